This design comes from an exercise in tuning for small area, a short achievable clock period and few clock cycles per item on the open sky130 flow, not from production work.
Where RTL was checked, it was by simulation tests only, not by an equivalence proof against the original.
The runs stand in the order in which they began. Some may have run side by side, so a run need not build on the results above it, and the first need not be the original design.
The series may have gaps, and a smaller design here may also do less where the tests do not look.
Only the layout flow was run in runs 2 to 8, 10 to 14 and 18 to 20; the RTL was not checked for function there.
Power figures rest on the tool's default switching activity, not on a simulated workload.

<file path="design/flow/config.mk">
export PLATFORM = sky130hd
export DESIGN_NAME = mdu_alu
export DESIGN_NICKNAME = mdu_alu
export VERILOG_FILES = /design/flow/design.v
export SDC_FILE = /design/flow/constraint.sdc
export NUM_CORES = 4
export LEC_CHECK = 0
export CAP_MARGIN = 20
export CORE_MARGIN = 2
export CORE_UTILIZATION = 40
export SLEW_MARGIN = 20
</file>
<file path="design/flow/constraint.sdc">
create_clock -name core_clock -period 11.0 [get_ports {clk}]
set_input_delay 2.2000 -clock core_clock [delete_from_list [all_inputs] [get_ports {clk}]]
set_output_delay 2.2000 -clock core_clock [all_outputs]
set_load 0.01 [all_outputs]
</file>
<file path="design/flow/design.v">
module mdu_alu #(
    parameter int XLEN    = 32,
    parameter int SHAMT_W = $clog2(XLEN)
) (
    input  logic            clk,
    input  logic            rst,
    input  logic            in_valid,
    output logic            in_ready,
    input  logic [4:0]      in_op,
    input  logic [XLEN-1:0] in_a,
    input  logic [XLEN-1:0] in_b,
    input  logic            kill,
    output logic            out_valid,
    input  logic            out_ready,
    output logic [XLEN-1:0] out_result,
    output logic            out_illegal
);
    localparam logic [4:0] OP_ADD    = 5'd0;
    localparam logic [4:0] OP_SUB    = 5'd1;
    localparam logic [4:0] OP_SLL    = 5'd2;
    localparam logic [4:0] OP_SLT    = 5'd3;
    localparam logic [4:0] OP_SLTU   = 5'd4;
    localparam logic [4:0] OP_XOR    = 5'd5;
    localparam logic [4:0] OP_SRL    = 5'd6;
    localparam logic [4:0] OP_SRA    = 5'd7;
    localparam logic [4:0] OP_OR     = 5'd8;
    localparam logic [4:0] OP_AND    = 5'd9;
    localparam logic [4:0] OP_EQ     = 5'd10;
    localparam logic [4:0] OP_NE     = 5'd11;
    localparam logic [4:0] OP_GE     = 5'd12;
    localparam logic [4:0] OP_GEU    = 5'd13;
    localparam logic [4:0] OP_MUL    = 5'd16;
    localparam logic [4:0] OP_MULH   = 5'd17;
    localparam logic [4:0] OP_MULHSU = 5'd18;
    localparam logic [4:0] OP_MULHU  = 5'd19;
    localparam logic [4:0] OP_DIV    = 5'd20;
    localparam logic [4:0] OP_DIVU   = 5'd21;
    localparam logic [4:0] OP_REM    = 5'd22;
    localparam logic [4:0] OP_REMU   = 5'd23;
    localparam logic [XLEN-1:0] MIN_NEG = {1'b1, {(XLEN-1){1'b0}}};
    localparam logic [XLEN-1:0] ZPAD    = '0;
    typedef enum logic {S_IDLE, S_DIV} state_e;
    state_e             state_q, state_d;
    logic               out_valid_q, out_valid_d;
    logic [XLEN-1:0]    out_result_q, out_result_d;
    logic               out_illegal_q, out_illegal_d;
    logic [XLEN-1:0]    rem_q, rem_d;
    logic [XLEN-1:0]    quo_q, quo_d;
    logic [XLEN-1:0]    dvs_q, dvs_d;
    logic [SHAMT_W-1:0] cnt_q, cnt_d;
    logic               qneg_q, qneg_d;
    logic               rneg_q, rneg_d;
    logic               want_rem_q, want_rem_d;
    logic [SHAMT_W-1:0] shamt;
    logic [XLEN-1:0]    alu_res;
    logic               alu_ill;
    logic               is_div;
    logic [2*XLEN-1:0]  mul_a, mul_b, mul_p;
    logic               div_sgn, div_rem, b_zero, ovf, fast;
    logic [XLEN-1:0]    abs_a, abs_b, fast_res;
    logic [XLEN:0]      rem_sh;
    logic [XLEN-1:0]    rem_sub, rem_nx, quo_nx;
    logic               fits;
    logic               accept;
    assign shamt = in_b[SHAMT_W-1:0];
    always_comb begin
        mul_a = {{XLEN{in_a[XLEN-1] & ((in_op == OP_MULH) || (in_op == OP_MULHSU))}}, in_a};
        mul_b = {{XLEN{in_b[XLEN-1] & (in_op == OP_MULH)}}, in_b};
        mul_p = mul_a * mul_b;
    end
    always_comb begin
        alu_res = '0;
        alu_ill = 1'b0;
        is_div  = 1'b0;
        case (in_op)
            OP_ADD:    alu_res = in_a + in_b;
            OP_SUB:    alu_res = in_a - in_b;
            OP_SLL:    alu_res = in_a << shamt;
            OP_SLT:    alu_res = {ZPAD[XLEN-1:1], $signed(in_a) < $signed(in_b)};
            OP_SLTU:   alu_res = {ZPAD[XLEN-1:1], in_a < in_b};
            OP_XOR:    alu_res = in_a ^ in_b;
            OP_SRL:    alu_res = in_a >> shamt;
            OP_SRA:    alu_res = $signed(in_a) >>> shamt;
            OP_OR:     alu_res = in_a | in_b;
            OP_AND:    alu_res = in_a & in_b;
            OP_EQ:     alu_res = {ZPAD[XLEN-1:1], in_a == in_b};
            OP_NE:     alu_res = {ZPAD[XLEN-1:1], in_a != in_b};
            OP_GE:     alu_res = {ZPAD[XLEN-1:1], $signed(in_a) >= $signed(in_b)};
            OP_GEU:    alu_res = {ZPAD[XLEN-1:1], in_a >= in_b};
            OP_MUL:    alu_res = mul_p[XLEN-1:0];
            OP_MULH,
            OP_MULHSU,
            OP_MULHU:  alu_res = mul_p[2*XLEN-1:XLEN];
            OP_DIV,
            OP_DIVU,
            OP_REM,
            OP_REMU:   is_div = 1'b1;
            default:   alu_ill = 1'b1;
        endcase
    end
    always_comb begin
        div_sgn = (in_op == OP_DIV) || (in_op == OP_REM);
        div_rem = (in_op == OP_REM) || (in_op == OP_REMU);
        b_zero  = (in_b == '0);
        ovf     = div_sgn && (in_a == MIN_NEG) && (in_b == '1);
        fast    = b_zero || ovf;
        abs_a   = (div_sgn && in_a[XLEN-1]) ? -in_a : in_a;
        abs_b   = (div_sgn && in_b[XLEN-1]) ? -in_b : in_b;
        if (b_zero) fast_res = div_rem ? in_a : '1;
        else        fast_res = div_rem ? '0 : in_a;
    end
    always_comb begin
        rem_sh  = {rem_q, quo_q[XLEN-1]};
        fits    = rem_sh >= {1'b0, dvs_q};
        rem_sub = rem_sh[XLEN-1:0] - dvs_q;
        rem_nx  = fits ? rem_sub : rem_sh[XLEN-1:0];
        quo_nx  = {quo_q[XLEN-2:0], fits};
    end
    assign in_ready = !kill && (state_q == S_IDLE) && (!out_valid_q || out_ready);
    assign accept   = in_valid && in_ready;
    always_comb begin
        state_d       = state_q;
        out_valid_d   = out_valid_q && !out_ready;
        out_result_d  = out_result_q;
        out_illegal_d = out_illegal_q;
        rem_d         = rem_q;
        quo_d         = quo_q;
        dvs_d         = dvs_q;
        cnt_d         = cnt_q;
        qneg_d        = qneg_q;
        rneg_d        = rneg_q;
        want_rem_d    = want_rem_q;
        case (state_q)
            S_IDLE: begin
                if (accept) begin
                    if (is_div && !fast) begin
                        state_d    = S_DIV;
                        rem_d      = '0;
                        quo_d      = abs_a;
                        dvs_d      = abs_b;
                        cnt_d      = SHAMT_W'(XLEN - 1);
                        qneg_d     = div_sgn && (in_a[XLEN-1] ^ in_b[XLEN-1]);
                        rneg_d     = div_sgn && in_a[XLEN-1];
                        want_rem_d = div_rem;
                    end else begin
                        out_valid_d   = 1'b1;
                        out_result_d  = is_div ? fast_res : alu_res;
                        out_illegal_d = alu_ill;
                    end
                end
            end
            S_DIV: begin
                rem_d = rem_nx;
                quo_d = quo_nx;
                cnt_d = cnt_q - 1'b1;
                if (cnt_q == '0) begin
                    state_d       = S_IDLE;
                    out_valid_d   = 1'b1;
                    out_illegal_d = 1'b0;
                    if (want_rem_q) out_result_d = rneg_q ? -rem_nx : rem_nx;
                    else            out_result_d = qneg_q ? -quo_nx : quo_nx;
                end
            end
            default: state_d = S_IDLE;
        endcase
        if (kill) begin
            state_d     = S_IDLE;
            out_valid_d = 1'b0;
        end
    end
    always_ff @(posedge clk or posedge rst) begin
        if (rst) begin
            state_q       <= S_IDLE;
            out_valid_q   <= 1'b0;
            out_result_q  <= '0;
            out_illegal_q <= 1'b0;
            rem_q         <= '0;
            quo_q         <= '0;
            dvs_q         <= '0;
            cnt_q         <= '0;
            qneg_q        <= 1'b0;
            rneg_q        <= 1'b0;
            want_rem_q    <= 1'b0;
        end else begin
            state_q       <= state_d;
            out_valid_q   <= out_valid_d;
            out_result_q  <= out_result_d;
            out_illegal_q <= out_illegal_d;
            rem_q         <= rem_d;
            quo_q         <= quo_d;
            dvs_q         <= dvs_d;
            cnt_q         <= cnt_d;
            qneg_q        <= qneg_d;
            rneg_q        <= rneg_d;
            want_rem_q    <= want_rem_d;
        end
    end
    assign out_valid   = out_valid_q;
    assign out_result  = out_result_q;
    assign out_illegal = out_illegal_q;
endmodule
</file>
<file path="design/flow/run.sh">
#!/bin/bash
# synth_recipe.tcl (not shown) runs the flow's synth.tcl, then flattens the netlist and writes it again
# the make line also repeats each setting of config.mk as NAME=value (left out here)
make -C /OpenROAD-flow-scripts/flow DESIGN_CONFIG=/design/flow/config.mk WORK_HOME=/design/flow/orfs CLKGATE_MAP_FILE= SYNTH_SCRIPT=/design/flow/synth_recipe.tcl finish
</file>
==> run summary, run 1 <==
worst path arrival time=around 11000 ps; Yosys top cell area share=38.85%; Worst R2R Setup Slack=roughly 4800 ps; post-route antenna net violation count=0; first-pass GRT wire length=between 300 and 400 mm; GPL Wtd Cong=around 1; # port buffers=~110; net count after synthesis=8634; share of layout cells above drive strength 1=between 10% and 20%; Critical Path Fanout Max=8; Rel. slew slack=17.34%; Netlist Area Pre-Place=slightly below 0.06 sq mm; nets=slightly below 9000; post-synth top area cell=fa_1; r2r startpoint=rem_q[7]; largest net degree at the start of global routing=86; Layout Utilization=between 40% and 50%; crit-path max cell delay=~650 ps; via count=roughly 54000; Final Hold Vio Count=0; Yosys reg bits=approximately 140; worst clock skew=13.64 ps; floorplan row count=approximately 140; share of flip-flops with an asynchronous set or reset=100.0%; H-tree levels=4; 1st-iter DRT viols=about 5700; CP max-delay cell=fa_2; hpwl dp=215.5 mm; CTS Buf Count=17; critical path's most frequent cell=fa_1; Worst-Skew Late Latency=450 ps; top cells by area, synth=fa_1, inv_1, ha_1; commonest cells after routing, fill and taps aside=inv_1, fa_1, nand2_1; Synthesis Warnings=1; cells on worst reg2reg path=16; critical path data required time=between 10000 and 15000 ps; Critical Path Sink Type=flip-flop; Main synth FF type=dfrtp_1; unrepaired setup endpoints after global routing=yes; min-delay src=out_illegal_q; number of detailed-route iterations in the first pass=8; top-level port count=roughly 110; CTS tree=done; fin crit period=10750 ps; WL per Instance=28.71 um; Remaining DRCs=0; r2r endpoint=out_result_q[16]; Die ar.=approximately 0.15 sq mm; vias per cell=a little under 6; min-delay worst type=reg -> reg; Slew @ Worst Pin=1230 ps; WHS Path Cells=2; syn avg cell area=just over 8 sq um; Post-synth EDFFs=0; buffer depth of the longest clock path=2; TNS Setup=0 ps; Critical Path Start Type=primary input; total wire length=about 270 mm; fmax=about 0.093 GHz; Max Slew Vio Count=0; run status=finished clean; total gr overflow=0; Core ar.=roughly 0.14 sq mm; Seq/Total Area, Yosys=under 10%; initial core utilization=roughly 40%; DIE HEIGHT=385.2 um; number of global-route vias before repair=between 50000 and 60000; Final Setup Violations=0; WS Path Type=in -> reg; CTS Sinks=139; Mapped Cells=between 7000 and 8000; final period utilization=a little over nine tenths; root buffer cell=clkbuf_16; Max-cap violations=0; area growth from synthesis to layout=11.95%; All-Layer GR Usage=35.83%; Hold Path End=out_illegal_q; initial antenna violation count=24; most common cell after layout, fill and taps aside=inv_1; Synth cell types=92; Die Width=just under 400 um; Clock Pin Slew Worst Setup and Hold Paths=70 ps
==> cell type report <==
cell class | count | area (sq um)
clock buffer | 19 | 442.9
tap | 1903 | 2381
timing repair buffer | 685 | 5533
multi-input combinational | 5124 | 47960
inverter | 1350 | 5081
sequential | 139 | 3480
clock inverter | 13 | 165.2
antenna | 11 | 27.53
fill | 14450 | 78930
==> state kept, by name, summed over array words and instances (netlist names) <==
name and count:
qneg_q 1, want_rem_q 1, state_q 1, out_valid_q 1, out_result_q 32, out_illegal_q 1, rneg_q 1, dvs_q 32
cnt_q 5, quo_q 32, rem_q 32
==> per-layer routing <==
| layer | GRT usage, % | wire length (um) | up-vias |
|---|---|---|---|
| met5 | 0 | 253 | - |
| met4 | 17.72 | 15690 | 22 |
| met3 | 9.108 | 27790 | 662 |
| met2 | 54.88 | 115900 | 2952 |
| met1 | 47.10 | 105700 | 27900 |
| li1 | - | - | 22960 |
==> through the flow <==
stage,hold slack [ps],instances,setup WS [ps],cell area [sq um]
6_report,476.8,9244,253.5,65070
3_5_place_dp,465.1,9198,-240.0,64350
2_1_floorplan,448.5,7084,1.368,58160
5_1_grt,492.4,9233,-37.68,65040
3_3_place_gp,456.6,9198,-190.7,64350
4_1_cts,479.3,9230,193.1,64960
==> cells in the mapped netlist (65+ instances only) <==
cell	number
nand3_1	86
nor3_1	90
ha_1	348
inv_1	1331
mux4_2	65
o21ai_0	263
fa_1	1128
nor2_1	654
nand2_1	1019
clkbuf_1	343
dfrtp_1	139
a21o_1	65
a21oi_1	275
buf_1	105
xnor2_1	135
xor2_1	69
==> worst max-delay path by stage <==
stage | from | to | slack (ps) | cells after the start
4_1_cts | in_op[0] | out_result_q[23] | 190 | 34
3_5_place_dp | in_op[0] | out_result_q[23] | -240 | 34
5_1_grt | in_op[4] | out_result_q[31] | -40 | 32
2_1_floorplan | in_op[4] | out_result_q[30] | 1 | 32
6_report | in_op[4] | out_result_q[31] | 250 | 31
3_3_place_gp | in_op[4] | out_result_q[8] | -190 | 36
==> worst max-delay path, delay by kind of cell <==
family / cells / cell delay (ps)
simple gates: 3 / 720
mux: 1 / 390
compound gates: 9 / 1590
buf+inv: 9 / 1640
fa+ha+maj: 9 / 4480
==> cell families (layout without fill, tap and decap cells) <==
logic type	count (synthesis)	in the layout	synth area share, %
compound gates	1149	1149	13.05
simple gates	2158	2158	15.91
fa+ha+maj	1476	1476	46.34
buf+inv	1821	2067	11.83
other cells	0	11	0
flops	139	139	5.984
xor+xnor	205	205	3.113
mux	136	136	3.776
==> timing repair <==
action | CTS | global route
setup buffers | 0 | 3
hold buffers | 0 | 0
gates resized for setup | 0 | 17
setup endpoints to repair | 0 | 17
Testbench counts, summed over its fixed seeds: cycles 113,928, items 16,000.
Power of run 1 is left out: the tool's default activity adds up to more than one toggle a clock period on the data nets, which glitch-free logic cannot reach.
==> inputs of run 2 (changes only) <==
==> design/flow/design.v (replaced) <==
module mdu_alu #(
    parameter int XLEN    = 32,
    parameter int SHAMT_W = $clog2(XLEN)
) (
    input  logic            clk,
    input  logic            rst,
    input  logic            in_valid,
    output logic            in_ready,
    input  logic [4:0]      in_op,
    input  logic [XLEN-1:0] in_a,
    input  logic [XLEN-1:0] in_b,
    input  logic            kill,
    output logic            out_valid,
    input  logic            out_ready,
    output logic [XLEN-1:0] out_result,
    output logic            out_illegal
);
    localparam logic [1:0] C_ALU = 2'd0;
    localparam logic [1:0] C_MUL = 2'd1;
    localparam logic [1:0] C_DIV = 2'd2;
    localparam logic [1:0] C_ILL = 2'd3;
    function automatic logic [5:0] len32(input logic [31:0] v);
        len32 = '0;
        for (int i = 0; i < 32; i++) if (v[i]) len32 = 6'(i + 1);
    endfunction
    function automatic logic [2:0] nchunk(input logic [32:0] v);
        if (&v[32:7] || ~|v[32:7])        nchunk = 3'd0;
        else if (&v[32:15] || ~|v[32:15]) nchunk = 3'd1;
        else if (&v[32:23] || ~|v[32:23]) nchunk = 3'd2;
        else if (&v[32:31] || ~|v[32:31]) nchunk = 3'd3;
        else                              nchunk = 3'd4;
    endfunction
    function automatic logic [127:0] csa(input logic [63:0] a, input logic [63:0] b,
                                         input logic [63:0] c);
        csa = {a ^ b ^ c, ((a & b) | (a & c) | (b & c)) << 1};
    endfunction
    logic        v_q;        
    logic        first_q;    
    logic [1:0]  cls_q;
    logic [3:0]  aop_q;
    logic        hi_q;       
    logic        drem_q;     
    logic        qneg_q;
    logic        rneg_q;
    logic [32:0] x_q;        
    logic [32:0] y_q;        
    logic [63:0] acc_q;      
    logic [4:0]  cnt_q;
    logic        ov_q;
    logic [31:0] or_q;
    logic        oneg_q;
    logic        oill_q;
    logic [1:0]  cls_in;
    logic        mul_sa, mul_sb, div_s, nega, negb, swap;
    logic [32:0] ea, eb, x_in, y_in;
    logic [2:0]  na, nb;
    always_comb begin
        if (in_op[4] == 1'b0)   cls_in = (in_op[3:1] == 3'b111) ? C_ILL : C_ALU;
        else if (in_op[3])      cls_in = C_ILL;
        else                    cls_in = in_op[2] ? C_DIV : C_MUL;
        mul_sa = (in_op[1:0] != 2'd3);
        mul_sb = (in_op[1:0] == 2'd0) || (in_op[1:0] == 2'd1);
        div_s  = !in_op[0];
        nega   = (cls_in == C_DIV) && div_s && in_a[31];
        negb   = (cls_in == C_DIV) && div_s && in_b[31];
        ea     = {(cls_in == C_MUL) && mul_sa && in_a[31], nega ? -in_a : in_a};
        eb     = {(cls_in == C_MUL) && mul_sb && in_b[31], negb ? -in_b : in_b};
        na     = nchunk(ea);
        nb     = nchunk(eb);
        swap   = (cls_in == C_MUL) && (nb < na);
        x_in   = swap ? eb : ea;
        y_in   = swap ? ea : eb;
    end
    logic        inv;
    logic [33:0] sum1;
    assign inv  = (cls_q == C_DIV) || (aop_q != 4'd0);
    assign sum1 = {1'b0, x_q} + {1'b0, y_q ^ {33{inv}}} + 34'(inv);
    logic        sh_left;
    logic [32:0] sh_in, sh_rin, sh_rout, sh_out;
    logic [4:0]  sh_amt;
    logic [5:0]  la, lb;
    logic [6:0]  dlen;
    logic [4:0]  dsh_amt;
    always_comb begin
        la      = len32(x_q[31:0]);
        lb      = len32(y_q[31:0]);
        dlen    = {1'b0, la} - {1'b0, lb};
        dsh_amt = dlen[4:0] | 5'd1;
    end
    always_comb begin
        if (cls_q == C_DIV) begin
            sh_left = 1'b1;
            sh_in   = {1'b0, y_q[31:0]};
            sh_amt  = dsh_amt;
        end else begin
            sh_left = (aop_q == 4'd2);
            sh_in   = {(aop_q == 4'd7) & x_q[31], x_q[31:0]};
            sh_amt  = y_q[4:0];
        end
        for (int i = 0; i < 33; i++) sh_rin[i] = sh_left ? sh_in[32 - i] : sh_in[i];
        sh_rout = 33'($signed({!sh_left && sh_in[32], sh_rin}) >>> sh_amt);
        for (int i = 0; i < 33; i++) sh_out[i] = sh_left ? sh_rout[32 - i] : sh_rout[i];
    end
    logic [31:0] alu_res;
    logic        ltu, lts, eq;
    always_comb begin
        ltu = !sum1[33];
        lts = (x_q[31] != y_q[31]) ? x_q[31] : ltu;
        eq  = (x_q[31:0] == y_q[31:0]);
        case (aop_q)
            4'd0, 4'd1:      alu_res = sum1[31:0];
            4'd2, 4'd6, 4'd7: alu_res = sh_out[31:0];
            4'd3:            alu_res = {31'd0, lts};
            4'd4:            alu_res = {31'd0, ltu};
            4'd5:            alu_res = x_q[31:0] ^ y_q[31:0];
            4'd8:            alu_res = x_q[31:0] | y_q[31:0];
            4'd9:            alu_res = x_q[31:0] & y_q[31:0];
            4'd10:           alu_res = {31'd0, eq};
            4'd11:           alu_res = {31'd0, !eq};
            4'd12:           alu_res = {31'd0, !lts};
            default:         alu_res = {31'd0, !ltu};
        endcase
    end
    logic [63:0] acc_n;
    always_comb begin
        logic [40:0]  xe;
        logic [8:0]   ch;
        logic [2:0]   g;
        logic [33:0]  w;
        logic         ng;
        logic [63:0]  pp [4];
        logic [63:0]  aop;
        logic [6:0]   nbits;
        logic [127:0] t1, t2, t3, t4;
        xe    = {{7{x_q[32]}}, x_q, 1'b0};
        ch    = xe[8*cnt_q[2:0] +: 9];
        nbits = '0;
        for (int j = 0; j < 4; j++) begin
            g  = ch[2*j +: 3];
            ng = g[2] && !(g[1] && g[0]);
            case (g)
                3'b001, 3'b010, 3'b101, 3'b110: w = {y_q[32], y_q};
                3'b011, 3'b100:                 w = {y_q, 1'b0};
                default:                        w = '0;
            endcase
            w     = w ^ {34{ng}};
            pp[j] = 64'({~w[33], w[32:0]}) << (2 * j);
            nbits[2*j] = ng;
        end
        aop = (first_q ? 64'd0 : (acc_q << 8)) | 64'(nbits);
        t1  = csa(pp[0], pp[1], pp[2]);
        t2  = csa(pp[3], aop, -(64'd85 << 33));
        t3  = csa(t1[127:64], t1[63:0], t2[127:64]);
        t4  = csa(t3[127:64], t3[63:0], t2[63:0]);
        acc_n = t4[127:64] + t4[63:0];
    end
    logic        f1, f2;
    logic [32:0] rem1, rem2;
    logic [33:0] sub2;
    always_comb begin
        f1   = sum1[33];
        rem1 = f1 ? sum1[32:0] : x_q;
        sub2 = {1'b0, rem1} + {1'b0, ~{1'b0, y_q[32:1]}} + 34'd1;
        f2   = sub2[33];
        rem2 = f2 ? sub2[32:0] : rem1;
    end
    logic        done;
    logic [31:0] res;
    logic        res_neg, res_ill;
    logic        out_free, accept;
    logic [31:0] quo_n;
    always_comb begin
        quo_n   = {acc_q[29:0], f1, f2};
        done    = 1'b1;
        res     = alu_res;
        res_neg = 1'b0;
        res_ill = 1'b0;
        case (cls_q)
            C_ALU: ;
            C_ILL: begin
                res     = '0;
                res_ill = 1'b1;
            end
            C_MUL: begin
                done = (cnt_q[2:0] == 3'd0);
                res  = hi_q ? acc_n[63:32] : acc_n[31:0];
            end
            default: begin
                if (first_q) begin
                    done = (lb == 6'd0) || dlen[6];
                    if (drem_q) begin
                        res     = x_q[31:0];
                        res_neg = rneg_q;
                    end else begin
                        res     = (lb == 6'd0) ? '1 : '0;
                    end
                end else begin
                    done = (cnt_q == 5'd0);
                    if (drem_q) begin
                        res     = rem2[31:0];
                        res_neg = rneg_q;
                    end else begin
                        res     = quo_n;
                        res_neg = qneg_q;
                    end
                end
            end
        endcase
    end
    assign out_free = !ov_q || out_ready;
    assign in_ready = !kill && (!v_q || (done && out_free));
    assign accept   = in_valid && in_ready;
    always_ff @(posedge clk or posedge rst) begin
        if (rst) begin
            v_q  <= 1'b0;
            ov_q <= 1'b0;
        end else if (kill) begin
            v_q  <= 1'b0;
            ov_q <= 1'b0;
        end else begin
            if (accept)                       v_q <= 1'b1;
            else if (v_q && done && out_free) v_q <= 1'b0;
            if (v_q && done && out_free)      ov_q <= 1'b1;
            else if (out_ready)               ov_q <= 1'b0;
        end
    end
    always_ff @(posedge clk) begin
        if (accept) begin
            first_q <= 1'b1;
            cls_q   <= cls_in;
            aop_q   <= in_op[3:0];
            hi_q    <= (in_op[1:0] != 2'd0);
            drem_q  <= in_op[1];
            qneg_q  <= div_s && (in_a[31] ^ in_b[31]);
            rneg_q  <= div_s && in_a[31];
            x_q     <= x_in;
            y_q     <= y_in;
            cnt_q   <= {2'd0, swap ? nb : na};
        end else if (v_q && !done) begin
            first_q <= 1'b0;
            if (cls_q == C_MUL) begin
                acc_q <= acc_n;
                cnt_q <= cnt_q - 5'd1;
            end else if (first_q) begin
                y_q   <= sh_out;
                cnt_q <= dlen[5:1];
                acc_q <= '0;
            end else begin
                x_q   <= rem2;
                y_q   <= {2'b00, y_q[32:2]};
                acc_q <= {32'd0, quo_n};
                cnt_q <= cnt_q - 5'd1;
            end
        end
        if (v_q && done && out_free) begin
            or_q   <= res;
            oneg_q <= res_neg;
            oill_q <= res_ill;
        end
    end
    assign out_valid   = ov_q;
    assign out_result  = oneg_q ? -or_q : or_q;
    assign out_illegal = oill_q;
endmodule
--- a/design/flow/config.mk
+++ b/design/flow/config.mk
@@ -6,6 +6,8 @@
 export NUM_CORES = 4
 export LEC_CHECK = 0
+export ABC_CLOCK_PERIOD_IN_PS = 5000
 export CAP_MARGIN = 20
 export CORE_MARGIN = 2
 export CORE_UTILIZATION = 40
+export SETUP_SLACK_MARGIN = 5
 export SLEW_MARGIN = 20
==> run summary, run 2 <==
unrepaired setup endpoints after global routing=yes; most common cell after layout, fill and taps aside=buf_4; floorplan row count=105 (-24%); Post-synth EDFFs=168 (+168); worst clock skew=37.25 ps (+23.61 ps); net count after synthesis=4623 (-46%); Yosys reg bits=173 (+24%); Slew @ Worst Pin=1333 ps (+103.1 ps); TNS Setup=0 ps (unchanged); largest register by flop count=acc_q; nets=5020 (-43%); post-route antenna net violation count=0 (unchanged); largest net degree at the start of global routing=58 (-33%); CTS tree=done; commonest cells in the netlist=inv_1, a21oi_1, xnor2_1, nand2_1, ha_1; Worst path top cell family by delay=compound AO/OA/AOI/OAI gates; CTS Sinks=173 (+24%); Layout Utilization=55.47% (+10 points); cells on worst reg2reg path=26 (+10); # port buffers=108 (unchanged); worst path arrival time=7820 ps (-3240 ps); min-delay src=cnt_q[3]; Netlist Area Pre-Place=0.03311 sq mm (-43%); CP max-delay cell=mux4_2; DIE HEIGHT=291.7 um (-24%); Critical Path Start Type=flip-flop; syn avg cell area=7.950 sq um (-3.1%); number of flip-flops in the largest register=between 50 and 60; top-level port count=109 (unchanged); post-synthesis simple-gate area fraction=15.68% (-0.22 points); Worst R2R Setup Slack=3440 ps (-1340 ps); initial core utilization=40.38% (about the same); Main synth FF type=edfxtp_1; Final Setup Violations=0 (unchanged); run status=finished clean; fmax=0.1323 GHz (+42%); Post-CTS Hold Fix Bufs=0 (unchanged); post-synthesis mux area share=8.908% (+5.1 points); Seq/Total Area, Yosys=15.57% (+9.6 points); Hold Path End=cnt_q[3]; WHS Path Cells=2 (unchanged); Final WS setup=3442 ps (+3189 ps); Die Width=291.7 um (-24%); worst path bufs/invs=4 (-5); H-tree levels=4 (unchanged); Die ar.=0.08508 sq mm (-43%); initial antenna violation count=8 (-67%); top flop regs=acc_q: 56 flops, x_q: 33 flops, y_q: 33 flops; 1st-iter DRT viols=5942 (+4.4%); vias per cell=6.779 (+15%); Clock Pin Slew Worst Setup and Hold Paths=90 ps (+20 ps); Rel. slew slack=11.14% (-6.2 points); total gr overflow=0 (unchanged); top cells by area, synth=edfxtp_1, ha_1, xnor2_1; Synthesis Warnings=2 (+1); first-pass GRT wire length=255.8 mm (-34%); post-synth top area cell=edfxtp_1; area growth from synthesis to layout=37.35%; share of layout cells above drive strength 1=31.13% (+20 points); Core ar.=0.08198 sq mm (-43%); Critical Path Fanout Max=9 (+1); fin crit period=7558 ps (-3189 ps); number of detailed-route iterations in the first pass=7 (-1); Synth cell types=100 (+8.7%); commonest cells after routing, fill and taps aside=buf_4, inv_1, nand2_1; share of flip-flops with an asynchronous set or reset=1.156% (-99 points); min-delay worst type=reg -> reg; Max-cap violations=0 (unchanged); final period utilization=68.71% (-29 points); All-Layer GR Usage=41.54% (+5.7 points); number of global-route vias before repair=34900 (-37%); Mapped Cells=4164 (-41%); XOR/XNOR Fraction of Synth Area=9.895% (+6.8 points); Final Hold Vio Count=0 (unchanged); post-synthesis adder-cell area fraction=16.73% (-30 points); hpwl dp=130.1 mm (-40%); WS Path Type=reg -> reg; crit-path max cell delay=520 ps (-130 ps); via count=38270 (-30%); CTS Buf Count=17 (unchanged); Worst-Skew Late Latency=540 ps (+90 ps); r2r startpoint=x_q[30]; Critical Path Sink Type=flip-flop; critical path data required time=11260 ps (-60 ps); WL per Instance=33.37 um (+16%); most common cell in the netlist=inv_1; GPL Wtd Cong=1.096 (+6.4%); Remaining DRCs=0 (unchanged); buffer depth of the longest clock path=2 (unchanged); Yosys top cell area share=15.24% (-24 points); Layout fillers=7422 (-49%); main combinational cell family by area after synthesis=compound AO/OA/AOI/OAI gates; dpl ws=2219 ps (+2459 ps); r2r endpoint=or_q[30]; Compound-Gate Fraction of Synth Area=25.72% (+13 points); critical path's most frequent cell=a211o_1; root buffer cell=clkbuf_16; total wire length=188.4 mm (-29%); Max Slew Vio Count=0 (unchanged)
==> run 2: cell count changes after synthesis, moves of 110 or more <==
cell and change:
fa_1 -1032, inv_1 -981, nand2_1 -725, nor2_1 -379, edfxtp_1 +168, xnor2_1 +160
a22oi_1 +147, dfrtp_1 -137, clkbuf_1 -110
==> run 2: metrics by stage <==
stage	std cells	instance area, sq um	hold slack [ps]
finish	5646	45470	530.4
global route	5644	45470	537.5
CTS	5438	41140	513.4
detailed placement	5158	36030	501.9
global placement	5158	36030	489.1
floorplan	4164	34240	449.4
==> run 2: per-layer routing <==
layer	wire (um)	GRT usage, %
met2	79150	61.87
met5	18	0
met4	17980	30.86
met3	24520	13.09
met1	66740	50.19
==> run 2: how the worst max path moves through the flow <==
stage	startpoint	slack (ps)	end	depth (start not counted)
after detailed placement	aop_q[3]	2220	or_q[0]	26
after CTS	x_q[2]	3620	in_ready	22
final	x_q[30]	3440	or_q[30]	26
after floorplan	cnt_q[0]	4110	or_q[30]	27
after global placement	aop_q[3]	2230	or_q[0]	26
after global routing	cnt_q[0]	3340	or_q[30]	27
==> run 2: kinds of logic after synthesis <==
logic type	Yosys count
xor+xnor	374
buf+inv	638
compound gates	1288
fa+ha+maj	385
mux	254
flops	173
simple gates	1052
==> run 2: worst register-to-register path: stages (launching register included) <==
cell	delay [ps]
edfxtp_1	350
buf_6	230
clkinvlp_4	220
mux4_2	520
o21a_1	260
ha_2	290
mux2_4	360
buf_12	170
a22oi_1	170
xor2_1	180
ha_1	270
fa_1	510
fa_1	490
inv_1	40
ha_1	450
nand3_1	240
nand2b_1	210
nor2_1	100
and2_1	170
a211o_1	270
a21o_1	180
a211o_1	290
or3_4	370
a311oi_4	370
o2bb2ai_2	170
a221oi_2	110
a211o_1	330
==> run 2: what timing repair did <==
| item | in CTS | in global routing |
|---|---|---|
| resized for setup | 603 | 586 |
| pin swaps | 129 | 193 |
| endpoints found under the setup margin | 335 | 259 |
| cloned | 18 | 14 |
| setup buffers | 230 | 189 |
==> run 2: cell type report <==
type / instances / area, sq um / area share, %
multi-input combinational: 3371 / 30760 / 67.65
clock inverter: 15 / 150.1 / 0.3302
antenna: 2 / 5.005 / 0.01101
inverter: 354 / 1401 / 3.082
sequential: 173 / 5159 / 11.35
timing repair buffer: 644 / 6232 / 13.71
tap: 1070 / 1339 / 2.944
clock buffer: 17 / 425.4 / 0.9356
Power of run 2 is left out for the same reason.
==> inputs of run 3 (changes only) <==
--- a/design/flow/design.v
+++ b/design/flow/design.v
@@ -47,4 +47,5 @@
     logic [63:0] acc_q;      
     logic [4:0]  cnt_q;
+    logic        inv_q;
     logic        ov_q;
     logic [31:0] or_q;
@@ -52,5 +53,5 @@
     logic        oill_q;
     logic [1:0]  cls_in;
-    logic        mul_sa, mul_sb, div_s, nega, negb, swap;
+    logic        mul_sa, mul_sb, div_s, nega, negb, swap, inv_in;
     logic [32:0] ea, eb, x_in, y_in;
     logic [2:0]  na, nb;
@@ -71,10 +72,13 @@
         x_in   = swap ? eb : ea;
         y_in   = swap ? ea : eb;
-    end
-    logic        inv;
+        inv_in = (cls_in == C_DIV) ||
+                 ((cls_in == C_ALU) && (in_op[3:0] == 4'd1 || in_op[3:0] == 4'd3 || in_op[3:0] == 4'd4 ||
+                                    in_op[3:0] == 4'd10 || in_op[3:0] == 4'd11 ||
+                                    in_op[3:0] == 4'd12 || in_op[3:0] == 4'd13));
+        if (inv_in) y_in = ~y_in;
+    end
     logic [33:0] sum1;
-    assign inv  = (cls_q == C_DIV) || (aop_q != 4'd0);
-    assign sum1 = {1'b0, x_q} + {1'b0, y_q ^ {33{inv}}} + 34'(inv);
-    logic        sh_left;
+    assign sum1 = {1'b0, x_q} + {1'b0, y_q} + 34'(inv_q);
+    logic        sh_left, sh_fill;
     logic [32:0] sh_in, sh_rin, sh_rout, sh_out;
     logic [4:0]  sh_amt;
@@ -84,5 +88,5 @@
     always_comb begin
         la      = len32(x_q[31:0]);
-        lb      = len32(y_q[31:0]);
+        lb      = len32(~y_q[31:0]);
         dlen    = {1'b0, la} - {1'b0, lb};
         dsh_amt = dlen[4:0] | 5'd1;
@@ -91,13 +95,15 @@
         if (cls_q == C_DIV) begin
             sh_left = 1'b1;
-            sh_in   = {1'b0, y_q[31:0]};
+            sh_fill = 1'b1;
+            sh_in   = y_q;
             sh_amt  = dsh_amt;
         end else begin
             sh_left = (aop_q == 4'd2);
             sh_in   = {(aop_q == 4'd7) & x_q[31], x_q[31:0]};
+            sh_fill = sh_left ? 1'b0 : sh_in[32];
             sh_amt  = y_q[4:0];
         end
         for (int i = 0; i < 33; i++) sh_rin[i] = sh_left ? sh_in[32 - i] : sh_in[i];
-        sh_rout = 33'($signed({!sh_left && sh_in[32], sh_rin}) >>> sh_amt);
+        sh_rout = 33'($signed({sh_fill, sh_rin}) >>> sh_amt);
         for (int i = 0; i < 33; i++) sh_out[i] = sh_left ? sh_rout[32 - i] : sh_rout[i];
     end
@@ -106,6 +112,6 @@
     always_comb begin
         ltu = !sum1[33];
-        lts = (x_q[31] != y_q[31]) ? x_q[31] : ltu;
-        eq  = (x_q[31:0] == y_q[31:0]);
+        lts = (x_q[31] == y_q[31]) ? x_q[31] : ltu;
+        eq  = &(x_q[31:0] ^ y_q[31:0]);
         case (aop_q)
             4'd0, 4'd1:      alu_res = sum1[31:0];
@@ -161,5 +167,5 @@
         f1   = sum1[33];
         rem1 = f1 ? sum1[32:0] : x_q;
-        sub2 = {1'b0, rem1} + {1'b0, ~{1'b0, y_q[32:1]}} + 34'd1;
+        sub2 = {1'b0, rem1} + {2'b01, y_q[32:1]} + 34'd1;
         f2   = sub2[33];
         rem2 = f2 ? sub2[32:0] : rem1;
@@ -237,4 +243,5 @@
             y_q     <= y_in;
             cnt_q   <= {2'd0, swap ? nb : na};
+            inv_q   <= inv_in;
         end else if (v_q && !done) begin
             first_q <= 1'b0;
@@ -248,5 +255,5 @@
             end else begin
                 x_q   <= rem2;
-                y_q   <= {2'b00, y_q[32:2]};
+                y_q   <= {2'b11, y_q[32:2]};
                 acc_q <= {32'd0, quo_n};
                 cnt_q <= cnt_q - 5'd1;
--- a/design/flow/config.mk
+++ b/design/flow/config.mk
@@ -6,5 +6,4 @@
 export NUM_CORES = 4
 export LEC_CHECK = 0
-export ABC_CLOCK_PERIOD_IN_PS = 5000
 export CAP_MARGIN = 20
 export CORE_MARGIN = 2
==> run summary, run 3 <==
Cell Area, Placed=0.03620 sq mm (+0.47%); commonest cells after routing, fill and taps aside=buf_4, inv_1, nand2_1; critical path data required time=11310 ps (+50 ps); total wire length=210.5 mm (+12%); Seq/Total Area, Yosys=15.52% (-0.053 points); CTS Sinks=174 (+0.58%); Final Hold Vio Count=0 (unchanged); syn avg cell area=7.812 sq um (-1.7%); buffer depth of the longest clock path=2 (unchanged); Critical Path Start Type=flip-flop; Max Slew Vio Count=0 (unchanged); 1st-iter DRT viols=5369 (-9.6%); root buffer cell=clkbuf_16; top-level port count=109 (unchanged); worst clock skew=22.87 ps (-14.38 ps); number of detailed-route iterations in the first pass=9 (+2); H-tree levels=4 (unchanged); Critical Path Fanout Max=8 (-1); fmax=0.1363 GHz (+3.0%); post-route antenna net violation count=0 (unchanged); vias per cell=7.020 (+3.6%); WS Path Type=reg -> reg; Final Setup Violations=0 (unchanged); Die ar.=0.08586 sq mm (+0.91%); GPL Wtd Cong=1.154 (+5.3%); Post-CTS Hold Fix Bufs=0 (unchanged); largest register by flop count=acc_q; Rel. slew slack=13.36% (+2.2 points); run status=finished clean; Max-cap violations=0 (unchanged); Synth cell types=100 (unchanged); worst path arrival time=7640 ps (-180 ps); Remaining DRCs=0 (unchanged); most common cell in the netlist=inv_1; Post-synth EDFFs=169 (+0.60%); Critical Path Sink Type=flip-flop; WL per Instance=36.34 um (+8.9%); All-Layer GR Usage=46.61% (+5.1 points); commonest cells in the netlist=inv_1, a21oi_1, nand2_1, clkbuf_1, o21ai_0; number of flip-flops in the largest register=56 (unchanged); unrepaired setup endpoints after global routing=yes; Inst Count DP=5252 (+1.8%); Yosys reg bits=174 (+0.58%); top cells by area, synth=edfxtp_1, ha_1, xnor2_1; initial antenna violation count=17 (+9); final period utilization=66.68% (-2.0 points); CTS Buf Count=17 (unchanged); share of layout cells above drive strength 1=31.87% (+0.73 points); Slew @ Worst Pin=1290 ps (-42.55 ps); Clock Pin Slew Worst Setup and Hold Paths=100 ps (about the same); number of global-route vias before repair=37040 (+6.1%); Worst-Skew Late Latency=530 ps (about the same); post-synth top area cell=edfxtp_1; hpwl dp=142.8 mm (+9.8%); Synthesis Warnings=2 (unchanged); fin crit period=7335 ps (-223.0 ps); # port buffers=108 (unchanged); total gr overflow=0 (unchanged); via count=40660 (+6.2%); share of flip-flops with an asynchronous set or reset=1.149% (-0.0066 points); most common cell after layout, fill and taps aside=buf_4; Netlist Area Pre-Place=0.03341 sq mm (+0.93%); first-pass GRT wire length=283.4 mm (+11%); floorplan row count=105 (unchanged); Yosys top cell area share=15.19% (-0.050 points); WHS=507.7 ps (-22.71 ps); DIE HEIGHT=293.0 um (+0.46%); fin cells=5792 (+2.6%); Finished Cell Area=0.04644 sq mm (+2.1%); area growth from synthesis to layout=39.00%; net count after synthesis=4705 (+1.8%); top flop regs=acc_q: 56 flops, x_q: 33 flops, y_q: 33 flops; Main synth FF type=edfxtp_1; largest net degree at the start of global routing=58 (unchanged); Mapped Cells=4277 (+2.7%); initial core utilization=40.56% (+0.18 points); Layout fillers=7305 (-1.6%); min-delay worst type=reg -> reg; TNS Setup=0 ps (unchanged); nets=5119 (+2.0%); Core ar.=0.08237 sq mm (+0.48%); CTS tree=done; Die Width=293.0 um (+0.46%)
## run 3: changes by cell type in the layout (fill, tap and decap cells not counted), sizes merged, moves of 31 or more
cell	previous run	this run
buf	546	610
ha	289	257
mux2	92	58
mux2i	148	108
nor2	275	244
nor3	66	110
xnor2	295	249
## run 3: final cells by class
cell class                      count  area [sq um]  share of cell area [%]
Clock buffer                       17         425.4                  0.9160
Timing Repair Buffer              711          6777                   14.59
Tap cell                         1070          1339                   2.883
Inverter                          343          1369                   2.947
Antenna cell                       18         45.04                 0.09699
Sequential cell                   174          5189                   11.17
Multi-Input combinational cell   3444         31130                   67.04
Clock inverter                     15         165.2                  0.3556
## run 3: per-stage QoR
stage	utilization, %	setup slack, ps
final	56.38	3666
after global placement	43.94	2051
after detailed placement	43.95	2044
after global routing	56.33	3724
after floorplan	-	4544
after CTS	51.70	3952
## run 3: worst paths after layout
check,startpoint,cells after the start,to,slack [ps]
setup reg to reg,x_q[26],27,or_q[31],3670
hold / removal,cnt_q[3],2,cnt_q[3],510
min in group asynchronous,rst,2,ov_q,1830
hold reg to reg,cnt_q[3],2,cnt_q[3],510
max in group asynchronous,rst,2,v_q,9070
setup / recovery,x_q[26],27,or_q[31],3670
## run 3: kinds of logic (layout without fill, tap and decap cells)
family / count (synthesis) / count (layout) / synth area share [%]
compound gates: 1398 / 1401 / 28.01
xor+xnor: 340 / 340 / 8.913
fa+ha+maj: 354 / 354 / 15.44
buf+inv: 682 / 1086 / 7.931
flops: 174 / 174 / 15.52
mux: 196 / 202 / 7.415
other cells: 0 / 18 / 0
simple gates: 1133 / 1147 / 16.78
## run 3: repair_timing
| item | 4_1_cts | 5_1_grt |
|---|---|---|
| setup endpoints to repair | 276 | 195 |
| gates cloned | 21 | 8 |
| pin swaps | 193 | 215 |
| gates resized for setup | 728 | 493 |
| setup buffers | 284 | 177 |
## run 3: critical path, stage by stage, from the launching register on
cell	delay, ps
edfxtp_1	380
buf_12	120
clkinvlp_4	180
mux4_2	550
o21a_1	240
ha_4	180
mux2_8	350
buf_12	150
a22oi_1	160
xnor2_1	120
fa_1	550
inv_1	60
fa_1	390
fa_1	510
inv_1	60
ha_4	280
a21oi_4	200
nor2_1	130
a221oi_4	340
o21ai_2	120
nand4bb_4	230
o211ai_1	520
a221oi_2	190
a221oi_2	280
mux2i_1	140
a21oi_2	280
nor3_2	70
a211oi_2	320
## run 3: layer usage
metal | vias to the layer above | share of wire (%) | GRT usage [%]
li1 | 16610 | - | -
met1 | 19380 | 33 | 51.73
met2 | 3450 | 41 | 68.32
met3 | 1209 | 14 | 20.01
met4 | 14 | 12 | 40.10
met5 | - | 0.099 | 1.134
Power of run 3 is left out for the same reason.
==> inputs of run 4 (changes only) <==
--- a/design/flow/config.mk
+++ b/design/flow/config.mk
@@ -9,4 +9,3 @@
 export CORE_MARGIN = 2
 export CORE_UTILIZATION = 40
-export SETUP_SLACK_MARGIN = 5
 export SLEW_MARGIN = 20
==> run summary, run 4 <==
DIE HEIGHT=293.0 um (unchanged); Post-synth EDFFs=169 (unchanged); Worst R2R Setup Slack=1890 ps (-1770 ps); initial antenna violation count=18 (+1); buffer depth of the longest clock path=2 (unchanged); hpwl dp=143.6 mm (+0.56%); H-tree levels=4 (unchanged); Yosys reg bits=174 (unchanged); area growth from synthesis to layout=8.722%; worst path arrival time=9310 ps (+1670 ps); share of layout cells above drive strength 1=7.820% (-24 points); crit-path max cell delay=810 ps (+260 ps); Final Setup Violations=0 (unchanged); largest register by flop count=acc_q; Main synth FF type=edfxtp_1; Worst-Skew Late Latency=550 ps (+20 ps); CTS Sinks=174 (unchanged); most common cell in the netlist=inv_1; All-Layer GR Usage=41.97% (-4.6 points); Yosys top cell area share=15.19% (unchanged); via count=36230 (-11%); post-route antenna net violation count=0 (unchanged); Inst Count DP=5259 (+0.13%); fin cells=5304 (-8.4%); fin crit period=9106 ps (+1771 ps); TNS Setup=0 ps (unchanged); run status=finished clean; final period utilization=82.78% (+16 points); Slew @ Worst Pin=1208 ps (-82.72 ps); WL per Instance=34.84 um (-4.1%); total wire length=184.8 mm (-12%); top cells by area, synth=edfxtp_1, ha_1, xnor2_1; net count after synthesis=4705 (unchanged); number of detailed-route iterations in the first pass=9 (unchanged); post-CTS sizing=0 (-100%); GPL Wtd Cong=1.088 (-5.7%); Setup Buffers After CTS=0 (-100%); fmax=0.1098 GHz (-19%); vias per cell=6.830 (-2.7%); worst clock skew=23.74 ps (+0.8702 ps); syn avg cell area=7.812 sq um (unchanged); Die ar.=0.08586 sq mm (unchanged); Rel. slew slack=19.01% (+5.6 points); critical path, cell by cell=inv_1 > ha_1 > nand3_1 > a21oi_1 > nand3b_1 > a41oi_1 > o211a_1 > o211a_1 > o21ai_2 > buf_4 > o21ai_0 > ha_1 > o21a_1 > o2111ai_1 > a21o_1 > a211o_1 > a21oi_1 > nor3_1 > o21bai_1 > and3_1 > nor2_1 > buf_4 > a211oi_1 > o21ai_0; commonest cells after routing, fill and taps aside=inv_1, a21oi_1, nand2_1; floorplan row count=105 (unchanged); top-level port count=109 (unchanged); most common cell after layout, fill and taps aside=inv_1; # port buffers=108 (unchanged); Mapped Cells=4277 (unchanged); post-synth top area cell=edfxtp_1; CTS Buf Count=17 (unchanged); nets=4636 (-9.4%); Synth cell types=100 (unchanged); Critical Path Sink Type=flip-flop; min-delay worst type=reg -> reg; Critical Path Fanout Max=24 (+16); number of global-route vias before repair=33370 (-9.9%); Core ar.=0.08237 sq mm (unchanged); Worst path top cell family by delay=compound AO/OA/AOI/OAI gates; worst path bufs/invs=3 (-2); Synthesis Warnings=2 (unchanged); Post-CTS Hold Fix Bufs=0 (unchanged); Netlist Area Pre-Place=0.03341 sq mm (unchanged); WS Path Type=reg -> reg; first-pass GRT wire length=255.9 mm (-9.7%); top flop regs=acc_q: 56 flops, x_q: 33 flops, y_q: 33 flops; Max Slew Vio Count=0 (unchanged); commonest cells in the netlist=inv_1, a21oi_1, nand2_1, clkbuf_1, o21ai_0; Worst path depth=24 (-11%); Final Hold Vio Count=0 (unchanged); Max-cap violations=0 (unchanged); CTS tree=done; total gr overflow=0 (unchanged); cells on worst reg2reg path=24 (-11%); initial core utilization=40.56% (unchanged); critical path data required time=11200 ps (-110 ps); number of flip-flops in the largest register=56 (unchanged); Die Width=293.0 um (unchanged); Setup crit start=x_q[3]; Layout fillers=8403 (+15%); root buffer cell=clkbuf_16; largest net degree at the start of global routing=64 (+10%); Remaining DRCs=0 (unchanged); Setup crit end=or_q[10]; CP max-delay cell=edfxtp_1; Critical Path Start Type=flip-flop; r2r startpoint=x_q[3]; Seq/Total Area, Yosys=15.52% (unchanged); share of flip-flops with an asynchronous set or reset=1.149% (unchanged); r2r endpoint=or_q[10]; unrepaired setup endpoints after global routing=no; Clock Pin Slew Worst Setup and Hold Paths=80 ps (-20 ps); 1st-iter DRT viols=4757 (-11%)
[run 4: cell types whose count changed in the layout (fill, tap and decap cells not counted), sizes merged, moves of 4 or more]
cell           delta
diode             -4
dlymetal6s2s     -17
nor2              -4
inv              +14
buf             -467
clkdlybuf4s50    +54
nand2             -7
mux2              -6
clkinvlp         -20
clkinv            +4
dlygate4sd2      -20
clkbuf            -9
[run 4: layer usage]
layer / GRT usage (%) / vias up / wire length [um]
met5: 1.361 / - / 148
met4: 34.71 / 10 / 18120
met3: 12.10 / 638 / 19680
met2: 63.04 / 2421 / 78610
met1: 49.55 / 17540 / 68240
li1: - / 15620 / -
[run 4: layout make-up]
cell class	instances	area [sq um]	share of cell area, %
Antenna cell	14	35.03	0.09644
Clock buffer	17	425.4	1.171
Clock inverter	14	178.9	0.4925
Inverter	343	1289	3.548
Multi-Input combinational cell	3421	25720	70.79
Sequential cell	174	5189	14.28
Tap cell	1070	1339	3.685
Timing Repair Buffer	251	2155	5.931
[run 4: worst min-delay path: stages (launching register included)]
cell and delay (ps):
dfxtp_1 320, o21ai_0 60, o21ai_0 70
[run 4: kinds of logic (layout without fill, tap and decap cells)]
group           after synthesis  in the layout  share of synthesized area [%]
buf+inv                     682            625                          7.931
flops                       174            174                          15.52
fa+ha+maj                   354            354                          15.44
simple gates               1133           1133                          16.78
compound gates             1398           1398                          28.01
mux                         196            196                          7.415
other cells                   0             14                              0
xor+xnor                    340            340                          8.913
[run 4: worst min-delay path by stage]
stage	start	to	slack, ps	cells past startpoint
after detailed placement	cnt_q[3]	cnt_q[3]	480	2
after global routing	cnt_q[3]	cnt_q[3]	570	2
after global placement	cnt_q[3]	cnt_q[3]	470	2
after floorplan	cnt_q[3]	cnt_q[3]	450	2
final	cnt_q[3]	cnt_q[3]	490	2
after CTS	cnt_q[3]	cnt_q[3]	490	2
[run 4: metrics by stage]
stage / utilization, % / setup WS, ps / hold slack [ps] / instance area, sq um
after floorplan: - / 3330 / 448.9 / 33410
after global routing: 44.06 / 1625 / 566.3 / 36300
after CTS: 44.04 / 2171 / 492.8 / 36280
after global placement: 43.31 / 2287 / 472.2 / 35670
final: 44.10 / 1894 / 493.3 / 36330
after detailed placement: 43.31 / 2221 / 484.5 / 35670
Power of run 4 is left out for the same reason.
==> inputs of run 5 (changes only) <==
==> design/flow/design.v (replaced) <==
module mdu_alu #(
    parameter int XLEN    = 32,
    parameter int SHAMT_W = $clog2(XLEN)
) (
    input  logic            clk,
    input  logic            rst,
    input  logic            in_valid,
    output logic            in_ready,
    input  logic [4:0]      in_op,
    input  logic [XLEN-1:0] in_a,
    input  logic [XLEN-1:0] in_b,
    input  logic            kill,
    output logic            out_valid,
    input  logic            out_ready,
    output logic [XLEN-1:0] out_result,
    output logic            out_illegal
);
    localparam logic [1:0] C_ALU = 2'd0;
    localparam logic [1:0] C_MUL = 2'd1;
    localparam logic [1:0] C_DIV = 2'd2;
    localparam logic [1:0] C_ILL = 2'd3;
    function automatic logic [5:0] len32(input logic [31:0] v);
        len32 = '0;
        for (int i = 0; i < 32; i++) if (v[i]) len32 = 6'(i + 1);
    endfunction
    function automatic logic lowones(input logic [31:0] v);
        lowones = 1'b1;
        for (int i = 0; i < 31; i++) if (v[i + 1] && !v[i]) lowones = 1'b0;
    endfunction
    function automatic logic [2:0] nchunk(input logic [32:0] v);
        if (&v[32:7] || ~|v[32:7])        nchunk = 3'd0;
        else if (&v[32:15] || ~|v[32:15]) nchunk = 3'd1;
        else if (&v[32:23] || ~|v[32:23]) nchunk = 3'd2;
        else if (&v[32:31] || ~|v[32:31]) nchunk = 3'd3;
        else                              nchunk = 3'd4;
    endfunction
    function automatic logic [11:0] booth(input logic [32:0] v, input logic [2:0] c);
        logic [40:0] ve;
        logic [8:0]  ch;
        logic [2:0]  g;
        ve = {{7{v[32]}}, v, 1'b0};
        ch = ve[8*c +: 9];
        for (int j = 0; j < 4; j++) begin
            g = ch[2*j +: 3];
            booth[3*j]     = g[0] ^ g[1];
            booth[3*j + 1] = (g == 3'b011) || (g == 3'b100);
            booth[3*j + 2] = g[2] && !(g[1] && g[0]);
        end
    endfunction
    function automatic logic [127:0] csa(input logic [63:0] a, input logic [63:0] b,
                                         input logic [63:0] c);
        csa = {a ^ b ^ c, ((a & b) | (a & c) | (b & c)) << 1};
    endfunction
    logic        v_q;        
    logic        first_q;    
    logic [1:0]  cls_q;
    logic [3:0]  aop_q;
    logic        hi_q;       
    logic        drem_q;     
    logic        qneg_q;
    logic        rneg_q;
    logic        inv_q;      
    logic [32:0] x_q;        
    logic [32:0] y_q;        
    logic [63:0] accs_q;     
    logic [63:0] accc_q;     
    logic [11:0] dig_q;      
    logic [4:0]  cnt_q;
    logic [5:0]  la_q, lb_q;  
    logic        ov_q;
    logic [31:0] orx_q, ory_q;
    logic        orc_q;
    logic        oill_q;
    logic [1:0]  cls_in;
    logic        mul_sa, mul_sb, div_s, nega, negb, swap, inv_in;
    logic [32:0] ea, eb, x_in, y_in;
    logic [2:0]  na, nb;
    logic [11:0] dig_in;
    logic [31:0] oca, ocb;
    logic [5:0]  la_in, lb_in;
    always_comb begin
        if (in_op[4] == 1'b0)   cls_in = (in_op[3:1] == 3'b111) ? C_ILL : C_ALU;
        else if (in_op[3])      cls_in = C_ILL;
        else                    cls_in = in_op[2] ? C_DIV : C_MUL;
        mul_sa = (in_op[1:0] != 2'd3);
        mul_sb = (in_op[1:0] == 2'd0) || (in_op[1:0] == 2'd1);
        div_s  = !in_op[0];
        nega   = (cls_in == C_DIV) && div_s && in_a[31];
        negb   = (cls_in == C_DIV) && div_s && in_b[31];
        ea     = {(cls_in == C_MUL) && mul_sa && in_a[31], nega ? -in_a : in_a};
        eb     = {(cls_in == C_MUL) && mul_sb && in_b[31], negb ? -in_b : in_b};
        na     = nchunk({mul_sa && in_a[31], in_a});
        nb     = nchunk({mul_sb && in_b[31], in_b});
        swap   = (cls_in == C_MUL) && (nb < na);
        dig_in = swap ? booth({mul_sb && in_b[31], in_b}, nb)
                      : booth({mul_sa && in_a[31], in_a}, na);
        x_in   = swap ? eb : ea;
        y_in   = swap ? ea : eb;
        inv_in = (cls_in == C_DIV) ||
                 ((cls_in == C_ALU) && (in_op[3:0] == 4'd1 || in_op[3:0] == 4'd3 ||
                                        in_op[3:0] == 4'd4 || in_op[3:0] == 4'd10 ||
                                        in_op[3:0] == 4'd11 || in_op[3:0] == 4'd12 ||
                                        in_op[3:0] == 4'd13));
        if (inv_in) y_in = ~y_in;
        oca    = (div_s && in_a[31]) ? ~in_a : in_a;
        ocb    = (div_s && in_b[31]) ? ~in_b : in_b;
        la_in  = len32(oca) + 6'(div_s && in_a[31] && lowones(oca));
        lb_in  = len32(ocb) + 6'(div_s && in_b[31] && lowones(ocb));
    end
    logic [33:0] sum1;
    assign sum1 = {1'b0, x_q} + {1'b0, y_q} + 34'(inv_q);
    logic        sh_left, sh_fill;
    logic [32:0] sh_in, sh_rin, sh_rout, sh_out;
    logic [4:0]  sh_amt;
    logic [6:0]  dlen;
    assign dlen = {1'b0, la_q} - {1'b0, lb_q};
    always_comb begin
        if (cls_q == C_DIV) begin
            sh_left = 1'b1;
            sh_fill = 1'b1;
            sh_in   = y_q;
            sh_amt  = dlen[4:0] | 5'd1;
        end else begin
            sh_left = (aop_q == 4'd2);
            sh_in   = {(aop_q == 4'd7) & x_q[31], x_q[31:0]};
            sh_fill = sh_left ? 1'b0 : sh_in[32];
            sh_amt  = y_q[4:0];
        end
        for (int i = 0; i < 33; i++) sh_rin[i] = sh_left ? sh_in[32 - i] : sh_in[i];
        sh_rout = 33'($signed({sh_fill, sh_rin}) >>> sh_amt);
        for (int i = 0; i < 33; i++) sh_out[i] = sh_left ? sh_rout[32 - i] : sh_rout[i];
    end
    logic [31:0] alu_res;
    logic        ltu, lts, eq;
    always_comb begin
        ltu = !sum1[33];
        lts = (x_q[31] == y_q[31]) ? x_q[31] : ltu;
        eq  = &(x_q[31:0] ^ y_q[31:0]);
        case (aop_q)
            4'd0, 4'd1:       alu_res = sum1[31:0];
            4'd2, 4'd6, 4'd7: alu_res = sh_out[31:0];
            4'd3:             alu_res = {31'd0, lts};
            4'd4:             alu_res = {31'd0, ltu};
            4'd5:             alu_res = x_q[31:0] ^ y_q[31:0];
            4'd8:             alu_res = x_q[31:0] | y_q[31:0];
            4'd9:             alu_res = x_q[31:0] & y_q[31:0];
            4'd10:            alu_res = {31'd0, eq};
            4'd11:            alu_res = {31'd0, !eq};
            4'd12:            alu_res = {31'd0, !lts};
            default:          alu_res = {31'd0, !ltu};
        endcase
    end
    logic [63:0] mul_s, mul_c;
    logic        mul_cy;
    logic [11:0] dig_nx;
    always_comb begin
        logic [33:0]  w;
        logic [63:0]  pp [4];
        logic [63:0]  sa, ca;
        logic [6:0]   nbits;
        logic [127:0] t0, t1, t2, t3, t4;
        logic [32:0]  lo_sum;
        nbits = '0;
        for (int j = 0; j < 4; j++) begin
            w = '0;
            if (dig_q[3*j])     w = {y_q[32], y_q};
            if (dig_q[3*j + 1]) w = {y_q, 1'b0};
            w     = w ^ {34{dig_q[3*j + 2]}};
            pp[j] = 64'({~w[33], w[32:0]}) << (2 * j);
            nbits[2*j] = dig_q[3*j + 2];
        end
        sa = first_q ? 64'(nbits) : ((accs_q << 8) | 64'(nbits));
        ca = first_q ? 64'd0 : (accc_q << 8);
        t0 = csa(sa, ca, -(64'd85 << 33));
        t1 = csa(pp[0], pp[1], pp[2]);
        t2 = csa(pp[3], t0[127:64], t0[63:0]);
        t3 = csa(t1[127:64], t1[63:0], t2[127:64]);
        t4 = csa(t3[127:64], t3[63:0], t2[63:0]);
        mul_s  = t4[127:64];
        mul_c  = t4[63:0];
        lo_sum = {1'b0, mul_s[31:0]} + {1'b0, mul_c[31:0]};
        mul_cy = lo_sum[32];
        dig_nx = booth(x_q, cnt_q[2:0] - 3'd1);
    end
    logic        f1, f2;
    logic [32:0] rem2;
    logic [33:0] subb;
    logic [34:0] subc, cs_s, cs_c;
    always_comb begin
        logic [34:0] p, q, r;
        f1   = sum1[33];
        subb = {1'b0, x_q} + {2'b01, y_q[32:1]} + 34'd1;
        p    = {2'b00, x_q};
        q    = {2'b00, y_q};
        r    = {2'b00, 1'b1, y_q[32:1]};
        cs_s = p ^ q ^ r;
        cs_c = {((p & q) | (p & r) | (q & r)), 1'b1};
        subc = cs_s + cs_c + 35'd1;
        f2   = f1 ? subc[34] : subb[33];
        if (f1) rem2 = f2 ? subc[32:0] : sum1[32:0];
        else    rem2 = f2 ? subb[32:0] : x_q;
    end
    logic        done;
    logic [31:0] resx, resy, dres;
    logic        resc, res_ill, dneg;
    logic        out_free, accept;
    logic [31:0] quo_n;
    logic        triv;
    always_comb begin
        quo_n   = {accs_q[29:0], f1, f2};
        triv    = (lb_q == 6'd0) || dlen[6];
        done    = 1'b1;
        resx    = alu_res;
        resy    = '0;
        resc    = 1'b0;
        res_ill = 1'b0;
        dres    = '0;
        dneg    = 1'b0;
        if (first_q) begin
            if (drem_q) begin
                dres = x_q[31:0];
                dneg = rneg_q;
            end else begin
                dres = (lb_q == 6'd0) ? '1 : '0;
            end
        end else begin
            if (drem_q) begin
                dres = rem2[31:0];
                dneg = rneg_q;
            end else begin
                dres = quo_n;
                dneg = qneg_q;
            end
        end
        case (cls_q)
            C_ALU: ;
            C_ILL: begin
                resx    = '0;
                res_ill = 1'b1;
            end
            C_MUL: begin
                done = (cnt_q[2:0] == 3'd0);
                resx = hi_q ? mul_s[63:32] : mul_s[31:0];
                resy = hi_q ? mul_c[63:32] : mul_c[31:0];
                resc = hi_q && mul_cy;
            end
            default: begin
                done = first_q ? triv : (cnt_q == 5'd0);
                resx = dres ^ {32{dneg}};
                resc = dneg;
            end
        endcase
    end
    assign out_free = !ov_q || out_ready;
    assign in_ready = !kill && (!v_q || (done && out_free));
    assign accept   = in_valid && in_ready;
    always_ff @(posedge clk or posedge rst) begin
        if (rst) begin
            v_q  <= 1'b0;
            ov_q <= 1'b0;
        end else if (kill) begin
            v_q  <= 1'b0;
            ov_q <= 1'b0;
        end else begin
            if (accept)                       v_q <= 1'b1;
            else if (v_q && done && out_free) v_q <= 1'b0;
            if (v_q && done && out_free)      ov_q <= 1'b1;
            else if (out_ready)               ov_q <= 1'b0;
        end
    end
    always_ff @(posedge clk) begin
        if (accept) begin
            first_q <= 1'b1;
            cls_q   <= cls_in;
            aop_q   <= in_op[3:0];
            hi_q    <= (in_op[1:0] != 2'd0);
            drem_q  <= in_op[1];
            qneg_q  <= div_s && (in_a[31] ^ in_b[31]);
            rneg_q  <= div_s && in_a[31];
            x_q     <= x_in;
            y_q     <= y_in;
            cnt_q   <= {2'd0, swap ? nb : na};
            inv_q   <= inv_in;
            dig_q   <= dig_in;
            la_q    <= la_in;
            lb_q    <= lb_in;
        end else if (v_q && !done) begin
            first_q <= 1'b0;
            if (cls_q == C_MUL) begin
                accs_q <= mul_s;
                accc_q <= mul_c;
                dig_q  <= dig_nx;
                cnt_q  <= cnt_q - 5'd1;
            end else if (first_q) begin
                y_q    <= sh_out;
                cnt_q  <= dlen[5:1];
                accs_q <= '0;
            end else begin
                x_q    <= rem2;
                y_q    <= {2'b11, y_q[32:2]};
                accs_q <= {32'd0, quo_n};
                cnt_q  <= cnt_q - 5'd1;
            end
        end
        if (v_q && done && out_free) begin
            orx_q  <= resx;
            ory_q  <= resy;
            orc_q  <= resc;
            oill_q <= res_ill;
        end
    end
    assign out_valid   = ov_q;
    assign out_result  = orx_q + ory_q + 32'(orc_q);
    assign out_illegal = oill_q;
endmodule
==> run summary, run 5 <==
number of flip-flops in the largest register=56 (unchanged); Yosys reg bits=283 (+63%); first-pass GRT wire length=265.7 mm (+3.8%); Die ar.=0.1057 sq mm (+23%); dpl ws=3110 ps (+889.4 ps); run status=finished clean; # port buffers=108 (unchanged); GPL Wtd Cong=1.068 (-1.8%); Setup crit start=orx_q[0]; Final Hold Vio Count=0 (unchanged); root buffer cell=clkbuf_16; Setup Buffers After CTS=0 (unchanged); Seq/Total Area, Yosys=20.51% (+5.0 points); peak supply drop=~180 uV; WHS=495.5 ps (+2.239 ps); vias per cell=6.268 (-8.2%); CTS Buf Count=35 (+18); 1st-iter DRT viols=4350 (-8.6%); Finished Cell Area=0.04464 sq mm (+23%); critical path data required time=8800 ps (-2400 ps); nets=5473 (+18%); top flop regs=accs_q: 56 flops, accc_q: 53 flops; post-synth top area cell=edfxtp_1; Core ar.=0.1020 sq mm (+24%); Setup crit end=out_result[30]; Final Setup Violations=0 (unchanged); post-CTS sizing=0 (unchanged); Synthesis Warnings=2 (unchanged); Netlist Area Pre-Place=0.04124 sq mm (+23%); top-level port count=109 (unchanged); Critical Path Fanout Max=4 (-83%); P per Cell Area=slightly below 300 mW/mm^2; via count=39390 (+8.7%); post-route antenna net violation count=0 (unchanged); Critical Path Start Type=flip-flop; Final WS setup=3252 ps (+1358 ps); worst clock skew=37.41 ps (+13.68 ps); H-tree levels=2 (-2); largest net degree at the start of global routing=84 (+31%); Clock Pin Slew Worst Setup and Hold Paths=60 ps (-20 ps); total power=13150 uW; largest register by flop count=accs_q; Yosys top cell area share=20.24% (+5.1 points); Post-CTS Hold Fix Bufs=0 (unchanged); All-Layer GR Usage=34.03% (-7.9 points); final period utilization=70.43% (-12 points); CTS tree=done; DIE HEIGHT=325.1 um (+11%); number of global-route vias before repair=37620 (+13%); min-delay worst type=reg -> reg; buffer depth of the longest clock path=3 (+1); number of detailed-route iterations in the first pass=6 (-3); Slew @ Worst Pin=1322 ps (+114.3 ps); r2r endpoint=orx_q[4]; floorplan row count=117 (+11%); Mapped Cells=5001 (+17%); fmax=0.1291 GHz (+18%); Critical Path Sink Type=output pin; most common cell in the netlist=nand2_1; total gr overflow=0 (unchanged); Worst R2R Setup Slack=4120 ps (+2230 ps); initial antenna violation count=6 (-12); syn avg cell area=8.247 sq um (+5.6%); commonest cells in the netlist=nand2_1, inv_1, nor2_1, o21ai_0, ha_1; initial core utilization=40.42% (-0.14 points); Main synth FF type=edfxtp_1; top cells by area, synth=edfxtp_1, ha_1, fa_1; Pleak=0.01846 uW; Max-cap violations=0 (unchanged); Die Width=325.1 um (+11%); cells on worst reg2reg path=13 (-46%); total wire length=185.7 mm (+0.47%); most common cell after layout, fill and taps aside=nand2_1; worst path arrival time=5550 ps (-3760 ps); net count after synthesis=5585 (+19%); area growth from synthesis to layout=8.246%; Cell Area, Placed=0.04354 sq mm (+22%); CTS Sinks=283 (+63%); Post-synth EDFFs=278 (+64%); Rel. slew slack=11.87% (-7.1 points); commonest cells after routing, fill and taps aside=nand2_1, inv_1, nor2_1; Max Slew Vio Count=0 (unchanged); unrepaired setup endpoints after global routing=no; Remaining DRCs=0 (unchanged); hpwl dp=144.2 mm (+0.44%); Worst-Skew Late Latency=580 ps (+30 ps); r2r startpoint=y_q[6]; TNS Setup=0 ps (unchanged); WS Path Type=reg -> out; share of flip-flops with an asynchronous set or reset=0.7067% (-0.44 points); fin crit period=7748 ps (-1358 ps); share of layout cells above drive strength 1=7.285% (-0.53 points); WL per Instance=29.54 um (-15%); Synth cell types=103 (+3.0%)
[run 5: cell types whose count changed in the layout (fill, tap and decap cells not counted), sizes merged, moves of 63 or more]
cell | previous run | this run
mux2i | 108 | 230
ha | 257 | 350
edfxtp | 169 | 278
nand2 | 314 | 452
nor2 | 240 | 360
o21ai | 283 | 368
fa | 97 | 160
[run 5: logic make-up after synthesis]
| family | Yosys count | share of synthesized area, % |
|---|---|---|
| AOI/OAI and AO/OA | 1392 | 21.95 |
| xor gates and xnor gates | 350 | 7.433 |
| adders and majority gates | 510 | 18.38 |
| buffers and inverters | 766 | 7.220 |
| DFF | 283 | 20.51 |
| muxes | 341 | 9.107 |
| and+or+nand+nor | 1359 | 15.40 |
[run 5: power by group]
group | switching (uW) | internal (uW) | total [uW]
Clock | 490 | 651 | 1140
Sequential | 273 | 1540 | 1810
Combinational | 6500 | 3700 | 10200
[run 5: final cells by class]
cell class / instances / area [sq um]
Fill cell: 10230 / 57390
Multi-Input combinational cell: 3952 / 29960
Sequential cell: 283 / 8462
Timing Repair Buffer: 220 / 1922
Tap cell: 1368 / 1712
Inverter: 397 / 1491
Clock buffer: 46 / 938.4
Clock inverter: 16 / 150.1
Antenna cell: 3 / 7.507
[run 5: how the worst min path moves through the flow]
stage	start	endpoint	slack, ps	cells after the start
3_3_place_gp	cnt_q[4]	cnt_q[4]	490	2
5_1_grt	cnt_q[4]	cnt_q[4]	520	2
4_1_cts	cnt_q[4]	cnt_q[4]	490	2
2_1_floorplan	cnt_q[4]	cnt_q[4]	450	2
3_5_place_dp	cnt_q[4]	cnt_q[4]	480	2
6_report	cnt_q[4]	cnt_q[4]	500	2
[run 5: worst max-delay path, cell delays in order, from the launching register on]
cell,delay (ps)
edfxtp_1,350
inv_1,90
fa_1,210
inv_1,60
fa_1,420
a21o_1,190
a21oi_1,210
o21ai_0,140
a31o_2,270
a21oi_1,330
o21ai_0,250
a2111oi_0,650
nor3_1,200
o221ai_1,360
a21oi_1,160
a21oi_1,210
o21ai_0,120
xor2_1,210
clkdlybuf4s50_1,580
[run 5: layer usage]
metal	vias to the layer above	routed length (um)	global-route usage [%]
li1	17630	-	-
met1	19030	69540	40.94
met2	2157	82390	53.72
met3	571	17040	7.110
met4	4	16660	25.12
met5	-	24	0
[run 5: stage by stage]
step	util [%]	instances
finish	43.75	6285
global route	43.75	6282
CTS	43.74	6282
detailed placement	42.68	6220
global placement	42.67	6220
floorplan	-	5001
==> inputs of run 6 (changes only) <==
--- a/design/flow/design.v
+++ b/design/flow/design.v
@@ -68,7 +68,10 @@
     logic [4:0]  cnt_q;
     logic [5:0]  la_q, lb_q;  
-    logic        ov_q;
+    logic        av_q;       
     logic [31:0] orx_q, ory_q;
     logic        orc_q;
+    logic        aill_q;
+    logic        ov_q;       
+    logic [31:0] out_q;
     logic        oill_q;
     logic [1:0]  cls_in;
@@ -252,5 +255,7 @@
         endcase
     end
-    assign out_free = !ov_q || out_ready;
+    logic b_free;
+    assign b_free   = !ov_q || out_ready;
+    assign out_free = !av_q || b_free;
     assign in_ready = !kill && (!v_q || (done && out_free));
     assign accept   = in_valid && in_ready;
@@ -258,12 +263,16 @@
         if (rst) begin
             v_q  <= 1'b0;
+            av_q <= 1'b0;
             ov_q <= 1'b0;
         end else if (kill) begin
             v_q  <= 1'b0;
+            av_q <= 1'b0;
             ov_q <= 1'b0;
         end else begin
             if (accept)                       v_q <= 1'b1;
             else if (v_q && done && out_free) v_q <= 1'b0;
-            if (v_q && done && out_free)      ov_q <= 1'b1;
+            if (v_q && done && out_free)      av_q <= 1'b1;
+            else if (b_free)                  av_q <= 1'b0;
+            if (av_q && b_free)               ov_q <= 1'b1;
             else if (out_ready)               ov_q <= 1'b0;
         end
@@ -307,9 +316,13 @@
             ory_q  <= resy;
             orc_q  <= resc;
-            oill_q <= res_ill;
+            aill_q <= res_ill;
+        end
+        if (av_q && b_free) begin
+            out_q  <= orx_q + ory_q + 32'(orc_q);
+            oill_q <= aill_q;
         end
     end
     assign out_valid   = ov_q;
-    assign out_result  = orx_q + ory_q + 32'(orc_q);
+    assign out_result  = out_q;
     assign out_illegal = oill_q;
 endmodule
==> run summary, run 6 <==
run status=finished clean; share of flip-flops with an asynchronous set or reset=0.9464% (+0.24 points); Core ar.=0.1068 sq mm (+4.6%); DIE HEIGHT=331.7 um (+2.0%); top-level port count=109 (unchanged); net count after synthesis=5753 (+3.0%); peak supply drop=167.4 uV (-7.4%); multi-input logic area=0.03056 sq mm (+2.0%); Synthesis Warnings=2 (unchanged); total gr overflow=0 (unchanged); Clock Pin Slew Worst Setup and Hold Paths=60 ps (about the same); Seq/Total Area, Yosys=22.06% (+1.5 points); Yosys top cell area share=21.74% (+1.5 points); initial antenna violation count=16 (+10); Critical Path Start Type=primary input; root buffer cell=clkbuf_16; Final Hold Vio Count=0 (unchanged); WHS=419.2 ps (-76.38 ps); share of layout cells above drive strength 1=6.935% (-0.35 points); Final Setup Violations=0 (unchanged); unrepaired setup endpoints after global routing=no; post-synth top area cell=edfxtp_1; P_int=6020 uW (+2.2%); main combinational cell family by area after synthesis=compound AO/OA/AOI/OAI gates; Flop pwr share=14.9% (+1.1 points); commonest cells after routing, fill and taps aside=nand2_1, nor2_1, inv_1; CTS Buf Count=39 (+11%); total wire length=200.4 mm (+8.0%); Rel. slew slack=14.05% (+2.2 points); fmax=0.1430 GHz (+11%); # port buffers=108 (unchanged); Max Slew Vio Count=0 (unchanged); Die Width=331.7 um (+2.0%); Mapped Cells=5169 (+3.4%); vias per cell=6.403 (+2.2%); WS Path Type=in -> reg; number of global-route vias before repair=39800 (+5.8%); Die ar.=0.1100 sq mm (+4.1%); Layout fillers=10690 (+4.6%); nets=5631 (+2.9%); syn avg cell area=8.310 sq um (+0.76%); number of detailed-route iterations in the first pass=6 (unchanged); top flop regs=accs_q: 56 flops, accc_q: 53 flops; largest net degree at the start of global routing=83 (-1.2%); worst clock skew=44.53 ps (+7.113 ps); Switch Pwr=7249 uW (-0.19%); WL per Instance=30.91 um (+4.7%); critical path data required time=11290 ps (+2490 ps); TNS Setup=0 ps (unchanged); via count=41520 (+5.4%); Remaining DRCs=0 (unchanged); Slew @ Worst Pin=1289 ps (-32.66 ps); Critical Path Sink Type=flip-flop; min-delay worst type=reg -> reg; floorplan row count=120 (+2.6%); worst path arrival time=7290 ps (+1740 ps); GPL Wtd Cong=1.048 (-1.9%); Setup Buffers After CTS=0 (unchanged); XOR/XNOR Fraction of Synth Area=6.933% (-0.50 points); first-pass GRT wire length=285.0 mm (+7.2%); Clk pwr share=10.2% (+1.5 points); post-route antenna net violation count=0 (unchanged); Critical Path Fanout Max=82 (+78); top cells by area, synth=edfxtp_1, ha_1, fa_1; most common cell in the netlist=nand2_1; post-synthesis mux area share=8.419% (-0.69 points); 1st-iter DRT viols=5052 (+16%); Post-synth EDFFs=311 (+12%); All-Layer GR Usage=35.35% (+1.3 points); Max-cap violations=0 (unchanged); largest register by flop count=accs_q; most common cell after layout, fill and taps aside=nand2_1; number of flip-flops in the largest register=56 (unchanged); commonest cells in the netlist=nand2_1, nor2_1, inv_1, ha_1, a21oi_1; area growth from synthesis to layout=8.416%; hpwl dp=154.5 mm (+7.1%); fin crit period=6994 ps (-753.5 ps); Sequential Area=0.009478 sq mm (+12%); Main synth FF type=edfxtp_1; Yosys reg bits=317 (+12%); CTS tree=done; H-tree levels=2 (unchanged); Worst-Skew Late Latency=620 ps (+40 ps); buffer depth of the longest clock path=3 (unchanged); post-CTS sizing=0 (unchanged); initial core utilization=40.24% (-0.18 points); P per Cell Area=284.9 mW/mm^2 (-3.3%); post-synthesis simple-gate area fraction=15.70% (+0.30 points); final period utilization=63.58% (-6.9 points); Post-CTS Hold Fix Bufs=0 (unchanged); Sw Ratio=54.63% (-0.58 points); CTS Sinks=317 (+12%); Pleak=0.01896 uW (+2.7%); combinational share of power=75.0% (-2.6 points); post-synthesis adder-cell area fraction=17.65% (-0.73 points); Synth cell types=99 (-3.9%); Netlist Area Pre-Place=0.04295 sq mm (+4.1%); Compound-Gate Fraction of Synth Area=22.05% (+0.10 points)
## run 6: layer usage
metal	global-route usage (%)	share of wire, %
met4	24.25	8.2
met5	0	0.050
met2	56.70	45
met1	43.13	38
met3	6.498	8.9
## run 6: through the flow
step | power [uW] | area (sq um) | setup slack [ps] | util (%) | cells
floorplan | 7886 | 42950 | 5247 | - | 5169
global placement | 11570 | 45270 | 3429 | 42.41 | 6409
detailed placement | 11610 | 45270 | 3389 | 42.41 | 6409
CTS | 12990 | 46540 | 3794 | 43.60 | 6479
global route | 14030 | 46550 | 3630 | 43.61 | 6479
finish | 13270 | 46570 | 4006 | 43.62 | 6484
## run 6: critical path, stage by stage
cell,delay (ps)
clkdlybuf4s50_1,830
nand2_1,310
or4_1,570
nor4_1,540
nor2_1,290
and2_1,280
inv_1,160
ha_1,250
o21a_1,100
o21a_1,200
nor3_4,150
buf_4,760
mux2i_1,290
xor2_1,90
nor2_1,120
a31oi_1,50
## run 6: final timing paths
path / depth (start not counted) / to / from / slack (ps)
min in group asynchronous: 2 / v_q / rst / 1780
setup reg to reg: 16 / orx_q[30] / cls_q[0] / 4110
hold reg to reg: 0 / oill_q / aill_q / 420
hold / removal: 0 / oill_q / aill_q / 420
setup / recovery: 16 / y_q[31] / in_a[31] / 4010
max in group asynchronous: 2 / av_q / rst / 9100
## run 6: cell type report
type	count	share of cell area [%]
Multi-Input combinational cell	4060	65.63
Sequential cell	317	20.35
Timing Repair Buffer	224	4.218
Tap cell	1403	3.770
Inverter	405	3.270
Clock buffer	42	2.120
Clock inverter	28	0.6072
Antenna cell	5	0.02687
## run 6: power groups by stage
stage	combinational (uW)	clock, uW	sequential, uW
after floorplan	6050	0	1840
after global placement	9600	0	1980
after detailed placement	9630	0	1970
after CTS	9680	1360	1950
after global routing	10700	1410	1970
final	9950	1350	1970
## run 6: kinds of logic after synthesis
family | after synthesis
muxes | 313
buffers and inverters | 792
and+or+nand+nor | 1428
adders and majority gates | 510
DFF | 317
AOI/OAI and AO/OA | 1469
xor gates and xnor gates | 340
==> inputs of run 7 (changes only) <==
--- a/design/flow/design.v
+++ b/design/flow/design.v
@@ -69,6 +69,5 @@
     logic [5:0]  la_q, lb_q;  
     logic        av_q;       
-    logic [31:0] orx_q, ory_q;
-    logic        orc_q;
+    logic        ahi_q;      
     logic        aill_q;
     logic        ov_q;       
@@ -155,5 +154,4 @@
     end
     logic [63:0] mul_s, mul_c;
-    logic        mul_cy;
     logic [11:0] dig_nx;
     always_comb begin
@@ -163,5 +161,4 @@
         logic [6:0]   nbits;
         logic [127:0] t0, t1, t2, t3, t4;
-        logic [32:0]  lo_sum;
         nbits = '0;
         for (int j = 0; j < 4; j++) begin
@@ -182,6 +179,4 @@
         mul_s  = t4[127:64];
         mul_c  = t4[63:0];
-        lo_sum = {1'b0, mul_s[31:0]} + {1'b0, mul_c[31:0]};
-        mul_cy = lo_sum[32];
         dig_nx = booth(x_q, cnt_q[2:0] - 3'd1);
     end
@@ -206,5 +201,5 @@
     logic        done;
     logic [31:0] resx, resy, dres;
-    logic        resc, res_ill, dneg;
+    logic        res_ill, dneg;
     logic        out_free, accept;
     logic [31:0] quo_n;
@@ -216,5 +211,4 @@
         resx    = alu_res;
         resy    = '0;
-        resc    = 1'b0;
         res_ill = 1'b0;
         dres    = '0;
@@ -244,16 +238,17 @@
             C_MUL: begin
                 done = (cnt_q[2:0] == 3'd0);
-                resx = hi_q ? mul_s[63:32] : mul_s[31:0];
-                resy = hi_q ? mul_c[63:32] : mul_c[31:0];
-                resc = hi_q && mul_cy;
+                resx = mul_s[31:0];
+                resy = mul_c[31:0];
             end
             default: begin
                 done = first_q ? triv : (cnt_q == 5'd0);
                 resx = dres ^ {32{dneg}};
-                resc = dneg;
+                resy = {31'd0, dneg};
             end
         endcase
     end
-    logic b_free;
+    logic        b_free;
+    logic [63:0] acc_sum;
+    assign acc_sum  = accs_q + accc_q;
     assign b_free   = !ov_q || out_ready;
     assign out_free = !av_q || b_free;
@@ -294,5 +289,5 @@
             la_q    <= la_in;
             lb_q    <= lb_in;
-        end else if (v_q && !done) begin
+        end else if (v_q && !done && out_free) begin
             first_q <= 1'b0;
             if (cls_q == C_MUL) begin
@@ -313,11 +308,11 @@
         end
         if (v_q && done && out_free) begin
-            orx_q  <= resx;
-            ory_q  <= resy;
-            orc_q  <= resc;
+            accs_q <= {mul_s[63:32], resx};
+            accc_q <= {mul_c[63:32], resy};
+            ahi_q  <= (cls_q == C_MUL) && hi_q;
             aill_q <= res_ill;
         end
         if (av_q && b_free) begin
-            out_q  <= orx_q + ory_q + 32'(orc_q);
+            out_q  <= ahi_q ? acc_sum[63:32] : acc_sum[31:0];
             oill_q <= aill_q;
         end
--- a/design/flow/config.mk
+++ b/design/flow/config.mk
@@ -9,3 +9,4 @@
 export CORE_MARGIN = 2
 export CORE_UTILIZATION = 40
+export SETUP_SLACK_MARGIN = 5
 export SLEW_MARGIN = 20
==> run summary, run 7 <==
dpl ws=4062 ps (+672.9 ps); initial antenna violation count=9 (-7); worst clock skew=31.90 ps (-12.63 ps); post-synth top area cell=edfxtp_1; number of flip-flops in the largest register=64 (+14%); total power=12010 uW (-9.5%); Flop pwr share=15.8% (+0.9 points); top flop regs=accs_q: 64 flops, accc_q: 62 flops; Critical Path Start Type=flip-flop; Hold Path End=oill_q; Worst R2R Setup Slack=5040 ps (+930 ps); Core ar.=0.1054 sq mm (-1.3%); Max Slew Vio Count=0 (unchanged); share of flip-flops with an asynchronous set or reset=1.111% (+0.16 points); syn avg cell area=7.831 sq um (-5.8%); DIE HEIGHT=330.4 um (-0.38%); combinational share of power=74.3% (-0.7 points); Max-cap violations=0 (unchanged); min-delay worst type=reg -> reg; CTS Sinks=270 (-15%); largest register by flop count=accs_q; floorplan row count=119 (-0.83%); WL per Instance=27.06 um (-12%); r2r startpoint=y_q[15]; largest net degree at the start of global routing=72 (-13%); top-level port count=109 (unchanged); Sw Ratio=53.95% (-0.68 points); post-route antenna net violation count=0 (unchanged); busiest layer in global routing=met2; Final WS setup=5039 ps (+1034 ps); vias per cell=6.188 (-3.4%); Main synth FF type=edfxtp_1; min-delay src=aill_q; Critical Path Fanout Max=45 (-45%); M1 GR Usage=42.46% (-0.66 points); Worst-Skew Late Latency=580 ps (-40 ps); r2r endpoint=accs_q[8]; Critical Path Sink Type=flip-flop; Clk pwr share=9.9% (-0.3 points); WS Path Type=reg -> reg; Post-CTS Hold Fix Bufs=0 (unchanged); fin crit period=5961 ps (-1034 ps); most common cell after layout, fill and taps aside=nand2_1; TNS Setup=0 ps (unchanged); Pleak=0.01977 uW (+4.3%); buffer depth of the longest clock path=3 (unchanged); Layout Utilization=44.01% (+0.39 points); Remaining DRCs=0 (unchanged); WHS Path Cells=0 (unchanged); Rel. slew slack=13.06% (-0.99 points); final period utilization=54.19% (-9.4 points); Post-synth EDFFs=264 (-15%); Synthesis Warnings=2 (unchanged); top cells by area, synth=edfxtp_1, ha_1, fa_1; Mapped Cells=5442 (+5.3%); Clock Pin Slew Worst Setup and Hold Paths=70 ps (about the same); GR Util met2=50.86% (-5.8 points); worst path arrival time=6240 ps (-1050 ps); Seq/Total Area, Yosys=18.92% (-3.1 points); Die ar.=0.1092 sq mm (-0.77%); critical path data required time=11280 ps (about the same); P per Cell Area=258.9 mW/mm^2 (-9.1%); P_int=5531 uW (-8.1%); share of layout cells above drive strength 1=6.850% (-0.085 points); WHS=458.0 ps (+38.88 ps); Final Setup Violations=0 (unchanged); Yosys top cell area share=18.60% (-3.1 points); nets=5921 (+5.2%); net count after synthesis=6030 (+4.8%); first-pass GRT wire length=267.1 mm (-6.3%); Slew @ Worst Pin=1290 ps (+1.231 ps); most common cell in the netlist=nand2_1; unrepaired setup endpoints after global routing=yes; 1st-iter DRT viols=4647 (-8.0%); All-Layer GR Usage=32.78% (-2.6 points); total gr overflow=0 (unchanged); CTS Buf Count=35 (-10%); H-tree levels=2 (unchanged); run status=finished clean; total wire length=182.8 mm (-8.8%); Synth cell types=101 (+2.0%); Final Hold Vio Count=0 (unchanged); number of global-route vias before repair=39410 (-0.96%); Die Width=330.4 um (-0.38%); GPL Wtd Cong=1.063 (+1.5%); # port buffers=108 (unchanged); Yosys reg bits=270 (-15%); Netlist Area Pre-Place=0.04262 sq mm (-0.78%); initial core utilization=40.43% (+0.19 points); fmax=0.1678 GHz (+17%); root buffer cell=clkbuf_16; via count=41790 (+0.66%); commonest cells after routing, fill and taps aside=nand2_1, o21ai_0, a21oi_1; hpwl dp=140.1 mm (-9.3%); area growth from synthesis to layout=8.860%; cells on worst reg2reg path=16 (unchanged); met3 Track Usage GR=5.755% (-0.74 points); Switch Pwr=6480 uW (-11%); CTS tree=done; peak supply drop=157.8 uV (-5.7%); commonest cells in the netlist=nand2_1, o21ai_0, a21oi_1, inv_1, ha_1; number of detailed-route iterations in the first pass=6 (unchanged)
run 7: changes by cell type after synthesis, sizes merged, moves of 22 or more:
| cell | previous run | this run |
|---|---|---|
| mux2 | 77 | 38 |
| o211ai | 91 | 58 |
| a21oi | 342 | 415 |
| o21ai | 382 | 452 |
| nand2 | 430 | 752 |
| xnor2 | 256 | 199 |
| and2 | 44 | 66 |
| edfxtp | 311 | 264 |
| nand2b | 99 | 46 |
| xor2 | 84 | 182 |
| a21o | 89 | 131 |
| nor2 | 406 | 355 |
| a22oi | 135 | 37 |
run 7: what timing repair did:
item | in CTS | in global routing
endpoints found under the setup margin | 89 | 82
pin swaps | 1 | 1
gates resized for setup | 17 | 43
setup buffers | 17 | 15
run 7: logic make-up (layout without fill, tap and decap cells):
kind of cell	after synthesis	count (layout)	synth area share, %
fa+ha+maj	514	514	17.89
mux	273	273	7.618
xor+xnor	381	381	7.830
compound gates	1536	1536	22.63
other cells	0	4	0
flops	270	270	18.92
simple gates	1691	1691	17.99
buf+inv	777	693	7.125
run 7: worst max path at each step:
stage	slack, ps	start	cells past startpoint	end
after global routing	4880	y_q[4]	17	accs_q[16]
final	5040	y_q[15]	16	accs_q[8]
after floorplan	5410	out_ready	12	accs_q[27]
after CTS	5000	y_q[5]	15	accs_q[9]
after global placement	4120	in_a[31]	15	y_q[0]
after detailed placement	4060	in_b[16]	16	y_q[0]
run 7: critical path: stages (launching register included):
cell      delay [ps]
edfxtp_1         950
inv_1            170
ha_1             560
nand4_1          200
and2b_1          260
nand2_1           70
nor3_1           480
o311a_1          450
o21ai_4          140
buf_4            350
a31oi_4          290
clkbuf_8         410
mux2i_1          140
nor2_1           500
o21ai_0          300
o22ai_1          210
a21oi_1           60
run 7: cell type report:
| cell class | count | area (sq um) |
|---|---|---|
| multi-input cells | 4395 | 31810 |
| fillers | 10570 | 59020 |
| diodes | 4 | 10.01 |
| flip-flops and latches | 270 | 8066 |
| clock buffers | 44 | 950.9 |
| well taps | 1391 | 1740 |
| inverters | 388 | 1463 |
| repair buffers | 243 | 2157 |
| clock inverters | 18 | 197.7 |
run 7: stage by stage:
step	instance area, sq um	cells
4_1_cts	46140	6734
5_1_grt	46380	6749
6_report	46390	6753
3_5_place_dp	44820	6655
2_1_floorplan	42640	5442
3_3_place_gp	44820	6654
run 7: routing by layer:
metal / wire length (um) / vias to the layer above / part of all wire [%]
met3: 17640 / 503 / 9.7
met5: 54 / - / 0.030
met2: 79240 / 2323 / 43
li1: - / 18990 / -
met4: 13420 / 10 / 7.3
met1: 72400 / 19960 / 40
run 7: power groups by stage:
stage	logic [uW]	registers (uW)	clock network [uW]
finish	8920	1900	1190
global route	9650	1900	1240
CTS	8630	1890	1210
detailed placement	8520	1930	0
global placement	8480	1930	0
floorplan	5670	1710	0
==> inputs of run 8 (changes only) <==
--- a/design/flow/config.mk
+++ b/design/flow/config.mk
@@ -9,4 +9,4 @@
 export CORE_MARGIN = 2
 export CORE_UTILIZATION = 40
-export SETUP_SLACK_MARGIN = 5
+export SETUP_SLACK_MARGIN = 4
 export SLEW_MARGIN = 20
==> run summary, run 8 <==
Worst-Skew Late Latency=610 ps (+30 ps); run status=finished clean; Pleak=0.01944 uW (-1.7%); fmax=0.1445 GHz (-14%); final period utilization=62.93% (+8.7 points); WHS=481.6 ps (+23.53 ps); Max-cap violations=0 (unchanged); GPL Wtd Cong=1.070 (+0.67%); initial antenna violation count=3 (-6); total gr overflow=0 (unchanged); Mapped Cells=5442 (unchanged); post-route antenna net violation count=0 (unchanged); # port buffers=108 (unchanged); top-level port count=109 (unchanged); critical path data required time=11330 ps (+50 ps); Synth cell types=101 (unchanged); Seq/Total Area, Yosys=18.92% (unchanged); hpwl dp=142.8 mm (+1.9%); worst clock skew=66.13 ps (+34.23 ps); commonest cells in the netlist=nand2_1, o21ai_0, a21oi_1, inv_1, ha_1; Clock Pin Slew Worst Setup and Hold Paths=60 ps (about the same); Post-CTS Hold Fix Bufs=0 (unchanged); Yosys top cell area share=18.60% (unchanged); number of flip-flops in the largest register=64 (unchanged); Critical Path Start Type=flip-flop; first-pass GRT wire length=271.1 mm (+1.5%); initial core utilization=40.43% (unchanged); net count after synthesis=6030 (unchanged); largest net degree at the start of global routing=77 (+6.9%); area growth from synthesis to layout=8.059%; fin crit period=6922 ps (+961.9 ps); Slew @ Worst Pin=1242 ps (-48.73 ps); top flop regs=accs_q: 64 flops, accc_q: 62 flops; Main synth FF type=edfxtp_1; largest register by flop count=accs_q; share of layout cells above drive strength 1=6.021% (-0.83 points); vias per cell=6.212 (+0.39%); CTS Sinks=270 (unchanged); post-CTS sizing=0 (-17); floorplan row count=119 (unchanged); syn avg cell area=7.831 sq um (unchanged); Netlist Area Pre-Place=0.04262 sq mm (unchanged); All-Layer GR Usage=33.40% (+0.61 points); Worst R2R Setup Slack=4080 ps (-960 ps); root buffer cell=clkbuf_16; unrepaired setup endpoints after global routing=no; Final Hold Vio Count=0 (unchanged); Die Width=330.4 um (unchanged); P per Cell Area=260.5 mW/mm^2 (+0.61%); min-delay worst type=reg -> reg; CP max-delay cell=mux2i_1; CTS Buf Count=36 (+2.9%); Critical Path Fanout Max=37 (-18%); worst path arrival time=7250 ps (+1010 ps); WS Path Type=reg -> reg; Remaining DRCs=0 (unchanged); Rel. slew slack=14.85% (+1.8 points); TNS Setup=0 ps (unchanged); total power=12000 uW (-0.13%); most common cell after layout, fill and taps aside=nand2_1; peak supply drop=143.5 uV (-9.1%); DIE HEIGHT=330.4 um (unchanged); via count=41760 (-0.060%); CTS tree=done; critical path, cell by cell=inv_1 > ha_1 > nor2b_1 > o21ai_1 > a21boi_0 > o211ai_1 > a211o_1 > a311oi_2 > o2111ai_2 > a31oi_4 > buf_4 > mux2i_1 > mux4_2 > nand2_1 > o21ai_0 > a21oi_1; most common cell in the netlist=nand2_1; commonest cells after routing, fill and taps aside=nand2_1, o21ai_0, a21oi_1; share of flip-flops with an asynchronous set or reset=1.111% (unchanged); top cells by area, synth=edfxtp_1, ha_1, fa_1; number of detailed-route iterations in the first pass=6 (unchanged); H-tree levels=2 (unchanged); WL per Instance=27.53 um (+1.7%); Post-synth EDFFs=264 (unchanged); Die ar.=0.1092 sq mm (unchanged); nets=5891 (-0.51%); number of global-route vias before repair=39660 (+0.62%); 1st-iter DRT viols=4681 (+0.73%); post-synth top area cell=edfxtp_1; Setup Buffers After CTS=0 (-17); Layout fillers=10730 (+1.5%); Max Slew Vio Count=0 (unchanged); Core ar.=0.1054 sq mm (unchanged); buffer depth of the longest clock path=3 (unchanged); crit-path max cell delay=860 ps (-90 ps); total wire length=185.1 mm (+1.3%); Final Setup Violations=0 (unchanged); Yosys reg bits=270 (unchanged); Synthesis Warnings=2 (unchanged); Critical Path Sink Type=flip-flop
-- run 8: path summary, 6_finish.rpt --
check,startpoint,to,depth (start not counted)
min,aill_q,oill_q,0
min reg2reg,aill_q,oill_q,0
max,x_q[0],accs_q[9],16
max in group asynchronous,rst,v_q,2
max reg2reg,x_q[0],accs_q[9],16
min in group asynchronous,rst,ov_q,2
-- run 8: final cells by class --
cell class	count	area, sq um	area share (%)
Multi-Input combinational cell	4395	31730	68.89
Sequential cell	270	8066	17.52
Timing Repair Buffer	212	1878	4.078
Tap cell	1391	1740	3.779
Inverter	388	1459	3.168
Clock buffer	43	937.1	2.035
Clock inverter	23	242.7	0.5271
Antenna cell	1	2.502	0.005434
-- run 8: cells by family after synthesis --
logic type / after synthesis / share of synthesized area [%]
simple gates: 1691 / 17.99
compound gates: 1536 / 22.63
buf+inv: 777 / 7.125
fa+ha+maj: 514 / 17.89
xor+xnor: 381 / 7.830
mux: 273 / 7.618
flops: 270 / 18.92
-- run 8: where the power goes --
part / switching [uW] / internal (uW)
sequential: 403 / 1530
combinational: 5580 / 3270
clock: 525 / 689
-- run 8: through the flow --
stage	utilization [%]	cell area, sq um	std cells	worst slack [ps]
after CTS	43.64	46010	6721	4455
after detailed placement	42.52	44830	6655	3900
after global routing	43.68	46050	6722	4064
after global placement	42.52	44820	6655	4081
after floorplan	-	42630	5442	3958
final	43.69	46050	6723	4078
-- run 8: metal layers --
metal | GRT usage, % | wire [um] | vias to the layer above
met5 | 0 | 27 | -
met4 | 21.40 | 13620 | 4
met3 | 6.588 | 17830 | 522
met2 | 51.92 | 81330 | 2276
met1 | 42.37 | 72270 | 20030
li1 | - | - | 18940
-- run 8: critical path, delay by kind of cell, from the launching register on --
kind | cells | cell delay, ps
adder cells (fa/ha/maj) | 1 | 320
multiplexers | 2 | 1290
flip-flops | 1 | 740
buffers and inverters | 2 | 860
AO/OA/AOI/OAI | 9 | 3250
AND/OR/NAND/NOR | 2 | 160
==> inputs of run 9 (changes only) <==
--- a/design/flow/design.v
+++ b/design/flow/design.v
@@ -54,4 +54,8 @@
     logic        v_q;        
     logic        first_q;    
+    logic        one_q;      
+    logic        last_q;     
+    logic        dfirst_q;   
+    logic        lb0_q;      
     logic [1:0]  cls_q;
     logic [3:0]  aop_q;
@@ -207,6 +211,6 @@
     always_comb begin
         quo_n   = {accs_q[29:0], f1, f2};
-        triv    = (lb_q == 6'd0) || dlen[6];
-        done    = 1'b1;
+        triv    = lb0_q || (la_q < lb_q);
+        done    = one_q || last_q || (dfirst_q && triv);
         resx    = alu_res;
         resy    = '0;
@@ -219,5 +223,5 @@
                 dneg = rneg_q;
             end else begin
-                dres = (lb_q == 6'd0) ? '1 : '0;
+                dres = lb0_q ? '1 : '0;
             end
         end else begin
@@ -237,10 +241,8 @@
             end
             C_MUL: begin
-                done = (cnt_q[2:0] == 3'd0);
                 resx = mul_s[31:0];
                 resy = mul_c[31:0];
             end
             default: begin
-                done = first_q ? triv : (cnt_q == 5'd0);
                 resx = dres ^ {32{dneg}};
                 resy = {31'd0, dneg};
@@ -276,4 +278,8 @@
         if (accept) begin
             first_q <= 1'b1;
+            one_q   <= (cls_in == C_ALU) || (cls_in == C_ILL);
+            last_q  <= (cls_in == C_MUL) && ((swap ? nb : na) == 3'd0);
+            dfirst_q <= (cls_in == C_DIV);
+            lb0_q   <= (in_b == '0);
             cls_q   <= cls_in;
             aop_q   <= in_op[3:0];
@@ -290,6 +296,8 @@
             lb_q    <= lb_in;
         end else if (v_q && !done && out_free) begin
-            first_q <= 1'b0;
+            first_q  <= 1'b0;
+            dfirst_q <= 1'b0;
             if (cls_q == C_MUL) begin
+                last_q <= (cnt_q[2:0] == 3'd1);
                 accs_q <= mul_s;
                 accc_q <= mul_c;
@@ -299,4 +307,5 @@
                 y_q    <= sh_out;
                 cnt_q  <= dlen[5:1];
+                last_q <= (dlen[5:1] == 5'd0);
                 accs_q <= '0;
             end else begin
@@ -305,4 +314,5 @@
                 accs_q <= {32'd0, quo_n};
                 cnt_q  <= cnt_q - 5'd1;
+                last_q <= (cnt_q == 5'd1);
             end
         end
--- a/design/flow/config.mk
+++ b/design/flow/config.mk
@@ -9,4 +9,4 @@
 export CORE_MARGIN = 2
 export CORE_UTILIZATION = 40
-export SETUP_SLACK_MARGIN = 4
+export SETUP_SLACK_MARGIN = 5
 export SLEW_MARGIN = 20
==> run summary, run 9 <==
run status=finished clean; GPL Wtd Cong=1.085 (+1.4%); fmax=0.1676 GHz (+16%); top-level port count=109 (unchanged); CP max-delay cell=clkdlybuf4s50_1; crit-path max cell delay=720 ps (-140 ps); total wire length=188.7 mm (+1.9%); critical path's most frequent cell=nor2_1; largest net degree at the start of global routing=80 (+3.9%); H-tree levels=2 (unchanged); WL per Instance=27.46 um (-0.24%); Max Slew Vio Count=0 (unchanged); post-route antenna net violation count=0 (unchanged); Post-synth EDFFs=268 (+1.5%); WHS=496.8 ps (+15.24 ps); via count=43090 (+3.2%); Remaining DRCs=0 (unchanged); Main synth FF type=edfxtp_1; root buffer cell=clkbuf_16; # port buffers=108 (unchanged); Post-CTS Hold Fix Bufs=0 (unchanged); cells on worst reg2reg path=15 (-1); net count after synthesis=6148 (+2.0%); worst clock skew=50.38 ps (-15.75 ps); Final Hold Vio Count=0 (unchanged); post-synth top area cell=edfxtp_1; commonest cells in the netlist=nand2_1, o21ai_0, a21oi_1, inv_1, nor2_1; Worst-Skew Late Latency=630 ps (+20 ps); initial core utilization=40.20% (-0.23 points); hpwl dp=146.2 mm (+2.4%); Yosys reg bits=274 (+1.5%); total gr overflow=0 (unchanged); WS Path Type=in -> reg; Die ar.=0.1099 sq mm (+0.68%); number of global-route vias before repair=40290 (+1.6%); Worst R2R Setup Slack=5060 ps (+980 ps); peak supply drop=123.3 uV (-14%); 1st-iter DRT viols=5030 (+7.5%); share of flip-flops with an asynchronous set or reset=1.095% (-0.016 points); share of layout cells above drive strength 1=6.353% (+0.33 points); CTS Sinks=274 (+1.5%); Final Setup Violations=0 (unchanged); Clk pwr share=13.5% (+3.4 points); Switch Pwr=4786 uW (-26%); CTS tree=done; critical path, cell by cell=clkdlybuf4s50_1 > or3_1 > a211oi_1 > a31oi_1 > a222oi_1 > buf_4 > nor2_1 > nor2_1 > o21ai_0 > a221oi_1 > nor3_1 > a21oi_1 > o32ai_1 > o211ai_1 > ha_1 > ha_1 > o21ai_0 > nand2_1 > nor2_1; Max-cap violations=0 (unchanged); TNS Setup=0 ps (unchanged); worst path arrival time=6290 ps (-960 ps); All-Layer GR Usage=33.20% (-0.19 points); Hold Path End=cnt_q[4]; Finished Cell Area=0.04667 sq mm (+1.3%); nets=6020 (+2.2%); WHS Path Cells=2 (+2); Layout fillers=10850 (+1.1%); Netlist Area Pre-Place=0.04291 sq mm (+0.69%); Critical Path Sink Type=flip-flop; Pleak=0.01959 uW (+0.77%); unrepaired setup endpoints after global routing=yes; P_int=4382 uW (-20%); Clock Pin Slew Worst Setup and Hold Paths=60 ps (about the same); min-delay src=cnt_q[4]; first-pass GRT wire length=274.6 mm (+1.3%); Synth cell types=95 (-5.9%); Rel. slew slack=6.085% (-8.8 points); top flop regs=accs_q: 64 flops, accc_q: 62 flops; Seq/Total Area, Yosys=19.07% (+0.15 points); Core ar.=0.1068 sq mm (+1.3%); fin crit period=5967 ps (-955.5 ps); Flop pwr share=17.6% (+1.5 points); Mapped Cells=5565 (+2.3%); buffer depth of the longest clock path=3 (unchanged); CTS Buf Count=35 (-2.8%); DIE HEIGHT=331.5 um (+0.34%); Die Width=331.5 um (+0.34%); Slew @ Worst Pin=1370 ps (+127.8 ps); largest register by flop count=accs_q; most common cell after layout, fill and taps aside=nand2_1; commonest cells after routing, fill and taps aside=nand2_1, o21ai_0, a21oi_1; critical path data required time=11330 ps (about the same); r2r endpoint=accs_q[12]; number of detailed-route iterations in the first pass=9 (+3); area growth from synthesis to layout=8.753%; most common cell in the netlist=nand2_1; Critical Path Fanout Max=12 (-68%); syn avg cell area=7.711 sq um (-1.5%); combinational share of power=68.9% (-4.9 points); floorplan row count=120 (+0.84%); final period utilization=54.25% (-8.7 points); top cells by area, synth=edfxtp_1, ha_1, fa_1; number of flip-flops in the largest register=64 (unchanged); r2r startpoint=y_q[11]; min-delay worst type=reg -> reg; Cell Area, Placed=0.04509 sq mm (+0.59%); initial antenna violation count=5 (+2); Yosys top cell area share=18.75% (+0.15 points); Sw Ratio=52.20% (-2.0 points); Critical Path Start Type=primary input; Synthesis Warnings=2 (unchanged); vias per cell=6.272 (+0.96%); P per Cell Area=196.4 mW/mm^2 (-25%)
## run 9: cell types whose count changed in the layout (fill, tap and decap cells not counted), moves of 22 or more
cell	change
a31oi_1	+46
nor2b_1	+32
a22oi_1	-23
nand2_1	+22
and2_1	-34
buf_4	+36
nor3_1	+30
## run 9: metrics by stage
stage	setup slack [ps]	cells	power [uW]	util [%]
4_1_cts	5037	6845	8941	43.49
3_5_place_dp	3792	6771	7651	42.24
5_1_grt	4875	6865	9683	43.70
2_1_floorplan	5004	5565	5494	-
6_report	5033	6870	9168	43.72
3_3_place_gp	3847	6771	7636	42.24
## run 9: worst max path at each step
stage              start        end  slack, ps
6_report         in_b[7]    lb_q[4]       5030
5_1_grt          in_b[7]    lb_q[4]       4880
4_1_cts         in_a[31]    y_q[19]       5040
3_5_place_dp    in_b[24]    y_q[24]       3790
3_3_place_gp    in_b[24]    y_q[26]       3850
2_1_floorplan  out_ready  accc_q[0]       5000
## run 9: per-layer routing
layer	part of all wire, %	up-vias	GRT usage [%]
met3	9.9	514	6.244
met1	40	20690	43.26
met2	43	2467	50.98
met4	7.3	0	20.12
met5	0	-	0
li1	-	19420	-
## run 9: repair_timing
| action | in CTS | in global routing |
|---|---|---|
| gates resized for setup | 23 | 26 |
| setup endpoints to repair | 100 | 83 |
| setup buffers | 9 | 18 |
| pin swaps | 4 | 2 |
| cloned | 3 | 0 |
## run 9: power groups by stage
stage	clock network, uW	logic, uW	registers, uW
after floorplan	0	3970	1530
after global placement	0	6000	1640
after detailed placement	0	6020	1640
after CTS	1240	6090	1610
after global routing	1280	6790	1610
final	1240	6320	1610
## run 9: worst max-delay path, delay by kind of cell
kind,cells,cell delay (ps)
simple gates,6,890
compound gates,9,1800
fa+ha+maj,2,500
buf+inv,2,900
## run 9: kinds of logic (layout without fill, tap and decap cells)
kind of cell / count (synthesis) / in the layout / share of synthesized area (%)
other: 0 / 5 / 0
adder cells (fa/ha/maj): 509 / 509 / 17.62
multiplexers: 236 / 236 / 6.033
AND/OR/NAND/NOR: 1758 / 1758 / 18.54
XOR/XNOR: 394 / 394 / 8.042
buffers and inverters: 804 / 699 / 7.211
flip-flops: 274 / 274 / 19.07
AO/OA/AOI/OAI: 1590 / 1592 / 23.49
## run 9: area by class of cell
class                           count  area [sq um]  share of cell area, %
Multi-Input combinational cell   4489         31860                  68.27
Sequential cell                   274          8187                  17.54
Timing Repair Buffer              251          2223                  4.764
Tap cell                         1403          1755                  3.762
Inverter                          385          1451                  3.110
Clock buffer                       41         898.4                  1.925
Clock inverter                     21         276.5                 0.5925
Antenna cell                        5         12.51                0.02681
Timing Repair inverter              1         5.005                0.01072
Testbench counts for the RTL of run 9, summed over its fixed seeds: cycles 29,752, items 16,000.
==> inputs of run 10 (changes only) <==
--- a/design/flow/design.v
+++ b/design/flow/design.v
@@ -64,5 +64,6 @@
     logic        qneg_q;
     logic        rneg_q;
-    logic        inv_q;      
+    logic        inv_q;
+    logic        swap_q;     
     logic [32:0] x_q;        
     logic [32:0] y_q;        
@@ -101,6 +102,6 @@
         dig_in = swap ? booth({mul_sb && in_b[31], in_b}, nb)
                       : booth({mul_sa && in_a[31], in_a}, na);
-        x_in   = swap ? eb : ea;
-        y_in   = swap ? ea : eb;
+        x_in   = ea;
+        y_in   = eb;
         inv_in = (cls_in == C_DIV) ||
                  ((cls_in == C_ALU) && (in_op[3:0] == 4'd1 || in_op[3:0] == 4'd3 ||
@@ -159,4 +160,6 @@
     logic [63:0] mul_s, mul_c;
     logic [11:0] dig_nx;
+    logic [32:0] mcand;
+    assign mcand = swap_q ? x_q : y_q;
     always_comb begin
         logic [33:0]  w;
@@ -168,6 +171,6 @@
         for (int j = 0; j < 4; j++) begin
             w = '0;
-            if (dig_q[3*j])     w = {y_q[32], y_q};
-            if (dig_q[3*j + 1]) w = {y_q, 1'b0};
+            if (dig_q[3*j])     w = {mcand[32], mcand};
+            if (dig_q[3*j + 1]) w = {mcand, 1'b0};
             w     = w ^ {34{dig_q[3*j + 2]}};
             pp[j] = 64'({~w[33], w[32:0]}) << (2 * j);
@@ -183,5 +186,5 @@
         mul_s  = t4[127:64];
         mul_c  = t4[63:0];
-        dig_nx = booth(x_q, cnt_q[2:0] - 3'd1);
+        dig_nx = booth(swap_q ? y_q : x_q, cnt_q[2:0] - 3'd1);
     end
     logic        f1, f2;
@@ -255,5 +258,8 @@
     assign b_free   = !ov_q || out_ready;
     assign out_free = !av_q || b_free;
-    assign in_ready = !kill && (!v_q || (done && out_free));
+    logic rdy_now, rdy_if_taken;
+    assign rdy_now      = !v_q || (done && (!av_q || !ov_q));
+    assign rdy_if_taken = done;
+    assign in_ready     = !kill && (rdy_now || (rdy_if_taken && out_ready));
     assign accept   = in_valid && in_ready;
     always_ff @(posedge clk or posedge rst) begin
@@ -289,4 +295,5 @@
             rneg_q  <= div_s && in_a[31];
             x_q     <= x_in;
+            swap_q  <= swap;
             y_q     <= y_in;
             cnt_q   <= {2'd0, swap ? nb : na};
==> run summary, run 10 <==
Seq/Total Area, Yosys=19.72% (+0.65 points); 1st-iter DRT viols=5247 (+4.3%); Compound-Gate Fraction of Synth Area=24.51% (+1.0 points); worst path arrival time=6340 ps (+50 ps); number of global-route vias before repair=38780 (-3.8%); top flop regs=accs_q: 64 flops, accc_q: 62 flops; Max-cap violations=0 (unchanged); Netlist Area Pre-Place=0.04165 sq mm (-2.9%); Final Hold Vio Count=0 (unchanged); post-synthesis simple-gate area fraction=16.47% (-2.1 points); top-level port count=109 (unchanged); floorplan row count=118 (-1.7%); Remaining DRCs=0 (unchanged); top cells by area, synth=edfxtp_1, ha_1, fa_1; H-tree levels=2 (unchanged); Worst-Skew Late Latency=600 ps (-30 ps); Slew @ Worst Pin=1297 ps (-72.68 ps); peak supply drop=102.3 uV (-17%); vias per cell=6.362 (+1.4%); post-synthesis mux area share=6.020% (-0.013 points); Synthesis Warnings=2 (unchanged); Post-synth EDFFs=269 (+0.37%); Die ar.=0.1067 sq mm (-2.9%); CTS Sinks=275 (+0.36%); net count after synthesis=5780 (-6.0%); P per Cell Area=193.5 mW/mm^2 (-1.5%); GPL Wtd Cong=1.054 (-2.8%); syn avg cell area=8.014 sq um (+3.9%); area growth from synthesis to layout=10.54%; Sequential Area=0.008217 sq mm (+0.37%); WL per Instance=28.76 um (+4.7%); post-synthesis adder-cell area fraction=18.16% (+0.53 points); root buffer cell=clkbuf_16; commonest cells in the netlist=nand2_1, inv_1, a21oi_1, nor2_1, ha_1; fmax=0.1664 GHz (-0.70%); critical path data required time=11330 ps (about the same); final period utilization=54.63% (+0.38 points); most common cell in the netlist=nand2_1; main combinational cell family by area after synthesis=compound AO/OA/AOI/OAI gates; first-pass GRT wire length=271.2 mm (-1.2%); fin cells=6558 (-4.5%); XOR/XNOR Fraction of Synth Area=8.117% (+0.075 points); Critical Path Start Type=flip-flop; Rel. slew slack=12.63% (+6.5 points); All-Layer GR Usage=34.40% (+1.2 points); via count=41720 (-3.2%); Core ar.=0.1033 sq mm (-3.2%); Max Slew Vio Count=0 (unchanged); largest net degree at the start of global routing=65 (-19%); share of layout cells above drive strength 1=6.885% (+0.53 points); Layout fillers=10490 (-3.3%); Yosys reg bits=275 (+0.36%); Critical Path Sink Type=flip-flop; Critical Path Fanout Max=28 (+16); worst clock skew=22.13 ps (-28.26 ps); min-delay worst type=reg -> reg; Final Setup Violations=0 (unchanged); number of detailed-route iterations in the first pass=7 (-2); initial core utilization=40.30% (+0.10 points); CTS tree=done; initial antenna violation count=19 (+14); Yosys top cell area share=19.39% (+0.64 points); post-synth top area cell=edfxtp_1; nets=5723 (-4.9%); DIE HEIGHT=326.7 um (-1.5%); Clock Pin Slew Worst Setup and Hold Paths=60 ps (about the same); WS Path Type=reg -> reg; post-route antenna net violation count=0 (unchanged); fin crit period=6009 ps (+42.29 ps); Main synth FF type=edfxtp_1; CTS Buf Count=39 (+11%); Synth cell types=95 (unchanged); total gr overflow=0 (unchanged); Die Width=326.7 um (-1.5%); unrepaired setup endpoints after global routing=no; Inst Count DP=6440 (-4.9%); run status=finished clean; buffer depth of the longest clock path=3 (unchanged); Mapped Cells=5197 (-6.6%); most common cell after layout, fill and taps aside=nand2_1; hpwl dp=143.8 mm (-1.7%); number of flip-flops in the largest register=64 (unchanged); total wire length=188.6 mm (about the same); Pleak=0.01906 uW (-2.7%); multi-input logic area=0.03079 sq mm (-3.3%); TNS Setup=0 ps (unchanged); largest register by flop count=accs_q; share of flip-flops with an asynchronous set or reset=1.091% (-0.0040 points); # port buffers=108 (unchanged); commonest cells after routing, fill and taps aside=nand2_1, inv_1, a21oi_1
## run 10: cell types whose count changed after synthesis, sizes merged, moves of 14 or more
| cell | previous run | this run |
|---|---|---|
| a21oi | 404 | 380 |
| a22oi | 15 | 151 |
| clkbuf | 330 | 272 |
| mux2 | 31 | 17 |
| mux2i | 190 | 168 |
| nand2 | 778 | 534 |
| o21ai | 456 | 376 |
| o31ai | 47 | 27 |
| xnor2 | 213 | 291 |
| xor2 | 181 | 95 |
## run 10: cells by family after synthesis
| logic type | count (synthesis) |
|---|---|
| AO/OA/AOI/OAI | 1580 |
| AND/OR/NAND/NOR | 1479 |
| buffers and inverters | 755 |
| adder cells (fa/ha/maj) | 509 |
| XOR/XNOR | 386 |
| flip-flops | 275 |
| multiplexers | 213 |
## run 10: cell type report
class	count	share of cell area (%)
Clock buffer	44	2.161
Sequential cell	275	17.85
Tap cell	1380	3.751
Multi-Input combinational cell	4167	66.89
Inverter	392	3.215
Timing Repair inverter	1	0.01087
Antenna cell	7	0.03805
Timing Repair Buffer	264	5.248
Clock inverter	28	0.8398
## run 10: path summary, 6_finish.rpt
path                         endpoint  cells after the start     start  slack [ps]
hold reg to reg              cnt_q[4]                      2  cnt_q[4]         490
setup / recovery           accs_q[19]                     15    y_q[9]        4990
max in group asynchronous        av_q                      2       rst        9090
setup reg to reg           accs_q[19]                     15    y_q[9]        4990
min in group asynchronous        ov_q                      2       rst        1770
hold / removal               cnt_q[4]                      2  cnt_q[4]         490
## run 10: routing by layer
| metal | share of wire, % | global-route usage [%] |
|---|---|---|
| met1 | 40 | 44.87 |
| met2 | 42 | 50.00 |
| met3 | 10 | 8.301 |
| met4 | 8.0 | 23.80 |
| met5 | 0.066 | 0 |
## run 10: stage by stage
stage	power (uW)	utilization, %	area (sq um)	setup WS [ps]	hold slack [ps]
after detailed placement	7248	42.63	44060	3895	473.5
after global routing	9384	44.53	46020	4993	534.1
after floorplan	5109	-	41680	5333	400.3
after global placement	7235	42.62	44050	3978	471.3
after CTS	8677	44.05	45530	5006	483.3
final	8910	44.55	46040	4991	487.7
## run 10: where the power goes
group / switching, uW / internal [uW] / leakage, uW
combinational: 3800 / 2120 / 0.0158
clock: 539 / 847 / 0.000667
sequential: 208 / 1390 / 0.00260
total: 4550 / 4360 / 0.0191
## run 10: worst max-delay path, cell delays in order (launching register included)
cell and delay, ps:
edfxtp_1 990, inv_1 320, ha_1 600, nand4_1 130, nor3_1 350, nand4_1 170, nor3_2 270, a211oi_4 120
o21ai_4 300, o22a_1 390, buf_4 460, a211oi_1 90, a31oi_1 870, a221oi_1 250, xnor2_1 230, o221ai_1 150
## run 10: timing repair
action                                  CTS  global route
setup buffers                             6            30
resized for setup                        10            34
endpoints found under the setup margin   23            39
cloned                                    1             0
pin swaps                                 2             6
hold buffers                              0             0
==> inputs of run 11 (changes only) <==
==> design/flow/flow/run.sh (new file) <==
#!/bin/bash
set -euo pipefail
sed 's/SETUP_SLACK_MARGIN=[0-9.]*/SETUP_SLACK_MARGIN=5.5/' standard.sh > standard_margin.sh
grep -q 'SETUP_SLACK_MARGIN=5.5' standard_margin.sh
bash standard_margin.sh finish > standard_margin.log 2>&1
==> design/flow/standard.sh (new file) <==
#!/bin/bash
# synth_recipe.tcl (not shown) runs the flow's synth.tcl, then flattens the netlist and writes it again
# the make line also repeats each setting of config.mk as NAME=value (left out here)
make -C /OpenROAD-flow-scripts/flow DESIGN_CONFIG=/design/flow/config.mk WORK_HOME=/design/flow/orfs CLKGATE_MAP_FILE= SYNTH_SCRIPT=/design/flow/synth_recipe.tcl "${@:-finish}"
removed: design/flow/run.sh
==> run summary, run 11 <==
run status=finished clean; most common cell in the netlist=nand2_1; floorplan row count=118 (unchanged); Post-synth EDFFs=269 (unchanged); H-tree levels=2 (unchanged); fin crit period=5514 ps (-495.4 ps); Netlist Area Pre-Place=0.04165 sq mm (unchanged); cells on worst reg2reg path=13 (-2); min-delay src=aill_q; post-route antenna net violation count=0 (unchanged); largest register by flop count=accs_q; share of layout cells above drive strength 1=8.226% (+1.3 points); critical path data required time=11340 ps (about the same); Layout fillers=10500 (+0.12%); DIE HEIGHT=326.7 um (unchanged); CTS tree=done; Yosys reg bits=275 (unchanged); Yosys top cell area share=19.39% (unchanged); Main synth FF type=edfxtp_1; total gr overflow=0 (unchanged); Synthesis Warnings=2 (unchanged); largest net degree at the start of global routing=69 (+6.2%); peak supply drop=111.4 uV (+8.8%); commonest cells in the netlist=nand2_1, inv_1, a21oi_1, nor2_1, ha_1; Cell Area, Placed=0.04413 sq mm (+0.16%); P per Cell Area=192.2 mW/mm^2 (-0.70%); Rel. slew slack=19.78% (+7.1 points); unrepaired setup endpoints after global routing=yes; WL per Instance=29.16 um (+1.4%); Synth cell types=95 (unchanged); post-synthesis mux area share=6.020% (unchanged); share of flip-flops with an asynchronous set or reset=1.091% (unchanged); Critical Path Fanout Max=59 (+110%); Core ar.=0.1033 sq mm (unchanged); Pleak=0.01950 uW (+2.3%); initial core utilization=40.30% (unchanged); 1st-iter DRT viols=5167 (-1.5%); Critical Path Start Type=flip-flop; post-synthesis simple-gate area fraction=16.47% (unchanged); total wire length=192.5 mm (+2.1%); vias per cell=6.396 (+0.54%); worst clock skew=36.39 ps (+14.27 ps); r2r startpoint=aop_q[0]; initial antenna violation count=22 (+3); Slew @ Worst Pin=1195 ps (-101.6 ps); Worst R2R Setup Slack=5490 ps (+500 ps); via count=42230 (+1.2%); area growth from synthesis to layout=11.64%; Die Width=326.7 um (unchanged); top cells by area, synth=edfxtp_1, ha_1, fa_1; number of flip-flops in the largest register=64 (unchanged); WHS Path Cells=0 (-2); TNS Setup=0 ps (unchanged); Critical Path Sink Type=flip-flop; nets=5760 (+0.65%); All-Layer GR Usage=35.01% (+0.61 points); Hold Path End=oill_q; commonest cells after routing, fill and taps aside=nand2_1, inv_1, a21oi_1; Die ar.=0.1067 sq mm (unchanged); Remaining DRCs=0 (unchanged); number of detailed-route iterations in the first pass=7 (unchanged); Compound-Gate Fraction of Synth Area=24.51% (unchanged); most common cell after layout, fill and taps aside=nand2_1; Final Setup Violations=0 (unchanged); Finished Cell Area=0.04650 sq mm (+1.0%); CTS Sinks=275 (unchanged); # port buffers=108 (unchanged); XOR/XNOR Fraction of Synth Area=8.117% (unchanged); post-synthesis adder-cell area fraction=18.16% (unchanged); syn avg cell area=8.014 sq um (unchanged); WS Path Type=reg -> reg; Max Slew Vio Count=0 (unchanged); r2r endpoint=accs_q[19]; final period utilization=50.13% (-4.5 points); buffer depth of the longest clock path=3 (unchanged); CTS Buf Count=38 (-2.6%); Mapped Cells=5197 (unchanged); net count after synthesis=5780 (unchanged); Seq/Total Area, Yosys=19.72% (unchanged); total power=8936 uW (+0.29%); Clock Pin Slew Worst Setup and Hold Paths=60 ps (about the same); hpwl dp=144.3 mm (+0.36%); GPL Wtd Cong=1.040 (-1.4%); worst path arrival time=5850 ps (-490 ps); top-level port count=109 (unchanged); number of global-route vias before repair=39140 (+0.93%); fmax=0.1814 GHz (+9.0%); min-delay worst type=reg -> reg; Worst-Skew Late Latency=610 ps (about the same); top flop regs=accs_q: 64 flops, accc_q: 62 flops; Final Hold Vio Count=0 (unchanged); Max-cap violations=0 (unchanged); post-synth top area cell=edfxtp_1; root buffer cell=clkbuf_16; first-pass GRT wire length=274.8 mm (+1.3%); main combinational cell family by area after synthesis=compound AO/OA/AOI/OAI gates
[run 11: cell counts after synthesis]
Identical to the previous run, type by type.
[run 11: critical path: stages (launching register included)]
cell,delay (ps)
edfxtp_1,610
or4b_1,800
nand2_2,130
buf_4,570
a31oi_1,320
mux2i_1,370
mux2i_1,170
mux2i_1,330
nand2_1,100
a31o_2,270
o21ai_1,910
o21ai_0,220
a21oi_1,250
o221ai_1,150
[run 11: metal layers]
layer  track usage [%]  routed length (um)
met1             44.97               75980
met2             51.41               81200
met3             9.564               20280
met4             23.14               14990
met5                 0                  85
[run 11: layout make-up]
cell class | count | area (sq um) | share of cell area [%]
Antenna cell | 19 | 47.55 | 0.1023
Clock buffer | 43 | 969.7 | 2.085
Clock inverter | 23 | 286.5 | 0.6162
Inverter | 392 | 1491 | 3.208
Multi-Input combinational cell | 4167 | 30940 | 66.54
Sequential cell | 275 | 8217 | 17.67
Tap cell | 1380 | 1727 | 3.713
Timing Repair Buffer | 303 | 2820 | 6.065
[run 11: metrics by stage]
stage	util [%]	setup WS [ps]	cells	hold slack, ps
global placement	42.69	3970	6448	464.7
detailed placement	42.70	3911	6449	475.3
CTS	44.46	5306	6562	486.4
floorplan	-	5556	5197	400.3
global route	44.94	5351	6583	475.0
finish	44.99	5486	6602	464.6
[run 11: cells by family (layout without fill, tap and decap cells)]
kind of cell,Yosys count,after routing
multiplexers,213,213
AND/OR/NAND/NOR,1479,1479
AO/OA/AOI/OAI,1580,1580
flip-flops,275,275
XOR/XNOR,386,386
other,0,19
buffers and inverters,755,761
adder cells (fa/ha/maj),509,509
[run 11: report_power, final]
part / internal [uW] / switching [uW]
registers: 1390 / 164
clock network: 760 / 555
logic: 2170 / 3900
total: 4320 / 4620
[run 11: worst max-delay path by stage]
stage               startpoint         end  cells after the start
floorplan             in_a[17]   dig_q[10]                     20
global placement      in_a[31]    cnt_q[1]                     14
detailed placement    in_a[31]    cnt_q[1]                     14
CTS                   in_a[18]    dig_q[7]                     15
global route          in_a[19]    dig_q[7]                     15
finish                aop_q[0]  accs_q[19]                     13
[run 11: repair_timing]
action,in CTS,in global routing
setup buffers,47,18
cloned,0,2
hold buffers,0,0
resized for setup,55,106
setup endpoints to repair,50,57
pin swaps,5,14
==> inputs of run 12 (changes only) <==
==> design/flow/run.sh (new file) <==
#!/bin/bash
# synth_recipe.tcl (not shown) runs the flow's synth.tcl, then flattens the netlist and writes it again
# the make line also repeats each setting of config.mk as NAME=value (left out here)
make -C /OpenROAD-flow-scripts/flow DESIGN_CONFIG=/design/flow/config.mk WORK_HOME=/design/flow/orfs CLKGATE_MAP_FILE= SYNTH_SCRIPT=/design/flow/synth_recipe.tcl finish
--- a/design/flow/config.mk
+++ b/design/flow/config.mk
@@ -6,4 +6,5 @@
 export NUM_CORES = 4
 export LEC_CHECK = 0
+export ABC_AREA = 1
 export CAP_MARGIN = 20
 export CORE_MARGIN = 2
removed: design/flow/flow/run.sh
removed: design/flow/standard.sh
==> run summary, run 12 <==
Final Hold Vio Count=0 (unchanged); Critical Path Sink Type=flip-flop; CTS Sinks=275 (unchanged); Final Setup Violations=0 (unchanged); commonest cells after routing, fill and taps aside=nand2_1, inv_1, o21ai_0, nor2_1, a21oi_1; peak supply drop=103.5 uV (-7.0%); post-synthesis simple-gate area fraction=21.99% (+5.5 points); Max Slew Vio Count=0 (unchanged); Mapped Cells=5905 (+14%); 1st-iter DRT viols=5213 (+0.89%); post-route antenna net violation count=0 (unchanged); Critical Path Fanout Max=52 (-12%); Main synth FF type=edfxtp_1; buffer depth of the longest clock path=3 (unchanged); WS Path Type=reg -> reg; Yosys reg bits=275 (unchanged); critical path's most frequent cell=nand2_2; nets=6481 (+13%); first-pass GRT wire length=290.9 mm (+5.9%); floorplan row count=116 (-1.7%); post-synthesis mux area share=0.2461% (-5.8 points); WL per Instance=28.03 um (-3.9%); Synthesis Warnings=2 (unchanged); Worst path top cell family by delay=simple AND/OR/NAND/NOR gates; number of global-route vias before repair=41060 (+4.9%); top cells by area, synth=edfxtp_1, nand2_1, ha_1; Yosys top cell area share=19.86% (+0.47 points); top flop regs=accs_q: 64 flops, accc_q: 62 flops; P per Cell Area=186.7 mW/mm^2 (-2.8%); Sw Ratio=52.59% (+0.92 points); Final WS setup=5116 ps (-370.5 ps); number of detailed-route iterations in the first pass=6 (-1); Critical Path Start Type=flip-flop; Die ar.=0.1042 sq mm (-2.3%); worst clock skew=35.29 ps (-1.107 ps); largest net degree at the start of global routing=85 (+23%); share of layout cells above drive strength 1=4.706% (-3.5 points); run status=finished clean; Remaining DRCs=0 (unchanged); crit-path max cell delay=950 ps (+40 ps); Post-synth EDFFs=269 (unchanged); CP max-delay cell=edfxtp_1; area growth from synthesis to layout=9.928%; initial antenna violation count=10 (-55%); Seq/Total Area, Yosys=20.19% (+0.48 points); Layout fillers=10620 (+1.1%); final period utilization=53.49% (+3.4 points); CTS Buf Count=39 (+2.6%); CTS tree=done; Compound-Gate Fraction of Synth Area=20.52% (-4.0 points); GPL Wtd Cong=1.080 (+3.9%); # port buffers=108 (unchanged); critical path data required time=11370 ps (+30 ps); dpl ws=4112 ps (+201.2 ps); Die Width=322.9 um (-1.2%); Core ar.=0.1004 sq mm (-2.8%); Pleak=0.02051 uW (+5.2%); Rel. slew slack=18.83% (-0.95 points); most common cell after layout, fill and taps aside=nand2_1; Max-cap violations=0 (unchanged); main combinational cell family by area after synthesis=simple AND/OR/NAND/NOR gates; most common cell in the netlist=nand2_1; min-delay worst type=reg -> reg; top-level port count=109 (unchanged); unrepaired setup endpoints after global routing=yes; share of flip-flops with an asynchronous set or reset=1.091% (unchanged); post-synth top area cell=edfxtp_1; H-tree levels=2 (unchanged); Flop pwr share=19.7% (+2.3 points); Post-CTS Hold Fix Bufs=0 (unchanged); worst path bufs/invs=3 (+2); commonest cells in the netlist=nand2_1, inv_1, nor2_1, o21ai_0, a21oi_1; P_int=3957 uW (-8.3%); largest register by flop count=accs_q; number of flip-flops in the largest register=64 (unchanged); Switch Pwr=4391 uW (-4.9%); worst path arrival time=6250 ps (+400 ps); post-synthesis adder-cell area fraction=18.59% (+0.44 points); fmax=0.1699 GHz (-6.3%); total gr overflow=0 (unchanged); syn avg cell area=6.887 sq um (-14%); net count after synthesis=6488 (+12%); fin crit period=5884 ps (+370.5 ps); All-Layer GR Usage=38.70% (+3.7 points); via count=43390 (+2.8%); XOR/XNOR Fraction of Synth Area=8.227% (+0.11 points); Netlist Area Pre-Place=0.04067 sq mm (-2.4%); root buffer cell=clkbuf_16; DIE HEIGHT=322.9 um (-1.2%); Worst-Skew Late Latency=620 ps (about the same); hpwl dp=160.8 mm (+11%); TNS Setup=0 ps (unchanged); Clock Pin Slew Worst Setup and Hold Paths=60 ps (about the same); Slew @ Worst Pin=1218 ps (+22.25 ps); total wire length=204.3 mm (+6.1%); vias per cell=5.953 (-6.9%); combinational share of power=64.3% (-3.6 points); initial core utilization=40.49% (+0.19 points); Synth cell types=71 (-25%); Clk pwr share=16.0% (+1.3 points)
-- run 12: what timing repair did --
action / CTS / global route
gates cloned: 1 / 1
setup buffers: 0 / 6
resized for setup: 10 / 20
endpoints found under the setup margin: 18 / 75
pin swaps: 1 / 2
-- run 12: through the flow --
step                      instances  total power, uW  area [sq um]  hold WS [ps]  util, %
after detailed placement       7203             6849         43200         494.6    43.01
final                          7290             8348         44710         541.1    44.51
after global routing           7286             8899         44700         552.7    44.50
after CTS                      7276             8213         44530         526.7    44.33
after global placement         7203             6868         43200         492.8    43.01
after floorplan                5905             4915         40670         400.3        -
-- run 12: per-layer routing --
layer	global-route usage (%)	share of wire (%)	vias up	routed length, um
li1	-	-	19780	-
met1	47.32	38	20530	77830
met2	60.02	43	2459	88560
met3	7.256	8.9	613	18240
met4	30.32	9.6	10	19610
met5	0	0.038	-	77
-- run 12: path summary, 6_finish.rpt --
check	startpoint	end	slack [ps]	cells past startpoint
setup / recovery	y_q[9]	accs_q[10]	5120	26
hold / removal	cnt_q[4]	cnt_q[4]	540	2
setup reg to reg	y_q[9]	accs_q[10]	5120	26
hold reg to reg	cnt_q[4]	cnt_q[4]	540	2
max in group asynchronous	rst	v_q	9100	2
min in group asynchronous	rst	ov_q	1770	2
-- run 12: kinds of logic after synthesis --
logic type,Yosys count
buffers and inverters,1074
muxes,10
adders and majority gates,509
DFF,275
and+or+nand+nor,2207
xor gates and xnor gates,382
AOI/OAI and AO/OA,1448
-- run 12: layout make-up --
cell class	count	area [sq um]	area share (%)
diodes	4	10.01	0.02239
clock buffers	44	1005	2.247
clock inverters	28	294.0	0.6577
inverters	802	3018	6.750
multi-input cells	4558	28470	63.68
flip-flops and latches	275	8217	18.38
well taps	1357	1698	3.798
repair buffers	222	1998	4.470
-- run 12: power by group through the flow --
stage | registers, uW | logic (uW) | clock network (uW)
2_1_floorplan | 1550 | 3370 | 0
3_3_place_gp | 1660 | 5210 | 0
3_5_place_dp | 1660 | 5190 | 0
4_1_cts | 1630 | 5240 | 1340
5_1_grt | 1640 | 5890 | 1370
6_report | 1650 | 5370 | 1330
-- run 12: worst register-to-register path, delay by kind of cell (launching register included) --
| family | cells | cell delay (ps) |
|---|---|---|
| adder cells (fa/ha/maj) | 1 | 470 |
| AND/OR/NAND/NOR | 20 | 2740 |
| AO/OA/AOI/OAI | 2 | 230 |
| buffers and inverters | 3 | 1290 |
| flip-flops | 1 | 950 |
==> inputs of run 13 (changes only) <==
--- a/design/flow/design.v
+++ b/design/flow/design.v
@@ -76,7 +76,4 @@
     logic        ahi_q;      
     logic        aill_q;
-    logic        ov_q;       
-    logic [31:0] out_q;
-    logic        oill_q;
     logic [1:0]  cls_in;
     logic        mul_sa, mul_sb, div_s, nega, negb, swap, inv_in;
@@ -256,8 +253,8 @@
     logic [63:0] acc_sum;
     assign acc_sum  = accs_q + accc_q;
-    assign b_free   = !ov_q || out_ready;
+    assign b_free   = out_ready;
     assign out_free = !av_q || b_free;
     logic rdy_now, rdy_if_taken;
-    assign rdy_now      = !v_q || (done && (!av_q || !ov_q));
+    assign rdy_now      = !v_q || (done && !av_q);
     assign rdy_if_taken = done;
     assign in_ready     = !kill && (rdy_now || (rdy_if_taken && out_ready));
@@ -267,9 +264,7 @@
             v_q  <= 1'b0;
             av_q <= 1'b0;
-            ov_q <= 1'b0;
         end else if (kill) begin
             v_q  <= 1'b0;
             av_q <= 1'b0;
-            ov_q <= 1'b0;
         end else begin
             if (accept)                       v_q <= 1'b1;
@@ -277,6 +272,4 @@
             if (v_q && done && out_free)      av_q <= 1'b1;
             else if (b_free)                  av_q <= 1'b0;
-            if (av_q && b_free)               ov_q <= 1'b1;
-            else if (out_ready)               ov_q <= 1'b0;
         end
     end
@@ -330,11 +323,7 @@
             aill_q <= res_ill;
         end
-        if (av_q && b_free) begin
-            out_q  <= ahi_q ? acc_sum[63:32] : acc_sum[31:0];
-            oill_q <= aill_q;
-        end
     end
-    assign out_valid   = ov_q;
-    assign out_result  = out_q;
-    assign out_illegal = oill_q;
+    assign out_valid   = av_q;
+    assign out_result  = ahi_q ? acc_sum[63:32] : acc_sum[31:0];
+    assign out_illegal = aill_q;
 endmodule
==> design/flow/flow/run.sh (new file) <==
#!/bin/bash
set -euo pipefail
MARGIN=6.0
sed -e "s/SETUP_SLACK_MARGIN=[0-9.]*/SETUP_SLACK_MARGIN=$MARGIN/" \
    -e "s/\"\${@:-finish}\"/MATCH_CELL_FOOTPRINT=0 'BUFFER_PORTS_ARGS=-buffer_cell sky130_fd_sc_hd__buf_4' \"\${@:-finish}\"/" \
    standard.sh > standard_tuned.sh
grep -q "SETUP_SLACK_MARGIN=$MARGIN" standard_tuned.sh
grep -q "MATCH_CELL_FOOTPRINT=0" standard_tuned.sh
bash standard_tuned.sh finish > standard_tuned.log 2>&1
==> design/flow/standard.sh (new file) <==
#!/bin/bash
# synth_recipe.tcl (not shown) runs the flow's synth.tcl, then flattens the netlist and writes it again
# the make line also repeats each setting of config.mk as NAME=value (left out here)
make -C /OpenROAD-flow-scripts/flow DESIGN_CONFIG=/design/flow/config.mk WORK_HOME=/design/flow/orfs CLKGATE_MAP_FILE= SYNTH_SCRIPT=/design/flow/synth_recipe.tcl "${@:-finish}"
removed: design/flow/run.sh
==> run summary, run 13 <==
Layout fillers=10200 (-3.9%); Final Hold Vio Count=0 (unchanged); commonest cells after routing, fill and taps aside=nand2_1, inv_1, nor2_1; via count=43060 (-0.77%); fin crit period=5998 ps (+114.0 ps); CP max-delay cell=edfxtp_1; Final Setup Violations=0 (unchanged); peak supply drop=93.73 uV (-9.4%); r2r startpoint=cls_q[1]; largest register by flop count=accs_q; Layout Utilization=46.61% (+2.1 points); Mapped Cells=5828 (-1.3%); r2r endpoint=accs_q[28]; number of flip-flops in the largest register=64 (unchanged); net count after synthesis=6411 (-1.2%); hpwl dp=146.0 mm (-9.2%); Max-cap violations=0 (unchanged); Post-synth EDFFs=236 (-12%); WL per Instance=26.22 um (-6.5%); Post-CTS Hold Fix Bufs=0 (unchanged); final period utilization=54.53% (+1.0 points); H-tree levels=2 (unchanged); buffer depth of the longest clock path=3 (unchanged); min-delay src=cnt_q[4]; floorplan row count=115 (-0.86%); most common cell after layout, fill and taps aside=nand2_1; top flop regs=accs_q: 64 flops, accc_q: 62 flops; Yosys reg bits=241 (-12%); commonest cells in the netlist=nand2_1, inv_1, o21ai_0, nor2_1, a21oi_1; Rel. slew slack=13.43% (-5.4 points); post-synthesis mux area share=0.4043% (+0.16 points); min-delay worst type=reg -> reg; Critical Path Sink Type=output pin; Critical Path Start Type=flip-flop; Yosys top cell area share=17.89% (-2.0 points); Compound-Gate Fraction of Synth Area=21.63% (+1.1 points); fmax=0.1667 GHz (-1.9%); critical path, cell by cell=ha_4 > nand3_2 > nand2_2 > buf_4 > buf_4 > buf_4 > buf_4 > buf_4 > buf_4 > buf_4 > buf_4 > buf_4 > buf_4 > buf_4 > buf_4 > buf_4 > a21oi_1 > o21ai_0 > o21ai_1 > buf_4; Core ar.=0.09828 sq mm (-2.2%); total power=7399 uW (-11%); TNS Setup=0 ps (unchanged); most common cell in the netlist=nand2_1; root buffer cell=clkbuf_16; WHS Path Cells=2 (unchanged); post-synth top area cell=edfxtp_1; Netlist Area Pre-Place=0.03961 sq mm (-2.6%); multi-input logic area=0.02947 sq mm (+3.5%); Synthesis Warnings=2 (unchanged); cells on worst reg2reg path=20 (-23%); number of global-route vias before repair=40860 (-0.49%); Hold Path End=cnt_q[4]; nets=6552 (+1.1%); Main synth FF type=edfxtp_1; Worst R2R Setup Slack=6070 ps (+950 ps); run status=finished clean; GPL Wtd Cong=1.045 (-3.3%); total gr overflow=0 (unchanged); post-synthesis simple-gate area fraction=21.50% (-0.49 points); # port buffers=108 (unchanged); All-Layer GR Usage=36.07% (-2.6 points); area growth from synthesis to layout=15.63%; worst path arrival time=3800 ps (-2450 ps); Cell Area, Placed=0.04162 sq mm (-3.6%); CTS Sinks=241 (-12%); Die ar.=0.1016 sq mm (-2.6%); share of flip-flops with an asynchronous set or reset=0.8299% (-0.26 points); 1st-iter DRT viols=4796 (-8.0%); critical path data required time=8800 ps (-2570 ps); share of layout cells above drive strength 1=12.09% (+7.4 points); first-pass GRT wire length=271.5 mm (-6.7%); top cells by area, synth=edfxtp_1, nand2_1, ha_1; top-level port count=109 (unchanged); post-synthesis adder-cell area fraction=19.09% (+0.50 points); Synth cell types=67 (-5.6%); WHS=521.6 ps (-19.53 ps); initial antenna violation count=6 (-4); Sequential Area=0.007201 sq mm (-12%); CTS tree=done; Critical Path Fanout Max=3 (-94%); initial core utilization=40.31% (-0.19 points); Seq/Total Area, Yosys=18.17% (-2.0 points); syn avg cell area=6.797 sq um (-1.3%); Worst-Skew Late Latency=610 ps (about the same); worst clock skew=45.32 ps (+10.04 ps); Finished Cell Area=0.04580 sq mm (+2.5%); crit-path max cell delay=430 ps (-520 ps); XOR/XNOR Fraction of Synth Area=8.447% (+0.22 points); WS Path Type=reg -> out; main combinational cell family by area after synthesis=compound AO/OA/AOI/OAI gates; Pleak=0.02131 uW (+3.9%); Max Slew Vio Count=0 (unchanged); P per Cell Area=161.5 mW/mm^2 (-13%); Clock Pin Slew Worst Setup and Hold Paths=60 ps (about the same); Die Width=318.7 um (-1.3%); number of detailed-route iterations in the first pass=8 (+2); total wire length=191.0 mm (-6.5%); DIE HEIGHT=318.7 um (-1.3%); Remaining DRCs=0 (unchanged); critical path's most frequent cell=buf_4; unrepaired setup endpoints after global routing=yes; CTS Buf Count=35 (-10%); post-route antenna net violation count=0 (unchanged); vias per cell=5.911 (-0.70%); largest net degree at the start of global routing=92 (+8.2%); Slew @ Worst Pin=1290 ps (+72.32 ps)
==> run 13: changes by cell type after synthesis, moves of 8 or more <==
cell      delta
inv_1       +40
edfxtp_1    -33
o211ai_2    +15
nand3_1     -15
o21a_1       +8
o21ai_1     -12
nand2_1     -79
nor2_1      -23
buf_2       +11
a21oi_1     +16
a31oi_1     +15
clkbuf_1    -20
==> run 13: where the power goes <==
group	leakage (uW)	switching [uW]	internal [uW]
logic	0.0185	3090	1730
registers	0.00227	135	1210
clock network	0.000570	518	721
==> run 13: kinds of logic after synthesis <==
| kind of cell | Yosys count |
|---|---|
| DFF | 241 |
| xor gates and xnor gates | 382 |
| buffers and inverters | 1105 |
| adders and majority gates | 509 |
| AOI/OAI and AO/OA | 1478 |
| and+or+nand+nor | 2097 |
| muxes | 16 |
==> run 13: worst max-delay path by stage <==
stage | start | end | slack, ps | cells after the start
6_report | accc_q[2] | out_result[3] | 5000 | 20
3_5_place_dp | in_a[31] | dig_q[7] | 4630 | 21
2_1_floorplan | out_ready | accc_q[0] | 5850 | 7
5_1_grt | accs_q[0] | out_result[30] | 4910 | 25
4_1_cts | accs_q[0] | out_result[30] | 5040 | 25
3_3_place_gp | in_a[31] | dig_q[4] | 4740 | 21
==> run 13: metal layers <==
metal / wire [um] / up-vias / GRT usage [%]
li1: - / 19810 / -
met5: 48 / - / 0.1891
met2: 86080 / 2392 / 58.44
met3: 17190 / 639 / 7.072
met1: 70040 / 20220 / 42.27
met4: 17650 / 8 / 27.02
==> run 13: cell type report <==
| cell class | instances | area share, % |
|---|---|---|
| Multi-Input combinational cell | 4488 | 64.35 |
| Sequential cell | 241 | 15.72 |
| Inverter | 839 | 7.001 |
| Timing Repair Buffer | 362 | 6.756 |
| Tap cell | 1287 | 3.516 |
| Clock buffer | 40 | 1.997 |
| Clock inverter | 23 | 0.6174 |
| Timing Repair inverter | 2 | 0.02732 |
| Antenna cell | 3 | 0.01639 |
==> run 13: what timing repair did <==
action,CTS,global route
endpoints found under the hold margin,0,0
cloned,3,7
pin swaps,34,62
endpoints found under the setup margin,125,194
resized for setup,163,168
setup buffers,114,70
==> run 13: worst max-delay path, delay by kind of cell (launching register included) <==
family / cells / cell delay, ps
buffers and inverters: 14 / 1770
AO/OA/AOI/OAI: 3 / 550
flip-flops: 1 / 430
adder cells (fa/ha/maj): 1 / 280
AND/OR/NAND/NOR: 2 / 190
==> run 13: stage by stage <==
step,setup WS (ps),std cells
5_1_grt,4910,7282
4_1_cts,5036,7204
6_report,5002,7285
2_1_floorplan,5851,5828
3_5_place_dp,4632,7024
3_3_place_gp,4736,7024
==> inputs of run 14 (changes only) <==
--- a/design/flow/flow/run.sh
+++ b/design/flow/flow/run.sh
@@ -1,5 +1,5 @@
 #!/bin/bash
 set -euo pipefail
-MARGIN=6.0
+MARGIN=5.5
 sed -e "s/SETUP_SLACK_MARGIN=[0-9.]*/SETUP_SLACK_MARGIN=$MARGIN/" \
     -e "s/\"\${@:-finish}\"/MATCH_CELL_FOOTPRINT=0 'BUFFER_PORTS_ARGS=-buffer_cell sky130_fd_sc_hd__buf_4' \"\${@:-finish}\"/" \
==> run summary, run 14 <==
run status=finished clean; first-pass GRT wire length=268.7 mm (-1.0%); share of layout cells above drive strength 1=8.870% (-3.2 points); Max Slew Vio Count=0 (unchanged); CTS Sinks=241 (unchanged); number of global-route vias before repair=39870 (-2.4%); Final Setup Violations=0 (unchanged); Max-cap violations=0 (unchanged); top-level port count=109 (unchanged); largest register by flop count=accs_q; WL per Instance=26.26 um (+0.17%); post-synth top area cell=edfxtp_1; CTS Buf Count=36 (+2.9%); critical path data required time=8800 ps (about the same); Slew @ Worst Pin=1191 ps (-99.05 ps); commonest cells in the netlist=nand2_1, inv_1, o21ai_0, nor2_1, a21oi_1; dpl ws=4677 ps (+44.76 ps); total gr overflow=0 (unchanged); hpwl dp=149.2 mm (+2.2%); worst clock skew=32.44 ps (-12.88 ps); Final Hold Vio Count=0 (unchanged); Layout fillers=10270 (+0.67%); most common cell after layout, fill and taps aside=nand2_1; Core ar.=0.09828 sq mm (unchanged); Die Width=318.7 um (unchanged); Critical Path Fanout Max=3 (unchanged); unrepaired setup endpoints after global routing=yes; via count=42480 (-1.4%); peak supply drop=92.84 uV (-0.95%); syn avg cell area=6.797 sq um (unchanged); worst path arrival time=3780 ps (-20 ps); Post-CTS Hold Fix Bufs=0 (unchanged); Critical Path Start Type=flip-flop; buffer depth of the longest clock path=3 (unchanged); # port buffers=108 (unchanged); Main synth FF type=edfxtp_1; min-delay worst type=reg -> reg; Mapped Cells=5828 (unchanged); largest net degree at the start of global routing=79 (-14%); Post-synth EDFFs=236 (unchanged); Netlist Area Pre-Place=0.03961 sq mm (unchanged); total wire length=188.7 mm (-1.2%); Final WS setup=5024 ps (+22.87 ps); Pleak=0.02064 uW (-3.1%); Die ar.=0.1016 sq mm (unchanged); fin crit period=5976 ps (-22.87 ps); net count after synthesis=6411 (unchanged); top flop regs=accs_q: 64 flops, accc_q: 62 flops; All-Layer GR Usage=35.73% (-0.33 points); Synthesis Warnings=2 (unchanged); nets=6455 (-1.5%); most common cell in the netlist=nand2_1; fmax=0.1673 GHz (+0.38%); final period utilization=54.32% (-0.21 points); Rel. slew slack=20.08% (+6.6 points); GPL Wtd Cong=1.059 (+1.4%); area growth from synthesis to layout=11.60%; Clock Pin Slew Worst Setup and Hold Paths=60 ps (about the same); P per Cell Area=163.1 mW/mm^2 (+0.97%); Seq/Total Area, Yosys=18.17% (unchanged); number of detailed-route iterations in the first pass=9 (+1); initial core utilization=40.31% (unchanged); WS Path Type=reg -> out; total power=7211 uW (-2.5%); Remaining DRCs=0 (unchanged); post-route antenna net violation count=0 (unchanged); Worst-Skew Late Latency=600 ps (about the same); Critical Path Sink Type=output pin; DIE HEIGHT=318.7 um (unchanged); H-tree levels=2 (unchanged); share of flip-flops with an asynchronous set or reset=0.8299% (unchanged); commonest cells after routing, fill and taps aside=nand2_1, inv_1, nor2_1; Yosys top cell area share=17.89% (unchanged); 1st-iter DRT viols=4784 (-0.25%); Synth cell types=67 (unchanged); initial antenna violation count=5 (-1); root buffer cell=clkbuf_16; floorplan row count=115 (unchanged); vias per cell=5.912 (about the same); CTS tree=done; TNS Setup=0 ps (unchanged); number of flip-flops in the largest register=64 (unchanged); Yosys reg bits=241 (unchanged); top cells by area, synth=edfxtp_1, nand2_1, ha_1
==> run 14: final timing paths <==
check	startpoint	to	slack [ps]	depth (start not counted)
min in group asynchronous	rst	av_q	1460	2
worst max-delay path	accs_q[0]	out_result[30]	5020	25
worst max register to register	y_q[14]	accs_q[30]	5600	21
worst min-delay path	cnt_q[3]	cnt_q[3]	520	2
max in group asynchronous	rst	v_q	9430	2
worst min register to register	cnt_q[3]	cnt_q[3]	520	2
==> run 14: stage by stage <==
stage / instances / hold slack (ps) / cell area [sq um] / utilization (%)
after CTS: 7146 / 522.3 / 43580 / 44.34
final: 7185 / 522.2 / 44200 / 44.98
after global routing: 7183 / 545.5 / 44200 / 44.98
after floorplan: 5828 / 469.1 / 39640 / -
after global placement: 7028 / 501.8 / 41570 / 42.30
after detailed placement: 7028 / 508.9 / 41570 / 42.30
==> run 14: where the power goes <==
group / leakage (uW) / internal, uW / switching, uW
Combinational: 0.0179 / 1670 / 3040
Sequential: 0.00227 / 1210 / 153
Clock: 0.000520 / 626 / 510
==> run 14: cell families after synthesis <==
group	count (synthesis)	synth area share, %
xor gates and xnor gates	382	8.447
AOI/OAI and AO/OA	1478	21.63
buffers and inverters	1105	10.75
and+or+nand+nor	2097	21.50
muxes	16	0.4043
DFF	241	18.17
adders and majority gates	509	19.09
==> run 14: layer usage <==
layer	vias up	routed length, um	track usage [%]
met2	2389	86910	59.14
met4	4	14780	22.83
met5	-	27	0
met3	564	16950	7.008
met1	19930	70020	42.36
li1	19600	-	-
==> run 14: critical path: stages, from the launching register on <==
cell and delay [ps]:
edfxtp_1 470, ha_4 220, ha_4 150, nand3_2 70, o21ai_2 70, nand3_1 80, nand2_2 90, nand2_2 90
nand2_4 60, nand3_2 70, nand2_2 60, nand2_2 80, nand2_4 60, a21oi_4 200, o21ai_4 80, nand3_2 70
o211ai_1 140, a21o_1 250, a21oi_2 200, inv_2 60, nand2_1 80, nand3_1 70, nand2_1 80, nand3_2 140
o21ai_2 100, buf_4 130
==> run 14: repair_timing <==
item                       in CTS  in global routing
setup endpoints to repair      60                 77
gates cloned                    0                  2
setup buffers                  56                 34
pin swaps                      33                 38
gates resized for setup       122                 75
==> run 14: cell type report <==
cell class / instances / area [sq um] / share of cell area, %
multi-input cells: 4483 / 29010 / 65.63
flip-flops and latches: 241 / 7201 / 16.29
inverters: 839 / 3158 / 7.144
repair buffers: 271 / 2147 / 4.857
well taps: 1287 / 1610 / 3.643
clock buffers: 42 / 923.4 / 2.089
clock inverters: 20 / 148.9 / 0.3368
diodes: 2 / 5.005 / 0.01132
==> inputs of run 15 (changes only) <==
--- a/design/flow/design.v
+++ b/design/flow/design.v
@@ -76,4 +76,7 @@
     logic        ahi_q;      
     logic        aill_q;
+    logic        ov_q;       
+    logic [31:0] out_q;
+    logic        oill_q;
     logic [1:0]  cls_in;
     logic        mul_sa, mul_sb, div_s, nega, negb, swap, inv_in;
@@ -204,57 +207,43 @@
     end
     logic        done;
-    logic [31:0] resx, resy, dres;
     logic        res_ill, dneg;
     logic        out_free, accept;
     logic [31:0] quo_n;
     logic        triv;
+    logic        dlast, rem_late;
+    logic [31:0] acc_lo_early, accs_lo_n, accc_lo_n;
     always_comb begin
         quo_n   = {accs_q[29:0], f1, f2};
         triv    = lb0_q || (la_q < lb_q);
         done    = one_q || last_q || (dfirst_q && triv);
-        resx    = alu_res;
-        resy    = '0;
-        res_ill = 1'b0;
-        dres    = '0;
-        dneg    = 1'b0;
-        if (first_q) begin
-            if (drem_q) begin
-                dres = x_q[31:0];
-                dneg = rneg_q;
-            end else begin
-                dres = lb0_q ? '1 : '0;
-            end
-        end else begin
-            if (drem_q) begin
-                dres = rem2[31:0];
-                dneg = rneg_q;
-            end else begin
-                dres = quo_n;
-                dneg = qneg_q;
-            end
-        end
+        res_ill = (cls_q == C_ILL);
+        dlast   = (cls_q == C_DIV) && last_q;
+        rem_late = dlast && drem_q;
         case (cls_q)
-            C_ALU: ;
-            C_ILL: begin
-                resx    = '0;
-                res_ill = 1'b1;
-            end
-            C_MUL: begin
-                resx = mul_s[31:0];
-                resy = mul_c[31:0];
-            end
+            C_ALU: acc_lo_early = alu_res;
+            C_ILL: acc_lo_early = '0;
+            C_MUL: acc_lo_early = mul_s[31:0];
             default: begin
-                resx = dres ^ {32{dneg}};
-                resy = {31'd0, dneg};
+                if (dfirst_q) begin
+                    if (!triv)       acc_lo_early = '0;
+                    else if (drem_q) acc_lo_early = x_q[31:0] ^ {32{rneg_q}};
+                    else             acc_lo_early = lb0_q ? '1 : '0;
+                end else begin
+                    acc_lo_early = quo_n ^ {32{dlast && qneg_q}};
+                end
             end
         endcase
+        accs_lo_n = rem_late ? (rem2[31:0] ^ {32{rneg_q}}) : acc_lo_early;
+        dneg = (cls_q == C_DIV) && done && (drem_q ? rneg_q : (qneg_q && !dfirst_q));
+        if (cls_q == C_MUL) accc_lo_n = mul_c[31:0];
+        else                accc_lo_n = {31'd0, dneg};
     end
     logic        b_free;
     logic [63:0] acc_sum;
     assign acc_sum  = accs_q + accc_q;
-    assign b_free   = out_ready;
+    assign b_free   = !ov_q || out_ready;
     assign out_free = !av_q || b_free;
     logic rdy_now, rdy_if_taken;
-    assign rdy_now      = !v_q || (done && !av_q);
+    assign rdy_now      = !v_q || (done && (!av_q || !ov_q));
     assign rdy_if_taken = done;
     assign in_ready     = !kill && (rdy_now || (rdy_if_taken && out_ready));
@@ -264,7 +253,9 @@
             v_q  <= 1'b0;
             av_q <= 1'b0;
+            ov_q <= 1'b0;
         end else if (kill) begin
             v_q  <= 1'b0;
             av_q <= 1'b0;
+            ov_q <= 1'b0;
         end else begin
             if (accept)                       v_q <= 1'b1;
@@ -272,4 +263,6 @@
             if (v_q && done && out_free)      av_q <= 1'b1;
             else if (b_free)                  av_q <= 1'b0;
+            if (av_q && b_free)               ov_q <= 1'b1;
+            else if (out_ready)               ov_q <= 1'b0;
         end
     end
@@ -300,6 +293,4 @@
             if (cls_q == C_MUL) begin
                 last_q <= (cnt_q[2:0] == 3'd1);
-                accs_q <= mul_s;
-                accc_q <= mul_c;
                 dig_q  <= dig_nx;
                 cnt_q  <= cnt_q - 5'd1;
@@ -308,22 +299,26 @@
                 cnt_q  <= dlen[5:1];
                 last_q <= (dlen[5:1] == 5'd0);
-                accs_q <= '0;
             end else begin
                 x_q    <= rem2;
                 y_q    <= {2'b11, y_q[32:2]};
-                accs_q <= {32'd0, quo_n};
                 cnt_q  <= cnt_q - 5'd1;
                 last_q <= (cnt_q == 5'd1);
             end
         end
+        if (v_q && out_free) begin
+            accs_q <= {mul_s[63:32], accs_lo_n};
+            accc_q <= {mul_c[63:32], accc_lo_n};
+        end
         if (v_q && done && out_free) begin
-            accs_q <= {mul_s[63:32], resx};
-            accc_q <= {mul_c[63:32], resy};
             ahi_q  <= (cls_q == C_MUL) && hi_q;
             aill_q <= res_ill;
         end
+        if (av_q && b_free) begin
+            out_q  <= ahi_q ? acc_sum[63:32] : acc_sum[31:0];
+            oill_q <= aill_q;
+        end
     end
-    assign out_valid   = av_q;
-    assign out_result  = ahi_q ? acc_sum[63:32] : acc_sum[31:0];
-    assign out_illegal = aill_q;
+    assign out_valid   = ov_q;
+    assign out_result  = out_q;
+    assign out_illegal = oill_q;
 endmodule
==> run summary, run 15 <==
worst path bufs/invs=3 (+1); Rel. slew slack=11.17% (-8.9 points); Synthesis Warnings=2 (unchanged); WL per Instance=27.51 um (+4.7%); CP max-delay cell=o211ai_1; crit-path max cell delay=640 ps (+170 ps); DIE HEIGHT=320.7 um (+0.62%); critical path's most frequent cell=o21ai_0; post-synth top area cell=edfxtp_1; Worst path top cell family by delay=compound AO/OA/AOI/OAI gates; Clock Pin Slew Worst Setup and Hold Paths=70 ps (about the same); CTS Sinks=275 (+14%); largest register by flop count=accs_q; nets=6220 (-3.6%); top cells by area, synth=edfxtp_1, nand2_1, ha_1; total gr overflow=0 (unchanged); number of flip-flops in the largest register=64 (unchanged); Synth cell types=78 (+16%); Slew @ Worst Pin=1319 ps (+127.7 ps); Worst R2R Setup Slack=5470 ps (-130 ps); WS Path Type=reg -> reg; commonest cells after routing, fill and taps aside=nand2_1, inv_1, nor2_1; Pleak=0.01951 uW (-5.5%); critical path, cell by cell=nand2_2 > buf_6 > inv_4 > buf_4 > o211ai_1 > o21ai_0 > nand2_1 > o21ai_0 > nand2_1 > o21ai_1 > o21ai_1 > o21ai_1 > o21ai_0 > o21ai_1 > nand2_1 > a31oi_1 > o21ai_0 > o21ai_0; largest net degree at the start of global routing=82 (+3.8%); Seq/Total Area, Yosys=20.47% (+2.3 points); Die ar.=0.1028 sq mm (+1.2%); # port buffers=108 (unchanged); fin crit period=5531 ps (-444.9 ps); Flop pwr share=21.3% (+2.4 points); Final Hold Vio Count=0 (unchanged); number of global-route vias before repair=39060 (-2.0%); initial antenna violation count=14 (+9); multi-input logic area=0.02838 sq mm (-2.2%); Layout fillers=10490 (+2.2%); H-tree levels=2 (unchanged); share of layout cells above drive strength 1=7.007% (-1.9 points); Netlist Area Pre-Place=0.04011 sq mm (+1.3%); met3 Track Usage GR=8.966% (+2.0 points); Finished Cell Area=0.04364 sq mm (-1.3%); Core ar.=0.09971 sq mm (+1.5%); run status=finished clean; vias per cell=6.027 (+2.0%); M1 GR Usage=45.79% (+3.4 points); unrepaired setup endpoints after global routing=yes; Max-cap violations=0 (unchanged); Switch Pwr=3564 uW (-3.7%); worst path arrival time=5860 ps (+2080 ps); initial core utilization=40.23% (-0.077 points); WHS Path Cells=0 (-2); Inst Count DP=6877 (-2.1%); CTS Buf Count=38 (+5.6%); buffer depth of the longest clock path=3 (unchanged); Clk pwr share=18.8% (+3.0 points); Remaining DRCs=0 (unchanged); Yosys top cell area share=20.14% (+2.2 points); P_int=3543 uW (+1.0%); post-route antenna net violation count=0 (unchanged); Sw Ratio=50.15% (-1.2 points); CTS tree=done; most common cell after layout, fill and taps aside=nand2_1; Cell Area, Placed=0.04204 sq mm (+1.1%); Critical Path Start Type=flip-flop; busiest layer in global routing=met2; Layout Utilization=43.77% (-1.2 points); 1st-iter DRT viols=5026 (+5.1%); area growth from synthesis to layout=8.796%; r2r startpoint=cls_q[1]; floorplan row count=116 (+0.87%); hpwl dp=151.2 mm (+1.3%); top-level port count=109 (unchanged); cells on worst reg2reg path=18 (-14%); first-pass GRT wire length=273.7 mm (+1.8%); Critical Path Fanout Max=39 (+36); most common cell in the netlist=nand2_1; Yosys reg bits=275 (+14%); Sequential Area=0.008214 sq mm (+14%); final period utilization=50.28% (-4.0 points); min-delay worst type=reg -> reg; r2r endpoint=accs_q[6]; Hold Path End=oill_q; total wire length=191.7 mm (+1.6%); fmax=0.1808 GHz (+8.0%); WHS=464.4 ps (-57.83 ps); root buffer cell=clkbuf_16; share of flip-flops with an asynchronous set or reset=1.091% (+0.26 points); worst clock skew=31.85 ps (-0.5973 ps); All-Layer GR Usage=36.31% (+0.57 points); Main synth FF type=edfxtp_1; combinational share of power=60.0% (-5.3 points); peak supply drop=121.0 uV (+30%); min-delay src=aill_q; TNS Setup=0 ps (unchanged); top flop regs=accs_q: 64 flops, accc_q: 62 flops; GR Util met2=55.50% (-3.6 points); Max Slew Vio Count=0 (unchanged); number of detailed-route iterations in the first pass=8 (-1); Mapped Cells=5667 (-2.8%); net count after synthesis=6250 (-2.5%); Post-synth EDFFs=269 (+14%); Critical Path Sink Type=flip-flop; GPL Wtd Cong=1.134 (+7.1%); Die Width=320.7 um (+0.62%); critical path data required time=11330 ps (+2530 ps); Worst-Skew Late Latency=610 ps (about the same); syn avg cell area=7.078 sq um (+4.1%); Post-CTS Hold Fix Bufs=0 (unchanged); Final Setup Violations=0 (unchanged); via count=42020 (-1.1%); fin cells=6971 (-3.0%); P per Cell Area=162.9 mW/mm^2 (-0.16%); commonest cells in the netlist=nand2_1, inv_1, o21ai_0, nor2_1, a21oi_1
-- run 15: cell types whose count changed after synthesis, moves of 21 or more --
| cell | change |
|---|---|
| inv_1 | -174 |
| o21ai_1 | +113 |
| o21ai_0 | -68 |
| nor2_1 | -49 |
| nand3_1 | -40 |
| edfxtp_1 | +33 |
| a21oi_1 | -21 |
-- run 15: kinds of logic (layout without fill, tap and decap cells) --
logic type	Yosys count	count (layout)	synth area share (%)
xor+xnor	392	392	8.559
simple gates	2010	2013	20.45
mux	7	7	0.1747
buf+inv	952	948	9.292
fa+ha+maj	509	509	18.85
compound gates	1522	1522	22.20
other cells	0	7	0
flops	275	275	20.47
-- run 15: per-layer routing --
layer  vias up  part of all wire, %
li1      19170                    -
met1     19730                   39
met2      2501                   43
met3       611                   11
met4        10                  7.6
met5         -                0.034
-- run 15: final cells by class --
type | instances | area share [%]
inverter | 680 | 5.903
clock inverter | 24 | 0.5963
multi-input combinational | 4443 | 65.04
antenna | 7 | 0.04014
clock buffer | 45 | 2.311
tap | 1298 | 3.721
sequential | 275 | 18.82
timing repair buffer | 199 | 3.564
-- run 15: power by group through the flow --
stage	combinational [uW]	clock [uW]	sequential, uW
2_1_floorplan	2640	0	1450
3_3_place_gp	4070	0	1530
3_5_place_dp	4080	0	1530
4_1_cts	4110	1340	1510
5_1_grt	4620	1370	1510
6_report	4260	1330	1510
-- run 15: timing repair --
item / in CTS / in global routing
gates cloned: 0 / 3
setup endpoints to repair: 128 / 128
setup buffers: 0 / 12
gates resized for setup: 9 / 33
pin swaps: 0 / 5
-- run 15: worst max path at each step --
stage	from	to	slack [ps]	depth (start not counted)
after floorplan	out_ready	accc_q[0]	5620	6
after global placement	in_a[31]	dig_q[7]	4830	20
after detailed placement	in_a[31]	dig_q[7]	4700	20
after CTS	cls_q[0]	accs_q[6]	5410	20
after global routing	in_op[0]	la_q[4]	5360	39
final	cls_q[1]	accs_q[6]	5470	18
-- run 15: per-stage QoR --
step	power (uW)	setup WS, ps
floorplan	4085	5620
global placement	5596	4827
detailed placement	5604	4701
CTS	6959	5414
global route	7509	5365
finish	7107	5469
Testbench counts for the RTL of run 15, summed over its fixed seeds: cycles 29,752, items 16,000.
==> inputs of run 16 (changes only) <==
--- a/design/flow/flow/run.sh
+++ b/design/flow/flow/run.sh
@@ -1,5 +1,5 @@
 #!/bin/bash
 set -euo pipefail
-MARGIN=5.5
+MARGIN=6.0
 sed -e "s/SETUP_SLACK_MARGIN=[0-9.]*/SETUP_SLACK_MARGIN=$MARGIN/" \
     -e "s/\"\${@:-finish}\"/MATCH_CELL_FOOTPRINT=0 'BUFFER_PORTS_ARGS=-buffer_cell sky130_fd_sc_hd__buf_4' \"\${@:-finish}\"/" \
==> run summary, run 16 <==
run status=finished clean; commonest cells in the netlist=nand2_1, inv_1, o21ai_0, nor2_1, a21oi_1; Worst path depth=10 (-8); largest register by flop count=accs_q; CTS tree=done; share of layout cells above drive strength 1=8.523% (+1.5 points); Critical Path Start Type=primary input; crit-path max cell delay=120 ps (-520 ps); most common cell after layout, fill and taps aside=nand2_1; Slew @ Worst Pin=1105 ps (-213.6 ps); post-route antenna net violation count=0 (unchanged); XOR/XNOR Fraction of Synth Area=8.559% (unchanged); Remaining DRCs=0 (unchanged); P per Cell Area=157.5 mW/mm^2 (-3.3%); Main synth FF type=edfxtp_1; GPL Wtd Cong=1.089 (-4.0%); All-Layer GR Usage=34.17% (-2.1 points); fmax=0.1944 GHz (+7.5%); Netlist Area Pre-Place=0.04011 sq mm (unchanged); area growth from synthesis to layout=10.33%; worst path bufs/invs=5 (+2); WL per Instance=25.72 um (-6.5%); fin crit period=5143 ps (-387.8 ps); WS Path Type=in -> out; final period utilization=46.75% (-3.5 points); Max Slew Vio Count=0 (unchanged); worst path arrival time=2940 ps (-2920 ps); largest net degree at the start of global routing=81 (-1.2%); Core ar.=0.09971 sq mm (unchanged); peak supply drop=135.8 uV (+12%); number of global-route vias before repair=38450 (-1.6%); critical path's most frequent cell=nand2_2; post-synthesis mux area share=0.1747% (unchanged); post-synthesis adder-cell area fraction=18.85% (unchanged); Worst-Skew Late Latency=610 ps (about the same); top cells by area, synth=edfxtp_1, nand2_1, ha_1; via count=41690 (-0.77%); nets=6257 (+0.59%); TNS Setup=0 ps (unchanged); DIE HEIGHT=320.7 um (unchanged); first-pass GRT wire length=259.6 mm (-5.2%); unrepaired setup endpoints after global routing=yes; Critical Path Fanout Max=2 (-95%); Compound-Gate Fraction of Synth Area=22.20% (unchanged); Critical Path Sink Type=output pin; CTS Sinks=275 (unchanged); Pleak=0.01973 uW (+1.1%); Worst path top cell family by delay=buffers and inverters; most common cell in the netlist=nand2_1; Final Setup Violations=0 (unchanged); commonest cells after routing, fill and taps aside=nand2_1, inv_1, o21ai_0; total gr overflow=0 (unchanged); Rel. slew slack=25.56% (+14 points); # port buffers=108 (unchanged); syn avg cell area=7.078 sq um (unchanged); top-level port count=109 (unchanged); number of flip-flops in the largest register=64 (unchanged); initial antenna violation count=11 (-3); CTS Buf Count=37 (-2.6%); cells on worst reg2reg path=15 (-3); Max-cap violations=0 (unchanged); Yosys reg bits=275 (unchanged); Post-CTS Hold Fix Bufs=0 (unchanged); total power=6971 uW (-1.9%); Post-synth EDFFs=269 (unchanged); total wire length=180.2 mm (-6.0%); initial core utilization=40.23% (unchanged); share of flip-flops with an asynchronous set or reset=1.091% (unchanged); 1st-iter DRT viols=5205 (+3.6%); Die Width=320.7 um (unchanged); min-delay worst type=reg -> reg; hpwl dp=140.6 mm (-7.0%); critical path, cell by cell=buf_4 > inv_4 > nand2_2 > nor2_4 > inv_1 > nand2_2 > nand2_2 > nand2_4 > inv_2 > buf_6; root buffer cell=clkbuf_16; number of detailed-route iterations in the first pass=7 (-1); Yosys top cell area share=20.14% (unchanged); post-synthesis simple-gate area fraction=20.45% (unchanged); buffer depth of the longest clock path=3 (unchanged); Mapped Cells=5667 (unchanged); vias per cell=5.951 (-1.3%); Die ar.=0.1028 sq mm (unchanged); Final Hold Vio Count=0 (unchanged); worst clock skew=41.15 ps (+9.301 ps); H-tree levels=2 (unchanged); net count after synthesis=6250 (unchanged); post-synth top area cell=edfxtp_1; Seq/Total Area, Yosys=20.47% (unchanged); CP max-delay cell=buf_4; Synth cell types=78 (unchanged); critical path data required time=8800 ps (-2530 ps); main combinational cell family by area after synthesis=compound AO/OA/AOI/OAI gates; top flop regs=accs_q: 64 flops, accc_q: 62 flops; Synthesis Warnings=2 (unchanged); floorplan row count=116 (unchanged); Clock Pin Slew Worst Setup and Hold Paths=60 ps (about the same); WHS Path Cells=0 (unchanged)
run 16: cell counts after synthesis:
Identical to the previous run, type by type.
run 16: power by group:
group | switching [uW] | internal [uW] | leakage, uW
sequential | 149 | 1360 | 0.00259
combinational | 2760 | 1450 | 0.0166
clock | 534 | 720 | 0.000577
total | 3440 | 3530 | 0.0197
run 16: routing by layer:
layer  GRT usage (%)  vias up  share of wire, %
met2           51.87     2358                42
met4           20.97        6               7.5
met5               0        -             0.023
li1                -    19250                 -
met3           7.299      534                10
met1           44.35    19550                40
run 16: what timing repair did:
item	CTS	global route
endpoints found under the setup margin	121	140
gates resized for setup	28	108
gates cloned	3	3
setup buffers	36	21
pin swaps	10	21
hold endpoints to repair	0	0
run 16: cell type report:
cell class                      count  area, sq um
Multi-Input combinational cell   4444        28590
Clock inverter                     23        249.0
Fill cell                       10340        55450
Tap cell                         1298         1624
Inverter                          680         2601
Clock buffer                       44        952.2
Antenna cell                        6        15.01
Timing Repair Buffer              235         2003
Timing Repair inverter              1        8.758
Sequential cell                   275         8214
run 16: metrics by stage:
stage	setup slack, ps	cells	utilization, %	area [sq um]	hold WS [ps]
2_1_floorplan	6004	5667	-	40140	400.3
3_3_place_gp	4892	6869	42.11	41990	411.3
3_5_place_dp	4797	6870	42.14	42020	415.2
4_1_cts	5765	6976	43.81	43680	429.3
5_1_grt	5779	7000	44.37	44240	449.8
6_report	5857	7006	44.38	44260	426.0
run 16: worst reg2reg max path, stage by stage, from the launching register on:
cell and delay (ps):
edfxtp_1 320, buf_4 430, buf_8 430, nand2_1 130, o21ai_1 440, o22ai_1 180
xor2_1 210, fa_1 580, inv_1 60, fa_1 530, inv_1 60, fa_1 550
nand2_1 120, nand2_1 80, o21ai_0 420, o21ai_1 210
run 16: cells by family after synthesis:
kind of cell | after synthesis
XOR/XNOR | 392
buffers and inverters | 952
adder cells (fa/ha/maj) | 509
multiplexers | 7
flip-flops | 275
AO/OA/AOI/OAI | 1522
AND/OR/NAND/NOR | 2010
run 16: worst paths after layout:
check | start | end | slack (ps)
min in group asynchronous | rst | av_q | 1490
max in group asynchronous | rst | ov_q | 9370
min reg2reg | aill_q | oill_q | 430
min | aill_q | oill_q | 430
max reg2reg | swap_q | accs_q[13] | 5970
max | out_ready | in_ready | 5860
==> inputs of run 17 (changes only) <==
--- a/design/flow/flow/run.sh
+++ b/design/flow/flow/run.sh
@@ -1,5 +1,5 @@
 #!/bin/bash
 set -euo pipefail
-MARGIN=6.0
+MARGIN=6.3
 sed -e "s/SETUP_SLACK_MARGIN=[0-9.]*/SETUP_SLACK_MARGIN=$MARGIN/" \
     -e "s/\"\${@:-finish}\"/MATCH_CELL_FOOTPRINT=0 'BUFFER_PORTS_ARGS=-buffer_cell sky130_fd_sc_hd__buf_4' \"\${@:-finish}\"/" \
==> run summary, run 17 <==
combinational share of power=60.4% (about the same); final period utilization=46.99% (+0.24 points); All-Layer GR Usage=36.84% (+2.7 points); Clock Pin Slew Worst Setup and Hold Paths=60 ps (about the same); DIE HEIGHT=320.7 um (unchanged); vias per cell=6.108 (+2.6%); fmax=0.1935 GHz (-0.51%); Worst-Skew Late Latency=630 ps (+20 ps); Netlist Area Pre-Place=0.04011 sq mm (unchanged); Rel. slew slack=11.23% (-14 points); CTS tree=done; GPL Wtd Cong=1.120 (+2.9%); Max Slew Vio Count=0 (unchanged); top-level port count=109 (unchanged); largest net degree at the start of global routing=80 (-1.2%); top cells by area, synth=edfxtp_1, nand2_1, ha_1; post-synth top area cell=edfxtp_1; H-tree levels=2 (unchanged); Critical Path Start Type=flip-flop; most common cell in the netlist=nand2_1; critical path data required time=8800 ps (about the same); Core ar.=0.09971 sq mm (unchanged); min-delay src=aill_q; top flop regs=accs_q: 64 flops, accc_q: 62 flops; Inst Count DP=6879 (+0.13%); CTS Sinks=275 (unchanged); Switch Pwr=3656 uW (+6.2%); WHS=420.3 ps (-5.796 ps); root buffer cell=clkbuf_16; fin crit period=5169 ps (+26.11 ps); Flop pwr share=20.5% (-1.1 points); Remaining DRCs=0 (unchanged); Final Setup Violations=0 (unchanged); total gr overflow=0 (unchanged); Die ar.=0.1028 sq mm (unchanged); TNS Setup=0 ps (unchanged); Sw Ratio=49.72% (+0.32 points); commonest cells after routing, fill and taps aside=nand2_1, inv_1, nor2_1; unrepaired setup endpoints after global routing=yes; P_int=3698 uW (+4.8%); number of flip-flops in the largest register=64 (unchanged); worst clock skew=20.28 ps (-20.87 ps); Yosys top cell area share=20.14% (unchanged); total wire length=196.7 mm (+9.2%); most common cell after layout, fill and taps aside=nand2_1; Max-cap violations=0 (unchanged); buffer depth of the longest clock path=3 (unchanged); peak supply drop=118.9 uV (-12%); P per Cell Area=157.9 mW/mm^2 (+0.22%); Critical Path Fanout Max=2 (unchanged); area growth from synthesis to layout=16.13%; Pleak=0.02072 uW (+5.0%); Slew @ Worst Pin=1327 ps (+221.8 ps); floorplan row count=116 (unchanged); # port buffers=108 (unchanged); share of flip-flops with an asynchronous set or reset=1.091% (unchanged); WHS Path Cells=0 (unchanged); Synth cell types=78 (unchanged); via count=43440 (+4.2%); min-delay worst type=reg -> reg; Synthesis Warnings=2 (unchanged); cells on worst reg2reg path=35 (+20); WL per Instance=27.66 um (+7.5%); largest register by flop count=accs_q; CTS Buf Count=39 (+5.4%); hpwl dp=149.1 mm (+6.0%); nets=6361 (+1.7%); initial antenna violation count=15 (+4); Main synth FF type=edfxtp_1; run status=finished clean; first-pass GRT wire length=277.3 mm (+6.8%); net count after synthesis=6250 (unchanged); Yosys reg bits=275 (unchanged); Die Width=320.7 um (unchanged); share of layout cells above drive strength 1=12.86% (+4.3 points); syn avg cell area=7.078 sq um (unchanged); commonest cells in the netlist=nand2_1, inv_1, o21ai_0, nor2_1, a21oi_1; Setup crit start=la_q[0]; Post-synth EDFFs=269 (unchanged); post-route antenna net violation count=0 (unchanged); Mapped Cells=5667 (unchanged); fin cells=7113 (+1.5%); number of global-route vias before repair=39880 (+3.7%); WS Path Type=reg -> out; Critical Path Sink Type=output pin; Seq/Total Area, Yosys=20.47% (unchanged); initial core utilization=40.23% (unchanged); worst path arrival time=2970 ps (+30 ps); 1st-iter DRT viols=6017 (+16%); r2r startpoint=la_q[0]; number of detailed-route iterations in the first pass=10 (+3); Final Hold Vio Count=0 (unchanged); Clk pwr share=19.1% (+1.1 points); Layout fillers=10100 (-2.3%)
-- run 17: worst paths after layout --
check	to	slack (ps)
setup / recovery	in_ready	5830
hold / removal	oill_q	420
max in group asynchronous	v_q	9420
hold reg to reg	oill_q	420
setup reg to reg	accs_q[15]	6010
min in group asynchronous	ov_q	1450
-- run 17: kinds of logic after synthesis --
| kind of cell | synth area share [%] |
|---|---|
| AND/OR/NAND/NOR | 20.45 |
| adder cells (fa/ha/maj) | 18.85 |
| multiplexers | 0.1747 |
| XOR/XNOR | 8.559 |
| AO/OA/AOI/OAI | 22.20 |
| buffers and inverters | 9.292 |
| flip-flops | 20.47 |
-- run 17: worst max-delay path, stage by stage (launching register included) --
cell and delay, ps:
edfxtp_1 470, nor2_2 130, inv_2 50, fa_2 350, a21oi_2 150, o21ai_2 70, a21oi_1 120, nor2_1 60
o21bai_1 150, nand2_1 110, inv_1 80, nor3_2 40, buf_6 160, inv_6 80, nand2_4 60, nand2_4 70
nand2_4 50, inv_2 50, buf_6 90
-- run 17: per-stage QoR --
step	setup WS (ps)	total power (uW)	util (%)	cell area (sq um)
6_report	5831	7354	46.72	46580
3_3_place_gp	4844	5570	42.29	42170
5_1_grt	5717	7749	46.70	46570
2_1_floorplan	6105	4090	-	40280
4_1_cts	5922	7071	44.86	44730
3_5_place_dp	4774	5575	42.30	42170
-- run 17: power by group through the flow --
stage / Combinational (uW) / Clock, uW / Sequential (uW)
final: 4440 / 1400 / 1510
after global routing: 4800 / 1440 / 1510
after CTS: 4160 / 1410 / 1500
after detailed placement: 4050 / 0 / 1520
after global placement: 4050 / 0 / 1520
after floorplan: 2640 / 0 / 1440
-- run 17: cell type report --
| type | count | area, sq um | share of cell area [%] |
|---|---|---|---|
| Multi-Input combinational cell | 4448 | 29560 | 63.46 |
| Sequential cell | 275 | 8214 | 17.63 |
| Timing Repair Buffer | 334 | 3133 | 6.726 |
| Inverter | 680 | 2683 | 5.759 |
| Tap cell | 1298 | 1624 | 3.487 |
| Clock buffer | 44 | 1015 | 2.178 |
| Clock inverter | 28 | 339.1 | 0.7279 |
| Antenna cell | 6 | 15.01 | 0.03223 |
-- run 17: repair_timing --
action / in CTS / in global routing
setup buffers: 92 / 52
endpoints found under the setup margin: 190 / 173
cloned: 4 / 8
pin swaps: 21 / 75
hold buffers: 0 / 0
gates resized for setup: 122 / 305
-- run 17: routing by layer --
layer	global-route usage [%]	vias up	part of all wire [%]
li1	-	19470	-
met5	0	-	0.048
met1	46.99	20520	38
met4	23.51	16	8.1
met3	10.26	668	12
met2	54.67	2768	42
==> inputs of run 18 (changes only) <==
--- a/design/flow/design.v
+++ b/design/flow/design.v
@@ -77,4 +77,5 @@
     logic        aill_q;
     logic        ov_q;       
+    logic        afull_q;    
     logic [31:0] out_q;
     logic        oill_q;
@@ -245,24 +246,37 @@
     assign out_free = !av_q || b_free;
     logic rdy_now, rdy_if_taken;
-    assign rdy_now      = !v_q || (done && (!av_q || !ov_q));
+    assign rdy_now      = !v_q || (done && !afull_q);
     assign rdy_if_taken = done;
     assign in_ready     = !kill && (rdy_now || (rdy_if_taken && out_ready));
     assign accept   = in_valid && in_ready;
+    logic v_d, av_d, ov_d;
+    always_comb begin
+        v_d  = v_q;
+        av_d = av_q;
+        ov_d = ov_q;
+        if (kill) begin
+            v_d  = 1'b0;
+            av_d = 1'b0;
+            ov_d = 1'b0;
+        end else begin
+            if (accept)                       v_d = 1'b1;
+            else if (v_q && done && out_free) v_d = 1'b0;
+            if (v_q && done && out_free)      av_d = 1'b1;
+            else if (b_free)                  av_d = 1'b0;
+            if (av_q && b_free)               ov_d = 1'b1;
+            else if (out_ready)               ov_d = 1'b0;
+        end
+    end
     always_ff @(posedge clk or posedge rst) begin
         if (rst) begin
-            v_q  <= 1'b0;
-            av_q <= 1'b0;
-            ov_q <= 1'b0;
-        end else if (kill) begin
-            v_q  <= 1'b0;
-            av_q <= 1'b0;
-            ov_q <= 1'b0;
+            v_q     <= 1'b0;
+            av_q    <= 1'b0;
+            ov_q    <= 1'b0;
+            afull_q <= 1'b0;
         end else begin
-            if (accept)                       v_q <= 1'b1;
-            else if (v_q && done && out_free) v_q <= 1'b0;
-            if (v_q && done && out_free)      av_q <= 1'b1;
-            else if (b_free)                  av_q <= 1'b0;
-            if (av_q && b_free)               ov_q <= 1'b1;
-            else if (out_ready)               ov_q <= 1'b0;
+            v_q     <= v_d;
+            av_q    <= av_d;
+            ov_q    <= ov_d;
+            afull_q <= av_d && ov_d;
         end
     end
@@ -271,5 +285,5 @@
             first_q <= 1'b1;
             one_q   <= (cls_in == C_ALU) || (cls_in == C_ILL);
-            last_q  <= (cls_in == C_MUL) && ((swap ? nb : na) == 3'd0);
+            last_q  <= (cls_in == C_MUL) && (na == 3'd0 || nb == 3'd0);
             dfirst_q <= (cls_in == C_DIV);
             lb0_q   <= (in_b == '0);
--- a/design/flow/flow/run.sh
+++ b/design/flow/flow/run.sh
@@ -1,5 +1,5 @@
 #!/bin/bash
 set -euo pipefail
-MARGIN=6.3
+MARGIN=6.0
 sed -e "s/SETUP_SLACK_MARGIN=[0-9.]*/SETUP_SLACK_MARGIN=$MARGIN/" \
     -e "s/\"\${@:-finish}\"/MATCH_CELL_FOOTPRINT=0 'BUFFER_PORTS_ARGS=-buffer_cell sky130_fd_sc_hd__buf_4' \"\${@:-finish}\"/" \
==> run summary, run 18 <==
run status=finished clean; fin crit period=4987 ps (-182.0 ps); worst path arrival time=5300 ps (+2330 ps); commonest cells in the netlist=nand2_1, inv_1, nor2_1, a21oi_1, o21ai_0; CTS Buf Count=41 (+5.1%); Remaining DRCs=0 (unchanged); Max Slew Vio Count=0 (unchanged); min-delay src=aill_q; min-delay worst type=reg -> reg; syn avg cell area=7.133 sq um (+0.78%); floorplan row count=116 (unchanged); top cells by area, synth=edfxtp_1, nand2_1, ha_1; share of flip-flops with an asynchronous set or reset=1.449% (+0.36 points); Worst-Skew Late Latency=630 ps (about the same); Core ar.=0.1003 sq mm (+0.58%); post-synth top area cell=edfxtp_1; area growth from synthesis to layout=10.42%; 1st-iter DRT viols=5383 (-11%); Critical Path Sink Type=flip-flop; unrepaired setup endpoints after global routing=yes; peak supply drop=126.5 uV (+6.4%); Main synth FF type=edfxtp_1; worst clock skew=34.23 ps (+13.96 ps); initial core utilization=40.41% (+0.18 points); number of detailed-route iterations in the first pass=8 (-2); Post-synth EDFFs=269 (unchanged); Critical Path Start Type=flip-flop; Max-cap violations=0 (unchanged); H-tree levels=2 (unchanged); Die Width=322.3 um (+0.51%); via count=42520 (-2.1%); Setup crit start=swap_q; Mapped Cells=5681 (+0.25%); post-route antenna net violation count=0 (unchanged); largest net degree at the start of global routing=94 (+18%); GPL Wtd Cong=1.100 (-1.8%); P per Cell Area=178.6 mW/mm^2 (+13%); net count after synthesis=6264 (+0.22%); initial antenna violation count=11 (-4); first-pass GRT wire length=272.3 mm (-1.8%); most common cell in the netlist=nand2_1; vias per cell=5.986 (-2.0%); Seq/Total Area, Yosys=20.33% (-0.15 points); total wire length=191.0 mm (-2.9%); TNS Setup=0 ps (unchanged); WS Path Type=reg -> reg; # port buffers=108 (unchanged); largest register by flop count=accs_q; Critical Path Fanout Max=59 (+57); total gr overflow=0 (unchanged); critical path data required time=11320 ps (+2520 ps); All-Layer GR Usage=35.95% (-0.89 points); most common cell after layout, fill and taps aside=nand2_1; top-level port count=109 (unchanged); WL per Instance=26.89 um (-2.8%); nets=6296 (-1.0%); Final Hold Vio Count=0 (unchanged); number of global-route vias before repair=39430 (-1.1%); Pleak=0.01979 uW (-4.5%); Yosys reg bits=276 (+0.36%); final period utilization=45.34% (-1.7 points); Final Setup Violations=0 (unchanged); Layout fillers=10480 (+3.8%); share of layout cells above drive strength 1=9.123% (-3.7 points); buffer depth of the longest clock path=3 (unchanged); Final WS setup=6013 ps (+182.0 ps); CTS Sinks=276 (+0.36%); dpl ws=4917 ps (+142.7 ps); Worst R2R Setup Slack=6010 ps (about the same); r2r startpoint=swap_q; Rel. slew slack=14.20% (+3.0 points); root buffer cell=clkbuf_16; CTS tree=done; Synthesis Warnings=2 (unchanged); Die ar.=0.1039 sq mm (+1.0%); hpwl dp=146.6 mm (-1.6%); fmax=0.2005 GHz (+3.6%); Yosys top cell area share=19.93% (-0.21 points); Post-CTS Hold Fix Bufs=0 (unchanged); Synth cell types=90 (+15%); top flop regs=accs_q: 64 flops, accc_q: 62 flops; Slew @ Worst Pin=1284 ps (-42.92 ps); number of flip-flops in the largest register=64 (unchanged); Netlist Area Pre-Place=0.04053 sq mm (+1.0%); Clock Pin Slew Worst Setup and Hold Paths=60 ps (about the same); commonest cells after routing, fill and taps aside=nand2_1, inv_1, nor2_1; DIE HEIGHT=322.3 um (+0.51%)
## run 18: cell count changes in the layout (fill, tap and decap cells not counted), moves of 24 or more
cell,delta
buf_12,-24
buf_6,-47
o21ai_0,-24
o21ai_1,+64
nand2_1,+36
nand3_1,-26
## run 18: repair_timing
action,in CTS,in global routing
setup endpoints to repair,85,87
gates resized for setup,31,77
pin swaps,6,18
setup buffers,11,51
endpoints found under the hold margin,0,0
gates cloned,3,4
## run 18: final cells by class
cell class,count,area [sq um],share of cell area (%)
diodes,3,7.507,0.01678
flip-flops and latches,276,8239,18.41
repair buffers,249,1958,4.376
well taps,1357,1698,3.794
multi-input cells,4440,28830,64.42
clock buffers,47,1070,2.391
inverters,705,2751,6.148
clock inverters,27,197.7,0.4418
## run 18: worst max-delay path: stages, from the launching register on
cell and delay, ps:
edfxtp_1 320, buf_4 500, buf_6 500, nand2_1 100, o21ai_1 460, o22ai_1 180, xor2_1 200, fa_1 490
fa_1 580, fa_1 420, a221oi_1 800, a32oi_1 110
## run 18: through the flow
| stage | power (uW) | hold slack, ps | cells | instance area, sq um | utilization (%) |
|---|---|---|---|---|---|
| after floorplan | 4706 | 400.3 | 5681 | 40550 | - |
| after global placement | 6410 | 410.4 | 6956 | 42460 | 42.33 |
| after detailed placement | 6400 | 416.8 | 6956 | 42460 | 42.34 |
| after CTS | 7785 | 434.2 | 7044 | 43960 | 43.83 |
| after global routing | 8480 | 438.2 | 7101 | 44740 | 44.61 |
| final | 7994 | 428.3 | 7104 | 44750 | 44.62 |
## run 18: cell families (layout without fill, tap and decap cells)
group / count (synthesis) / count (layout) / synth area share (%)
other: 0 / 3 / 0
XOR/XNOR: 385 / 385 / 8.339
adder cells (fa/ha/maj): 509 / 509 / 18.66
multiplexers: 7 / 7 / 0.1729
buffers and inverters: 972 / 1028 / 9.651
flip-flops: 276 / 276 / 20.33
AO/OA/AOI/OAI: 1562 / 1563 / 22.82
AND/OR/NAND/NOR: 1970 / 1976 / 20.03
## run 18: where the power goes
part / internal, uW / switching (uW)
logic: 1710 / 3350
registers: 1430 / 175
clock network: 726 / 600
## run 18: path summary, 6_finish.rpt
check	depth (start not counted)	end
max	11	accs_q[29]
min	0	oill_q
max reg2reg	11	accs_q[29]
min reg2reg	0	oill_q
max in group asynchronous	2	v_q
min in group asynchronous	2	ov_q
## run 18: per-layer routing
layer | part of all wire, % | track usage (%) | wire length, um
met5 | 0.038 | 0 | 73
met4 | 8.0 | 23.62 | 15280
met3 | 10 | 8.087 | 19060
met2 | 43 | 55.45 | 83020
met1 | 39 | 45.11 | 73600
==> inputs of run 19 (changes only) <==
--- a/design/flow/design.v
+++ b/design/flow/design.v
@@ -82,5 +82,5 @@
     logic [1:0]  cls_in;
     logic        mul_sa, mul_sb, div_s, nega, negb, swap, inv_in;
-    logic [32:0] ea, eb, x_in, y_in;
+    logic [32:0] ea, x_in, y_in;
     logic [2:0]  na, nb;
     logic [11:0] dig_in;
@@ -97,5 +97,4 @@
         negb   = (cls_in == C_DIV) && div_s && in_b[31];
         ea     = {(cls_in == C_MUL) && mul_sa && in_a[31], nega ? -in_a : in_a};
-        eb     = {(cls_in == C_MUL) && mul_sb && in_b[31], negb ? -in_b : in_b};
         na     = nchunk({mul_sa && in_a[31], in_a});
         nb     = nchunk({mul_sb && in_b[31], in_b});
@@ -104,5 +103,4 @@
                       : booth({mul_sa && in_a[31], in_a}, na);
         x_in   = ea;
-        y_in   = eb;
         inv_in = (cls_in == C_DIV) ||
                  ((cls_in == C_ALU) && (in_op[3:0] == 4'd1 || in_op[3:0] == 4'd3 ||
@@ -110,5 +108,6 @@
                                         in_op[3:0] == 4'd11 || in_op[3:0] == 4'd12 ||
                                         in_op[3:0] == 4'd13));
-        if (inv_in) y_in = ~y_in;
+        y_in[31:0] = negb ? (in_b - 32'd1) : (in_b ^ {32{inv_in}});
+        y_in[32]   = ((cls_in == C_MUL) && mul_sb && in_b[31]) ^ inv_in;
         oca    = (div_s && in_a[31]) ? ~in_a : in_a;
         ocb    = (div_s && in_b[31]) ? ~in_b : in_b;
==> run summary, run 19 <==
peak supply drop=131.8 uV (+4.2%); Post-synth EDFFs=269 (unchanged); share of layout cells above drive strength 1=7.956% (-1.2 points); Clock Pin Slew Worst Setup and Hold Paths=60 ps (about the same); vias per cell=5.887 (-1.6%); Netlist Area Pre-Place=0.04022 sq mm (-0.76%); initial core utilization=40.28% (-0.13 points); P per Cell Area=177.9 mW/mm^2 (-0.43%); WHS=419.6 ps (-8.779 ps); Setup crit start=la_q[0]; Layout fillers=10400 (-0.85%); CP max-delay cell=edfxtp_1; number of detailed-route iterations in the first pass=8 (unchanged); # port buffers=108 (unchanged); worst clock skew=45.78 ps (+11.55 ps); Die ar.=0.1031 sq mm (-0.75%); CTS Sinks=276 (unchanged); nets=6386 (+1.4%); WHS Path Cells=0 (unchanged); number of global-route vias before repair=39620 (+0.49%); syn avg cell area=6.947 sq um (-2.6%); Mapped Cells=5789 (+1.9%); top cells by area, synth=edfxtp_1, nand2_1, ha_1; min-delay worst type=reg -> reg; Final Hold Vio Count=0 (unchanged); post-synth top area cell=edfxtp_1; Final Setup Violations=0 (unchanged); TNS Setup=0 ps (unchanged); Yosys reg bits=276 (unchanged); DIE HEIGHT=321.1 um (-0.37%); Slew @ Worst Pin=1243 ps (-40.30 ps); hpwl dp=143.3 mm (-2.3%); min-delay src=aill_q; Die Width=321.1 um (-0.37%); top-level port count=109 (unchanged); All-Layer GR Usage=34.80% (-1.1 points); H-tree levels=2 (unchanged); root buffer cell=clkbuf_16; top flop regs=accs_q: 64 flops, accc_q: 62 flops; Worst R2R Setup Slack=6070 ps (+60 ps); Post-CTS Hold Fix Bufs=0 (unchanged); r2r startpoint=aop_q[1]; first-pass GRT wire length=265.2 mm (-2.6%); unrepaired setup endpoints after global routing=yes; fin crit period=5166 ps (+179.2 ps); Seq/Total Area, Yosys=20.48% (+0.15 points); Cell Area, Placed=0.04201 sq mm (-1.1%); most common cell after layout, fill and taps aside=nand2_1; worst path arrival time=2970 ps (-2330 ps); WL per Instance=25.76 um (-4.2%); run status=finished clean; total gr overflow=0 (unchanged); Hold Path End=oill_q; commonest cells after routing, fill and taps aside=nand2_1, inv_1, o21ai_0; Main synth FF type=edfxtp_1; Finished Cell Area=0.04442 sq mm (-0.74%); most common cell in the netlist=nand2_1; CTS Buf Count=41 (unchanged); Critical Path Fanout Max=4 (-93%); commonest cells in the netlist=nand2_1, inv_1, o21ai_0, nor2_1, a21oi_1; share of flip-flops with an asynchronous set or reset=1.449% (unchanged); Critical Path Sink Type=output pin; critical path, cell by cell=nor2_2 > inv_2 > fa_2 > a21oi_2 > o21ai_2 > a21oi_2 > nor2_1 > o21bai_1 > nand2_1 > inv_1 > nor3_2 > buf_4 > nor2_1 > o21ai_1 > inv_1 > buf_6; cells on worst reg2reg path=19 (+8); Worst-Skew Late Latency=660 ps (+30 ps); area growth from synthesis to layout=10.44% (about the same); Remaining DRCs=0 (unchanged); Critical Path Start Type=flip-flop; Synth cell types=73 (-19%); critical path data required time=8800 ps (-2520 ps); crit-path max cell delay=370 ps (-430 ps); Rel. slew slack=16.22% (+2.0 points); WS Path Type=reg -> out; via count=42000 (-1.2%); Max Slew Vio Count=0 (unchanged); Yosys top cell area share=20.08% (+0.15 points); largest register by flop count=accs_q; Pleak=0.02005 uW (+1.3%); 1st-iter DRT viols=4505 (-16%); buffer depth of the longest clock path=3 (unchanged); largest net degree at the start of global routing=89 (-5.3%); Max-cap violations=0 (unchanged); Synthesis Warnings=2 (unchanged); number of flip-flops in the largest register=64 (unchanged); post-route antenna net violation count=0 (unchanged); Core ar.=0.09986 sq mm (-0.43%); floorplan row count=116 (unchanged); net count after synthesis=6372 (+1.7%); fmax=0.1936 GHz (-3.5%); initial antenna violation count=6 (-5); final period utilization=46.96% (+1.6 points); GPL Wtd Cong=1.078 (-1.9%); r2r endpoint=accs_q[21]; total wire length=183.7 mm (-3.8%); CTS tree=done
[run 19: cell types whose count changed after synthesis, sizes merged, moves of 25 or more]
cell / change
o211ai: -28
nand2: +41
nand3: +121
a21oi: +25
nor2: +52
a32o: -25
[run 19: per-stage QoR]
| stage | utilization [%] | std cells | worst slack (ps) | total power (uW) |
|---|---|---|---|---|
| final | 44.48 | 7134 | 5834 | 7901 |
| after global routing | 44.47 | 7130 | 5713 | 8434 |
| after CTS | 43.68 | 7079 | 5831 | 7732 |
| after detailed placement | 42.07 | 6983 | 4494 | 6314 |
| after global placement | 42.06 | 6982 | 4615 | 6319 |
| after floorplan | - | 5789 | 6012 | 4635 |
[run 19: how the worst max path moves through the flow]
| stage | slack [ps] | endpoint |
|---|---|---|
| floorplan | 6010 | la_q[4] |
| CTS | 5830 | in_ready |
| global route | 5710 | in_ready |
| finish | 5830 | in_ready |
| detailed placement | 4490 | dig_q[1] |
| global placement | 4610 | dig_q[1] |
[run 19: where the power goes]
part	switching, uW	internal [uW]	total (uW)
logic	3230	1680	4910
registers	206	1430	1640
clock network	588	762	1350
[run 19: cell type report]
| class | count | area (sq um) | share of cell area (%) |
|---|---|---|---|
| Inverter | 690 | 2661 | 5.992 |
| Antenna cell | 4 | 10.01 | 0.02254 |
| Multi-Input combinational cell | 4547 | 28600 | 64.40 |
| Clock inverter | 21 | 235.2 | 0.5296 |
| Sequential cell | 276 | 8242 | 18.56 |
| Tap cell | 1298 | 1624 | 3.656 |
| Timing Repair Buffer | 247 | 1978 | 4.454 |
| Clock buffer | 51 | 1064 | 2.394 |
[run 19: logic make-up after synthesis]
family	Yosys count	share of synthesized area, %
xor gates and xnor gates	355	7.731
and+or+nand+nor	2157	21.83
adders and majority gates	509	18.80
muxes	7	0.1742
AOI/OAI and AO/OA	1514	21.42
DFF	276	20.48
buffers and inverters	971	9.560
[run 19: repair_timing]
item	in CTS	in global routing
cloned	3	2
pin swaps	11	25
setup endpoints to repair	92	131
setup buffers	21	48
gates resized for setup	32	110
[run 19: metal layers]
layer | up-vias | share of wire (%) | global-route usage (%)
met2 | 2136 | 44 | 54.30
met3 | 452 | 9.3 | 7.165
met5 | - | 0.024 | 0
met1 | 19840 | 39 | 43.77
li1 | 19570 | - | -
met4 | 6 | 7.6 | 22.31
[run 19: worst max-delay path, delay by kind of cell, from the launching register on]
| family | cells | cell delay [ps] |
|---|---|---|
| fa+ha+maj | 1 | 340 |
| buf+inv | 5 | 490 |
| flops | 1 | 370 |
| compound gates | 5 | 640 |
| simple gates | 5 | 470 |
==> inputs of run 20 (changes only) <==
--- a/design/flow/config.mk
+++ b/design/flow/config.mk
@@ -9,5 +9,5 @@
 export CAP_MARGIN = 20
 export CORE_MARGIN = 2
-export CORE_UTILIZATION = 40
+export CORE_UTILIZATION = 50
 export SETUP_SLACK_MARGIN = 5
 export SLEW_MARGIN = 20
==> run summary, run 20 <==
Cell Area, Placed=0.04173 sq mm (-0.66%); Post-synth EDFFs=269 (unchanged); post-synthesis simple-gate area fraction=21.83% (unchanged); Worst path top cell family by delay=compound AO/OA/AOI/OAI gates; Critical Path Sink Type=output pin; Core ar.=0.08003 sq mm (-20%); r2r startpoint=x_q[2]; Critical Path Fanout Max=4 (unchanged); Max-cap violations=0 (unchanged); Max Slew Vio Count=0 (unchanged); most common cell after layout, fill and taps aside=nand2_1; commonest cells in the netlist=nand2_1, inv_1, o21ai_0, nor2_1, a21oi_1; fmax=0.1975 GHz (+2.0%); most common cell in the netlist=nand2_1; CTS Buf Count=40 (-2.4%); CTS Sinks=276 (unchanged); share of flip-flops with an asynchronous set or reset=1.449% (unchanged); Setup crit start=lb_q[0]; DIE HEIGHT=287.6 um (-10%); critical path data required time=8800 ps (about the same); Die Width=287.6 um (-10%); Main synth FF type=edfxtp_1; worst clock skew=37.80 ps (-7.983 ps); multi-input logic area=0.02861 sq mm (about the same); # port buffers=108 (unchanged); Final WS setup=5936 ps (+102.3 ps); buffer depth of the longest clock path=3 (unchanged); fin crit period=5064 ps (-102.3 ps); Yosys reg bits=276 (unchanged); TNS Setup=0 ps (unchanged); vias per cell=6.228 (+5.8%); first-pass GRT wire length=263.7 mm (-0.57%); fin cells=6912 (-3.1%); number of detailed-route iterations in the first pass=8 (unchanged); floorplan row count=104 (-10%); commonest cells after routing, fill and taps aside=nand2_1, inv_1, nor2_1; share of layout cells above drive strength 1=8.207% (+0.25 points); Synth cell types=73 (unchanged); area growth from synthesis to layout=10.37% (about the same); largest register by flop count=accs_q; Yosys top cell area share=20.08% (unchanged); min-delay src=aill_q; top cells by area, synth=edfxtp_1, nand2_1, ha_1; worst path arrival time=2860 ps (-110 ps); root buffer cell=clkbuf_16; total gr overflow=0 (unchanged); Sequential Area=0.008242 sq mm (unchanged); post-synth top area cell=edfxtp_1; top-level port count=109 (unchanged); Final Hold Vio Count=0 (unchanged); peak supply drop=131.5 uV (-0.26%); Final Setup Violations=0 (unchanged); Layout fillers=8007 (-23%); XOR/XNOR Fraction of Synth Area=7.731% (unchanged); Clock Pin Slew Worst Setup and Hold Paths=60 ps (about the same); final period utilization=46.03% (-0.93 points); run status=finished clean; post-synthesis adder-cell area fraction=18.80% (unchanged); Rel. slew slack=14.28% (-1.9 points); Critical Path Start Type=flip-flop; post-route antenna net violation count=0 (unchanged); worst path bufs/invs=5 (unchanged); total wire length=183.6 mm (about the same); syn avg cell area=6.947 sq um (unchanged); Synthesis Warnings=2 (unchanged); Netlist Area Pre-Place=0.04022 sq mm (unchanged); post-synthesis mux area share=0.1742% (unchanged); Die ar.=0.08272 sq mm (-20%); P per Cell Area=180.4 mW/mm^2 (+1.4%); Compound-Gate Fraction of Synth Area=21.42% (unchanged); unrepaired setup endpoints after global routing=yes; initial antenna violation count=1 (-5); top flop regs=accs_q: 64 flops, accc_q: 62 flops; WL per Instance=26.56 um (+3.1%); Seq/Total Area, Yosys=20.48% (unchanged); Pleak=0.02017 uW (+0.59%); CTS tree=done; number of global-route vias before repair=39720 (+0.25%); nets=6402 (+0.25%); hpwl dp=140.9 mm (-1.7%); WHS=434.0 ps (+14.45 ps); net count after synthesis=6372 (unchanged); Finished Cell Area=0.04439 sq mm (about the same); initial core utilization=50.26% (+10 points); crit-path max cell delay=360 ps (about the same); All-Layer GR Usage=43.19% (+8.4 points); CP max-delay cell=edfxtp_1; largest net degree at the start of global routing=75 (-16%); Post-CTS Hold Fix Bufs=0 (unchanged); Mapped Cells=5789 (unchanged); 1st-iter DRT viols=5537 (+23%); critical path, cell by cell=inv_1 > nor2_1 > inv_1 > fa_2 > a21oi_2 > o21ai_2 > a21oi_2 > nor2_1 > o21bai_1 > nand2_1 > inv_2 > nor3_4 > o21ai_1 > o21ai_1 > inv_2 > buf_6; Remaining DRCs=0 (unchanged); via count=43050 (+2.5%); H-tree levels=2 (unchanged); WS Path Type=reg -> out; dpl ws=4670 ps (+175.7 ps); Worst-Skew Late Latency=610 ps (-50 ps); min-delay worst type=reg -> reg; Slew @ Worst Pin=1272 ps (+28.84 ps); GPL Wtd Cong=1.075 (-0.31%); Inst Count DP=6746 (-3.4%); number of flip-flops in the largest register=64 (unchanged); main combinational cell family by area after synthesis=simple AND/OR/NAND/NOR gates
-- run 20: cell counts after synthesis --
Identical to the previous run, type by type.
-- run 20: path summary, 6_finish.rpt --
check,depth (start not counted),end,slack (ps)
min,0,oill_q,430
max,16,in_ready,5940
min in group asynchronous,2,av_q,1490
max in group asynchronous,2,ov_q,9360
min reg2reg,0,oill_q,430
max reg2reg,21,accs_q[30],6080
-- run 20: per-layer routing --
layer / vias up / GRT usage (%) / part of all wire, %
met5: - / 0 / 0
met3: 561 / 9.913 / 11
met4: 0 / 27.07 / 7.8
met2: 2593 / 65.65 / 43
met1: 20280 / 55.38 / 38
li1: 19620 / - / -
-- run 20: power breakdown --
part	leakage, uW	total [uW]	switching, uW	internal, uW
combinational	0.0169	4970	3270	1700
sequential	0.00262	1660	224	1430
clock	0.000636	1380	573	805
-- run 20: per-stage QoR --
step | power [uW] | util (%)
floorplan | 4635 | -
global placement | 6317 | 52.14
detailed placement | 6327 | 52.15
CTS | 7770 | 54.28
global route | 8490 | 55.46
finish | 8005 | 55.47
-- run 20: repair_timing --
item / in CTS / in global routing
setup endpoints to repair: 91 / 79
hold endpoints to repair: 0 / 0
pin swaps: 9 / 30
resized for setup: 35 / 114
setup buffers: 26 / 57
cloned: 3 / 4
-- run 20: logic make-up after synthesis --
logic type / after synthesis
AND/OR/NAND/NOR: 2157
AO/OA/AOI/OAI: 1514
buffers and inverters: 971
adder cells (fa/ha/maj): 509
XOR/XNOR: 355
flip-flops: 276
multiplexers: 7
-- run 20: cell type report --
type / count / share of cell area (%)
diodes: 3 / 0.01691
clock buffers: 53 / 2.410
clock inverters: 19 / 0.5609
inverters: 690 / 6.004
multi-input cells: 4547 / 64.45
flip-flops and latches: 276 / 18.57
well taps: 1060 / 2.988
repair buffers: 263 / 4.984
repair inverters: 1 / 0.01973
==> inputs of run 21 (changes only) <==
--- a/design/flow/design.v
+++ b/design/flow/design.v
@@ -48,4 +48,73 @@
         end
     endfunction
+    function automatic logic [63:0] add64(input logic [63:0] x, input logic [63:0] y);
+        logic [63:0] p, g, c;
+        logic [15:0] bg, bp, bc;
+        logic [3:0]  gg, gp, gc;
+        p = x ^ y;
+        g = x & y;
+        for (int k = 0; k < 16; k++) begin
+            bg[k] = g[4*k+3] | (p[4*k+3] & g[4*k+2]) | (p[4*k+3] & p[4*k+2] & g[4*k+1]) |
+                    (p[4*k+3] & p[4*k+2] & p[4*k+1] & g[4*k]);
+            bp[k] = &p[4*k +: 4];
+        end
+        for (int m = 0; m < 4; m++) begin
+            gg[m] = bg[4*m+3] | (bp[4*m+3] & bg[4*m+2]) | (bp[4*m+3] & bp[4*m+2] & bg[4*m+1]) |
+                    (bp[4*m+3] & bp[4*m+2] & bp[4*m+1] & bg[4*m]);
+            gp[m] = &bp[4*m +: 4];
+        end
+        gc[0] = 1'b0;
+        gc[1] = gg[0];
+        gc[2] = gg[1] | (gp[1] & gg[0]);
+        gc[3] = gg[2] | (gp[2] & gg[1]) | (gp[2] & gp[1] & gg[0]);
+        for (int m = 0; m < 4; m++) begin
+            bc[4*m]   = gc[m];
+            bc[4*m+1] = bg[4*m] | (bp[4*m] & gc[m]);
+            bc[4*m+2] = bg[4*m+1] | (bp[4*m+1] & bg[4*m]) | (bp[4*m+1] & bp[4*m] & gc[m]);
+            bc[4*m+3] = bg[4*m+2] | (bp[4*m+2] & bg[4*m+1]) | (bp[4*m+2] & bp[4*m+1] & bg[4*m]) |
+                        (bp[4*m+2] & bp[4*m+1] & bp[4*m] & gc[m]);
+        end
+        for (int k = 0; k < 16; k++) begin
+            c[4*k]   = bc[k];
+            c[4*k+1] = g[4*k] | (p[4*k] & bc[k]);
+            c[4*k+2] = g[4*k+1] | (p[4*k+1] & g[4*k]) | (p[4*k+1] & p[4*k] & bc[k]);
+            c[4*k+3] = g[4*k+2] | (p[4*k+2] & g[4*k+1]) | (p[4*k+2] & p[4*k+1] & g[4*k]) |
+                       (p[4*k+2] & p[4*k+1] & p[4*k] & bc[k]);
+        end
+        add64 = p ^ c;
+    endfunction
+    function automatic logic [35:0] add36(input logic [35:0] x, input logic [35:0] y,
+                                          input logic cin);
+        logic [35:0] p, g, c;
+        logic [8:0]  bg, bp, bc;
+        logic [2:0]  gg, gp, gc;
+        p = x ^ y;
+        g = x & y;
+        for (int k = 0; k < 9; k++) begin
+            bg[k] = g[4*k+3] | (p[4*k+3] & g[4*k+2]) | (p[4*k+3] & p[4*k+2] & g[4*k+1]) |
+                    (p[4*k+3] & p[4*k+2] & p[4*k+1] & g[4*k]);
+            bp[k] = &p[4*k +: 4];
+        end
+        for (int m = 0; m < 3; m++) begin
+            gg[m] = bg[3*m+2] | (bp[3*m+2] & bg[3*m+1]) | (bp[3*m+2] & bp[3*m+1] & bg[3*m]);
+            gp[m] = &bp[3*m +: 3];
+        end
+        gc[0] = cin;
+        gc[1] = gg[0] | (gp[0] & cin);
+        gc[2] = gg[1] | (gp[1] & gg[0]) | (gp[1] & gp[0] & cin);
+        for (int m = 0; m < 3; m++) begin
+            bc[3*m]   = gc[m];
+            bc[3*m+1] = bg[3*m] | (bp[3*m] & gc[m]);
+            bc[3*m+2] = bg[3*m+1] | (bp[3*m+1] & bg[3*m]) | (bp[3*m+1] & bp[3*m] & gc[m]);
+        end
+        for (int k = 0; k < 9; k++) begin
+            c[4*k]   = bc[k];
+            c[4*k+1] = g[4*k] | (p[4*k] & bc[k]);
+            c[4*k+2] = g[4*k+1] | (p[4*k+1] & g[4*k]) | (p[4*k+1] & p[4*k] & bc[k]);
+            c[4*k+3] = g[4*k+2] | (p[4*k+2] & g[4*k+1]) | (p[4*k+2] & p[4*k+1] & g[4*k]) |
+                       (p[4*k+2] & p[4*k+1] & p[4*k] & bc[k]);
+        end
+        add36 = p ^ c;
+    endfunction
     function automatic logic [127:0] csa(input logic [63:0] a, input logic [63:0] b,
                                          input logic [63:0] c);
@@ -116,5 +185,7 @@
     end
     logic [33:0] sum1;
-    assign sum1 = {1'b0, x_q} + {1'b0, y_q} + 34'(inv_q);
+    logic [35:0] sum1_w;
+    assign sum1_w = add36({3'b000, x_q}, {3'b000, y_q}, inv_q);
+    assign sum1   = sum1_w[33:0];
     logic        sh_left, sh_fill;
     logic [32:0] sh_in, sh_rin, sh_rout, sh_out;
@@ -192,8 +263,10 @@
     logic [33:0] subb;
     logic [34:0] subc, cs_s, cs_c;
+    logic [35:0] subb_w, subc_w;
     always_comb begin
         logic [34:0] p, q, r;
         f1   = sum1[33];
-        subb = {1'b0, x_q} + {2'b01, y_q[32:1]} + 34'd1;
+        subb_w = add36({3'b000, x_q}, {3'b000, 1'b1, y_q[32:1]}, 1'b1);
+        subb   = subb_w[33:0];
         p    = {2'b00, x_q};
         q    = {2'b00, y_q};
@@ -201,5 +274,6 @@
         cs_s = p ^ q ^ r;
         cs_c = {((p & q) | (p & r) | (q & r)), 1'b1};
-        subc = cs_s + cs_c + 35'd1;
+        subc_w = add36({1'b0, cs_s}, {1'b0, cs_c}, 1'b1);
+        subc   = subc_w[34:0];
         f2   = f1 ? subc[34] : subb[33];
         if (f1) rem2 = f2 ? subc[32:0] : sum1[32:0];
@@ -241,5 +315,5 @@
     logic        b_free;
     logic [63:0] acc_sum;
-    assign acc_sum  = accs_q + accc_q;
+    assign acc_sum  = add64(accs_q, accc_q);
     assign b_free   = !ov_q || out_ready;
     assign out_free = !av_q || b_free;
--- a/design/flow/config.mk
+++ b/design/flow/config.mk
@@ -9,5 +9,5 @@
 export CAP_MARGIN = 20
 export CORE_MARGIN = 2
-export CORE_UTILIZATION = 50
+export CORE_UTILIZATION = 40
 export SETUP_SLACK_MARGIN = 5
 export SLEW_MARGIN = 20
==> run summary, run 21 <==
CTS tree=done; Mapped Cells=5156 (-11%); Critical Path Sink Type=output pin; initial antenna violation count=8 (+7); Layout fillers=9735 (+22%); All-Layer GR Usage=34.77% (-8.4 points); root buffer cell=clkbuf_16; fmax=0.1958 GHz (-0.84%); Synth cell types=68 (-6.8%); commonest cells after routing, fill and taps aside=nand2_1, inv_1, o21ai_0; floorplan row count=113 (+8.7%); share of flip-flops with an asynchronous set or reset=1.449% (unchanged); Yosys top cell area share=21.23% (+1.1 points); top flop regs=accs_q: 64 flops, accc_q: 62 flops; worst path arrival time=2910 ps (+50 ps); post-route antenna net violation count=0 (unchanged); total gr overflow=0 (unchanged); WS Path Type=reg -> out; min-delay worst type=reg -> reg; Seq/Total Area, Yosys=21.65% (+1.2 points); Flop pwr share=22.5% (+1.8 points); Slew @ Worst Pin=1215 ps (-57.83 ps); Final Hold Vio Count=0 (unchanged); worst clock skew=28.53 ps (-9.269 ps); 1st-iter DRT viols=4890 (-12%); Max-cap violations=0 (unchanged); total power=7303 uW (-8.8%); net count after synthesis=5775 (-9.4%); Post-CTS Hold Fix Bufs=0 (unchanged); Clk pwr share=18.3% (+1.1 points); vias per cell=6.019 (-3.4%); commonest cells in the netlist=nand2_1, inv_1, o21ai_0, nor2_1, ha_1; Worst path top cell family by delay=compound AO/OA/AOI/OAI gates; total wire length=176.6 mm (-3.8%); Die ar.=0.09763 sq mm (+18%); Die Width=312.5 um (+8.6%); TNS Setup=0 ps (unchanged); most common cell in the netlist=nand2_1; Netlist Area Pre-Place=0.03806 sq mm (-5.4%); Clock Pin Slew Worst Setup and Hold Paths=60 ps (about the same); most common cell after layout, fill and taps aside=nand2_1; largest register by flop count=accs_q; unrepaired setup endpoints after global routing=yes; Post-synth EDFFs=269 (unchanged); Rel. slew slack=18.18% (+3.9 points); Synthesis Warnings=2 (unchanged); H-tree levels=2 (unchanged); critical path, cell by cell=nor2_1 > inv_1 > fa_2 > a21oi_2 > o21ai_2 > nand2_1 > inv_1 > o21ai_2 > a21oi_2 > nor2_2 > nor3_2 > buf_4 > o21ai_2 > o21ai_1 > inv_2 > buf_6; peak supply drop=116.4 uV (-11%); worst path bufs/invs=5 (unchanged); crit-path max cell delay=390 ps (+30 ps); DIE HEIGHT=312.5 um (+8.6%); via count=39350 (-8.6%); post-synth top area cell=edfxtp_1; buffer depth of the longest clock path=3 (unchanged); nets=5857 (-8.5%); area growth from synthesis to layout=12.60%; Switch Pwr=3562 uW (-12%); GPL Wtd Cong=1.083 (+0.71%); number of detailed-route iterations in the first pass=7 (-1); CTS Buf Count=40 (unchanged); Main synth FF type=edfxtp_1; Final Setup Violations=0 (unchanged); Critical Path Fanout Max=4 (unchanged); top cells by area, synth=edfxtp_1, ha_1, fa_1; WL per Instance=27.00 um (+1.7%); P_int=3741 uW (-5.0%); Core ar.=0.09459 sq mm (+18%); final period utilization=46.42% (+0.39 points); Critical Path Start Type=flip-flop; Remaining DRCs=0 (unchanged); largest net degree at the start of global routing=82 (+9.3%); critical path's most frequent cell=o21ai_2; fin crit period=5107 ps (+42.70 ps); Max Slew Vio Count=0 (unchanged); number of global-route vias before repair=36590 (-7.9%); number of flip-flops in the largest register=64 (unchanged); first-pass GRT wire length=250.3 mm (-5.1%); CTS Sinks=276 (unchanged); top-level port count=109 (unchanged); Sw Ratio=48.77% (-2.0 points); initial core utilization=40.23% (-10 points); CP max-delay cell=edfxtp_1; combinational share of power=59.2% (-2.9 points); P per Cell Area=170.4 mW/mm^2 (-5.5%); run status=finished clean; critical path data required time=8800 ps (about the same); Worst-Skew Late Latency=620 ps (about the same); share of layout cells above drive strength 1=10.10% (+1.9 points); # port buffers=108 (unchanged); Pleak=0.01909 uW (-5.3%); Yosys reg bits=276 (unchanged); syn avg cell area=7.381 sq um (+6.2%); hpwl dp=133.4 mm (-5.3%)
## run 21: kinds of logic (layout without fill, tap and decap cells)
logic type                 Yosys count  count (layout)  synth area share [%]
and+or+nand+nor                   1691            1696                 18.25
AOI/OAI and AO/OA                 1389            1389                 20.77
buffers and inverters              900            1006                 9.416
adders and majority gates          545             545                 21.73
xor gates and xnor gates           346             346                 7.963
DFF                                276             276                 21.65
muxes                                9               9                0.2367
other                                0               6                     0
## run 21: layout make-up
| class | instances | area (sq um) | share of cell area [%] |
|---|---|---|---|
| multi-input combinational | 3985 | 26760 | 62.44 |
| sequential | 276 | 8242 | 19.23 |
| inverter | 642 | 2495 | 5.822 |
| timing repair buffer | 291 | 2449 | 5.714 |
| tap | 1265 | 1583 | 3.694 |
| clock buffer | 47 | 1027 | 2.397 |
| clock inverter | 24 | 274.0 | 0.6394 |
| antenna | 6 | 15.01 | 0.03504 |
| timing repair inverter | 2 | 10.01 | 0.02336 |
## run 21: timing repair
| item | CTS | global route |
|---|---|---|
| endpoints found under the hold margin | 0 | 0 |
| resized for setup | 66 | 115 |
| setup buffers | 45 | 58 |
| endpoints found under the setup margin | 154 | 173 |
| gates cloned | 3 | 8 |
| pin swaps | 18 | 37 |
## run 21: layer usage
| layer | part of all wire (%) | GRT usage [%] | up-vias |
|---|---|---|---|
| li1 | - | - | 17650 |
| met1 | 37 | 42.26 | 18620 |
| met2 | 44 | 54.00 | 2455 |
| met3 | 10 | 7.021 | 626 |
| met4 | 9.6 | 27.09 | 4 |
| met5 | 0.018 | 0 | - |
## run 21: worst paths after layout
check                           startpoint          to  slack [ps]  cells after the start
max in group asynchronous              rst         v_q        9370                      2
worst min-delay path                aill_q      oill_q         460                      0
worst min register to register      aill_q      oill_q         460                      0
worst max register to register      x_q[1]  accs_q[14]        6050                     30
worst max-delay path               la_q[0]    in_ready        5890                     16
min in group asynchronous              rst        ov_q        1480                      2
## run 21: worst register-to-register path, delay by kind of cell, from the launching register on
family                     cells  cell delay (ps)
and+or+nand+nor               20             2130
buffers and inverters          4              580
AOI/OAI and AO/OA              4              710
adders and majority gates      2              860
DFF                            1              440
## run 21: power by group through the flow
stage / sequential, uW / clock (uW) / combinational, uW
after floorplan: 1560 / 0 / 2640
after global routing: 1650 / 1380 / 4700
after global placement: 1660 / 0 / 4040
final: 1640 / 1340 / 4320
after CTS: 1640 / 1350 / 4140
after detailed placement: 1660 / 0 / 4040
## run 21: metrics by stage
step	worst slack (ps)	std cells	util, %	cell area, sq um	hold WS, ps
after floorplan	6004	5156	-	38080	400.3
after global placement	4819	6345	42.20	39920	446.2
after detailed placement	4723	6345	42.20	39920	461.7
after CTS	5917	6464	44.23	41840	472.3
after global routing	5744	6532	45.29	42840	484.7
final	5893	6538	45.30	42850	460.8
Testbench counts for the RTL of run 21, summed over its fixed seeds: cycles 29,752, items 16,000.
==> inputs of run 22 (changes only) <==
--- a/design/flow/design.v
+++ b/design/flow/design.v
@@ -117,4 +117,12 @@
         add36 = p ^ c;
     endfunction
+    function automatic logic [31:0] below_or(input logic [31:0] v);
+        logic [31:0] t;
+        t = v;
+        for (int l = 0; l < 5; l++)
+            for (int i = 0; i < 32; i++)
+                if ((i >> l) & 1) t[i] = t[i] | t[((i >> l) << l) - 1];
+        below_or = {t[30:0], 1'b0};
+    endfunction
     function automatic logic [127:0] csa(input logic [63:0] a, input logic [63:0] b,
                                          input logic [63:0] c);
@@ -165,5 +173,5 @@
         nega   = (cls_in == C_DIV) && div_s && in_a[31];
         negb   = (cls_in == C_DIV) && div_s && in_b[31];
-        ea     = {(cls_in == C_MUL) && mul_sa && in_a[31], nega ? -in_a : in_a};
+        ea     = {(cls_in == C_MUL) && mul_sa && in_a[31], nega ? (in_a ^ below_or(in_a)) : in_a};
         na     = nchunk({mul_sa && in_a[31], in_a});
         nb     = nchunk({mul_sb && in_b[31], in_b});
@@ -177,5 +185,5 @@
                                         in_op[3:0] == 4'd11 || in_op[3:0] == 4'd12 ||
                                         in_op[3:0] == 4'd13));
-        y_in[31:0] = negb ? (in_b - 32'd1) : (in_b ^ {32{inv_in}});
+        y_in[31:0] = negb ? (in_b ^ ~below_or(in_b)) : (in_b ^ {32{inv_in}});
         y_in[32]   = ((cls_in == C_MUL) && mul_sb && in_b[31]) ^ inv_in;
         oca    = (div_s && in_a[31]) ? ~in_a : in_a;
--- a/design/flow/config.mk
+++ b/design/flow/config.mk
@@ -9,5 +9,5 @@
 export CAP_MARGIN = 20
 export CORE_MARGIN = 2
-export CORE_UTILIZATION = 40
+export CORE_UTILIZATION = 50
 export SETUP_SLACK_MARGIN = 5
 export SLEW_MARGIN = 20
==> run summary, run 22 <==
top flop regs=accs_q: 64 flops, accc_q: 62 flops; area growth from synthesis to layout=12.90%; peak supply drop=113.4 uV (-2.5%); via count=39270 (-0.22%); P per Cell Area=175.2 mW/mm^2 (+2.8%); initial antenna violation count=10 (+2); number of detailed-route iterations in the first pass=8 (+1); share of layout cells above drive strength 1=11.08% (+0.98 points); Mapped Cells=5156 (unchanged); CTS tree=done; vias per cell=6.269 (+4.1%); buffer depth of the longest clock path=3 (unchanged); dpl ws=4426 ps (-297.1 ps); largest net degree at the start of global routing=80 (-2.4%); Rel. slew slack=19.59% (+1.4 points); Max-cap violations=0 (unchanged); first-pass GRT wire length=250.6 mm (+0.14%); TNS Setup=0 ps (unchanged); Clock Pin Slew Worst Setup and Hold Paths=60 ps (about the same); Main synth FF type=edfxtp_1; net count after synthesis=5783 (+0.14%); floorplan row count=101 (-11%); Inst Count DP=6061 (-4.5%); Yosys reg bits=276 (unchanged); commonest cells in the netlist=nand2_1, inv_1, o21ai_0, ha_1, a21oi_1; syn avg cell area=7.367 sq um (-0.19%); Seq/Total Area, Yosys=21.69% (+0.041 points); Critical Path Start Type=flip-flop; Yosys top cell area share=21.27% (+0.040 points); WHS Path Cells=0 (unchanged); Critical Path Sink Type=output pin; post-synth top area cell=edfxtp_1; CTS Buf Count=39 (-2.5%); Die ar.=0.07819 sq mm (-20%); Setup crit start=lb_q[0]; r2r endpoint=accs_q[0]; number of flip-flops in the largest register=64 (unchanged); fmax=0.1970 GHz (+0.59%); Finished Cell Area=0.04289 sq mm (about the same); Layout fillers=7367 (-24%); All-Layer GR Usage=44.25% (+9.5 points); Netlist Area Pre-Place=0.03799 sq mm (-0.19%); Synthesis Warnings=2 (unchanged); Slew @ Worst Pin=1194 ps (-20.99 ps); unrepaired setup endpoints after global routing=yes; WS Path Type=reg -> out; H-tree levels=2 (unchanged); Core ar.=0.07557 sq mm (-20%); Cell Area, Placed=0.03957 sq mm (-0.88%); Setup crit end=in_ready; largest register by flop count=accs_q; nets=5876 (+0.32%); Max Slew Vio Count=0 (unchanged); critical path data required time=8800 ps (about the same); min-delay worst type=reg -> reg; Post-synth EDFFs=269 (unchanged); Post-CTS Hold Fix Bufs=0 (unchanged); worst clock skew=33.79 ps (+5.260 ps); WL per Instance=28.30 um (+4.8%); 1st-iter DRT viols=5263 (+7.6%); # port buffers=108 (unchanged); CTS Sinks=276 (unchanged); DIE HEIGHT=279.6 um (-11%); Final Setup Violations=0 (unchanged); cells on worst reg2reg path=22 (-27%); top-level port count=109 (unchanged); total wire length=177.3 mm (+0.42%); initial core utilization=50.26% (+10 points); post-route antenna net violation count=0 (unchanged); commonest cells after routing, fill and taps aside=nand2_1, inv_1, o21ai_0; number of global-route vias before repair=35970 (-1.7%); Synth cell types=73 (+7.4%); Remaining DRCs=0 (unchanged); top cells by area, synth=edfxtp_1, ha_1, fa_1; total gr overflow=0 (unchanged); most common cell in the netlist=nand2_1; Die Width=279.6 um (-11%); Pleak=0.01945 uW (+1.9%); run status=finished clean; Final Hold Vio Count=0 (unchanged); most common cell after layout, fill and taps aside=nand2_1; Worst R2R Setup Slack=5950 ps (-100 ps); Worst-Skew Late Latency=620 ps (about the same); worst path arrival time=2880 ps (-30 ps); share of flip-flops with an asynchronous set or reset=1.449% (unchanged); final period utilization=46.15% (-0.27 points); Final WS setup=5923 ps (+29.96 ps); GPL Wtd Cong=1.083 (about the same); Critical Path Fanout Max=4 (unchanged); fin cells=6264 (-4.2%); r2r startpoint=aop_q[1]; fin crit period=5077 ps (-29.96 ps); hpwl dp=134.3 mm (+0.66%); root buffer cell=clkbuf_16
-- run 22: how the worst min path moves through the flow --
stage               startpoint     end  slack [ps]
finish                  aill_q  oill_q         420
global route            aill_q  oill_q         440
CTS                     aill_q  oill_q         420
detailed placement      aill_q  oill_q         410
global placement        aill_q  oill_q         410
floorplan               aill_q  oill_q         400
-- run 22: stage by stage --
stage                     power (uW)  hold slack [ps]  util (%)
final                           7515            421.0     56.75
after global routing            7918            439.5     56.73
after CTS                       7287            423.7     55.03
after detailed placement        5757            409.9     52.36
after global placement          5729            411.2     52.36
after floorplan                 4186            400.3         -
-- run 22: logic make-up after synthesis --
kind of cell	synth area share (%)
simple gates	18.30
compound gates	20.89
buf+inv	9.556
fa+ha+maj	22.03
xor+xnor	7.378
flops	21.69
mux	0.1581
-- run 22: repair_timing --
| action | 4_1_cts | 5_1_grt |
|---|---|---|
| hold endpoints to repair | 0 | 0 |
| setup buffers | 29 | 83 |
| gates resized for setup | 79 | 121 |
| setup endpoints to repair | 108 | 108 |
| pin swaps | 15 | 26 |
| cloned | 5 | 7 |
-- run 22: cell type report --
class	count	area, sq um	area share [%]
inverters	654	2517	5.870
diodes	6	15.01	0.03501
multi-input cells	3970	26850	62.60
well taps	978	1224	2.853
flip-flops and latches	276	8239	19.21
repair inverters	1	8.758	0.02042
clock inverters	27	386.6	0.9015
clock buffers	45	1008	2.352
repair buffers	307	2641	6.159
-- run 22: critical path, cell delays in order, from the launching register on --
cell	delay [ps]
edfxtp_1	340
inv_2	40
nor2_1	90
inv_1	80
fa_2	360
a21oi_2	120
o21ai_1	90
a21oi_1	150
nor2_1	50
o21bai_1	120
nand2_1	90
inv_1	80
nor3_2	40
buf_6	150
o21ai_4	180
o21ai_4	110
inv_2	70
buf_6	90
-- run 22: power by group --
| part | leakage (uW) | internal, uW | switching [uW] | total (uW) |
|---|---|---|---|---|
| combinational | 0.0162 | 1580 | 2880 | 4460 |
| clock | 0.000661 | 837 | 591 | 1430 |
| sequential | 0.00262 | 1430 | 196 | 1630 |
| total | 0.0194 | 3850 | 3670 | 7520 |
-- run 22: per-layer routing --
layer | vias to the layer above | global-route usage (%) | wire length, um
met5 | - | 0.5003 | 103
met4 | 12 | 32.88 | 16720
met3 | 655 | 12.57 | 20950
met2 | 2511 | 66.80 | 75540
met1 | 18410 | 53.75 | 63980
li1 | 17680 | - | -
Testbench counts for the RTL of run 22, summed over its fixed seeds: cycles 29,752, items 16,000.
==> inputs of run 23 (changes only) <==
--- a/design/flow/config.mk
+++ b/design/flow/config.mk
@@ -9,5 +9,5 @@
 export CAP_MARGIN = 20
 export CORE_MARGIN = 2
-export CORE_UTILIZATION = 50
+export CORE_UTILIZATION = 40
 export SETUP_SLACK_MARGIN = 5
 export SLEW_MARGIN = 20
==> run summary, run 23 <==
run status=finished clean; number of global-route vias before repair=36600 (+1.7%); peak supply drop=101.2 uV (-11%); top flop regs=accs_q: 64 flops, accc_q: 62 flops; Die ar.=0.09744 sq mm (+25%); CTS Sinks=276 (unchanged); syn avg cell area=7.367 sq um (unchanged); buffer depth of the longest clock path=3 (unchanged); Remaining DRCs=0 (unchanged); Slew @ Worst Pin=1175 ps (-18.04 ps); Yosys top cell area share=21.27% (unchanged); Sw Ratio=47.47% (-1.3 points); Setup crit end=in_ready; Yosys reg bits=276 (unchanged); TNS Setup=0 ps (unchanged); Clock Pin Slew Worst Setup and Hold Paths=60 ps (about the same); DIE HEIGHT=312.2 um (+12%); 1st-iter DRT viols=4703 (-11%); critical path data required time=8800 ps (about the same); P_int=3819 uW (-0.79%); root buffer cell=clkbuf_16; Post-synth EDFFs=269 (unchanged); Worst-Skew Late Latency=610 ps (about the same); Final Hold Vio Count=0 (unchanged); WL per Instance=26.42 um (-6.7%); fin crit period=5084 ps (+7.300 ps); total gr overflow=0 (unchanged); Flop pwr share=22.4% (+0.7 points); WS Path Type=reg -> out; initial core utilization=40.16% (-10 points); most common cell in the netlist=nand2_1; Worst R2R Setup Slack=6120 ps (+170 ps); total power=7271 uW (-3.2%); Pleak=0.01923 uW (-1.2%); Core ar.=0.09459 sq mm (+25%); All-Layer GR Usage=34.22% (-10 points); via count=38700 (-1.4%); fmax=0.1967 GHz (-0.14%); Critical Path Fanout Max=4 (unchanged); cells on worst reg2reg path=27 (+23%); vias per cell=5.938 (-5.3%); CTS tree=done; r2r endpoint=x_q[32]; min-delay worst type=reg -> reg; share of layout cells above drive strength 1=10.46% (-0.62 points); top-level port count=109 (unchanged); Max Slew Vio Count=0 (unchanged); post-route antenna net violation count=0 (unchanged); largest net degree at the start of global routing=79 (-1.3%); nets=5846 (-0.51%); final period utilization=46.22% (+0.066 points); top cells by area, synth=edfxtp_1, ha_1, fa_1; Max-cap violations=0 (unchanged); largest register by flop count=accs_q; number of detailed-route iterations in the first pass=8 (unchanged); area growth from synthesis to layout=12.42%; worst clock skew=48.19 ps (+14.40 ps); CTS Buf Count=39 (unchanged); Netlist Area Pre-Place=0.03799 sq mm (unchanged); P per Cell Area=170.3 mW/mm^2 (-2.8%); Layout Utilization=45.15% (-12 points); share of flip-flops with an asynchronous set or reset=1.449% (unchanged); WHS=425.3 ps (+4.345 ps); Main synth FF type=edfxtp_1; Seq/Total Area, Yosys=21.69% (unchanged); unrepaired setup endpoints after global routing=yes; Synthesis Warnings=2 (unchanged); Setup crit start=lb_q[0]; Critical Path Start Type=flip-flop; worst path arrival time=2880 ps (about the same); Mapped Cells=5156 (unchanged); net count after synthesis=5783 (unchanged); Die Width=312.2 um (+12%); GPL Wtd Cong=1.068 (-1.4%); Final Setup Violations=0 (unchanged); post-synth top area cell=edfxtp_1; commonest cells after routing, fill and taps aside=nand2_1, inv_1, o21ai_0; # port buffers=108 (unchanged); Clk pwr share=19.5% (+0.5 points); Synth cell types=73 (unchanged); first-pass GRT wire length=246.8 mm (-1.5%); initial antenna violation count=9 (-1); number of flip-flops in the largest register=64 (unchanged); floorplan row count=113 (+12%); Critical Path Sink Type=output pin; dpl ws=4869 ps (+443.0 ps); hpwl dp=130.3 mm (-2.9%); H-tree levels=2 (unchanged); Rel. slew slack=21.55% (+2.0 points); Final WS setup=5916 ps (-7.300 ps); r2r startpoint=y_q[2]; Switch Pwr=3452 uW (-5.8%); combinational share of power=58.0% (-1.3 points); commonest cells in the netlist=nand2_1, inv_1, o21ai_0, ha_1, a21oi_1; most common cell after layout, fill and taps aside=nand2_1; total wire length=172.2 mm (-2.9%)
run 23: area by class of cell:
| class | count | area, sq um |
|---|---|---|
| tap | 1265 | 1583 |
| sequential | 276 | 8239 |
| antenna | 3 | 7.507 |
| fill | 9526 | 51880 |
| clock inverter | 25 | 385.4 |
| inverter | 654 | 2487 |
| multi-input combinational | 3968 | 26720 |
| timing repair buffer | 280 | 2280 |
| clock buffer | 46 | 1002 |
run 23: timing repair:
item	CTS	global route
pin swaps	11	34
endpoints found under the setup margin	93	144
resized for setup	40	125
cloned	3	4
hold buffers	0	0
setup buffers	33	67
run 23: cells by family (layout without fill, tap and decap cells):
logic type | count (synthesis) | in the layout | share of synthesized area, %
and+or+nand+nor | 1685 | 1690 | 18.30
AOI/OAI and AO/OA | 1399 | 1399 | 20.89
buffers and inverters | 917 | 1005 | 9.556
adders and majority gates | 553 | 553 | 22.03
xor gates and xnor gates | 320 | 320 | 7.378
DFF | 276 | 276 | 21.69
muxes | 6 | 6 | 0.1581
other | 0 | 3 | 0
run 23: through the flow:
stage,instance area (sq um),cells
2_1_floorplan,38010,5156
3_3_place_gp,39840,6335
3_5_place_dp,39840,6335
4_1_cts,41670,6442
5_1_grt,42700,6514
6_report,42700,6517
run 23: critical path, cell delays in order (launching register included):
cell and delay (ps):
edfxtp_1 350, inv_1 40, nor2_1 80, inv_1 80, fa_2 360, a21oi_2 170, o21ai_2 80, a21oi_1 140
nor2_1 60, o21bai_1 150, nand2_1 90, inv_1 90, nor3_2 40, buf_6 140, nor2_1 120, o21ai_2 80
inv_2 120, buf_6 120
run 23: power by group through the flow:
stage / sequential [uW] / clock, uW / combinational, uW
after floorplan: 1560 / 0 / 2630
after global placement: 1660 / 0 / 3970
after detailed placement: 1660 / 0 / 3990
after CTS: 1630 / 1440 / 4080
after global routing: 1640 / 1470 / 4620
final: 1630 / 1420 / 4220
run 23: worst min path at each step:
stage	slack, ps	cells after the start	end	from
detailed placement	420	0	oill_q	aill_q
global placement	410	0	oill_q	aill_q
floorplan	400	0	oill_q	aill_q
finish	430	0	oill_q	aill_q
CTS	430	0	oill_q	aill_q
global route	460	0	oill_q	aill_q
run 23: metal layers:
layer / wire, um / up-vias / share of wire (%) / global-route usage [%]
met4: 13400 / 8 / 7.8 / 22.03
met3: 17070 / 513 / 9.9 / 7.492
li1: - / 17620 / - / -
met2: 76060 / 2170 / 44 / 54.10
met5: 52 / - / 0.030 / 0
met1: 65580 / 18390 / 38 / 42.26
==> inputs of run 24 (changes only) <==
--- a/design/flow/config.mk
+++ b/design/flow/config.mk
@@ -6,5 +6,4 @@
 export NUM_CORES = 4
 export LEC_CHECK = 0
-export ABC_AREA = 1
 export CAP_MARGIN = 20
 export CORE_MARGIN = 2
==> run summary, run 24 <==
run status=finished clean; CTS Sinks=276 (unchanged); Max-cap violations=0 (unchanged); Post-CTS Hold Fix Bufs=0 (unchanged); Critical Path Sink Type=output pin; Final WS setup=5953 ps (+36.47 ps); largest register by flop count=accs_q; Netlist Area Pre-Place=0.03936 sq mm (+3.6%); Main synth FF type=edfxtp_1; Inst Count DP=5717 (-9.8%); nets=5247 (-10%); critical path data required time=8800 ps (about the same); dpl ws=4598 ps (-271.3 ps); vias per cell=6.212 (+4.6%); top flop regs=accs_q: 64 flops, accc_q: 62 flops; WL per Instance=27.63 um (+4.6%); H-tree levels=2 (unchanged); buffer depth of the longest clock path=3 (unchanged); GPL Wtd Cong=1.042 (-2.5%); share of flip-flops with an asynchronous set or reset=1.449% (unchanged); Yosys reg bits=276 (unchanged); Critical Path Fanout Max=2 (-2); share of layout cells above drive strength 1=14.17% (+3.7 points); net count after synthesis=5187 (-10%); most common cell after layout, fill and taps aside=nand2_1; Worst R2R Setup Slack=6010 ps (-110 ps); area growth from synthesis to layout=13.68%; Rel. slew slack=21.03% (-0.52 points); Setup crit start=la_q[0]; Slew @ Worst Pin=1152 ps (-23.85 ps); Flop pwr share=20.7% (-1.7 points); floorplan row count=115 (+1.8%); initial antenna violation count=5 (-4); final period utilization=45.89% (-0.33 points); hpwl dp=122.0 mm (-6.4%); r2r startpoint=y_q[0]; CTS Buf Count=40 (+2.6%); commonest cells after routing, fill and taps aside=nand2_1, ha_1, buf_4; worst clock skew=26.55 ps (-21.64 ps); number of global-route vias before repair=34710 (-5.2%); Synth cell types=98 (+34%); cells on worst reg2reg path=17 (-37%); most common cell in the netlist=nand2_1; number of detailed-route iterations in the first pass=6 (-2); commonest cells in the netlist=nand2_1, ha_1, nor2_1, inv_1, xnor2_1; total gr overflow=0 (unchanged); Final Setup Violations=0 (unchanged); Clk pwr share=17.6% (-1.9 points); All-Layer GR Usage=31.44% (-2.8 points); number of flip-flops in the largest register=64 (unchanged); Seq/Total Area, Yosys=20.93% (-0.76 points); largest net degree at the start of global routing=74 (-6.3%); Max Slew Vio Count=0 (unchanged); fin cells=5942 (-8.8%); Yosys top cell area share=20.52% (-0.74 points); Post-synth EDFFs=269 (unchanged); Die Width=317.7 um (+1.8%); TNS Setup=0 ps (unchanged); Cell Area, Placed=0.04145 sq mm (+4.1%); fin crit period=5047 ps (-36.47 ps); first-pass GRT wire length=238.0 mm (-3.6%); Switch Pwr=3677 uW (+6.5%); post-synth top area cell=edfxtp_1; CTS tree=done; via count=36910 (-4.6%); initial core utilization=40.17% (about the same); Pleak=0.01852 uW (-3.7%); Clock Pin Slew Worst Setup and Hold Paths=60 ps (about the same); root buffer cell=clkbuf_16; min-delay worst type=reg -> reg; 1st-iter DRT viols=4325 (-8.0%); unrepaired setup endpoints after global routing=yes; WS Path Type=reg -> out; Die ar.=0.1009 sq mm (+3.6%); peak supply drop=102.8 uV (+1.6%); P per Cell Area=178.0 mW/mm^2 (+4.5%); Setup crit end=in_ready; P_int=4286 uW (+12%); Final Hold Vio Count=0 (unchanged); fmax=0.1981 GHz (+0.72%); r2r endpoint=accs_q[6]; worst path arrival time=2850 ps (-30 ps); # port buffers=108 (unchanged); Remaining DRCs=0 (unchanged); top-level port count=109 (unchanged); top cells by area, synth=edfxtp_1, ha_1, fa_1; Core ar.=0.09799 sq mm (+3.6%); Sw Ratio=46.18% (-1.3 points); Worst-Skew Late Latency=600 ps (about the same); Mapped Cells=4560 (-12%); DIE HEIGHT=317.7 um (+1.8%); post-route antenna net violation count=0 (unchanged); Finished Cell Area=0.04475 sq mm (+4.8%); Critical Path Start Type=flip-flop; total wire length=164.2 mm (-4.6%); syn avg cell area=8.632 sq um (+17%); Synthesis Warnings=2 (unchanged); combinational share of power=61.7% (+3.7 points)
## run 24: cell types whose count changed in the layout (fill, tap and decap cells not counted), sizes merged, moves of 140 or more
cell,delta
a22oi,+140
inv,-344
nand2,-663
o21ai,-351
o22ai,-162
xnor2,+243
xor2,-171
## run 24: repair_timing
action	4_1_cts	5_1_grt
resized for setup	65	88
setup endpoints to repair	97	89
pin swaps	10	38
setup buffers	63	74
gates cloned	5	6
## run 24: per-layer routing
layer	global-route usage [%]	routed length [um]	vias to the layer above
met5	0.2364	57	-
met4	21.49	14020	6
met3	5.299	14760	497
met2	47.82	70930	2021
met1	40.88	64420	17820
li1	-	-	16570
## run 24: kinds of logic (layout without fill, tap and decap cells)
kind of cell / Yosys count / after routing / share of synthesized area, %
AO/OA/AOI/OAI: 1290 / 1294 / 21.39
XOR/XNOR: 392 / 392 / 8.722
adder cells (fa/ha/maj): 553 / 553 / 21.26
buffers and inverters: 635 / 719 / 6.290
flip-flops: 276 / 276 / 20.93
multiplexers: 208 / 208 / 6.710
other: 0 / 3 / 0
AND/OR/NAND/NOR: 1206 / 1210 / 14.70
## run 24: final cells by class
cell class | count | area (sq um)
tap | 1287 | 1610
timing repair buffer | 339 | 2765
inverter | 304 | 1170
antenna | 3 | 7.507
fill | 9599 | 53240
clock inverter | 25 | 319.1
multi-input combinational | 3657 | 29540
sequential | 276 | 8242
timing repair inverter | 2 | 17.52
clock buffer | 49 | 1077
## run 24: power groups by stage
stage / registers, uW / clock network [uW] / logic [uW]
after detailed placement: 1700 / 0 / 4570
after floorplan: 1600 / 0 / 3050
final: 1650 / 1400 / 4910
after CTS: 1660 / 1420 / 4720
after global routing: 1660 / 1460 / 5320
after global placement: 1700 / 0 / 4550
## run 24: how the worst min path moves through the flow
stage                       from      to  depth (start not counted)
after detailed placement  aill_q  oill_q                          0
final                     aill_q  oill_q                          0
after global placement    aill_q  oill_q                          0
after global routing      aill_q  oill_q                          0
after CTS                 aill_q  oill_q                          0
after floorplan           aill_q  oill_q                          0
## run 24: per-stage QoR
step / util [%] / total power [uW] / hold WS, ps
2_1_floorplan: - / 4647 / 400.3
3_3_place_gp: 42.29 / 6250 / 435.7
3_5_place_dp: 42.30 / 6273 / 438.4
4_1_cts: 44.58 / 7801 / 449.7
5_1_grt: 45.66 / 8448 / 452.0
6_report: 45.67 / 7963 / 442.2
## run 24: worst max-delay path, cell delays in order (launching register included)
cell and delay (ps):
edfxtp_1 370, nand2b_4 160, fa_2 340, a21o_1 200
a21oi_2 160, o21bai_1 110, a21oi_2 200, o21ai_1 110
buf_6 190, nand2_4 70, o21ai_2 60, a21oi_2 160
buf_4 140
==> inputs of run 25 (changes only) <==
--- a/design/flow/config.mk
+++ b/design/flow/config.mk
@@ -6,7 +6,8 @@
 export NUM_CORES = 4
 export LEC_CHECK = 0
+export ABC_AREA = 1
 export CAP_MARGIN = 20
 export CORE_MARGIN = 2
-export CORE_UTILIZATION = 40
+export CORE_UTILIZATION = 35
 export SETUP_SLACK_MARGIN = 5
 export SLEW_MARGIN = 20
==> run summary, run 25 <==
Layout Utilization=39.98% (-5.7 points); Setup crit end=in_ready; r2r endpoint=accs_q[9]; Critical Path Sink Type=output pin; fin crit period=5171 ps (+123.9 ps); floorplan row count=120 (+4.3%); CTS Sinks=276 (unchanged); Post-CTS Hold Fix Bufs=0 (unchanged); Synthesis Warnings=2 (unchanged); critical path data required time=8800 ps (about the same); root buffer cell=clkbuf_16; Switch Pwr=3503 uW (-4.7%); share of layout cells above drive strength 1=10.49% (-3.7 points); WL per Instance=26.18 um (-5.3%); run status=finished clean; TNS Setup=0 ps (unchanged); initial core utilization=35.38% (-4.8 points); Critical Path Fanout Max=3 (+1); Slew @ Worst Pin=1279 ps (+127.9 ps); number of detailed-route iterations in the first pass=6 (unchanged); Flop pwr share=22.5% (+1.8 points); area growth from synthesis to layout=12.98%; post-synth top area cell=edfxtp_1; largest net degree at the start of global routing=81 (+9.5%); Critical Path Start Type=flip-flop; Rel. slew slack=13.80% (-7.2 points); CTS Buf Count=41 (+2.5%); Pleak=0.01919 uW (+3.7%); first-pass GRT wire length=246.7 mm (+3.7%); Main synth FF type=edfxtp_1; buffer depth of the longest clock path=3 (unchanged); worst path arrival time=2970 ps (+120 ps); Die ar.=0.1112 sq mm (+10%); final period utilization=47.01% (+1.1 points); post-route antenna net violation count=0 (unchanged); Die Width=333.4 um (+5.0%); DIE HEIGHT=333.4 um (+5.0%); Seq/Total Area, Yosys=21.69% (+0.76 points); Netlist Area Pre-Place=0.03799 sq mm (-3.5%); Worst-Skew Late Latency=640 ps (+40 ps); largest register by flop count=accs_q; 1st-iter DRT viols=4345 (+0.46%); Max Slew Vio Count=0 (unchanged); Final Setup Violations=0 (unchanged); Clock Pin Slew Worst Setup and Hold Paths=60 ps (about the same); number of flip-flops in the largest register=64 (unchanged); share of flip-flops with an asynchronous set or reset=1.449% (unchanged); total gr overflow=0 (unchanged); Layout fillers=11140 (+16%); top flop regs=accs_q: 64 flops, accc_q: 62 flops; nets=5837 (+11%); Mapped Cells=5156 (+13%); multi-input logic area=0.02681 sq mm (-9.3%); peak supply drop=132.5 uV (+29%); GPL Wtd Cong=1.009 (-3.1%); Remaining DRCs=0 (unchanged); hpwl dp=131.6 mm (+7.9%); WS Path Type=reg -> out; Sequential Area=0.008239 sq mm (about the same); number of global-route vias before repair=36170 (+4.2%); vias per cell=5.809 (-6.5%); CTS tree=done; Post-synth EDFFs=269 (unchanged); Setup crit start=la_q[0]; Max-cap violations=0 (unchanged); Clk pwr share=19.1% (+1.5 points); total wire length=174.1 mm (+6.0%); H-tree levels=2 (unchanged); Yosys reg bits=276 (unchanged); P per Cell Area=169.2 mW/mm^2 (-4.9%); via count=38630 (+4.7%); worst clock skew=61.40 ps (+34.85 ps); min-delay worst type=reg -> reg; fmax=0.1934 GHz (-2.4%); commonest cells in the netlist=nand2_1, inv_1, o21ai_0, ha_1, a21oi_1; Sw Ratio=48.23% (+2.1 points); Final Hold Vio Count=0 (unchanged); most common cell after layout, fill and taps aside=nand2_1; syn avg cell area=7.367 sq um (-15%); Synth cell types=73 (-26%); unrepaired setup endpoints after global routing=yes; r2r startpoint=x_q[1]; combinational share of power=58.4% (-3.3 points); # port buffers=108 (unchanged); initial antenna violation count=12 (+7); Yosys top cell area share=21.27% (+0.74 points); most common cell in the netlist=nand2_1; All-Layer GR Usage=30.04% (-1.4 points); top-level port count=109 (unchanged); P_int=3759 uW (-12%); Worst R2R Setup Slack=6050 ps (+40 ps); Core ar.=0.1074 sq mm (+9.6%); top cells by area, synth=edfxtp_1, ha_1, fa_1; WHS=469.4 ps (+27.18 ps); commonest cells after routing, fill and taps aside=nand2_1, inv_1, o21ai_0; cells on worst reg2reg path=24 (+7); net count after synthesis=5783 (+11%)
[run 25: cell types whose count changed after synthesis, sizes merged, moves of 82 or more]
cell / previous run / this run
inv: 298 / 646
nand2: 380 / 1039
a21o: 108 / 6
nand3: 65 / 187
xor2: 111 / 282
o21ai: 305 / 656
o22ai: 17 / 179
mux2i: 133 / 6
xnor2: 281 / 38
a22oi: 145 / 5
nand2b: 82 / 0
[run 25: area by class of cell]
class	count	share of cell area (%)
diodes	5	0.02915
flip-flops and latches	276	19.20
repair buffers	267	5.216
well taps	1403	4.090
clock buffers	56	2.638
repair inverters	1	0.02041
clock inverters	19	0.5277
inverters	654	5.822
multi-input cells	3969	62.46
[run 25: worst min path at each step]
stage	start	endpoint	depth (start not counted)
CTS	aill_q	oill_q	0
global placement	aill_q	oill_q	0
finish	aill_q	oill_q	0
global route	aill_q	oill_q	0
floorplan	aill_q	oill_q	0
detailed placement	aill_q	oill_q	0
[run 25: timing repair]
item / 4_1_cts / 5_1_grt
pin swaps: 11 / 33
endpoints found under the hold margin: 0 / 0
setup buffers: 17 / 71
setup endpoints to repair: 96 / 102
gates cloned: 2 / 9
resized for setup: 56 / 141
[run 25: metrics by stage]
stage	total power, uW	setup WS [ps]	instances	cell area [sq um]
global route	7745	5666	6645	42900
finish	7262	5829	6650	42920
detailed placement	5659	4817	6471	40000
CTS	7104	5800	6565	41710
global placement	5643	4915	6470	39980
floorplan	4186	6006	5156	38010
[run 25: layer usage]
metal	up-vias	global-route usage, %	part of all wire, %
li1	17600	-	-
met1	18430	38.85	40
met2	2116	46.52	43
met3	485	5.221	8.9
met4	4	18.71	7.5
met5	-	0	0.015
[run 25: cell families (layout without fill, tap and decap cells)]
family | Yosys count | count (layout) | synth area share, %
multiplexers | 6 | 6 | 0.1581
other | 0 | 5 | 0
XOR/XNOR | 320 | 320 | 7.378
flip-flops | 276 | 276 | 21.69
AND/OR/NAND/NOR | 1685 | 1691 | 18.30
AO/OA/AOI/OAI | 1399 | 1399 | 20.89
adder cells (fa/ha/maj) | 553 | 553 | 22.03
buffers and inverters | 917 | 997 | 9.556
[run 25: power groups by stage]
stage	logic (uW)	registers [uW]	clock network [uW]
after CTS	4070	1630	1400
after floorplan	2630	1560	0
after global placement	3990	1650	0
after detailed placement	4000	1660	0
after global routing	4660	1640	1440
final	4240	1630	1390
[run 25: worst max-delay path: stages (launching register included)]
cell	delay, ps
edfxtp_1	350
nor2_1	90
inv_1	70
fa_2	360
a21oi_2	160
o21ai_2	70
a21oi_1	130
nor2_1	60
o21bai_1	210
nand2_1	120
inv_1	90
nor3_2	50
buf_6	150
o21ai_4	120
o21ai_2	80
inv_2	120
buf_6	120
==> inputs of run 26 (changes only) <==
--- a/design/flow/flow/run.sh
+++ b/design/flow/flow/run.sh
@@ -1,5 +1,5 @@
 #!/bin/bash
 set -euo pipefail
-MARGIN=6.0
+MARGIN=6.1
 sed -e "s/SETUP_SLACK_MARGIN=[0-9.]*/SETUP_SLACK_MARGIN=$MARGIN/" \
     -e "s/\"\${@:-finish}\"/MATCH_CELL_FOOTPRINT=0 'BUFFER_PORTS_ARGS=-buffer_cell sky130_fd_sc_hd__buf_4' \"\${@:-finish}\"/" \
--- a/design/flow/config.mk
+++ b/design/flow/config.mk
@@ -9,5 +9,5 @@
 export CAP_MARGIN = 20
 export CORE_MARGIN = 2
-export CORE_UTILIZATION = 35
+export CORE_UTILIZATION = 40
 export SETUP_SLACK_MARGIN = 5
 export SLEW_MARGIN = 20
==> run summary, run 26 <==
post-synth top area cell=edfxtp_1; root buffer cell=clkbuf_16; largest net degree at the start of global routing=72 (-11%); CTS tree=done; number of global-route vias before repair=36770 (+1.7%); Seq/Total Area, Yosys=21.69% (unchanged); fin crit period=5008 ps (-163.6 ps); peak supply drop=102.0 uV (-23%); Synthesis Warnings=2 (unchanged); fin cells=6503 (-2.2%); post-route antenna net violation count=0 (unchanged); Worst-Skew Late Latency=610 ps (-30 ps); DIE HEIGHT=312.2 um (-6.4%); GPL Wtd Cong=1.057 (+4.8%); Pleak=0.01908 uW (-0.59%); Setup crit end=in_ready; Synth cell types=73 (unchanged); Netlist Area Pre-Place=0.03799 sq mm (unchanged); Main synth FF type=edfxtp_1; top flop regs=accs_q: 64 flops, accc_q: 62 flops; total gr overflow=0 (unchanged); P per Cell Area=167.3 mW/mm^2 (-1.1%); Slew @ Worst Pin=1306 ps (+26.32 ps); Post-CTS Hold Fix Bufs=0 (unchanged); top cells by area, synth=edfxtp_1, ha_1, fa_1; CTS Sinks=276 (unchanged); Worst R2R Setup Slack=6180 ps (+130 ps); number of detailed-route iterations in the first pass=8 (+2); share of layout cells above drive strength 1=10.69% (+0.20 points); Final Setup Violations=0 (unchanged); vias per cell=5.959 (+2.6%); floorplan row count=113 (-5.8%); net count after synthesis=5783 (unchanged); number of flip-flops in the largest register=64 (unchanged); top-level port count=109 (unchanged); min-delay worst type=reg -> reg; WHS=428.3 ps (-41.11 ps); nets=5833 (-0.069%); Cell Area, Placed=0.03993 sq mm (-0.18%); Mapped Cells=5156 (unchanged); total wire length=172.3 mm (-1.1%); Yosys reg bits=276 (unchanged); syn avg cell area=7.367 sq um (unchanged); Final WS setup=5992 ps (+163.6 ps); Final Hold Vio Count=0 (unchanged); r2r startpoint=swap_q; Critical Path Fanout Max=3 (unchanged); Clock Pin Slew Worst Setup and Hold Paths=60 ps (about the same); Core ar.=0.09459 sq mm (-12%); Rel. slew slack=12.03% (-1.8 points); 1st-iter DRT viols=4467 (+2.8%); CTS Buf Count=39 (-4.9%); WHS Path Cells=0 (unchanged); Inst Count DP=6339 (-2.0%); most common cell in the netlist=nand2_1; worst clock skew=34.02 ps (-27.39 ps); share of flip-flops with an asynchronous set or reset=1.449% (unchanged); Setup crit start=out_ready; WL per Instance=26.49 um (+1.2%); via count=38750 (+0.31%); dpl ws=4865 ps (+47.94 ps); Max Slew Vio Count=0 (unchanged); # port buffers=108 (unchanged); Max-cap violations=0 (unchanged); initial antenna violation count=8 (-4); worst path arrival time=2810 ps (-160 ps); Yosys top cell area share=21.27% (unchanged); All-Layer GR Usage=34.16% (+4.1 points); commonest cells in the netlist=nand2_1, inv_1, o21ai_0, ha_1, a21oi_1; TNS Setup=0 ps (unchanged); Critical Path Start Type=primary input; area growth from synthesis to layout=12.26%; Remaining DRCs=0 (unchanged); hpwl dp=130.5 mm (-0.89%); final period utilization=45.52% (-1.5 points); buffer depth of the longest clock path=3 (unchanged); most common cell after layout, fill and taps aside=nand2_1; run status=finished clean; Post-synth EDFFs=269 (unchanged); commonest cells after routing, fill and taps aside=nand2_1, inv_1, o21ai_0; initial core utilization=40.16% (+4.8 points); largest register by flop count=accs_q; WS Path Type=in -> out; Die Width=312.2 um (-6.4%); H-tree levels=2 (unchanged); fmax=0.1997 GHz (+3.3%); cells on worst reg2reg path=15 (-38%); r2r endpoint=accs_q[31]; first-pass GRT wire length=245.9 mm (-0.32%); critical path data required time=8800 ps (about the same); unrepaired setup endpoints after global routing=yes; Finished Cell Area=0.04264 sq mm (-0.64%); Die ar.=0.09744 sq mm (-12%); Critical Path Sink Type=output pin
## run 26: power breakdown
group	internal (uW)	leakage (uW)	switching, uW	total, uW
registers	1430	0.00262	191	1620
clock network	728	0.000590	562	1290
logic	1520	0.0159	2700	4220
total	3680	0.0191	3450	7140
## run 26: cell type report
type / instances / area (sq um)
multi-input cells: 3968 / 26870
fillers: 9726 / 51940
diodes: 1 / 2.502
well taps: 1265 / 1583
repair inverters: 1 / 7.507
flip-flops and latches: 276 / 8239
repair buffers: 266 / 2188
clock buffers: 46 / 1002
clock inverters: 26 / 245.2
inverters: 654 / 2501
## run 26: logic make-up after synthesis
kind of cell	Yosys count	synth area share [%]
flip-flops	276	21.69
XOR/XNOR	320	7.378
buffers and inverters	917	9.556
AO/OA/AOI/OAI	1399	20.89
AND/OR/NAND/NOR	1685	18.30
adder cells (fa/ha/maj)	553	22.03
multiplexers	6	0.1581
## run 26: critical path, cell delays in order
cell and delay [ps]:
buf_4 110, inv_2 70, nor2_1 50, o21ai_1 160, inv_2 80, buf_6 130
## run 26: worst min path at each step
stage	slack, ps	end	startpoint
after floorplan	400	oill_q	aill_q
after global placement	410	oill_q	aill_q
after detailed placement	420	oill_q	aill_q
after CTS	430	oill_q	aill_q
after global routing	450	oill_q	aill_q
final	430	oill_q	aill_q
## run 26: per-layer routing
metal	track usage (%)	vias to the layer above	routed length (um)
li1	-	17610	-
met1	41.63	18400	65370
met2	53.81	2174	75920
met3	7.684	561	16610
met4	23.45	6	14320
met5	0	-	45
## run 26: per-stage QoR
step / utilization (%) / power (uW)
6_report: 45.08 / 7135
5_1_grt: 45.08 / 7599
4_1_cts: 43.95 / 6996
3_5_place_dp: 42.21 / 5636
3_3_place_gp: 42.20 / 5629
2_1_floorplan: - / 4188
## run 26: repair_timing
item / 4_1_cts / 5_1_grt
pin swaps: 11 / 41
gates cloned: 2 / 6
resized for setup: 50 / 143
setup buffers: 26 / 57
setup endpoints to repair: 162 / 146
==> inputs of run 27 (changes only) <==
--- a/design/flow/flow/run.sh
+++ b/design/flow/flow/run.sh
@@ -1,5 +1,5 @@
 #!/bin/bash
 set -euo pipefail
-MARGIN=6.1
+MARGIN=6.2
 sed -e "s/SETUP_SLACK_MARGIN=[0-9.]*/SETUP_SLACK_MARGIN=$MARGIN/" \
     -e "s/\"\${@:-finish}\"/MATCH_CELL_FOOTPRINT=0 'BUFFER_PORTS_ARGS=-buffer_cell sky130_fd_sc_hd__buf_4' \"\${@:-finish}\"/" \
==> run summary, run 27 <==
run status=finished clean; root buffer cell=clkbuf_16; P per Cell Area=168.4 mW/mm^2 (+0.62%); Critical Path Fanout Max=3 (unchanged); share of flip-flops with an asynchronous set or reset=1.449% (unchanged); All-Layer GR Usage=33.90% (-0.25 points); Yosys reg bits=276 (unchanged); Clock Pin Slew Worst Setup and Hold Paths=50 ps (about the same); total gr overflow=0 (unchanged); number of detailed-route iterations in the first pass=6 (-2); fin crit period=5085 ps (+77.26 ps); number of flip-flops in the largest register=64 (unchanged); Final Setup Violations=0 (unchanged); critical path data required time=8800 ps (about the same); WL per Instance=26.14 um (-1.3%); Max Slew Vio Count=0 (unchanged); Die ar.=0.09744 sq mm (unchanged); post-route antenna net violation count=0 (unchanged); H-tree levels=2 (unchanged); Post-CTS Hold Fix Bufs=0 (unchanged); Critical Path Start Type=primary input; WS Path Type=in -> out; Netlist Area Pre-Place=0.03799 sq mm (unchanged); Die Width=312.2 um (unchanged); Finished Cell Area=0.04327 sq mm (+1.5%); syn avg cell area=7.367 sq um (unchanged); CTS tree=done; CTS Sinks=276 (unchanged); share of layout cells above drive strength 1=11.92% (+1.2 points); CTS Buf Count=39 (unchanged); worst clock skew=35.58 ps (+1.561 ps); vias per cell=5.965 (+0.10%); final period utilization=46.23% (+0.70 points); initial core utilization=40.16% (unchanged); first-pass GRT wire length=244.9 mm (-0.41%); Yosys top cell area share=21.27% (unchanged); Layout Utilization=45.75% (+0.66 points); floorplan row count=113 (unchanged); 1st-iter DRT viols=4537 (+1.6%); area growth from synthesis to layout=13.91%; commonest cells in the netlist=nand2_1, inv_1, o21ai_0, ha_1, a21oi_1; Max-cap violations=0 (unchanged); total wire length=170.9 mm (-0.79%); Rel. slew slack=17.67% (+5.6 points); largest net degree at the start of global routing=75 (+4.2%); commonest cells after routing, fill and taps aside=nand2_1, inv_1, o21ai_0; Seq/Total Area, Yosys=21.69% (unchanged); Main synth FF type=edfxtp_1; Cell Area, Placed=0.03992 sq mm (about the same); Mapped Cells=5156 (unchanged); top flop regs=accs_q: 64 flops, accc_q: 62 flops; Post-synth EDFFs=269 (unchanged); Synth cell types=73 (unchanged); Slew @ Worst Pin=1222 ps (-83.81 ps); Final Hold Vio Count=0 (unchanged); min-delay src=aill_q; Pleak=0.01935 uW (+1.4%); WHS=419.4 ps (-8.939 ps); fmax=0.1967 GHz (-1.5%); most common cell after layout, fill and taps aside=nand2_1; Core ar.=0.09459 sq mm (unchanged); DIE HEIGHT=312.2 um (unchanged); worst path arrival time=2880 ps (+70 ps); top cells by area, synth=edfxtp_1, ha_1, fa_1; GPL Wtd Cong=1.032 (-2.4%); number of global-route vias before repair=37000 (+0.62%); Setup crit start=out_ready; largest register by flop count=accs_q; buffer depth of the longest clock path=3 (unchanged); via count=39010 (+0.66%); unrepaired setup endpoints after global routing=yes; hpwl dp=127.5 mm (-2.3%); # port buffers=108 (unchanged); initial antenna violation count=10 (+2); net count after synthesis=5783 (unchanged); min-delay worst type=reg -> reg; Layout fillers=9666 (-0.62%); TNS Setup=0 ps (unchanged); nets=5866 (+0.57%); post-synth top area cell=edfxtp_1; peak supply drop=121.1 uV (+19%); top-level port count=109 (unchanged); Remaining DRCs=0 (unchanged); Critical Path Sink Type=output pin; most common cell in the netlist=nand2_1; Worst-Skew Late Latency=620 ps (about the same); r2r startpoint=cls_q[1]; Synthesis Warnings=2 (unchanged)
==> run 27: final cells by class <==
type                       count  area (sq um)  area share [%]
antenna                        4         10.01         0.02313
clock buffer                  48          1040           2.403
clock inverter                24         310.3          0.7171
inverter                     654          2527           5.841
multi-input combinational   3972         27120           62.67
sequential                   276          8239           19.04
tap                         1265          1583           3.658
timing repair buffer         293          2421           5.595
timing repair inverter         3         21.27         0.04916
==> run 27: critical path, stage by stage <==
cell and delay (ps):
buf_4 110, inv_1 130, nor2_2 60, o21ai_2 160, inv_2 100, buf_6 130
==> run 27: report_power, final <==
part	total, uW	switching [uW]	internal, uW	leakage [uW]
Sequential	1620	184	1430	0.00262
Clock	1400	582	818	0.000652
Combinational	4270	2720	1550	0.0161
Total	7290	3490	3800	0.0194
==> run 27: cell families after synthesis <==
kind of cell / count (synthesis) / share of synthesized area [%]
buffers and inverters: 917 / 9.556
multiplexers: 6 / 0.1581
adder cells (fa/ha/maj): 553 / 22.03
XOR/XNOR: 320 / 7.378
AO/OA/AOI/OAI: 1399 / 20.89
AND/OR/NAND/NOR: 1685 / 18.30
flip-flops: 276 / 21.69
==> run 27: worst paths after layout <==
check	slack, ps	cells past startpoint	end
worst max-delay path	5920	6	in_ready
worst min-delay path	420	0	oill_q
worst max register to register	6230	16	accs_q[1]
worst min register to register	420	0	oill_q
max in group asynchronous	9370	2	v_q
min in group asynchronous	1470	2	av_q
==> run 27: repair_timing <==
action | CTS | global route
setup buffers | 51 | 62
endpoints found under the setup margin | 99 | 107
resized for setup | 64 | 173
pin swaps | 19 | 50
gates cloned | 8 | 7
==> run 27: stage by stage <==
step                      setup slack [ps]  instances  power (uW)
after floorplan                       6089       5156        4190
after global placement                5044       6335        5614
after detailed placement              4924       6335        5643
after CTS                             5852       6466        7134
after global routing                  5817       6535        7753
final                                 5915       6539        7285
==> run 27: layer usage <==
layer	GRT usage, %	part of all wire (%)	vias to the layer above
met5	0	0.027	-
met4	24.24	8.6	6
met3	5.979	9.7	556
met2	53.30	44	2314
met1	42.09	38	18470
li1	-	-	17660

separate check: timing with driven ports:
Ports are ideal in the flow. The routed layouts listed here were re-timed in OpenROAD.
Step 1 (the two cells are an assumption about what drives the block):
set clk [get_ports {clk}]
set_driving_cell -lib_cell sky130_fd_sc_hd__clkbuf_16 $clk
set_driving_cell -lib_cell sky130_fd_sc_hd__buf_2 [delete_from_list [all_inputs] $clk]
Step 2 also shifts input and output timing later by t, the mid clock arrival at the registers, as if the neighbouring blocks saw the same clock.
Slacks: ideal ports / drivers / drivers and shift; pairs: ideal ports / drivers.
run | t, ns | setup slack, ns | worst setup path after step 2 | slew at the worst register clock pin (ns) | pins driven straight from the clock port
run 1 | 0.496 | 0.253 / 0.269 / -0.227 | input to register | 0.07 / 0.07 | 1
run 2 | 0.595 | 3.442 / 3.442 / 3.442 | register to register | 0.11 / 0.11 | 1
run 3 | 0.585 | 3.665 / 3.665 / 3.665 | register to register | 0.10 / 0.10 | 1
run 4 | 0.601 | 1.894 / 1.894 / 1.894 | register to register | 0.10 / 0.10 | 1
run 5 | 0.626 | 3.252 / 3.185 / 3.045 | input to register | 0.07 / 0.07 | 1
run 6 | 0.670 | 4.006 / 3.949 / 3.385 | input to register | 0.09 / 0.09 | 1
run 7 | 0.634 | 5.039 / 5.039 / 4.603 | input to register | 0.07 / 0.07 | 1
run 8 | 0.653 | 4.078 / 4.078 / 3.885 | input to register | 0.07 / 0.07 | 1
run 9 | 0.678 | 5.033 / 5.057 / 4.408 | input to register | 0.08 / 0.08 | 1
run 10 | 0.661 | 4.991 / 4.991 / 4.598 | input to register | 0.06 / 0.06 | 1
run 11 | 0.663 | 5.486 / 5.486 / 4.921 | input to register | 0.08 / 0.08 | 1
run 12 | 0.676 | 5.116 / 5.116 / 4.601 | input to register | 0.07 / 0.07 | 1
run 13 | 0.667 | 5.002 / 4.924 / 5.460 | input to register | 0.07 / 0.07 | 1
run 14 | 0.659 | 5.024 / 4.955 / 5.158 | input to register | 0.06 / 0.06 | 1
run 15 | 0.669 | 5.469 / 5.469 / 4.993 | input to register | 0.07 / 0.07 | 1
run 16 | 0.655 | 5.857 / 5.830 / 5.522 | input to register | 0.07 / 0.07 | 1
run 17 | 0.692 | 5.831 / 5.757 / 5.489 | input to register | 0.07 / 0.07 | 1
run 18 | 0.692 | 6.013 / 5.953 / 5.452 | input to register | 0.07 / 0.07 | 1
run 19 | 0.710 | 5.834 / 5.757 / 5.506 | input to register | 0.07 / 0.07 | 1
run 20 | 0.671 | 5.936 / 5.861 / 5.523 | input to register | 0.07 / 0.07 | 1
run 21 | 0.686 | 5.893 / 5.818 / 5.449 | input to register | 0.07 / 0.07 | 1
run 22 | 0.680 | 5.923 / 5.841 / 5.497 | input to register | 0.07 / 0.07 | 1
run 23 | 0.659 | 5.916 / 5.847 / 5.465 | input to register | 0.07 / 0.07 | 1
run 24 | 0.652 | 5.953 / 5.883 / 5.368 | input to register | 0.06 / 0.06 | 1
run 25 | 0.684 | 5.829 / 5.756 / 5.498 | input to register | 0.07 / 0.07 | 1
run 26 | 0.663 | 5.992 / 5.926 / 5.506 | input to register | 0.07 / 0.07 | 1
run 27 | 0.669 | 5.915 / 5.857 / 5.618 | input to register | 0.07 / 0.07 | 1
With both steps, setup timing fails in run 1, where it was met with ideal ports. For run 9, which loses most, drivers alone change the setup slack by +0.024 ns; drivers and shift together by -0.625 ns.
